Context: an optimization exercise on an open-source flow, tuned for small area, a short achievable clock period and few clock cycles per item. The choices shown serve that exercise and are no tape-out recipe. Where RTL was checked, it was by simulation tests only, not by an equivalence proof against the original. Order is by start time. A run may have started before the one above it ended, and the first run may already hold edits. The series may have gaps, and a smaller design here may also do less where the tests do not look. For run 2, only the layout was checked, not whether the RTL still works.

===== flow/design.v =====
`default_nettype none
package npq_pkg;
  localparam int PALETTE_ENTRIES_MAX = 16;
  localparam int TREE_LEAVES         = 16;
  localparam int COLOR_W             = 8;
  localparam int ENTRY_W             = 4;
  localparam int DIST_W              = 18;
  localparam int RGB_W               = 24;
  localparam int PAIR_W              = 48;
  localparam int CFG_INDEX_W         = 4;
  localparam int CODE_W              = 8;
  localparam int SQ_W                = 2 * COLOR_W;
  localparam logic [COLOR_W-1:0] OPAQUE_ALPHA     = 8'hFF;
  localparam logic [CODE_W-1:0]  TRANSPARENT_CODE = 8'h0F;
  localparam int                 ENTRY_SHIFT      = 4;
  localparam logic [DIST_W-1:0]  DIST_NONE        = '1;
  localparam logic [DIST_W-1:0]  DIST_MAX         = 18'd195075;
  typedef struct packed {
    logic [ENTRY_W-1:0] entry;
    logic [DIST_W-1:0]  sq_dist;
  } cand_t;
  function automatic cand_t min_cand(cand_t a, cand_t b);
    min_cand = (b[DIST_W-1:0] < a[DIST_W-1:0]) ? b : a;
  endfunction
endpackage
`default_nettype wire
`default_nettype none
module npq_lane (
  input  wire logic                          clk,
  input  wire logic                          en,
  input  wire logic [npq_pkg::COLOR_W-1:0]   red,
  input  wire logic [npq_pkg::COLOR_W-1:0]   green,
  input  wire logic [npq_pkg::COLOR_W-1:0]   blue,
  input  wire logic [npq_pkg::RGB_W-1:0]     entry_rgb,
  output logic      [npq_pkg::DIST_W-1:0]    sq_dist
);
  logic [npq_pkg::COLOR_W-1:0] er, eg, eb;
  logic [npq_pkg::COLOR_W-1:0] dr, dg, db;
  logic [npq_pkg::SQ_W-1:0]    sr, sg, sb;
  assign er = entry_rgb[23:16];
  assign eg = entry_rgb[15:8];
  assign eb = entry_rgb[7:0];
  always_ff @(posedge clk) begin
    if (en) begin
      dr      <= (red   >= er) ? (red   - er) : (er - red);
      dg      <= (green >= eg) ? (green - eg) : (eg - green);
      db      <= (blue  >= eb) ? (blue  - eb) : (eb - blue);
      sr      <= dr * dr;
      sg      <= dg * dg;
      sb      <= db * db;
      sq_dist <= npq_pkg::DIST_W'(sr) + npq_pkg::DIST_W'(sg) + npq_pkg::DIST_W'(sb);
    end
  end
endmodule
`default_nettype wire
`default_nettype none
module nearest_palette_colour_quantizer #(
  parameter int PALETTE_ENTRIES = npq_pkg::PALETTE_ENTRIES_MAX
) (
  input  wire logic                              clk,
  input  wire logic                              rst,
  input  wire logic                              cfg_valid,
  output logic                                   cfg_ready,
  input  wire logic [npq_pkg::CFG_INDEX_W-1:0]   cfg_index,
  input  wire logic [npq_pkg::PAIR_W-1:0]        cfg_data,
  input  wire logic                              in_valid,
  output logic                                   in_ready,
  input  wire logic [npq_pkg::COLOR_W-1:0]       red,
  input  wire logic [npq_pkg::COLOR_W-1:0]       green,
  input  wire logic [npq_pkg::COLOR_W-1:0]       blue,
  input  wire logic [npq_pkg::COLOR_W-1:0]       alpha,
  output logic                                   out_valid,
  input  wire logic                              out_ready,
  output logic      [npq_pkg::ENTRY_W-1:0]       nearest_entry,
  output logic      [npq_pkg::DIST_W-1:0]        best_distance,
  output logic      [npq_pkg::CODE_W-1:0]        pixel_code,
  output logic                                   is_transparent
);
  localparam int PAIRS  = (PALETTE_ENTRIES + 1) / 2;
  localparam int CAND_W = npq_pkg::ENTRY_W + npq_pkg::DIST_W;
  logic [npq_pkg::PAIR_W-1:0] pair [PAIRS];
  logic              en;
  logic [3:0]        stage_valid;
  logic [3:0]        stage_transp;
  logic [CAND_W-1:0] leaf [npq_pkg::TREE_LEAVES];
  logic [CAND_W-1:0] lvl1 [npq_pkg::TREE_LEAVES/2];
  logic [CAND_W-1:0] lvl2 [npq_pkg::TREE_LEAVES/4];
  logic [CAND_W-1:0] q4   [npq_pkg::TREE_LEAVES/4];
  logic [CAND_W-1:0] m0, m1, best;
  assign cfg_ready = 1'b1;
  assign en       = !out_valid || out_ready;
  assign in_ready = en;
  always_ff @(posedge clk) begin
    for (int k = 0; k < PAIRS; k++) begin
      if (rst) begin
        pair[k] <= '0;
      end else if (cfg_valid && cfg_index == npq_pkg::CFG_INDEX_W'(k)) begin
        pair[k] <= cfg_data;
      end
    end
  end
  for (genvar n = 0; n < npq_pkg::TREE_LEAVES; n++) begin : g_lane
    if (n < PALETTE_ENTRIES) begin : g_used
      logic [npq_pkg::DIST_W-1:0] lane_dist;
      npq_lane u_lane (
        .clk       (clk),
        .en        (en),
        .red       (red),
        .green     (green),
        .blue      (blue),
        .entry_rgb (pair[n/2][(n%2)*npq_pkg::RGB_W +: npq_pkg::RGB_W]),
        .sq_dist   (lane_dist)
      );
      assign leaf[n] = {npq_pkg::ENTRY_W'(n), lane_dist};
    end else begin : g_pad
      assign leaf[n] = {npq_pkg::ENTRY_W'(n), npq_pkg::DIST_NONE};
    end
  end
  always_comb begin
    for (int i = 0; i < npq_pkg::TREE_LEAVES/2; i++) begin
      lvl1[i] = npq_pkg::min_cand(leaf[2*i], leaf[2*i+1]);
    end
    for (int i = 0; i < npq_pkg::TREE_LEAVES/4; i++) begin
      lvl2[i] = npq_pkg::min_cand(lvl1[2*i], lvl1[2*i+1]);
    end
    m0   = npq_pkg::min_cand(q4[0], q4[1]);
    m1   = npq_pkg::min_cand(q4[2], q4[3]);
    best = npq_pkg::min_cand(m0, m1);
  end
  always_ff @(posedge clk) begin
    if (rst) begin
      stage_valid <= '0;
      out_valid   <= 1'b0;
    end else if (en) begin
      stage_valid <= {stage_valid[2:0], in_valid};
      out_valid   <= stage_valid[3];
    end
  end
  always_ff @(posedge clk) begin
    if (en) begin
      stage_transp <= {stage_transp[2:0], alpha != npq_pkg::OPAQUE_ALPHA};
      for (int i = 0; i < npq_pkg::TREE_LEAVES/4; i++) begin
        q4[i] <= lvl2[i];
      end
      nearest_entry  <= best[CAND_W-1:npq_pkg::DIST_W];
      best_distance  <= best[npq_pkg::DIST_W-1:0];
      is_transparent <= stage_transp[3];
      pixel_code     <= stage_transp[3] ? npq_pkg::TRANSPARENT_CODE
                                        : (npq_pkg::CODE_W'(best[CAND_W-1:npq_pkg::DIST_W]) << npq_pkg::ENTRY_SHIFT);
    end
  end
endmodule
`default_nettype wire

===== flow/run.sh =====
#!/bin/bash
# synth_recipe.tcl (not shown) runs the flow's synth.tcl, then flattens the netlist and writes it again
# the make line also repeats each setting of config.mk as NAME=value (left out here)
make -C /OpenROAD-flow-scripts/flow DESIGN_CONFIG=/design/flow/config.mk WORK_HOME=/design/flow/orfs CLKGATE_MAP_FILE= SYNTH_SCRIPT=/design/flow/synth_recipe.tcl finish

===== flow/config.mk =====
export PLATFORM = sky130hd
export DESIGN_NAME = nearest_palette_colour_quantizer
export DESIGN_NICKNAME = nearest_palette_colour_quantizer
export VERILOG_FILES = /design/flow/design.v
export SDC_FILE = /design/flow/constraint.sdc
export NUM_CORES = 4
export LEC_CHECK = 0
export CAP_MARGIN = 20
export CORE_MARGIN = 2
export CORE_UTILIZATION = 40
export SLEW_MARGIN = 20

===== flow/constraint.sdc =====
create_clock -name core_clock -period 6.0 [get_ports {clk}]
set_input_delay 1.2000 -clock core_clock [delete_from_list [all_inputs] [get_ports {clk}]]
set_output_delay 1.2000 -clock core_clock [all_outputs]
set_load 0.01 [all_outputs]

==> notes.md, run 1 <==
* Setup bufs post-CTS at 0
* CTS buffer count at 233
* Worst-case clock buffer depth at 4
* H-tree Lvls at 4
* Maxcap violations at 0
* Average size of a mapped cell at about 10 um^2
* Reg-to-reg endpoint: q4[1][14]$_DFFE_PP_
* DP Cell Count at roughly 26000
* Die Height at slightly below 700 um
* CP bufs+invs at 3
* Top cells by area, synth: edfxtp_1 (24%), ha_1 (19%), fa_1 (14%)
* Final HPWL DP at about 420 mm
* Largest net degree at the start of global routing at 146
* CP peak stage delay at 0.74 ns
* Layout cell share with drive strength beyond 1 at 0.0478
* EDFF count, synth at approximately 1500
* Filler cells at 45700
* Critical Path Stages at 20
* Finished Layout Cells at roughly 26000
* Num Clock Sinks at 1892
* Post-synthesis register bit count at 1892
* Die ar. at 0.484 mm^2
* Most frequent CP cell: o21ai_0
* I/O Buffers at roughly 120
* Primary FF master, synth: edfxtp_1
* Critical Path Slowest Stage Cell: mux2i_2
* Sequential area share after synthesis at 0.277
* Hold Startpoint: stage_transp[2]$_DFFE_PP_
* Placer Congestion at 0.958
* DR vias at between 100k and 150k
* Flop2flop setup slack at 0.39 ns
* Final setup margin at 0.387 ns
* Most frequent cells in the layout: ha_1 (2868), inv_1 (2822), nand2_1 (1835)
* RSZ-0062 raised after global routing: yes
* Global-route congestion overflow total at 0
* Vias per Instance at approximately 5.3
* Layout area overhead at 9.10%
* Post-Route WL at about 550 mm
* Post-synth top area share at 0.236
* Worst-Margin Slew at 1.16 ns
* Worst skew pair latency at 1.00 ns
* Final Hold Violating Endpoints at 0
* Unique masters post-synth at 96
* CTS root buf: clkbuf_16
* Vias in the first global route at 135000
* Nets@finish at 24000
* Minimum clock period at 5.61 ns
* Wire length per cell at 20.7 um
* WP data arrival at between 6 and 7 ns
* FFs w/ async S/R, synth at 0
* Row count at 254
* Post-Synthesis Cells at 19600
* Post-DRT Antenna Nets at 0
* Drc violations at 0
* Starting Density at 0.401
* Synth area leader: edfxtp_1
* FF-to-FF Start: g_lane[7].g_used.u_lane.sq_dist[2]$_DFFE_PP_
* Final setup fails at 0
* Required @ worst endpoint at roughly 6.7 ns
* Area of the mapped netlist at 0.191 mm^2
* Yosys warning total at 12
* Commonest non-fill, non-tap cell in the layout: ha_1
* IO Pins at 123
* Final Max Slew Viols at 0
* Pre-CTS setup slack at 0.219 ns
* Hold EP: stage_transp[3]$_DFFE_PP_
* Resize count post-CTS at 0
* Worst min path class: reg -> reg
* Hold buffer count at CTS at 0
* Relative slew slack at 0.229
* Setup crit end kind: register
* Hold Crit Depth at 0
* Initial antenna violation count at between 70 and 80
* Critical path's top delay family: compound AO/OA/AOI/OAI gates
* Critical path class: reg -> reg
* Critical-path cell list: ha_1 -> nand2_1 -> o21ai_0 -> a41oi_1 -> a2111oi_0 -> nor3_1 -> o21ai_2 -> buf_4 -> mux2i_1 -> inv_1 -> ha_1 -> a21o_1 -> a21o_1 -> a21oi_1 -> o21ai_0 -> a21oi_1 -> o21ai_0 -> o41ai_4 -> buf_4 -> mux2i_2
* First-pass GRT wire length at around 800 mm
* Die Span X at 696 um
* Total core area at 0.478 mm^2
* Critical Path Start Type: register
* Post-route setup TNS at 0 ns
* Worst-case reg-to-reg path depth at 20
* Clock slew at reported path FFs at 0.06 ns
* First-pass DRT Iterations at 6
* GRT Total Usage at 0.223
* Max Fanout on Critical Path at 10
* Max Fclk at approximately 180 MHz
* Clock Skew at 0.0771 ns
* Final Cycle Share at 0.935
* CTS tree: built
* Initial drt markers at approximately 11000
* Status: finished clean
-- layer usage --
| layer | track usage | routed length [um] |
|---|---|---|
| met3 | 0.0415 | 40000 |
| met4 | 0.0779 | 22200 |
| met2 | 0.347 | 236000 |
| met1 | 0.311 | 248000 |
| met5 | 0 | 209 |
-- worst max path at each step --
stage                                                 startpoint                  end
finish              g_lane[7].g_used.u_lane.sq_dist[2]$_DFFE_PP_  q4[1][14]$_DFFE_PP_
global route        g_lane[7].g_used.u_lane.sq_dist[2]$_DFFE_PP_  q4[1][14]$_DFFE_PP_
CTS                 g_lane[7].g_used.u_lane.sq_dist[2]$_DFFE_PP_   q4[1][7]$_DFFE_PP_
detailed placement  g_lane[7].g_used.u_lane.sq_dist[2]$_DFFE_PP_   q4[1][7]$_DFFE_PP_
global placement    g_lane[4].g_used.u_lane.sq_dist[1]$_DFFE_PP_  q4[1][15]$_DFFE_PP_
floorplan                                              out_ready             in_ready
-- sequential cells by signal, indices dropped and copies added (netlist names), 5 cells and up --
| register | count |
|---|---|
| pair | 384 |
| g_lane.g_used.u_lane.sq_dist | 288 |
| g_lane.g_used.u_lane.sb | 240 |
| g_lane.g_used.u_lane.sg | 240 |
| g_lane.g_used.u_lane.sr | 240 |
| g_lane.g_used.u_lane.db | 128 |
| g_lane.g_used.u_lane.dg | 128 |
| g_lane.g_used.u_lane.dr | 128 |
| q4 | 80 |
| best_distance | 18 |
| pixel_code | 5 |
-- cell type report --
class                      count  area, um^2  share of cell area
antenna                       34        85.1            0.000407
clock buffer                 292        6440              0.0309
clock inverter               146        1800             0.00862
inverter                    2826       10600              0.0508
multi-input combinational  14500      126000               0.605
sequential                  1892       52900               0.253
tap                         6400        8010              0.0384
timing repair buffer         315        2710              0.0130
-- cells in the mapped netlist (72+ instances only) --
library cell  number
ha_1            2868
inv_1           2825
nand2_1         1837
edfxtp_1        1503
fa_1            1314
a21oi_1         1198
nor2_1          1037
xnor2_1         1028
and2_1           854
mux2i_1          402
o21ai_0          395
dfxtp_1          389
xor2_1           381
nor2b_1          349
clkbuf_1         304
a21o_1           287
nand3_1          285
nor3_1           236
o21bai_1         180
nand2b_1         165
o21a_1           152
o2111ai_1        115
a31oi_1           94
and3_1            92
mux2_2            87
a211oi_1          86
nand4_1           85
o41a_1            72
-- kinds of logic after synthesis --
logic type	synth area share
AO/OA/AOI/OAI	0.113
multiplexers	0.0261
AND/OR/NAND/NOR	0.130
buffers and inverters	0.0650
adder cells (fa/ha/maj)	0.325
XOR/XNOR	0.0645
other	0.0000392
flip-flops	0.277
-- stage by stage --
step	area (um^2)	hold slack, ns	utilization
floorplan	191000	0.400	-
global placement	200000	0.406	0.420
detailed placement	200000	0.407	0.420
CTS	209000	0.422	0.437
global route	209000	0.447	0.437
finish	209000	0.420	0.437
Testbench counts, summed over its fixed seeds: cycles 16,040, items 16,000.
Power of run 1 is not shown: the default activity estimate is doubtful for this run.
==> run 2, diff against run 1 <==
==> flow/design.v (replaced) <==
`default_nettype none
package npq_pkg;
  localparam int PALETTE_ENTRIES_MAX = 16;
  localparam int COLOR_W             = 8;
  localparam int ENTRY_W             = 4;
  localparam int DIST_W              = 18;
  localparam int RGB_W               = 24;
  localparam int PAIR_W              = 48;
  localparam int CFG_INDEX_W         = 4;
  localparam int CODE_W              = 8;
endpackage
`default_nettype wire
`default_nettype none
module npq_lane (
  input  wire logic        clk,
  input  wire logic [7:0]  a0,
  input  wire logic [7:0]  a1,
  input  wire logic [7:0]  a2,
  output logic      [17:0] sq_dist
);
  logic [17:0] ra, rb;
  logic w1;
  logic w2;
  logic w3;
  logic w4;
  logic w5;
  logic w6;
  logic w7;
  logic w8;
  logic w9;
  logic w10;
  logic w11;
  logic w12;
  logic w13;
  logic w14;
  logic w15;
  logic w16;
  logic w17;
  logic w18;
  logic w19;
  logic w20;
  logic w21;
  logic w22;
  logic w23;
  logic w24;
  logic w25;
  logic w26;
  logic w27;
  logic w28;
  logic w29;
  logic w30;
  logic w31;
  logic w32;
  logic w33;
  logic w34;
  logic w35;
  logic w36;
  logic w37;
  logic w38;
  logic w39;
  logic w40;
  logic w41;
  logic w42;
  logic w43;
  logic w44;
  logic w45;
  logic w46;
  logic w47;
  logic w48;
  logic w49;
  logic w50;
  logic w51;
  logic w52;
  logic w53;
  logic w54;
  logic w55;
  logic w56;
  logic w57;
  logic w58;
  logic w59;
  logic w60;
  logic w61;
  logic w62;
  logic w63;
  logic w64;
  logic w65;
  logic w66;
  logic w67;
  logic w68;
  logic w69;
  logic w70;
  logic w71;
  logic w72;
  logic w73;
  logic w74;
  logic w75;
  logic w76;
  logic w77;
  logic w78;
  logic w79;
  logic w80;
  logic w81;
  logic w82;
  logic w83;
  logic w84;
  logic w85;
  logic w86;
  logic w87;
  logic w88;
  logic w89;
  logic w90;
  logic w91;
  logic w92;
  logic w93;
  logic w94;
  logic w95;
  logic w96;
  logic w97;
  logic w98;
  logic w99;
  logic w100;
  logic w101;
  logic w102;
  logic w103;
  logic w104;
  logic w105;
  logic w106;
  logic w107;
  logic w108;
  logic w109;
  logic w110;
  logic w111;
  logic w112;
  logic w113;
  logic w114;
  logic w115;
  logic w116;
  logic w117;
  logic w118;
  logic w119;
  logic w120;
  logic w121;
  logic w122;
  logic w123;
  logic w124;
  logic w125;
  logic w126;
  logic w127;
  logic w128;
  logic w129;
  logic w130;
  logic w131;
  logic w132;
  logic w133;
  logic w134;
  logic w135;
  logic w136;
  logic w137;
  logic w138;
  logic w139;
  logic w140;
  logic w141;
  logic w142;
  logic w143;
  logic w144;
  logic w145;
  logic w146;
  logic w147;
  logic w148;
  logic w149;
  logic w150;
  logic w151;
  logic w152;
  logic w153;
  logic w154;
  logic w155;
  logic w156;
  logic w157;
  logic w158;
  logic w159;
  logic w160;
  logic w161;
  logic w162;
  logic w163;
  logic w164;
  logic w165;
  logic w166;
  logic w167;
  logic w168;
  logic w169;
  logic w170;
  logic w171;
  logic w172;
  logic w173;
  logic w174;
  logic w175;
  logic w176;
  logic w177;
  logic w178;
  logic w179;
  logic w180;
  logic w181;
  logic w182;
  logic w183;
  logic w184;
  logic w185;
  logic w186;
  logic w187;
  logic w188;
  logic w189;
  logic w190;
  logic w191;
  logic w192;
  logic w193;
  logic w194;
  logic w195;
  logic w196;
  logic w197;
  logic w198;
  logic w199;
  logic w200;
  logic w201;
  logic w202;
  logic w203;
  logic w204;
  logic w205;
  logic w206;
  logic w207;
  logic w208;
  logic w209;
  logic w210;
  logic w211;
  logic w212;
  logic w213;
  logic w214;
  logic w215;
  logic w216;
  logic w217;
  logic w218;
  logic w219;
  logic w220;
  logic w221;
  logic w222;
  logic w223;
  logic w224;
  logic w225;
  logic w226;
  logic w227;
  logic w228;
  logic w229;
  logic w230;
  logic w231;
  logic w232;
  logic w233;
  logic w234;
  logic w235;
  logic w236;
  logic w237;
  logic w238;
  logic w239;
  logic w240;
  logic w241;
  logic w242;
  logic w243;
  logic w244;
  logic w245;
  logic w246;
  logic w247;
  logic w248;
  logic w249;
  logic w250;
  logic w251;
  logic w252;
  logic w253;
  logic w254;
  logic w255;
  logic w256;
  logic w257;
  logic w258;
  logic w259;
  logic w260;
  logic w261;
  logic w262;
  logic w263;
  logic w264;
  logic w265;
  logic w266;
  logic w267;
  logic w268;
  logic w269;
  logic w270;
  logic w271;
  logic w272;
  logic w273;
  logic w274;
  logic w275;
  logic w276;
  assign w1 = a0[0];
  assign w2 = a1[0];
  assign w3 = a2[0];
  assign w4 = (a0[1] & ~a0[0]);
  assign w5 = (a1[1] & ~a1[0]);
  assign w6 = (a2[1] & ~a2[0]);
  assign w7 = (a0[0] & a0[1]);
  assign w8 = (a0[0] & a0[2]);
  assign w9 = (a1[0] & a1[1]);
  assign w10 = (a1[0] & a1[2]);
  assign w11 = (a2[0] & a2[1]);
  assign w12 = (a2[0] & a2[2]);
  assign w13 = (a0[2] & ~a0[1]);
  assign w14 = (a0[0] & a0[3]);
  assign w15 = (a1[2] & ~a1[1]);
  assign w16 = (a1[0] & a1[3]);
  assign w17 = (a2[2] & ~a2[1]);
  assign w18 = (a2[0] & a2[3]);
  assign w19 = (a0[1] & a0[2]);
  assign w20 = (a0[0] & a0[4]);
  assign w21 = (a0[1] & a0[3]);
  assign w22 = (a1[1] & a1[2]);
  assign w23 = (a1[0] & a1[4]);
  assign w24 = (a1[1] & a1[3]);
  assign w25 = (a2[1] & a2[2]);
  assign w26 = (a2[0] & a2[4]);
  assign w27 = (a2[1] & a2[3]);
  assign w28 = (a0[3] & ~a0[2]);
  assign w29 = (a0[0] & a0[5]);
  assign w30 = (a0[1] & a0[4]);
  assign w31 = (a1[3] & ~a1[2]);
  assign w32 = (a1[0] & a1[5]);
  assign w33 = (a1[1] & a1[4]);
  assign w34 = (a2[3] & ~a2[2]);
  assign w35 = (a2[0] & a2[5]);
  assign w36 = (a2[1] & a2[4]);
  assign w37 = (a0[2] & a0[3]);
  assign w38 = (a0[0] & a0[6]);
  assign w39 = (a0[1] & a0[5]);
  assign w40 = (a0[2] & a0[4]);
  assign w41 = (a1[2] & a1[3]);
  assign w42 = (a1[0] & a1[6]);
  assign w43 = (a1[1] & a1[5]);
  assign w44 = (a1[2] & a1[4]);
  assign w45 = (a2[2] & a2[3]);
  assign w46 = (a2[0] & a2[6]);
  assign w47 = (a2[1] & a2[5]);
  assign w48 = (a2[2] & a2[4]);
  assign w49 = (a0[4] & ~a0[3]);
  assign w50 = (a0[0] & a0[7]);
  assign w51 = (a0[1] & a0[6]);
  assign w52 = (a0[2] & a0[5]);
  assign w53 = (a1[4] & ~a1[3]);
  assign w54 = (a1[0] & a1[7]);
  assign w55 = (a1[1] & a1[6]);
  assign w56 = (a1[2] & a1[5]);
  assign w57 = (a2[4] & ~a2[3]);
  assign w58 = (a2[0] & a2[7]);
  assign w59 = (a2[1] & a2[6]);
  assign w60 = (a2[2] & a2[5]);
  assign w61 = (a0[3] & a0[4]);
  assign w62 = (a0[1] & a0[7]);
  assign w63 = (a0[2] & a0[6]);
  assign w64 = (a0[3] & a0[5]);
  assign w65 = (a1[3] & a1[4]);
  assign w66 = (a1[1] & a1[7]);
  assign w67 = (a1[2] & a1[6]);
  assign w68 = (a1[3] & a1[5]);
  assign w69 = (a2[3] & a2[4]);
  assign w70 = (a2[1] & a2[7]);
  assign w71 = (a2[2] & a2[6]);
  assign w72 = (a2[3] & a2[5]);
  assign w73 = (a0[5] & ~a0[4]);
  assign w74 = (a0[2] & a0[7]);
  assign w75 = (a0[3] & a0[6]);
  assign w76 = (a1[5] & ~a1[4]);
  assign w77 = (a1[2] & a1[7]);
  assign w78 = (a1[3] & a1[6]);
  assign w79 = (a2[5] & ~a2[4]);
  assign w80 = (a2[2] & a2[7]);
  assign w81 = (a2[3] & a2[6]);
  assign w82 = (a0[4] & a0[5]);
  assign w83 = (a0[3] & a0[7]);
  assign w84 = (a0[4] & a0[6]);
  assign w85 = (a1[4] & a1[5]);
  assign w86 = (a1[3] & a1[7]);
  assign w87 = (a1[4] & a1[6]);
  assign w88 = (a2[4] & a2[5]);
  assign w89 = (a2[3] & a2[7]);
  assign w90 = (a2[4] & a2[6]);
  assign w91 = (a0[6] & ~a0[5]);
  assign w92 = (a0[4] & a0[7]);
  assign w93 = (a1[6] & ~a1[5]);
  assign w94 = (a1[4] & a1[7]);
  assign w95 = (a2[6] & ~a2[5]);
  assign w96 = (a2[4] & a2[7]);
  assign w97 = (a0[5] & a0[6]);
  assign w98 = (a0[5] & a0[7]);
  assign w99 = (a1[5] & a1[6]);
  assign w100 = (a1[5] & a1[7]);
  assign w101 = (a2[5] & a2[6]);
  assign w102 = (a2[5] & a2[7]);
  assign w103 = (a0[7] & ~a0[6]);
  assign w104 = (a1[7] & ~a1[6]);
  assign w105 = (a2[7] & ~a2[6]);
  assign w106 = (a0[6] & a0[7]);
  assign w107 = (a1[6] & a1[7]);
  assign w108 = (a2[6] & a2[7]);
  assign w109 = w37 ^ w38 ^ w39;
  assign w110 = (w37 & w38) | (w37 & w39) | (w38 & w39);
  assign w111 = w40 ^ w41;
  assign w112 = w40 & w41;
  assign w113 = w49 ^ w50 ^ w51;
  assign w114 = (w49 & w50) | (w49 & w51) | (w50 & w51);
  assign w115 = w52 ^ w53 ^ w54;
  assign w116 = (w52 & w53) | (w52 & w54) | (w53 & w54);
  assign w117 = w55 ^ w56;
  assign w118 = w55 & w56;
  assign w119 = w61 ^ w62 ^ w63;
  assign w120 = (w61 & w62) | (w61 & w63) | (w62 & w63);
  assign w121 = w64 ^ w65 ^ w66;
  assign w122 = (w64 & w65) | (w64 & w66) | (w65 & w66);
  assign w123 = w67 ^ w68 ^ w69;
  assign w124 = (w67 & w68) | (w67 & w69) | (w68 & w69);
  assign w125 = w73 ^ w74 ^ w75;
  assign w126 = (w73 & w74) | (w73 & w75) | (w74 & w75);
  assign w127 = w76 ^ w77;
  assign w128 = w76 & w77;
  assign w129 = w82 ^ w83 ^ w84;
  assign w130 = (w82 & w83) | (w82 & w84) | (w83 & w84);
  assign w131 = w19 ^ w20 ^ w21;
  assign w132 = (w19 & w20) | (w19 & w21) | (w20 & w21);
  assign w133 = w22 ^ w23;
  assign w134 = w22 & w23;
  assign w135 = w28 ^ w29 ^ w30;
  assign w136 = (w28 & w29) | (w28 & w30) | (w29 & w30);
  assign w137 = w31 ^ w32 ^ w33;
  assign w138 = (w31 & w32) | (w31 & w33) | (w32 & w33);
  assign w139 = w34 ^ w35;
  assign w140 = w34 & w35;
  assign w141 = w109 ^ w111 ^ w42;
  assign w142 = (w109 & w111) | (w109 & w42) | (w111 & w42);
  assign w143 = w43 ^ w44 ^ w45;
  assign w144 = (w43 & w44) | (w43 & w45) | (w44 & w45);
  assign w145 = w46 ^ w47 ^ w48;
  assign w146 = (w46 & w47) | (w46 & w48) | (w47 & w48);
  assign w147 = w113 ^ w115 ^ w117;
  assign w148 = (w113 & w115) | (w113 & w117) | (w115 & w117);
  assign w149 = w57 ^ w58 ^ w59;
  assign w150 = (w57 & w58) | (w57 & w59) | (w58 & w59);
  assign w151 = w60 ^ w110 ^ w112;
  assign w152 = (w60 & w110) | (w60 & w112) | (w110 & w112);
  assign w153 = w119 ^ w121 ^ w123;
  assign w154 = (w119 & w121) | (w119 & w123) | (w121 & w123);
  assign w155 = w70 ^ w71 ^ w72;
  assign w156 = (w70 & w71) | (w70 & w72) | (w71 & w72);
  assign w157 = w114 ^ w116 ^ w118;
  assign w158 = (w114 & w116) | (w114 & w118) | (w116 & w118);
  assign w159 = w125 ^ w127 ^ w78;
  assign w160 = (w125 & w127) | (w125 & w78) | (w127 & w78);
  assign w161 = w79 ^ w80 ^ w81;
  assign w162 = (w79 & w80) | (w79 & w81) | (w80 & w81);
  assign w163 = w120 ^ w122 ^ w124;
  assign w164 = (w120 & w122) | (w120 & w124) | (w122 & w124);
  assign w165 = w129 ^ w85 ^ w86;
  assign w166 = (w129 & w85) | (w129 & w86) | (w85 & w86);
  assign w167 = w87 ^ w88 ^ w89;
  assign w168 = (w87 & w88) | (w87 & w89) | (w88 & w89);
  assign w169 = w90 ^ w126 ^ w128;
  assign w170 = (w90 & w126) | (w90 & w128) | (w126 & w128);
  assign w171 = w91 ^ w92 ^ w93;
  assign w172 = (w91 & w92) | (w91 & w93) | (w92 & w93);
  assign w173 = w94 ^ w95 ^ w96;
  assign w174 = (w94 & w95) | (w94 & w96) | (w95 & w96);
  assign w175 = w97 ^ w98 ^ w99;
  assign w176 = (w97 & w98) | (w97 & w99) | (w98 & w99);
  assign w177 = w7 ^ w8 ^ w9;
  assign w178 = (w7 & w8) | (w7 & w9) | (w8 & w9);
  assign w179 = w13 ^ w14 ^ w15;
  assign w180 = (w13 & w14) | (w13 & w15) | (w14 & w15);
  assign w181 = w16 ^ w17;
  assign w182 = w16 & w17;
  assign w183 = w131 ^ w133 ^ w24;
  assign w184 = (w131 & w133) | (w131 & w24) | (w133 & w24);
  assign w185 = w25 ^ w26 ^ w27;
  assign w186 = (w25 & w26) | (w25 & w27) | (w26 & w27);
  assign w187 = w135 ^ w137 ^ w139;
  assign w188 = (w135 & w137) | (w135 & w139) | (w137 & w139);
  assign w189 = w36 ^ w132 ^ w134;
  assign w190 = (w36 & w132) | (w36 & w134) | (w132 & w134);
  assign w191 = w141 ^ w143 ^ w145;
  assign w192 = (w141 & w143) | (w141 & w145) | (w143 & w145);
  assign w193 = w136 ^ w138 ^ w140;
  assign w194 = (w136 & w138) | (w136 & w140) | (w138 & w140);
  assign w195 = w147 ^ w149 ^ w151;
  assign w196 = (w147 & w149) | (w147 & w151) | (w149 & w151);
  assign w197 = w142 ^ w144 ^ w146;
  assign w198 = (w142 & w144) | (w142 & w146) | (w144 & w146);
  assign w199 = w153 ^ w155 ^ w157;
  assign w200 = (w153 & w155) | (w153 & w157) | (w155 & w157);
  assign w201 = w148 ^ w150 ^ w152;
  assign w202 = (w148 & w150) | (w148 & w152) | (w150 & w152);
  assign w203 = w159 ^ w161 ^ w163;
  assign w204 = (w159 & w161) | (w159 & w163) | (w161 & w163);
  assign w205 = w154 ^ w156 ^ w158;
  assign w206 = (w154 & w156) | (w154 & w158) | (w156 & w158);
  assign w207 = w165 ^ w167 ^ w169;
  assign w208 = (w165 & w167) | (w165 & w169) | (w167 & w169);
  assign w209 = w160 ^ w162 ^ w164;
  assign w210 = (w160 & w162) | (w160 & w164) | (w162 & w164);
  assign w211 = w171 ^ w173 ^ w130;
  assign w212 = (w171 & w173) | (w171 & w130) | (w173 & w130);
  assign w213 = w166 ^ w168 ^ w170;
  assign w214 = (w166 & w168) | (w166 & w170) | (w168 & w170);
  assign w215 = w175 ^ w100 ^ w101;
  assign w216 = (w175 & w100) | (w175 & w101) | (w100 & w101);
  assign w217 = w102 ^ w172 ^ w174;
  assign w218 = (w102 & w172) | (w102 & w174) | (w172 & w174);
  assign w219 = w103 ^ w104 ^ w105;
  assign w220 = (w103 & w104) | (w103 & w105) | (w104 & w105);
  assign w221 = w177 ^ w10;
  assign w222 = w177 & w10;
  assign w223 = w179 ^ w181 ^ w18;
  assign w224 = (w179 & w181) | (w179 & w18) | (w181 & w18);
  assign w225 = w183 ^ w185 ^ w180;
  assign w226 = (w183 & w185) | (w183 & w180) | (w185 & w180);
  assign w227 = w187 ^ w189 ^ w184;
  assign w228 = (w187 & w189) | (w187 & w184) | (w189 & w184);
  assign w229 = w191 ^ w193 ^ w188;
  assign w230 = (w191 & w193) | (w191 & w188) | (w193 & w188);
  assign w231 = w195 ^ w197 ^ w192;
  assign w232 = (w195 & w197) | (w195 & w192) | (w197 & w192);
  assign w233 = w199 ^ w201 ^ w196;
  assign w234 = (w199 & w201) | (w199 & w196) | (w201 & w196);
  assign w235 = w203 ^ w205 ^ w200;
  assign w236 = (w203 & w205) | (w203 & w200) | (w205 & w200);
  assign w237 = w207 ^ w209 ^ w204;
  assign w238 = (w207 & w209) | (w207 & w204) | (w209 & w204);
  assign w239 = w211 ^ w213 ^ w208;
  assign w240 = (w211 & w213) | (w211 & w208) | (w213 & w208);
  assign w241 = w215 ^ w217 ^ w212;
  assign w242 = (w215 & w217) | (w215 & w212) | (w217 & w212);
  assign w243 = w219 ^ w176 ^ w216;
  assign w244 = (w219 & w176) | (w219 & w216) | (w176 & w216);
  assign w245 = w106 ^ w107 ^ w108;
  assign w246 = (w106 & w107) | (w106 & w108) | (w107 & w108);
  assign w247 = w1 ^ w2;
  assign w248 = w1 & w2;
  assign w249 = w4 ^ w5;
  assign w250 = w4 & w5;
  assign w251 = w221 ^ w11 ^ w12;
  assign w252 = (w221 & w11) | (w221 & w12) | (w11 & w12);
  assign w253 = w223 ^ w178 ^ w222;
  assign w254 = (w223 & w178) | (w223 & w222) | (w178 & w222);
  assign w255 = w225 ^ w182 ^ w224;
  assign w256 = (w225 & w182) | (w225 & w224) | (w182 & w224);
  assign w257 = w227 ^ w186 ^ w226;
  assign w258 = (w227 & w186) | (w227 & w226) | (w186 & w226);
  assign w259 = w229 ^ w190 ^ w228;
  assign w260 = (w229 & w190) | (w229 & w228) | (w190 & w228);
  assign w261 = w231 ^ w194 ^ w230;
  assign w262 = (w231 & w194) | (w231 & w230) | (w194 & w230);
  assign w263 = w233 ^ w198 ^ w232;
  assign w264 = (w233 & w198) | (w233 & w232) | (w198 & w232);
  assign w265 = w235 ^ w202 ^ w234;
  assign w266 = (w235 & w202) | (w235 & w234) | (w202 & w234);
  assign w267 = w237 ^ w206 ^ w236;
  assign w268 = (w237 & w206) | (w237 & w236) | (w206 & w236);
  assign w269 = w239 ^ w210 ^ w238;
  assign w270 = (w239 & w210) | (w239 & w238) | (w210 & w238);
  assign w271 = w241 ^ w214 ^ w240;
  assign w272 = (w241 & w214) | (w241 & w240) | (w214 & w240);
  assign w273 = w243 ^ w218 ^ w242;
  assign w274 = (w243 & w218) | (w243 & w242) | (w218 & w242);
  assign w275 = w245 ^ w220 ^ w244;
  assign w276 = (w245 & w220) | (w245 & w244) | (w220 & w244);
  assign ra[17] = 1'b0;
  assign rb[1] = 1'b0;
  assign rb[17] = 1'b0;
  always_ff @(posedge clk) begin
      ra[0] <= w247;
      ra[1] <= w248;
      ra[2] <= w249;
      ra[3] <= w251;
      ra[4] <= w253;
      ra[5] <= w255;
      ra[6] <= w257;
      ra[7] <= w259;
      ra[8] <= w261;
      ra[9] <= w263;
      ra[10] <= w265;
      ra[11] <= w267;
      ra[12] <= w269;
      ra[13] <= w271;
      ra[14] <= w273;
      ra[15] <= w275;
      ra[16] <= w246;
      rb[0] <= w3;
      rb[2] <= w6;
      rb[3] <= w250;
      rb[4] <= w252;
      rb[5] <= w254;
      rb[6] <= w256;
      rb[7] <= w258;
      rb[8] <= w260;
      rb[9] <= w262;
      rb[10] <= w264;
      rb[11] <= w266;
      rb[12] <= w268;
      rb[13] <= w270;
      rb[14] <= w272;
      rb[15] <= w274;
      rb[16] <= w276;
  end
  assign sq_dist = ra + rb;
endmodule
`default_nettype wire
`default_nettype none
module nearest_palette_colour_quantizer #(
  parameter int PALETTE_ENTRIES = npq_pkg::PALETTE_ENTRIES_MAX
) (
  input  wire logic                              clk,
  input  wire logic                              rst,
  input  wire logic                              cfg_valid,
  output logic                                   cfg_ready,
  input  wire logic [npq_pkg::CFG_INDEX_W-1:0]   cfg_index,
  input  wire logic [npq_pkg::PAIR_W-1:0]        cfg_data,
  input  wire logic                              in_valid,
  output logic                                   in_ready,
  input  wire logic [npq_pkg::COLOR_W-1:0]       red,
  input  wire logic [npq_pkg::COLOR_W-1:0]       green,
  input  wire logic [npq_pkg::COLOR_W-1:0]       blue,
  input  wire logic [npq_pkg::COLOR_W-1:0]       alpha,
  output logic                                   out_valid,
  input  wire logic                              out_ready,
  output logic      [npq_pkg::ENTRY_W-1:0]       nearest_entry,
  output logic      [npq_pkg::DIST_W-1:0]        best_distance,
  output logic      [npq_pkg::CODE_W-1:0]        pixel_code,
  output logic                                   is_transparent
);
  logic [23:0] pal [16];
  logic        take, deq;
  logic [2:0]  inflight;           
  logic        v1, v2, v3, t1, t2, t3;
  logic [7:0]  ad1 [16][3];        
  logic [17:0] sqd [16];          
  logic [17:0] gmin [4];           
  logic [1:0]  gidx [4];           
  assign cfg_ready = 1'b1;
  always_ff @(posedge clk) begin
    for (int k = 0; k < 8; k++) begin
      if (rst) begin
        pal[2*k]   <= '0;
        pal[2*k+1] <= '0;
      end else if (cfg_valid && cfg_index == 4'(k)) begin
        pal[2*k]   <= cfg_data[23:0];
        pal[2*k+1] <= cfg_data[47:24];
      end
    end
  end
  assign deq      = out_valid && out_ready;
  assign in_ready = (inflight != 3'd4) || out_ready;
  assign take     = in_valid && in_ready;
  always_ff @(posedge clk) begin
    if (rst) begin
      inflight <= '0;
      v1 <= 1'b0;
      v2 <= 1'b0;
      v3 <= 1'b0;
    end else begin
      inflight <= inflight + 3'(take) - 3'(deq);
      v1 <= take;
      v2 <= v1;
      v3 <= v2;
    end
  end
  function automatic logic [7:0] absdiff(input logic [7:0] p, input logic [7:0] e);
    logic [8:0] d;
    d = {1'b0, p} - {1'b0, e};
    absdiff = d[8] ? 8'(-d[7:0]) : d[7:0];
  endfunction
  always_ff @(posedge clk) begin
    t1 <= alpha != 8'hFF;
    t2 <= t1;
    t3 <= t2;
    for (int n = 0; n < 16; n++) begin
      ad1[n][0] <= absdiff(red,   pal[n][23:16]);
      ad1[n][1] <= absdiff(green, pal[n][15:8]);
      ad1[n][2] <= absdiff(blue,  pal[n][7:0]);
    end
  end
  for (genvar n = 0; n < 16; n++) begin : g_lane
    npq_lane u_lane (.clk(clk), .a0(ad1[n][0]), .a1(ad1[n][1]), .a2(ad1[n][2]), .sq_dist(sqd[n]));
  end
  function automatic logic [19:0] min4(input logic [17:0] a0, input logic [17:0] a1,
                                       input logic [17:0] a2, input logic [17:0] a3);
    logic c01, c02, c03, c12, c13, c23;
    logic w0, w1, w2, w3;
    c01 = a1 < a0;  c02 = a2 < a0;  c03 = a3 < a0;
    c12 = a2 < a1;  c13 = a3 < a1;  c23 = a3 < a2;
    w0 = !c01 && !c02 && !c03;
    w1 =  c01 && !c12 && !c13;
    w2 =  c02 &&  c12 && !c23;
    w3 =  c03 &&  c13 &&  c23;
    min4[17:0]  = ({18{w0}} & a0) | ({18{w1}} & a1) | ({18{w2}} & a2) | ({18{w3}} & a3);
    min4[19:18] = {w2 | w3, w1 | w3};
  endfunction
  always_ff @(posedge clk) begin
    for (int q = 0; q < 4; q++) begin
      {gidx[q], gmin[q]} <= min4(sqd[4*q], sqd[4*q+1], sqd[4*q+2], sqd[4*q+3]);
    end
  end
  logic [19:0] fin;
  logic [3:0]  sel_entry;
  always_comb begin
    fin = min4(gmin[0], gmin[1], gmin[2], gmin[3]);
    case (fin[19:18])
      2'd0: sel_entry = {2'd0, gidx[0]};
      2'd1: sel_entry = {2'd1, gidx[1]};
      2'd2: sel_entry = {2'd2, gidx[2]};
      default: sel_entry = {2'd3, gidx[3]};
    endcase
  end
  logic [22:0] q [4];
  logic [1:0]  wp, rp;
  logic [2:0]  qcount;
  logic [22:0] head;
  always_ff @(posedge clk) begin
    if (v3) q[wp] <= {t3, sel_entry, fin[17:0]};
  end
  always_ff @(posedge clk) begin
    if (rst) begin
      wp <= '0;
      rp <= '0;
      qcount <= '0;
    end else begin
      if (v3) wp <= wp + 2'd1;
      if (deq) rp <= rp + 2'd1;
      qcount <= qcount + 3'(v3) - 3'(deq);
    end
  end
  assign head           = q[rp];
  assign out_valid      = qcount != 3'd0;
  assign is_transparent = head[22];
  assign nearest_entry  = head[21:18];
  assign best_distance  = head[17:0];
  assign pixel_code     = {head[21:18] & {4{!head[22]}}, {4{head[22]}}};
endmodule
`default_nettype wire
==> run 2 against run 1 <==
Compared with the run above:
- still clean on timing, DRC and antenna
- sequential share of layout area decreased by 2.6 points
- die area decreased by 36%
- cell count decreased by 33%
- global-route usage increased by 0.097 points
- synthesized area decreased by 36%
- first-iteration DRC count decreased by 46%
- synthesized cell count decreased by 33%
- utilization increased by 0.46 points
- highest routed layer unchanged
==> notes.md, run 2 <==
* Most frequent cells in the layout: inv_1 (1922), dfxtp_1 (1394), ha_1 (1326)
* Vias in the first global route at 88200
* Relative slew slack at 0.181
* Maxcap violations at 0
* First-pass DRT Iterations at 8
* Setup crit end kind: register
* CP peak stage delay at 0.58 ns
* DP Cell Count at 17200
* Primary FF master, synth: dfxtp_1
* Yosys warning total at 11
* EDFF count, synth at just over 90
* Synth area leader: dfxtp_1
* Setup bufs post-CTS at 0
* Max Fanout on Critical Path at 16
* Placed Area at 0.129 mm^2
* Post-Route WL at around 350 mm
* Largest net degree at the start of global routing at 117
* Met3 Use GR at 0.0291
* Post-Synthesis Cells at 13100
* Critical-path cell list: ha_1 -> nand3_1 -> a2111oi_0 -> o211ai_1 -> a21boi_1 -> o21ai_0 -> nand2b_1 -> a31oi_1 -> xor2_1 -> ha_1 -> a21o_1 -> a21o_1 -> a21o_1 -> a211o_1 -> o21ai_0 -> nand3b_1 -> inv_1 -> a221o_1
* Wire length per cell at 19.9 um
* Unique masters post-synth at 102
* CP bufs+invs at 1
* Initial drt markers at 6032
* First-pass GRT wire length at 531 mm
* Count leader, synth: inv_1
* Resize count post-CTS at 0
* Pre-CTS setup slack at 0.827 ns
* Die ar. at 0.311 mm^2
* Commonest non-fill, non-tap cell in the layout: inv_1
* Post-synth top area share at 0.228
* Total core area at between 0.3 and 0.4 mm^2
* RSZ-0062 raised after global routing: no
* IO Pins at ~120
* Layout cell share with drive strength beyond 1 at 0.0444
* WP data arrival at about 6.0 ns
* GRT Total Usage at 0.224
* Die Span X at 557 um
* I/O Buffers at 121
* Global-route congestion overflow total at 0
* Post-DRT Antenna Nets at 0
* Average size of a mapped cell at 9.35 um^2
* CTS tree: built
* Critical path class: reg -> reg
* Row count at 203
* Clock Skew at 0.0755 ns
* Final setup fails at 0
* Post-route setup TNS at 0 ns
* Top cells by area, synth: dfxtp_1 (23%), fa_1 (20%), ha_1 (14%)
* Grt met1 use at 0.302
* CTS buffer count at 180
* Worst min path class: reg -> reg
* Final Max Slew Viols at 0
* Placer Congestion at around 0.94
* Initial antenna violation count at 24
* GR Util met2 at 0.357
* Worst skew pair latency at 0.88 ns
* Layout area overhead at 10.1%
* H-tree Lvls at 4
* FFs w/ async S/R, synth at 0
* Hold buffer count at CTS at 0
* Die Height at 557 um
* Final setup margin at ~0.70 ns
* Drc violations at 0
* Final HPWL DP at 267 mm
* Post-synthesis register bit count at 1486
* Area of the mapped netlist at 0.122 mm^2
* Num Clock Sinks at ~1500
* Biggest regs: ad1 x384, pal x384, g_lane.u_lane.ra x272
* Final Cycle Share at 0.883
* Critical Path Slowest Stage Cell: a2111oi_0
* Worst-case clock buffer depth at 4
* Critical path's top delay family: compound AO/OA/AOI/OAI gates
* Final Hold Violating Endpoints at 0
* Synth top cells by count: inv_1 (1925), dfxtp_1 (1394), ha_1 (1326), nand2_1 (1323), fa_1 (1250)
* Required @ worst endpoint at 6.74 ns
* Busiest grt layer: met2
* Nets@finish at around 16000
* Status: finished clean
* Sequential area share after synthesis at 0.250
* Most frequent CP cell: a21o_1
* Critical Path Start Type: register
* CTS root buf: clkbuf_16
* Vias per Instance at 5.08
* DR vias at 89400
* Max Fclk at 189 MHz
* Design area at 0.135 mm^2
* Worst-Margin Slew at 1.23 ns
* Starting Density at 0.401
* Finished Layout Cells at roughly 18000
* Clock slew at reported path FFs at 0.06 ns
* Minimum clock period at 5.30 ns
## run 2: cell families (layout without fill, tap and decap cells)
kind of cell / after synthesis / count (layout) / share of synthesized area
other cells: 1 / 24 / 0.0000306
simple gates: 3814 / 3814 / 0.162
xor+xnor: 800 / 800 / 0.0573
compound gates: 2226 / 2226 / 0.116
buf+inv: 2145 / 2496 / 0.0679
fa+ha+maj: 2588 / 2588 / 0.341
mux: 42 / 42 / 0.00590
flops: 1486 / 1486 / 0.250
## run 2: worst register-to-register path: stages (launching register included)
cell and delay [ns]:
dfxtp_1 0.30, ha_1 0.36, nand3_1 0.12, a2111oi_0 0.58, o211ai_1 0.22, a21boi_1 0.27, o21ai_0 0.11, nand2b_1 0.13
a31oi_1 0.14, xor2_1 0.42, ha_1 0.34, a21o_1 0.18, a21o_1 0.17, a21o_1 0.17, a211o_1 0.22, o21ai_0 0.30
nand3b_1 0.58, inv_1 0.24, a221o_1 0.35
## run 2: layout make-up
class | count | area, um^2
antenna | 23 | 57.6
clock buffer | 246 | 5210
clock inverter | 78 | 1030
fill | 29800 | 170000
inverter | 1926 | 7230
multi-input combinational | 9471 | 83500
sequential | 1486 | 30700
tap | 4100 | 5130
timing repair buffer | 246 | 2010
## run 2: final timing paths
path                                    from             endpoint  slack (ns)  cells past startpoint
min                               t1$_DFF_P_           t2$_DFF_P_        0.33                      0
max reg2reg  g_lane[13].u_lane.rb[2]$_DFF_P_  gmin[3][17]$_DFF_P_        0.70                     18
min reg2reg                       t1$_DFF_P_           t2$_DFF_P_        0.33                      0
max          g_lane[13].u_lane.rb[2]$_DFF_P_  gmin[3][17]$_DFF_P_        0.70                     18
## run 2: through the flow
| step | utilization | hold WS [ns] |
|---|---|---|
| after floorplan | - | 0.310 |
| after global placement | 0.421 | 0.315 |
| after detailed placement | 0.421 | 0.319 |
| after CTS | 0.442 | 0.331 |
| after global routing | 0.442 | 0.345 |
| final | 0.442 | 0.327 |
## run 2: routing by layer
layer,up-vias,wire [um]
met2,2244,156000
met4,12,17200
li1,43000,-
met1,43500,156000
met3,612,20300
met5,-,62
Power of run 2 is not shown: the default activity estimate is doubtful for this run.
==> run 3, diff against run 2 <==
--- a/flow/design.v
+++ b/flow/design.v
@@ -611,3 +611,3 @@
   end
-  assign sq_dist = ra + rb;
+  always_ff @(posedge clk) sq_dist <= ra + rb;
 endmodule
@@ -638,7 +638,10 @@
   logic [23:0] pal [16];
+  logic [7:0]  wr_pair;            
+  logic [47:0] wr_data;
   logic        take, deq;
   logic [2:0]  inflight;           
-  logic        v1, v2, v3, t1, t2, t3;
+  logic [4:0]  v, t;               
+  logic [23:0] px0;                
   logic [7:0]  ad1 [16][3];        
-  logic [17:0] sqd [16];          
+  logic [17:0] sqd [16];           
   logic [17:0] gmin [4];           
@@ -647,2 +650,8 @@
   always_ff @(posedge clk) begin
+    wr_data <= cfg_data;
+    for (int k = 0; k < 8; k++) begin
+      wr_pair[k] <= !rst && cfg_valid && cfg_index == 4'(k);
+    end
+  end
+  always_ff @(posedge clk) begin
     for (int k = 0; k < 8; k++) begin
@@ -651,5 +660,5 @@
         pal[2*k+1] <= '0;
-      end else if (cfg_valid && cfg_index == 4'(k)) begin
-        pal[2*k]   <= cfg_data[23:0];
-        pal[2*k+1] <= cfg_data[47:24];
+      end else if (wr_pair[k]) begin
+        pal[2*k]   <= wr_data[23:0];
+        pal[2*k+1] <= wr_data[47:24];
       end
@@ -658,3 +667,3 @@
   assign deq      = out_valid && out_ready;
-  assign in_ready = (inflight != 3'd4) || out_ready;
+  assign in_ready = (inflight != 3'd6) || out_ready;
   assign take     = in_valid && in_ready;
@@ -663,10 +672,6 @@
       inflight <= '0;
-      v1 <= 1'b0;
-      v2 <= 1'b0;
-      v3 <= 1'b0;
+      v <= '0;
     end else begin
       inflight <= inflight + 3'(take) - 3'(deq);
-      v1 <= take;
-      v2 <= v1;
-      v3 <= v2;
+      v <= {v[3:0], take};
     end
@@ -679,9 +684,8 @@
   always_ff @(posedge clk) begin
-    t1 <= alpha != 8'hFF;
-    t2 <= t1;
-    t3 <= t2;
+    px0 <= {red, green, blue};
+    t <= {t[3:0], alpha != 8'hFF};
     for (int n = 0; n < 16; n++) begin
-      ad1[n][0] <= absdiff(red,   pal[n][23:16]);
-      ad1[n][1] <= absdiff(green, pal[n][15:8]);
-      ad1[n][2] <= absdiff(blue,  pal[n][7:0]);
+      ad1[n][0] <= absdiff(px0[23:16], pal[n][23:16]);
+      ad1[n][1] <= absdiff(px0[15:8],  pal[n][15:8]);
+      ad1[n][2] <= absdiff(px0[7:0],   pal[n][7:0]);
     end
@@ -710,18 +714,26 @@
   logic [19:0] fin;
-  logic [3:0]  sel_entry;
+  logic [22:0] res;                
   always_comb begin
     fin = min4(gmin[0], gmin[1], gmin[2], gmin[3]);
+    res[22]    = t[4];
+    res[17:0]  = fin[17:0];
     case (fin[19:18])
-      2'd0: sel_entry = {2'd0, gidx[0]};
-      2'd1: sel_entry = {2'd1, gidx[1]};
-      2'd2: sel_entry = {2'd2, gidx[2]};
-      default: sel_entry = {2'd3, gidx[3]};
+      2'd0: res[21:18] = {2'd0, gidx[0]};
+      2'd1: res[21:18] = {2'd1, gidx[1]};
+      2'd2: res[21:18] = {2'd2, gidx[2]};
+      default: res[21:18] = {2'd3, gidx[3]};
     endcase
   end
-  logic [22:0] q [4];
-  logic [1:0]  wp, rp;
+  logic [22:0] q [6];
   logic [2:0]  qcount;
-  logic [22:0] head;
+  logic [2:0]  wpos;
+  assign wpos = qcount - 3'(deq);
   always_ff @(posedge clk) begin
-    if (v3) q[wp] <= {t3, sel_entry, fin[17:0]};
+    for (int i = 0; i < 6; i++) begin
+      if (v[4] && wpos == 3'(i)) begin
+        q[i] <= res;
+      end else if (deq) begin
+        q[i] <= (i == 5) ? q[i] : q[(i == 5) ? i : i + 1];
+      end
+    end
   end
@@ -729,17 +741,12 @@
     if (rst) begin
-      wp <= '0;
-      rp <= '0;
       qcount <= '0;
     end else begin
-      if (v3) wp <= wp + 2'd1;
-      if (deq) rp <= rp + 2'd1;
-      qcount <= qcount + 3'(v3) - 3'(deq);
+      qcount <= qcount + 3'(v[4]) - 3'(deq);
     end
   end
-  assign head           = q[rp];
   assign out_valid      = qcount != 3'd0;
-  assign is_transparent = head[22];
-  assign nearest_entry  = head[21:18];
-  assign best_distance  = head[17:0];
-  assign pixel_code     = {head[21:18] & {4{!head[22]}}, {4{head[22]}}};
+  assign is_transparent = q[0][22];
+  assign nearest_entry  = q[0][21:18];
+  assign best_distance  = q[0][17:0];
+  assign pixel_code     = {q[0][21:18] & {4{!q[0][22]}}, {4{q[0][22]}}};
 endmodule
--- a/flow/config.mk
+++ b/flow/config.mk
@@ -9,3 +9,3 @@
 export CORE_MARGIN = 2
-export CORE_UTILIZATION = 40
+export CORE_UTILIZATION = 50
 export SLEW_MARGIN = 20
==> run 3 against run 2 <==
Compared with the run above:
- setup slack better by 0.97 ns
- critical path depth decreased by 8
- hold slack worse by 0.011 ns
- cell count decreased by 0.71%
- still clean on timing, DRC and antenna
- synthesized area rose by 9.0%
- die area fell by 13%
- clock skew fell by 0.023 ns
==> notes.md, run 3 <==
* Post-Synthesis Cells at about 13000
* Yosys warning total at 13
* Initial drt markers at 6040
* Final HPWL DP at 293 mm
* Area of the mapped netlist at 0.133 mm^2
* Adder-cell area share of the yosys netlist at 0.315
* Post-synthesis register bit count at 1898
* Unique masters post-synth at 85
* Post-synthesis simple-gate area fraction at 0.143
* Synth top cells by count: inv_1 (1901), dfxtp_1 (1760), ha_1 (1364), fa_1 (1250), and2_1 (1108)
* Status: finished clean
* GRT Total Usage at 0.285
* FFs w/ async S/R, synth at 0
* Die ar. at 0.271 mm^2
* Total core area at 0.265 mm^2
* First-pass GRT wire length at 589 mm
* H-tree Lvls at 4
* EDFF count, synth at 138
* Resize count post-CTS at 0
* Final Max Slew Viols at 0
* Filler cells at between 20000 and 25000
* Largest net degree at the start of global routing at 148
* Layout area overhead at 9.81%
* Die Span X at 521 um
* Sequential area share after synthesis at 0.295
* Placer Congestion at 0.933
* XOR/XNOR Fraction of Synth Area at 0.0505
* I/O Buffers at 121
* Commonest non-fill, non-tap cell in the layout: inv_1
* Hold Slack at 0.317 ns
* CP Launch Point: gmin[0][17]$_DFF_P_
* Average size of a mapped cell at around 9.9 um^2
* Max Fclk at 231 MHz
* First-pass DRT Iterations at 6
* Final Cycle Share at 0.720
* FF-to-FF Start: gmin[0][17]$_DFF_P_
* Hold Startpoint: t[2]$_DFF_P_
* Worst min path class: reg -> reg
* Starting Density at 0.503
* Num Clock Sinks at roughly 1900
* Worst skew pair latency at slightly above 0.9 ns
* Worst-case clock buffer depth at 4
* Setup bufs post-CTS at 0
* Critical path class: reg -> reg
* Area of the multi-input gates at 0.0862 mm^2
* Drc violations at 0
* DR vias at 95400
* Max Fanout on Critical Path at 13
* CTS root buf: clkbuf_16
* Post-route setup TNS at 0 ns
* Biggest regs: ad1 x384, pal x384, g_lane.u_lane.sq_dist x288
* RSZ-0062 raised after global routing: no
* Initial antenna violation count at 61
* Largest family of logic cells by synthesized area: adder cells
* WP data arrival at 5.09 ns
* Top cells by area, synth: dfxtp_1 (26%), fa_1 (19%), ha_1 (13%)
* CTS tree: built
* Row count at 189
* Post-DRT Antenna Nets at 0
* Relative slew slack at 0.0862
* Primary FF master, synth: dfxtp_1
* Hold buffer count at CTS at 0
* IO Pins at 123
* Synth area leader: dfxtp_1
* Layout cell share with drive strength beyond 1 at 0.0448
* Global-route congestion overflow total at 0
* Required @ worst endpoint at 6.77 ns
* Count leader, synth: inv_1
* Vias in the first global route at roughly 100000
* Final setup fails at 0
* Critical Path Start Type: register
* Reg area at 0.0394 mm^2
* Wire length per cell at approximately 22 um
* Clock slew at reported path FFs at 0.06 ns
* Maxcap violations at 0
* Post-synth top area share at 0.264
* Die Height at around 520 um
* Mux share of post-synthesis cell area at 0.0366
* Minimum clock period at 4.32 ns
* Most frequent cells in the layout: inv_1 (1900), dfxtp_1 (1719), ha_1 (1364)
* Post-Route WL at between 300 and 400 mm
* Clock Skew at 0.0530 ns
* Final Hold Violating Endpoints at 0
* Compound-Gate Fraction of Synth Area at 0.100
* Setup crit end kind: register
* CTS buffer count at 219
* Nets@finish at 16400
* Vias per Instance at 5.47
* Worst-Margin Slew at 1.36 ns
run 3: cell types whose count changed after synthesis, sizes merged, moves of 75 or more:
| cell | previous run | this run |
|---|---|---|
| a21oi | 922 | 560 |
| dfxtp | 1394 | 1760 |
| mux2 | 11 | 93 |
| mux2i | 8 | 384 |
| nand2 | 1323 | 619 |
| nor2 | 287 | 766 |
| nor3 | 74 | 149 |
| o21ai | 258 | 404 |
| o21bai | 151 | 56 |
| o31ai | 94 | 3 |
run 3: layer usage:
layer,global-route usage,vias to the layer above,part of all wire
li1,-,44800,-
met1,0.391,47400,0.45
met2,0.449,2587,0.45
met3,0.0445,612,0.064
met4,0.122,16,0.045
met5,0,-,0.00022
run 3: through the flow:
step / cell area (um^2) / utilization / std cells / worst slack, ns
finish: 147000 / 0.552 / 17500 / 1.68
global route: 147000 / 0.552 / 17400 / 1.62
CTS: 146000 / 0.552 / 17400 / 1.79
detailed placement: 139000 / 0.524 / 17000 / 1.46
global placement: 139000 / 0.524 / 17000 / 1.51
floorplan: 133000 / - / 13500 / 1.74
run 3: final cells by class:
class,instances,share of cell area
flip-flops and latches,1898,0.269
inverters,1901,0.0487
clock buffers,295,0.0424
well taps,3533,0.0302
clock inverters,104,0.00854
multi-input cells,9499,0.588
diodes,23,0.000393
repair buffers,199,0.0125
run 3: cell families (layout without fill, tap and decap cells):
kind of cell,after synthesis,count (layout)
AO/OA/AOI/OAI,1994,1994
buffers and inverters,2102,2499
AND/OR/NAND/NOR,3643,3643
XOR/XNOR,770,770
flip-flops,1898,1898
adder cells (fa/ha/maj),2614,2614
multiplexers,477,477
other,1,24
run 3: final timing paths:
kind	endpoint	slack, ns	cells past startpoint
setup / recovery	q[2][12]$_DFFE_PP_	1.68	10
hold / removal	t[3]$_DFF_P_	0.32	0
setup reg to reg	q[2][12]$_DFFE_PP_	1.68	10
hold reg to reg	t[3]$_DFF_P_	0.32	0
run 3: critical path, stage by stage (launching register included):
cell	delay [ns]
dfxtp_1	0.60
inv_1	0.36
ha_1	0.41
nand2_1	0.09
nor2_1	0.04
a211oi_1	0.36
nor3b_1	0.34
a32oi_1	0.27
or3_1	0.75
o221ai_2	0.69
mux2_2	0.29
Testbench counts for the RTL of run 3, summed over its fixed seeds: cycles 16,048, items 16,000.
Power of run 3 is not shown: the default activity estimate is doubtful for this run.
==> run 4, diff against run 3 <==
--- a/flow/design.v
+++ b/flow/design.v
@@ -641,4 +641,5 @@
   logic        take, deq;
-  logic [2:0]  inflight;           
-  logic [4:0]  v, t;               
+  logic [3:0]  inflight;           
+  logic [3:0]  inflight_nx;
+  logic [5:0]  v, t;               
   logic [23:0] px0;                
@@ -655,10 +656,9 @@
   end
+  logic [47:0] wd;
+  assign wd = wr_data & {48{!rst}};
   always_ff @(posedge clk) begin
     for (int k = 0; k < 8; k++) begin
-      if (rst) begin
-        pal[2*k]   <= '0;
-        pal[2*k+1] <= '0;
-      end else if (wr_pair[k]) begin
-        pal[2*k]   <= wr_data[23:0];
-        pal[2*k+1] <= wr_data[47:24];
+      if (wr_pair[k] || rst) begin
+        pal[2*k]   <= wd[23:0];
+        pal[2*k+1] <= wd[47:24];
       end
@@ -667,4 +667,4 @@
   assign deq      = out_valid && out_ready;
-  assign in_ready = (inflight != 3'd6) || out_ready;
   assign take     = in_valid && in_ready;
+  assign inflight_nx = inflight + 4'(take) - 4'(deq);
   always_ff @(posedge clk) begin
@@ -672,6 +672,8 @@
       inflight <= '0;
+      in_ready <= 1'b1;
       v <= '0;
     end else begin
-      inflight <= inflight + 3'(take) - 3'(deq);
-      v <= {v[3:0], take};
+      inflight <= inflight_nx;
+      in_ready <= inflight_nx != 4'd8;
+      v <= {v[4:0], take};
     end
@@ -679,5 +681,13 @@
   function automatic logic [7:0] absdiff(input logic [7:0] p, input logic [7:0] e);
-    logic [8:0] d;
-    d = {1'b0, p} - {1'b0, e};
-    absdiff = d[8] ? 8'(-d[7:0]) : d[7:0];
+    logic [7:0] g, t;
+    logic [8:0] c0, c1;
+    g = p & ~e;
+    t = ~(p ^ e);
+    c0[0] = 1'b0;
+    c1[0] = 1'b1;
+    for (int i = 0; i < 8; i++) begin
+      c0[i+1] = g[i] | (t[i] & c0[i]);
+      c1[i+1] = g[i] | (t[i] & c1[i]);
+    end
+    absdiff = t ^ (c1[8] ? c1[7:0] : ~c0[7:0]);
   endfunction
@@ -685,3 +695,3 @@
     px0 <= {red, green, blue};
-    t <= {t[3:0], alpha != 8'hFF};
+    t <= {t[4:0], alpha != 8'hFF};
     for (int n = 0; n < 16; n++) begin
@@ -708,5 +718,24 @@
   endfunction
+  function automatic logic lt18(input logic [17:0] a, input logic [17:0] b);
+    logic c;
+    c = 1'b0;
+    for (int i = 0; i < 18; i++) c = (!a[i] && b[i]) || ((!a[i] || b[i]) && c);
+    lt18 = c;
+  endfunction
+  function automatic logic [19:0] min4r(input logic [17:0] a0, input logic [17:0] a1,
+                                        input logic [17:0] a2, input logic [17:0] a3);
+    logic c01, c02, c03, c12, c13, c23;
+    logic w0, w1, w2, w3;
+    c01 = lt18(a1, a0);  c02 = lt18(a2, a0);  c03 = lt18(a3, a0);
+    c12 = lt18(a2, a1);  c13 = lt18(a3, a1);  c23 = lt18(a3, a2);
+    w0 = !c01 && !c02 && !c03;
+    w1 =  c01 && !c12 && !c13;
+    w2 =  c02 &&  c12 && !c23;
+    w3 =  c03 &&  c13 &&  c23;
+    min4r[17:0]  = ({18{w0}} & a0) | ({18{w1}} & a1) | ({18{w2}} & a2) | ({18{w3}} & a3);
+    min4r[19:18] = {w2 | w3, w1 | w3};
+  endfunction
   always_ff @(posedge clk) begin
     for (int q = 0; q < 4; q++) begin
-      {gidx[q], gmin[q]} <= min4(sqd[4*q], sqd[4*q+1], sqd[4*q+2], sqd[4*q+3]);
+      {gidx[q], gmin[q]} <= min4r(sqd[4*q], sqd[4*q+1], sqd[4*q+2], sqd[4*q+3]);
     end
@@ -726,12 +755,16 @@
   end
-  logic [22:0] q [6];
-  logic [2:0]  qcount;
-  logic [2:0]  wpos;
-  assign wpos = qcount - 3'(deq);
-  always_ff @(posedge clk) begin
-    for (int i = 0; i < 6; i++) begin
-      if (v[4] && wpos == 3'(i)) begin
-        q[i] <= res;
+  logic [22:0] res5;
+  always_ff @(posedge clk) res5 <= res;
+  logic [22:0] q [8];
+  logic [3:0]  qcount;
+  logic [3:0]  qcount_nx;
+  logic [3:0]  wpos;
+  assign wpos = qcount - 4'(deq);
+  assign qcount_nx = qcount + 4'(v[5]) - 4'(deq);
+  always_ff @(posedge clk) begin
+    for (int i = 0; i < 8; i++) begin
+      if (v[5] && wpos == 4'(i)) begin
+        q[i] <= res5;
       end else if (deq) begin
-        q[i] <= (i == 5) ? q[i] : q[(i == 5) ? i : i + 1];
+        q[i] <= (i == 7) ? q[i] : q[(i == 7) ? i : i + 1];
       end
@@ -742,7 +775,8 @@
       qcount <= '0;
+      out_valid <= 1'b0;
     end else begin
-      qcount <= qcount + 3'(v[4]) - 3'(deq);
+      qcount <= qcount_nx;
+      out_valid <= qcount_nx != 4'd0;
     end
   end
-  assign out_valid      = qcount != 3'd0;
   assign is_transparent = q[0][22];
--- a/flow/config.mk
+++ b/flow/config.mk
@@ -10,2 +10,3 @@
 export CORE_UTILIZATION = 50
+export SETUP_SLACK_MARGIN = 2.5
 export SLEW_MARGIN = 20
==> run 4 against run 3 <==
Compared with the run above:
- die area fell by 2.9%
- hold slack improved by 0.015 ns
- flip-flop and latch count rose by 74
- critical endpoint is now gmin[3][14]$_DFF_P_
- synthesized area fell by 2.9%
- synthesized cell count fell by 9.2%
- sequential share of layout area rose by 4.5 points
- cell count fell by 6.8%
- maximum frequency rose by 16%
- critical path depth did not move
- global-route usage rose by 0.55 points
- clock-buffer cell count rose by 1
- cell area fell by 1.5%
==> notes.md, run 4 <==
* Critical path class: reg -> reg
* Initial drt markers at approximately 7300
* Worst-Margin Slew at 1.28 ns
* GRT Total Usage at 0.291
* Wire length per cell at 23.6 um
* CTS buffer count at between 200 and 250
* Primary FF master, synth: dfxtp_1
* Die Height at about 510 um
* Flop2flop setup slack at between 2 and 2.5 ns
* FFs w/ async S/R, synth at 0
* WP data arrival at 4.38 ns
* Global-route congestion overflow total at 0
* Required @ worst endpoint at 6.66 ns
* I/O Buffers at 121
* Final Max Slew Viols at 0
* Worst-case clock buffer depth at 4
* Post-Synthesis Cells at 12300
* Final setup fails at 0
* First-pass DRT Iterations at 8
* Hold Crit Depth at 0
* Average size of a mapped cell at 10.6 um^2
* Critical Path Start Type: register
* First-pass GRT wire length at 575 mm
* IO Pins at roughly 120
* Minimum clock period at 3.72 ns
* Max Fanout on Critical Path at 4
* Drc violations at 0
* Placer Congestion at 0.930
* Max Fclk at between 200 and 300 MHz
* Starting Density at 0.503
* Post-route setup TNS at 0 ns
* Hold buffer count at CTS at 0
* Vias in the first global route at 92800
* Reg-to-reg endpoint: gmin[3][14]$_DFF_P_
* EDFF count, synth at 568
* Status: finished clean
* Layout area overhead at 11.4%
* Count leader, synth: inv_1
* Final HPWL DP at 287 mm
* Initial antenna violation count at between 50 and 60
* Setup crit end kind: register
* FF-to-FF Start: g_lane[15].u_lane.sq_dist[0]$_DFF_P_
* Yosys warning total at 13
* CTS tree: built
* Final Hold Violating Endpoints at 0
* Worst min path class: reg -> reg
* RSZ-0062 raised after global routing: yes
* Final Cycle Share at 0.621
* Post-Route WL at 384 mm
* Synth top cells by count: inv_1 (2053), dfxtp_1 (1404), fa_1 (1202), and2_1 (1146), ha_1 (960)
* Largest net degree at the start of global routing at 49
* Synth area leader: dfxtp_1
* Design area at 0.144 mm^2
* Post-synth top area share at 0.217
* DR vias at 90400
* Maxcap violations at 0
* Die Span X at 513 um
* CTS root buf: clkbuf_16
* Unique masters post-synth at 97
* Layout cell share with drive strength beyond 1 at 0.0784
* Vias per Instance at approximately 5.6
* Worst-case reg-to-reg path depth at 10
* Placed Area at 0.136 mm^2
* Sequential area share after synthesis at 0.349
* Commonest non-fill, non-tap cell in the layout: inv_1
* Worst skew pair latency at just over 0.9 ns
* Clock Skew at 0.0658 ns
* Post-DRT Antenna Nets at 0
* Die ar. at 0.263 mm^2
* Total core area at 0.257 mm^2
* Most frequent cells in the layout: inv_1 (2051), dfxtp_1 (1243), fa_1 (1202)
* Post-synthesis register bit count at 1972
* Biggest regs: ad1 x384, pal x384, g_lane.u_lane.sq_dist x288
* Hold EP: t[4]$_DFF_P_
* Hold Startpoint: t[3]$_DFF_P_
* Clock slew at reported path FFs at 0.06 ns
* Nets@finish at 14900
* Num Clock Sinks at about 2000
* Relative slew slack at 0.143
* Area of the mapped netlist at 0.130 mm^2
* Row count at 186
* H-tree Lvls at 4
* Top cells by area, synth: dfxtp_1 (22%), fa_1 (19%), edfxtp_1 (13%)
## run 4: routing by layer
metal	global-route usage	vias up	wire length [um]
li1	-	41400	-
met1	0.382	45300	161000
met2	0.467	2991	175000
met3	0.0430	685	25900
met4	0.152	4	21000
met5	0	-	24
## run 4: worst max-delay path by stage
stage                           to  cells past startpoint  slack, ns                                  from
2_1_floorplan    q[2][0]$_DFFE_PP_                      8       2.26                             out_ready
3_3_place_gp   gmin[3][14]$_DFF_P_                     10       1.15  g_lane[12].u_lane.sq_dist[0]$_DFF_P_
3_5_place_dp   gmin[3][12]$_DFF_P_                     10       1.20  g_lane[12].u_lane.sq_dist[0]$_DFF_P_
4_1_cts        gmin[3][12]$_DFF_P_                     10       2.38  g_lane[15].u_lane.sq_dist[0]$_DFF_P_
5_1_grt        gmin[3][12]$_DFF_P_                     10       2.33  g_lane[15].u_lane.sq_dist[0]$_DFF_P_
6_report       gmin[3][14]$_DFF_P_                     10       2.28  g_lane[15].u_lane.sq_dist[0]$_DFF_P_
## run 4: cell type report
class	instances	area, um^2
Multi-Input combinational cell	8166	77200
Timing Repair Buffer	242	2280
Clock inverter	111	1170
Sequential cell	1972	45400
Fill cell	22100	113000
Antenna cell	46	115
Clock buffer	296	6310
Tap cell	3384	4230
Inverter	2053	7710
## run 4: logic make-up (layout without fill, tap and decap cells)
kind of cell | Yosys count | after routing | share of synthesized area
adder cells (fa/ha/maj) | 2274 | 2274 | 0.287
multiplexers | 449 | 449 | 0.0362
AND/OR/NAND/NOR | 3090 | 3094 | 0.131
XOR/XNOR | 564 | 564 | 0.0381
AO/OA/AOI/OAI | 1783 | 1784 | 0.0967
buffers and inverters | 2130 | 2702 | 0.0622
flip-flops | 1972 | 1972 | 0.349
other | 1 | 47 | 0.0000289
## run 4: critical path: stages (launching register included)
cell and delay [ns]:
dfxtp_2 0.32, nand2b_4 0.13, maj3_2 0.29, maj3_2 0.30, maj3_2 0.34, a31oi_4 0.20, o2111ai_4 0.19, nand3_2 0.15
o2111ai_4 0.15, or3b_4 0.45, o211ai_1 1.01
## run 4: through the flow
step	instances	util	hold WS [ns]	setup WS (ns)
floorplan	12300	-	0.310	2.26
global placement	15800	0.527	0.318	1.15
detailed placement	15800	0.527	0.314	1.20
CTS	16200	0.558	0.335	2.38
global route	16200	0.561	0.346	2.33
finish	16300	0.561	0.331	2.28
## run 4: timing repair
item | in CTS | in global routing
gates cloned | 2 | 3
setup endpoints to repair | 479 | 594
pin swaps | 15 | 17
setup buffers | 21 | 21
gates resized for setup | 115 | 161
Testbench counts for the RTL of run 4, summed over its fixed seeds: cycles 16,056, items 16,000.
Power of run 4 is not shown: the default activity estimate is doubtful for this run.
==> run 5, diff against run 4 <==
--- a/flow/design.v
+++ b/flow/design.v
@@ -20,3 +20,5 @@
 );
-  logic [17:0] ra, rb;
+  logic [4:0] lo;
+  logic lo_c;
+  logic [12:0] ra, rb;
   logic w1;
@@ -297,192 +299,202 @@
   logic w276;
+  logic w277;
+  logic w278;
+  logic w279;
+  logic w280;
+  logic w281;
+  logic w282;
+  logic w283;
+  logic w284;
+  logic w285;
+  logic w286;
   assign w1 = a0[0];
-  assign w2 = a1[0];
-  assign w3 = a2[0];
-  assign w4 = (a0[1] & ~a0[0]);
-  assign w5 = (a1[1] & ~a1[0]);
-  assign w6 = (a2[1] & ~a2[0]);
-  assign w7 = (a0[0] & a0[1]);
-  assign w8 = (a0[0] & a0[2]);
-  assign w9 = (a1[0] & a1[1]);
-  assign w10 = (a1[0] & a1[2]);
-  assign w11 = (a2[0] & a2[1]);
-  assign w12 = (a2[0] & a2[2]);
-  assign w13 = (a0[2] & ~a0[1]);
-  assign w14 = (a0[0] & a0[3]);
-  assign w15 = (a1[2] & ~a1[1]);
-  assign w16 = (a1[0] & a1[3]);
-  assign w17 = (a2[2] & ~a2[1]);
-  assign w18 = (a2[0] & a2[3]);
-  assign w19 = (a0[1] & a0[2]);
-  assign w20 = (a0[0] & a0[4]);
-  assign w21 = (a0[1] & a0[3]);
-  assign w22 = (a1[1] & a1[2]);
-  assign w23 = (a1[0] & a1[4]);
-  assign w24 = (a1[1] & a1[3]);
-  assign w25 = (a2[1] & a2[2]);
-  assign w26 = (a2[0] & a2[4]);
-  assign w27 = (a2[1] & a2[3]);
-  assign w28 = (a0[3] & ~a0[2]);
-  assign w29 = (a0[0] & a0[5]);
-  assign w30 = (a0[1] & a0[4]);
-  assign w31 = (a1[3] & ~a1[2]);
-  assign w32 = (a1[0] & a1[5]);
-  assign w33 = (a1[1] & a1[4]);
-  assign w34 = (a2[3] & ~a2[2]);
-  assign w35 = (a2[0] & a2[5]);
-  assign w36 = (a2[1] & a2[4]);
-  assign w37 = (a0[2] & a0[3]);
-  assign w38 = (a0[0] & a0[6]);
-  assign w39 = (a0[1] & a0[5]);
-  assign w40 = (a0[2] & a0[4]);
-  assign w41 = (a1[2] & a1[3]);
-  assign w42 = (a1[0] & a1[6]);
-  assign w43 = (a1[1] & a1[5]);
-  assign w44 = (a1[2] & a1[4]);
-  assign w45 = (a2[2] & a2[3]);
-  assign w46 = (a2[0] & a2[6]);
-  assign w47 = (a2[1] & a2[5]);
-  assign w48 = (a2[2] & a2[4]);
-  assign w49 = (a0[4] & ~a0[3]);
-  assign w50 = (a0[0] & a0[7]);
-  assign w51 = (a0[1] & a0[6]);
-  assign w52 = (a0[2] & a0[5]);
-  assign w53 = (a1[4] & ~a1[3]);
-  assign w54 = (a1[0] & a1[7]);
-  assign w55 = (a1[1] & a1[6]);
-  assign w56 = (a1[2] & a1[5]);
-  assign w57 = (a2[4] & ~a2[3]);
-  assign w58 = (a2[0] & a2[7]);
-  assign w59 = (a2[1] & a2[6]);
-  assign w60 = (a2[2] & a2[5]);
-  assign w61 = (a0[3] & a0[4]);
-  assign w62 = (a0[1] & a0[7]);
-  assign w63 = (a0[2] & a0[6]);
-  assign w64 = (a0[3] & a0[5]);
-  assign w65 = (a1[3] & a1[4]);
-  assign w66 = (a1[1] & a1[7]);
-  assign w67 = (a1[2] & a1[6]);
-  assign w68 = (a1[3] & a1[5]);
-  assign w69 = (a2[3] & a2[4]);
-  assign w70 = (a2[1] & a2[7]);
-  assign w71 = (a2[2] & a2[6]);
-  assign w72 = (a2[3] & a2[5]);
-  assign w73 = (a0[5] & ~a0[4]);
-  assign w74 = (a0[2] & a0[7]);
-  assign w75 = (a0[3] & a0[6]);
-  assign w76 = (a1[5] & ~a1[4]);
-  assign w77 = (a1[2] & a1[7]);
-  assign w78 = (a1[3] & a1[6]);
-  assign w79 = (a2[5] & ~a2[4]);
-  assign w80 = (a2[2] & a2[7]);
-  assign w81 = (a2[3] & a2[6]);
-  assign w82 = (a0[4] & a0[5]);
-  assign w83 = (a0[3] & a0[7]);
-  assign w84 = (a0[4] & a0[6]);
-  assign w85 = (a1[4] & a1[5]);
-  assign w86 = (a1[3] & a1[7]);
-  assign w87 = (a1[4] & a1[6]);
-  assign w88 = (a2[4] & a2[5]);
-  assign w89 = (a2[3] & a2[7]);
-  assign w90 = (a2[4] & a2[6]);
-  assign w91 = (a0[6] & ~a0[5]);
-  assign w92 = (a0[4] & a0[7]);
-  assign w93 = (a1[6] & ~a1[5]);
-  assign w94 = (a1[4] & a1[7]);
-  assign w95 = (a2[6] & ~a2[5]);
-  assign w96 = (a2[4] & a2[7]);
-  assign w97 = (a0[5] & a0[6]);
-  assign w98 = (a0[5] & a0[7]);
-  assign w99 = (a1[5] & a1[6]);
-  assign w100 = (a1[5] & a1[7]);
-  assign w101 = (a2[5] & a2[6]);
-  assign w102 = (a2[5] & a2[7]);
-  assign w103 = (a0[7] & ~a0[6]);
-  assign w104 = (a1[7] & ~a1[6]);
-  assign w105 = (a2[7] & ~a2[6]);
-  assign w106 = (a0[6] & a0[7]);
-  assign w107 = (a1[6] & a1[7]);
-  assign w108 = (a2[6] & a2[7]);
-  assign w109 = w37 ^ w38 ^ w39;
-  assign w110 = (w37 & w38) | (w37 & w39) | (w38 & w39);
-  assign w111 = w40 ^ w41;
-  assign w112 = w40 & w41;
-  assign w113 = w49 ^ w50 ^ w51;
-  assign w114 = (w49 & w50) | (w49 & w51) | (w50 & w51);
-  assign w115 = w52 ^ w53 ^ w54;
-  assign w116 = (w52 & w53) | (w52 & w54) | (w53 & w54);
-  assign w117 = w55 ^ w56;
-  assign w118 = w55 & w56;
-  assign w119 = w61 ^ w62 ^ w63;
-  assign w120 = (w61 & w62) | (w61 & w63) | (w62 & w63);
-  assign w121 = w64 ^ w65 ^ w66;
-  assign w122 = (w64 & w65) | (w64 & w66) | (w65 & w66);
-  assign w123 = w67 ^ w68 ^ w69;
-  assign w124 = (w67 & w68) | (w67 & w69) | (w68 & w69);
-  assign w125 = w73 ^ w74 ^ w75;
-  assign w126 = (w73 & w74) | (w73 & w75) | (w74 & w75);
-  assign w127 = w76 ^ w77;
-  assign w128 = w76 & w77;
-  assign w129 = w82 ^ w83 ^ w84;
-  assign w130 = (w82 & w83) | (w82 & w84) | (w83 & w84);
-  assign w131 = w19 ^ w20 ^ w21;
-  assign w132 = (w19 & w20) | (w19 & w21) | (w20 & w21);
-  assign w133 = w22 ^ w23;
-  assign w134 = w22 & w23;
-  assign w135 = w28 ^ w29 ^ w30;
-  assign w136 = (w28 & w29) | (w28 & w30) | (w29 & w30);
-  assign w137 = w31 ^ w32 ^ w33;
-  assign w138 = (w31 & w32) | (w31 & w33) | (w32 & w33);
-  assign w139 = w34 ^ w35;
-  assign w140 = w34 & w35;
-  assign w141 = w109 ^ w111 ^ w42;
-  assign w142 = (w109 & w111) | (w109 & w42) | (w111 & w42);
-  assign w143 = w43 ^ w44 ^ w45;
-  assign w144 = (w43 & w44) | (w43 & w45) | (w44 & w45);
-  assign w145 = w46 ^ w47 ^ w48;
-  assign w146 = (w46 & w47) | (w46 & w48) | (w47 & w48);
+  assign w2 = (a0[1] & ~a0[0]);
+  assign w3 = (a0[0] & a0[1]);
+  assign w4 = (a0[2] & ~a0[1]);
+  assign w5 = (a0[1] & a0[2]);
+  assign w6 = (a0[3] & ~a0[2]);
+  assign w7 = (a0[2] & a0[3]);
+  assign w8 = (a0[4] & ~a0[3]);
+  assign w9 = (a0[3] & a0[4]);
+  assign w10 = (a0[5] & ~a0[4]);
+  assign w11 = (a0[4] & a0[5]);
+  assign w12 = (a0[6] & ~a0[5]);
+  assign w13 = (a0[5] & a0[6]);
+  assign w14 = (a0[7] & ~a0[6]);
+  assign w15 = (a0[6] & a0[7]);
+  assign w16 = (a0[0] & a0[2]);
+  assign w17 = (a0[0] & a0[3]);
+  assign w18 = (a0[0] & a0[4]);
+  assign w19 = (a0[0] & a0[5]);
+  assign w20 = (a0[0] & a0[6]);
+  assign w21 = (a0[0] & a0[7]);
+  assign w22 = (a0[1] & a0[3]);
+  assign w23 = (a0[1] & a0[4]);
+  assign w24 = (a0[1] & a0[5]);
+  assign w25 = (a0[1] & a0[6]);
+  assign w26 = (a0[1] & a0[7]);
+  assign w27 = (a0[2] & a0[4]);
+  assign w28 = (a0[2] & a0[5]);
+  assign w29 = (a0[2] & a0[6]);
+  assign w30 = (a0[2] & a0[7]);
+  assign w31 = (a0[3] & a0[5]);
+  assign w32 = (a0[3] & a0[6]);
+  assign w33 = (a0[3] & a0[7]);
+  assign w34 = (a0[4] & a0[6]);
+  assign w35 = (a0[4] & a0[7]);
+  assign w36 = (a0[5] & a0[7]);
+  assign w37 = a1[0];
+  assign w38 = (a1[1] & ~a1[0]);
+  assign w39 = (a1[0] & a1[1]);
+  assign w40 = (a1[2] & ~a1[1]);
+  assign w41 = (a1[1] & a1[2]);
+  assign w42 = (a1[3] & ~a1[2]);
+  assign w43 = (a1[2] & a1[3]);
+  assign w44 = (a1[4] & ~a1[3]);
+  assign w45 = (a1[3] & a1[4]);
+  assign w46 = (a1[5] & ~a1[4]);
+  assign w47 = (a1[4] & a1[5]);
+  assign w48 = (a1[6] & ~a1[5]);
+  assign w49 = (a1[5] & a1[6]);
+  assign w50 = (a1[7] & ~a1[6]);
+  assign w51 = (a1[6] & a1[7]);
+  assign w52 = (a1[0] & a1[2]);
+  assign w53 = (a1[0] & a1[3]);
+  assign w54 = (a1[0] & a1[4]);
+  assign w55 = (a1[0] & a1[5]);
+  assign w56 = (a1[0] & a1[6]);
+  assign w57 = (a1[0] & a1[7]);
+  assign w58 = (a1[1] & a1[3]);
+  assign w59 = (a1[1] & a1[4]);
+  assign w60 = (a1[1] & a1[5]);
+  assign w61 = (a1[1] & a1[6]);
+  assign w62 = (a1[1] & a1[7]);
+  assign w63 = (a1[2] & a1[4]);
+  assign w64 = (a1[2] & a1[5]);
+  assign w65 = (a1[2] & a1[6]);
+  assign w66 = (a1[2] & a1[7]);
+  assign w67 = (a1[3] & a1[5]);
+  assign w68 = (a1[3] & a1[6]);
+  assign w69 = (a1[3] & a1[7]);
+  assign w70 = (a1[4] & a1[6]);
+  assign w71 = (a1[4] & a1[7]);
+  assign w72 = (a1[5] & a1[7]);
+  assign w73 = a2[0];
+  assign w74 = (a2[1] & ~a2[0]);
+  assign w75 = (a2[0] & a2[1]);
+  assign w76 = (a2[2] & ~a2[1]);
+  assign w77 = (a2[1] & a2[2]);
+  assign w78 = (a2[3] & ~a2[2]);
+  assign w79 = (a2[2] & a2[3]);
+  assign w80 = (a2[4] & ~a2[3]);
+  assign w81 = (a2[3] & a2[4]);
+  assign w82 = (a2[5] & ~a2[4]);
+  assign w83 = (a2[4] & a2[5]);
+  assign w84 = (a2[6] & ~a2[5]);
+  assign w85 = (a2[5] & a2[6]);
+  assign w86 = (a2[7] & ~a2[6]);
+  assign w87 = (a2[6] & a2[7]);
+  assign w88 = (a2[0] & a2[2]);
+  assign w89 = (a2[0] & a2[3]);
+  assign w90 = (a2[0] & a2[4]);
+  assign w91 = (a2[0] & a2[5]);
+  assign w92 = (a2[0] & a2[6]);
+  assign w93 = (a2[0] & a2[7]);
+  assign w94 = (a2[1] & a2[3]);
+  assign w95 = (a2[1] & a2[4]);
+  assign w96 = (a2[1] & a2[5]);
+  assign w97 = (a2[1] & a2[6]);
+  assign w98 = (a2[1] & a2[7]);
+  assign w99 = (a2[2] & a2[4]);
+  assign w100 = (a2[2] & a2[5]);
+  assign w101 = (a2[2] & a2[6]);
+  assign w102 = (a2[2] & a2[7]);
+  assign w103 = (a2[3] & a2[5]);
+  assign w104 = (a2[3] & a2[6]);
+  assign w105 = (a2[3] & a2[7]);
+  assign w106 = (a2[4] & a2[6]);
+  assign w107 = (a2[4] & a2[7]);
+  assign w108 = (a2[5] & a2[7]);
+  assign w109 = w7 ^ w20 ^ w24;
+  assign w110 = (w7 & w20) | (w7 & w24) | (w20 & w24);
+  assign w111 = w27 ^ w43;
+  assign w112 = w27 & w43;
+  assign w113 = w8 ^ w21 ^ w25;
+  assign w114 = (w8 & w21) | (w8 & w25) | (w21 & w25);
+  assign w115 = w28 ^ w44 ^ w57;
+  assign w116 = (w28 & w44) | (w28 & w57) | (w44 & w57);
+  assign w117 = w61 ^ w64;
+  assign w118 = w61 & w64;
+  assign w119 = w9 ^ w26 ^ w29;
+  assign w120 = (w9 & w26) | (w9 & w29) | (w26 & w29);
+  assign w121 = w31 ^ w45 ^ w62;
+  assign w122 = (w31 & w45) | (w31 & w62) | (w45 & w62);
+  assign w123 = w65 ^ w67 ^ w81;
+  assign w124 = (w65 & w67) | (w65 & w81) | (w67 & w81);
+  assign w125 = w10 ^ w30 ^ w32;
+  assign w126 = (w10 & w30) | (w10 & w32) | (w30 & w32);
+  assign w127 = w46 ^ w66;
+  assign w128 = w46 & w66;
+  assign w129 = w11 ^ w33 ^ w34;
+  assign w130 = (w11 & w33) | (w11 & w34) | (w33 & w34);
+  assign w131 = w5 ^ w18 ^ w22;
+  assign w132 = (w5 & w18) | (w5 & w22) | (w18 & w22);
+  assign w133 = w41 ^ w54;
+  assign w134 = w41 & w54;
+  assign w135 = w6 ^ w19 ^ w23;
+  assign w136 = (w6 & w19) | (w6 & w23) | (w19 & w23);
+  assign w137 = w42 ^ w55 ^ w59;
+  assign w138 = (w42 & w55) | (w42 & w59) | (w55 & w59);
+  assign w139 = w78 ^ w91;
+  assign w140 = w78 & w91;
+  assign w141 = w109 ^ w111 ^ w56;
+  assign w142 = (w109 & w111) | (w109 & w56) | (w111 & w56);
+  assign w143 = w60 ^ w63 ^ w79;
+  assign w144 = (w60 & w63) | (w60 & w79) | (w63 & w79);
+  assign w145 = w92 ^ w96 ^ w99;
+  assign w146 = (w92 & w96) | (w92 & w99) | (w96 & w99);
   assign w147 = w113 ^ w115 ^ w117;
   assign w148 = (w113 & w115) | (w113 & w117) | (w115 & w117);
-  assign w149 = w57 ^ w58 ^ w59;
-  assign w150 = (w57 & w58) | (w57 & w59) | (w58 & w59);
-  assign w151 = w60 ^ w110 ^ w112;
-  assign w152 = (w60 & w110) | (w60 & w112) | (w110 & w112);
+  assign w149 = w80 ^ w93 ^ w97;
+  assign w150 = (w80 & w93) | (w80 & w97) | (w93 & w97);
+  assign w151 = w100 ^ w110 ^ w112;
+  assign w152 = (w100 & w110) | (w100 & w112) | (w110 & w112);
   assign w153 = w119 ^ w121 ^ w123;
   assign w154 = (w119 & w121) | (w119 & w123) | (w121 & w123);
-  assign w155 = w70 ^ w71 ^ w72;
-  assign w156 = (w70 & w71) | (w70 & w72) | (w71 & w72);
+  assign w155 = w98 ^ w101 ^ w103;
+  assign w156 = (w98 & w101) | (w98 & w103) | (w101 & w103);
   assign w157 = w114 ^ w116 ^ w118;
   assign w158 = (w114 & w116) | (w114 & w118) | (w116 & w118);
-  assign w159 = w125 ^ w127 ^ w78;
-  assign w160 = (w125 & w127) | (w125 & w78) | (w127 & w78);
-  assign w161 = w79 ^ w80 ^ w81;
-  assign w162 = (w79 & w80) | (w79 & w81) | (w80 & w81);
+  assign w159 = w125 ^ w127 ^ w68;
+  assign w160 = (w125 & w127) | (w125 & w68) | (w127 & w68);
+  assign w161 = w82 ^ w102 ^ w104;
+  assign w162 = (w82 & w102) | (w82 & w104) | (w102 & w104);
   assign w163 = w120 ^ w122 ^ w124;
   assign w164 = (w120 & w122) | (w120 & w124) | (w122 & w124);
-  assign w165 = w129 ^ w85 ^ w86;
-  assign w166 = (w129 & w85) | (w129 & w86) | (w85 & w86);
-  assign w167 = w87 ^ w88 ^ w89;
-  assign w168 = (w87 & w88) | (w87 & w89) | (w88 & w89);
-  assign w169 = w90 ^ w126 ^ w128;
-  assign w170 = (w90 & w126) | (w90 & w128) | (w126 & w128);
-  assign w171 = w91 ^ w92 ^ w93;
-  assign w172 = (w91 & w92) | (w91 & w93) | (w92 & w93);
-  assign w173 = w94 ^ w95 ^ w96;
-  assign w174 = (w94 & w95) | (w94 & w96) | (w95 & w96);
-  assign w175 = w97 ^ w98 ^ w99;
-  assign w176 = (w97 & w98) | (w97 & w99) | (w98 & w99);
-  assign w177 = w7 ^ w8 ^ w9;
-  assign w178 = (w7 & w8) | (w7 & w9) | (w8 & w9);
-  assign w179 = w13 ^ w14 ^ w15;
-  assign w180 = (w13 & w14) | (w13 & w15) | (w14 & w15);
-  assign w181 = w16 ^ w17;
-  assign w182 = w16 & w17;
-  assign w183 = w131 ^ w133 ^ w24;
-  assign w184 = (w131 & w133) | (w131 & w24) | (w133 & w24);
-  assign w185 = w25 ^ w26 ^ w27;
-  assign w186 = (w25 & w26) | (w25 & w27) | (w26 & w27);
+  assign w165 = w129 ^ w47 ^ w69;
+  assign w166 = (w129 & w47) | (w129 & w69) | (w47 & w69);
+  assign w167 = w70 ^ w83 ^ w105;
+  assign w168 = (w70 & w83) | (w70 & w105) | (w83 & w105);
+  assign w169 = w106 ^ w126 ^ w128;
+  assign w170 = (w106 & w126) | (w106 & w128) | (w126 & w128);
+  assign w171 = w12 ^ w35 ^ w48;
+  assign w172 = (w12 & w35) | (w12 & w48) | (w35 & w48);
+  assign w173 = w71 ^ w84 ^ w107;
+  assign w174 = (w71 & w84) | (w71 & w107) | (w84 & w107);
+  assign w175 = w13 ^ w36 ^ w49;
+  assign w176 = (w13 & w36) | (w13 & w49) | (w36 & w49);
+  assign w177 = w3 ^ w16 ^ w39;
+  assign w178 = (w3 & w16) | (w3 & w39) | (w16 & w39);
+  assign w179 = w4 ^ w17 ^ w40;
+  assign w180 = (w4 & w17) | (w4 & w40) | (w17 & w40);
+  assign w181 = w53 ^ w76;
+  assign w182 = w53 & w76;
+  assign w183 = w131 ^ w133 ^ w58;
+  assign w184 = (w131 & w133) | (w131 & w58) | (w133 & w58);
+  assign w185 = w77 ^ w90 ^ w94;
+  assign w186 = (w77 & w90) | (w77 & w94) | (w90 & w94);
   assign w187 = w135 ^ w137 ^ w139;
   assign w188 = (w135 & w137) | (w135 & w139) | (w137 & w139);
-  assign w189 = w36 ^ w132 ^ w134;
-  assign w190 = (w36 & w132) | (w36 & w134) | (w132 & w134);
+  assign w189 = w95 ^ w132 ^ w134;
+  assign w190 = (w95 & w132) | (w95 & w134) | (w132 & w134);
   assign w191 = w141 ^ w143 ^ w145;
@@ -511,12 +523,12 @@
   assign w214 = (w166 & w168) | (w166 & w170) | (w168 & w170);
-  assign w215 = w175 ^ w100 ^ w101;
-  assign w216 = (w175 & w100) | (w175 & w101) | (w100 & w101);
-  assign w217 = w102 ^ w172 ^ w174;
-  assign w218 = (w102 & w172) | (w102 & w174) | (w172 & w174);
-  assign w219 = w103 ^ w104 ^ w105;
-  assign w220 = (w103 & w104) | (w103 & w105) | (w104 & w105);
-  assign w221 = w177 ^ w10;
-  assign w222 = w177 & w10;
-  assign w223 = w179 ^ w181 ^ w18;
-  assign w224 = (w179 & w181) | (w179 & w18) | (w181 & w18);
+  assign w215 = w175 ^ w72 ^ w85;
+  assign w216 = (w175 & w72) | (w175 & w85) | (w72 & w85);
+  assign w217 = w108 ^ w172 ^ w174;
+  assign w218 = (w108 & w172) | (w108 & w174) | (w172 & w174);
+  assign w219 = w14 ^ w50 ^ w86;
+  assign w220 = (w14 & w50) | (w14 & w86) | (w50 & w86);
+  assign w221 = w177 ^ w52;
+  assign w222 = w177 & w52;
+  assign w223 = w179 ^ w181 ^ w89;
+  assign w224 = (w179 & w181) | (w179 & w89) | (w181 & w89);
   assign w225 = w183 ^ w185 ^ w180;
@@ -541,10 +553,10 @@
   assign w244 = (w219 & w176) | (w219 & w216) | (w176 & w216);
-  assign w245 = w106 ^ w107 ^ w108;
-  assign w246 = (w106 & w107) | (w106 & w108) | (w107 & w108);
-  assign w247 = w1 ^ w2;
-  assign w248 = w1 & w2;
-  assign w249 = w4 ^ w5;
-  assign w250 = w4 & w5;
-  assign w251 = w221 ^ w11 ^ w12;
-  assign w252 = (w221 & w11) | (w221 & w12) | (w11 & w12);
+  assign w245 = w15 ^ w51 ^ w87;
+  assign w246 = (w15 & w51) | (w15 & w87) | (w51 & w87);
+  assign w247 = w1 ^ w37;
+  assign w248 = w1 & w37;
+  assign w249 = w2 ^ w38;
+  assign w250 = w2 & w38;
+  assign w251 = w221 ^ w75 ^ w88;
+  assign w252 = (w221 & w75) | (w221 & w88) | (w75 & w88);
   assign w253 = w223 ^ w178 ^ w222;
@@ -573,41 +585,47 @@
   assign w276 = (w245 & w220) | (w245 & w244) | (w220 & w244);
-  assign ra[17] = 1'b0;
-  assign rb[1] = 1'b0;
-  assign rb[17] = 1'b0;
+  assign w277 = w247 ^ w73;
+  assign w278 = w247 & w73;
+  assign w279 = w248 ^ w278;
+  assign w280 = w248 & w278;
+  assign w281 = w249 ^ w74 ^ w280;
+  assign w282 = (w249 & w74) | (w249 & w280) | (w74 & w280);
+  assign w283 = w251 ^ w250 ^ w282;
+  assign w284 = (w251 & w250) | (w251 & w282) | (w250 & w282);
+  assign w285 = w253 ^ w252 ^ w284;
+  assign w286 = (w253 & w252) | (w253 & w284) | (w252 & w284);
+  assign ra[12] = 1'b0;
+  assign rb[12] = 1'b0;
   always_ff @(posedge clk) begin
-      ra[0] <= w247;
-      ra[1] <= w248;
-      ra[2] <= w249;
-      ra[3] <= w251;
-      ra[4] <= w253;
-      ra[5] <= w255;
-      ra[6] <= w257;
-      ra[7] <= w259;
-      ra[8] <= w261;
-      ra[9] <= w263;
-      ra[10] <= w265;
-      ra[11] <= w267;
-      ra[12] <= w269;
-      ra[13] <= w271;
-      ra[14] <= w273;
-      ra[15] <= w275;
-      ra[16] <= w246;
-      rb[0] <= w3;
-      rb[2] <= w6;
-      rb[3] <= w250;
-      rb[4] <= w252;
-      rb[5] <= w254;
-      rb[6] <= w256;
-      rb[7] <= w258;
-      rb[8] <= w260;
-      rb[9] <= w262;
-      rb[10] <= w264;
-      rb[11] <= w266;
-      rb[12] <= w268;
-      rb[13] <= w270;
-      rb[14] <= w272;
-      rb[15] <= w274;
-      rb[16] <= w276;
+      lo[0] <= w277;
+      lo[1] <= w279;
+      lo[2] <= w281;
+      lo[3] <= w283;
+      lo[4] <= w285;
+      lo_c <= w286;
+      ra[0] <= w255;
+      ra[1] <= w257;
+      ra[2] <= w259;
+      ra[3] <= w261;
+      ra[4] <= w263;
+      ra[5] <= w265;
+      ra[6] <= w267;
+      ra[7] <= w269;
+      ra[8] <= w271;
+      ra[9] <= w273;
+      ra[10] <= w275;
+      ra[11] <= w246;
+      rb[0] <= w254;
+      rb[1] <= w256;
+      rb[2] <= w258;
+      rb[3] <= w260;
+      rb[4] <= w262;
+      rb[5] <= w264;
+      rb[6] <= w266;
+      rb[7] <= w268;
+      rb[8] <= w270;
+      rb[9] <= w272;
+      rb[10] <= w274;
+      rb[11] <= w276;
   end
-  always_ff @(posedge clk) sq_dist <= ra + rb;
+  always_ff @(posedge clk) sq_dist <= {ra + rb + 13'(lo_c), lo};
 endmodule
--- a/flow/config.mk
+++ b/flow/config.mk
@@ -10,3 +10,5 @@
 export CORE_UTILIZATION = 50
-export SETUP_SLACK_MARGIN = 2.5
+export CTS_CLUSTER_DIAMETER = 100
+export CTS_CLUSTER_SIZE = 30
+export SETUP_SLACK_MARGIN = 2.8
 export SLEW_MARGIN = 20
==> run 5 against run 4 <==
Compared with the run above:
- still clean on timing, DRC and antenna
- sequential share of layout area is 0.12 points higher
- critical path depth shrank 2
- clock-buffer cell count is 173 lower
- clock skew shrank 0.017 ns
- critical path type unchanged
==> notes.md, run 5 <==
* Minimum clock period at 3.34 ns
* CTS tree: built
* Critical path class: reg -> reg
* Initial antenna violation count at 50
* Count leader, synth: inv_1
* Die ar. at between 0.2 and 0.3 mm^2
* GR Util met2 at 0.460
* Status: finished clean
* Final Max Slew Viols at 0
* Met3 Use GR at 0.0492
* Area of the multi-input gates at slightly below 0.08 mm^2
* Biggest regs: ad1 x384, pal x384, g_lane.u_lane.sq_dist x288
* Max Fclk at 299 MHz
* RSZ-0062 raised after global routing: yes
* Grt met1 use at 0.374
* Final Hold Violating Endpoints at 0
* Starting Density at 0.502
* Largest net degree at the start of global routing at 49
* Synth area leader: dfxtp_1
* Row count at about 190
* Initial drt markers at roughly 6300
* Yosys warning total at 13
* Placer Congestion at about 0.93
* Vias per Instance at roughly 5.5
* GRT Total Usage at 0.283
* Average size of a mapped cell at 10.6 um^2
* Die Height at 511 um
* Area of the mapped netlist at ~0.13 mm^2
* Wire length per cell at 23.1 um
* Critical Path Slowest Stage Cell: fa_2
* Post-synth top area share at 0.211
* First-pass GRT wire length at around 560 mm
* Pre-CTS setup slack at approximately 1.5 ns
* Nets@finish at 15000
* Critical Path Start Type: register
* IO Pins at between 100 and 150
* Worst min path class: reg -> reg
* Die Span X at 511 um
* First-pass DRT Iterations at 9
* Reg area at 0.0453 mm^2
* Global-route congestion overflow total at 0
* CTS buffer count at 100
* Critical-path cell list: and2_4 -> fa_1 -> fa_1 -> inv_2 -> fa_2 -> inv_2 -> fa_2 -> fa_2
* Final setup fails at 0
* Final Cycle Share at 0.557
* CP peak stage delay at 0.54 ns
* Commonest non-fill, non-tap cell in the layout: inv_1
* CTS root buf: clkbuf_16
* Hold buffer count at CTS at 0
* Final setup margin at 2.66 ns
* Unique masters post-synth at 95
* Worst-Margin Slew at approximately 1.2 ns
* Max Fanout on Critical Path at 7
* Filler cells at 22300
* FFs w/ async S/R, synth at 0
* Most frequent cells in the layout: inv_1 (2128), fa_1 (1197), and2_1 (1037)
* WP data arrival at approximately 4 ns
* Worst skew pair latency at around 0.83 ns
* Sequential area share after synthesis at 0.343
* Final HPWL DP at 276 mm
* Hold Slack at 0.326 ns
* Post-Route WL at 375 mm
* Vias in the first global route at 90300
* Clock slew at reported path FFs at ~0.12 ns
* Top cells by area, synth: dfxtp_1 (21%), fa_1 (20%), edfxtp_1 (13%)
* H-tree Lvls at 3
* Num Clock Sinks at 1924
* EDFF count, synth at 568
* Setup crit end kind: register
* Required @ worst endpoint at 6.66 ns
* Post-Synthesis Cells at 12100
* Synth top cells by count: inv_1 (2169), dfxtp_1 (1356), fa_1 (1298), and2_1 (1110), ha_1 (896)
* FF-to-FF Start: ad1[15][3]$_DFF_P_
* Hold Startpoint: g_lane[12].u_lane.lo[4]$_DFF_P_
* Layout cell share with drive strength beyond 1 at 0.123
* Post-synthesis register bit count at around 1900
* Primary FF master, synth: dfxtp_1
* Maxcap violations at 0
* Drc violations at 0
* Relative slew slack at 0.197
* I/O Buffers at between 100 and 150
* Layout area overhead at 11.5%
* CP Launch Point: ad1[15][3]$_DFF_P_
* CP bufs+invs at 2
* Busiest grt layer: met2
* Critical path's top delay family: adder cells
* Post-route setup TNS at 0 ns
* DR vias at between 80000 and 90000
* Worst-case clock buffer depth at 3
* Total core area at 0.256 mm^2
* Most frequent CP cell: fa_2
* Post-DRT Antenna Nets at 0
* Clock Skew at 0.0488 ns
## run 5: what timing repair did
action	in CTS	in global routing
setup endpoints to repair	847	688
gates resized for setup	675	364
cloned	1	2
setup buffers	240	99
pin swaps	141	135
## run 5: final timing paths
check,to,slack (ns),depth (start not counted)
setup / recovery,g_lane[5].u_lane.ra[6]$_DFF_P_,2.66,8
hold / removal,g_lane[12].u_lane.sq_dist[4]$_DFF_P_,0.33,0
setup reg to reg,g_lane[5].u_lane.ra[6]$_DFF_P_,2.66,8
hold reg to reg,g_lane[12].u_lane.sq_dist[4]$_DFF_P_,0.33,0
## run 5: area by class of cell
cell class              instances  share of cell area
multi-input cells            7959               0.541
flip-flops and latches       1924               0.316
inverters                    2169              0.0568
repair buffers                525              0.0309
well taps                    3384              0.0295
clock buffers                 123              0.0188
clock inverters                66             0.00688
diodes                         52            0.000906
## run 5: cell families (layout without fill, tap and decap cells)
kind of cell / count (synthesis) / count (layout) / share of synthesized area
AOI/OAI and AO/OA: 1732 / 1732 / 0.0930
other: 1 / 53 / 0.0000291
muxes: 450 / 450 / 0.0366
and+or+nand+nor: 3005 / 3008 / 0.131
DFF: 1924 / 1924 / 0.343
adders and majority gates: 2279 / 2279 / 0.296
buffers and inverters: 2263 / 2883 / 0.0667
xor gates and xnor gates: 489 / 489 / 0.0333
## run 5: per-layer routing
metal | share of wire | vias up | routed length, um
met5 | 0.00025 | - | 95
li1 | - | 40800 | -
met3 | 0.067 | 602 | 25000
met1 | 0.43 | 44400 | 160000
met2 | 0.47 | 2604 | 175000
met4 | 0.040 | 14 | 15000
## run 5: metrics by stage
stage	instances	instance area [um^2]	util
floorplan	12100	129000	-
global placement	15600	135000	0.525
detailed placement	15600	135000	0.525
CTS	16000	142000	0.552
global route	16200	143000	0.559
finish	16200	144000	0.560
Testbench counts for the RTL of run 5, summed over its fixed seeds: cycles 16,056, items 16,000.
Power of run 5 is not shown: the default activity estimate is doubtful for this run.
==> run 6, diff against run 5 <==
--- a/flow/design.v
+++ b/flow/design.v
@@ -656,4 +656,2 @@
   logic [23:0] pal [16];
-  logic [7:0]  wr_pair;            
-  logic [47:0] wr_data;
   logic        take, deq;
@@ -661,4 +659,3 @@
   logic [3:0]  inflight_nx;
-  logic [5:0]  v, t;               
-  logic [23:0] px0;                
+  logic [4:0]  v, t;               
   logic [7:0]  ad1 [16][3];        
@@ -668,13 +665,7 @@
   assign cfg_ready = 1'b1;
-  always_ff @(posedge clk) begin
-    wr_data <= cfg_data;
-    for (int k = 0; k < 8; k++) begin
-      wr_pair[k] <= !rst && cfg_valid && cfg_index == 4'(k);
-    end
-  end
   logic [47:0] wd;
-  assign wd = wr_data & {48{!rst}};
+  assign wd = cfg_data & {48{!rst}};
   always_ff @(posedge clk) begin
     for (int k = 0; k < 8; k++) begin
-      if (wr_pair[k] || rst) begin
+      if ((cfg_valid && cfg_index == 4'(k)) || rst) begin
         pal[2*k]   <= wd[23:0];
@@ -694,4 +685,4 @@
       inflight <= inflight_nx;
-      in_ready <= inflight_nx != 4'd8;
-      v <= {v[4:0], take};
+      in_ready <= inflight_nx != 4'd7;
+      v <= {v[3:0], take};
     end
@@ -712,8 +703,7 @@
   always_ff @(posedge clk) begin
-    px0 <= {red, green, blue};
-    t <= {t[4:0], alpha != 8'hFF};
+    t <= {t[3:0], alpha != 8'hFF};
     for (int n = 0; n < 16; n++) begin
-      ad1[n][0] <= absdiff(px0[23:16], pal[n][23:16]);
-      ad1[n][1] <= absdiff(px0[15:8],  pal[n][15:8]);
-      ad1[n][2] <= absdiff(px0[7:0],   pal[n][7:0]);
+      ad1[n][0] <= absdiff(red,   pal[n][23:16]);
+      ad1[n][1] <= absdiff(green, pal[n][15:8]);
+      ad1[n][2] <= absdiff(blue,  pal[n][7:0]);
     end
@@ -764,3 +754,3 @@
     fin = min4(gmin[0], gmin[1], gmin[2], gmin[3]);
-    res[22]    = t[4];
+    res[22]    = t[3];
     res[17:0]  = fin[17:0];
@@ -775,3 +765,3 @@
   always_ff @(posedge clk) res5 <= res;
-  logic [22:0] q [8];
+  logic [22:0] q [7];
   logic [3:0]  qcount;
@@ -780,9 +770,9 @@
   assign wpos = qcount - 4'(deq);
-  assign qcount_nx = qcount + 4'(v[5]) - 4'(deq);
+  assign qcount_nx = qcount + 4'(v[4]) - 4'(deq);
   always_ff @(posedge clk) begin
-    for (int i = 0; i < 8; i++) begin
-      if (v[5] && wpos == 4'(i)) begin
+    for (int i = 0; i < 7; i++) begin
+      if (v[4] && wpos == 4'(i)) begin
         q[i] <= res5;
       end else if (deq) begin
-        q[i] <= (i == 7) ? q[i] : q[(i == 7) ? i : i + 1];
+        q[i] <= (i == 6) ? q[i] : q[(i == 6) ? i : i + 1];
       end
==> run 6 against run 5 <==
Compared with the run above:
- wire length down 1.4%
- utilization about the same
- highest routed layer unchanged
- critical endpoint is now g_lane[9].u_lane.ra[4]$_DFF_P_
- register-to-register slack about the same
- global-route usage up 0.36 points
- die area down 2.3%
==> notes.md, run 6 <==
* Synth area leader: fa_1
* Initial drt markers at approximately 6400
* Worst min path class: reg -> reg
* FF-to-FF Start: ad1[28][5]$_DFF_P_
* Max Fanout on Critical Path at 8
* Count leader, synth: inv_1
* Area of the mapped netlist at between 0.1 and 0.15 mm^2
* Post-synthesis simple-gate area fraction at 0.125
* Reg area at roughly 0.043 mm^2
* Most frequent cells in the layout: inv_1 (2188), fa_1 (1199), and2_1 (1032)
* Nets@finish at 14700
* Mux share of post-synthesis cell area at 0.0353
* I/O Buffers at 121
* Post-Synthesis Cells at ~12000
* Minimum clock period at 3.33 ns
* EDFF count, synth at 545
* CTS tree: built
* Hold Startpoint: g_lane[14].u_lane.lo[0]$_DFF_P_
* Critical Path Start Type: register
* Critical path class: reg -> reg
* Area of the multi-input gates at about 0.077 mm^2
* DR vias at 87100
* Starting Density at 0.502
* Largest net degree at the start of global routing at 62
* Vias per Instance at 5.45
* CTS root buf: clkbuf_16
* Row count at 184
* H-tree Lvls at 3
* Die ar. at 0.256 mm^2
* Vias in the first global route at 88200
* Biggest regs: ad1 x384, pal x384, g_lane.u_lane.sq_dist x288
* Compound-Gate Fraction of Synth Area at 0.101
* GRT Total Usage at 0.287
* Num Clock Sinks at 1819
* Final Hold Violating Endpoints at 0
* Global-route congestion overflow total at 0
* Adder-cell area share of the yosys netlist at 0.302
* Layout cell share with drive strength beyond 1 at 0.126
* Post-Route WL at around 370 mm
* Status: finished clean
* Critical-path cell list: and2_1 -> fa_1 -> fa_1 -> inv_1 -> fa_1 -> inv_1 -> fa_1 -> fa_2
* Maxcap violations at 0
* Critical path's top delay family: adder cells
* Drc violations at 0
* Synth top cells by count: inv_1 (2227), fa_1 (1298), dfxtp_1 (1274), and2_1 (1108), ha_1 (896)
* Yosys warning total at 13
* Relative slew slack at 0.141
* Placer Congestion at ~0.96
* Post-DRT Antenna Nets at 0
* Sequential area share after synthesis at 0.333
* Post-synthesis register bit count at 1819
* Worst-Margin Slew at 1.28 ns
* Die Span X at roughly 500 um
* Commonest non-fill, non-tap cell in the layout: inv_1
* Primary FF master, synth: dfxtp_1
* Flop2flop setup slack at roughly 2.7 ns
* Average size of a mapped cell at roughly 11 um^2
* FFs w/ async S/R, synth at 0
* Layout area overhead at 11.7%
* Total core area at 0.251 mm^2
* Wire length per cell at 23.1 um
* Worst-case clock buffer depth at 3
* Post-synth top area share at 0.207
* RSZ-0062 raised after global routing: yes
* Required @ worst endpoint at between 6 and 7 ns
* Filler cells at roughly 22000
* First-pass DRT Iterations at 6
* Final Cycle Share at 0.555
* Final HPWL DP at between 200 and 300 mm
* Max Fclk at 301 MHz
* Largest family of logic cells by synthesized area: adder cells
* Setup crit end kind: register
* Post-route setup TNS at 0 ns
* IO Pins at approximately 120
* Critical Path Slowest Stage Cell: fa_1
* Die Height at 506 um
* Hold buffer count at CTS at 0
* WP data arrival at 3.98 ns
* Initial antenna violation count at 60
* Worst skew pair latency at 0.78 ns
* First-pass GRT wire length at 550 mm
* CTS buffer count at 90
* Most frequent CP cell: fa_1
* Clock Skew at 0.0361 ns
* CP bufs+invs at 2
* CP peak stage delay at 0.54 ns
* CP Launch Point: ad1[28][5]$_DFF_P_
* Clock slew at reported path FFs at 0.11 ns
* Final Max Slew Viols at 0
* Final setup fails at 0
* Top cells by area, synth: fa_1 (21%), dfxtp_1 (20%), edfxtp_1 (13%)
* Unique masters post-synth at 94
* XOR/XNOR Fraction of Synth Area at 0.0341
run 6: cell count changes after synthesis, sizes merged, moves of 41 or more:
cell / previous run / this run
o311ai: 5 / 53
o221ai: 33 / 93
nor4: 16 / 70
dfxtp: 1356 / 1274
a21o: 334 / 399
nor2b: 571 / 516
nand2: 540 / 425
inv: 2169 / 2228
a21oi: 472 / 392
a31o: 3 / 51
a31oi: 27 / 68
run 6: worst paths after layout:
kind / cells past startpoint / endpoint
min: 0 / g_lane[14].u_lane.sq_dist[0]$_DFF_P_
max: 8 / g_lane[9].u_lane.ra[4]$_DFF_P_
max reg2reg: 8 / g_lane[9].u_lane.ra[4]$_DFF_P_
min reg2reg: 0 / g_lane[14].u_lane.sq_dist[0]$_DFF_P_
run 6: logic make-up (layout without fill, tap and decap cells):
logic type | Yosys count | in the layout
multiplexers | 426 | 426
AO/OA/AOI/OAI | 1777 | 1779
AND/OR/NAND/NOR | 2786 | 2790
flip-flops | 1819 | 1819
other | 1 | 105
adder cells (fa/ha/maj) | 2272 | 2272
buffers and inverters | 2337 | 2938
XOR/XNOR | 490 | 490
run 6: area by class of cell:
| class | instances | area share |
|---|---|---|
| multi-input cells | 7758 | 0.547 |
| flip-flops and latches | 1819 | 0.306 |
| inverters | 2229 | 0.0597 |
| repair buffers | 542 | 0.0325 |
| well taps | 3348 | 0.0298 |
| clock buffers | 116 | 0.0181 |
| clock inverters | 51 | 0.00560 |
| diodes | 104 | 0.00185 |
run 6: routing by layer:
metal  part of all wire  global-route usage  wire [um]  up-vias
met5            0.00047                   0        172        -
met4              0.042               0.110      15400       24
met3              0.075              0.0615      27500      579
met1               0.43               0.387     159000    43700
met2               0.45               0.452     167000     2588
li1                   -                   -          -    40200
run 6: per-stage QoR:
| stage | hold WS, ns | utilization | worst slack [ns] | cells | instance area (um^2) |
|---|---|---|---|---|---|
| 2_1_floorplan | 0.310 | - | 2.73 | 11900 | 126000 |
| 3_3_place_gp | 0.312 | 0.526 | 1.04 | 15400 | 132000 |
| 3_5_place_dp | 0.312 | 0.526 | 0.973 | 15400 | 132000 |
| 4_1_cts | 0.327 | 0.552 | 2.54 | 15800 | 138000 |
| 5_1_grt | 0.333 | 0.559 | 2.60 | 15900 | 140000 |
| 6_report | 0.324 | 0.560 | 2.67 | 16000 | 140000 |
run 6: repair_timing:
item | 4_1_cts | 5_1_grt
cloned | 3 | 3
endpoints found under the setup margin | 668 | 652
pin swaps | 123 | 158
hold endpoints to repair | 0 | 0
setup buffers | 220 | 104
resized for setup | 689 | 300
Testbench counts for the RTL of run 6, summed over its fixed seeds: cycles 16,048, items 16,000.
Power of run 6 is not shown: the default activity estimate is doubtful for this run.
==> run 7, diff against run 6 <==
--- a/flow/design.v
+++ b/flow/design.v
@@ -20,5 +20,5 @@
 );
-  logic [4:0] lo;
+  logic [5:0] lo;
   logic lo_c;
-  logic [12:0] ra, rb;
+  logic [11:0] ra, rb;
   logic w1;
@@ -309,2 +309,4 @@
   logic w286;
+  logic w287;
+  logic w288;
   assign w1 = a0[0];
@@ -417,140 +419,78 @@
   assign w108 = (a2[5] & a2[7]);
-  assign w109 = w7 ^ w20 ^ w24;
-  assign w110 = (w7 & w20) | (w7 & w24) | (w20 & w24);
+  npq_fa u_w109 (.a(w7), .b(w20), .c(w24), .s(w109), .co(w110));
   assign w111 = w27 ^ w43;
   assign w112 = w27 & w43;
-  assign w113 = w8 ^ w21 ^ w25;
-  assign w114 = (w8 & w21) | (w8 & w25) | (w21 & w25);
-  assign w115 = w28 ^ w44 ^ w57;
-  assign w116 = (w28 & w44) | (w28 & w57) | (w44 & w57);
+  npq_fa u_w113 (.a(w8), .b(w21), .c(w25), .s(w113), .co(w114));
+  npq_fa u_w115 (.a(w28), .b(w44), .c(w57), .s(w115), .co(w116));
   assign w117 = w61 ^ w64;
   assign w118 = w61 & w64;
-  assign w119 = w9 ^ w26 ^ w29;
-  assign w120 = (w9 & w26) | (w9 & w29) | (w26 & w29);
-  assign w121 = w31 ^ w45 ^ w62;
-  assign w122 = (w31 & w45) | (w31 & w62) | (w45 & w62);
-  assign w123 = w65 ^ w67 ^ w81;
-  assign w124 = (w65 & w67) | (w65 & w81) | (w67 & w81);
-  assign w125 = w10 ^ w30 ^ w32;
-  assign w126 = (w10 & w30) | (w10 & w32) | (w30 & w32);
+  npq_fa u_w119 (.a(w9), .b(w26), .c(w29), .s(w119), .co(w120));
+  npq_fa u_w121 (.a(w31), .b(w45), .c(w62), .s(w121), .co(w122));
+  npq_fa u_w123 (.a(w65), .b(w67), .c(w81), .s(w123), .co(w124));
+  npq_fa u_w125 (.a(w10), .b(w30), .c(w32), .s(w125), .co(w126));
   assign w127 = w46 ^ w66;
   assign w128 = w46 & w66;
-  assign w129 = w11 ^ w33 ^ w34;
-  assign w130 = (w11 & w33) | (w11 & w34) | (w33 & w34);
-  assign w131 = w5 ^ w18 ^ w22;
-  assign w132 = (w5 & w18) | (w5 & w22) | (w18 & w22);
+  npq_fa u_w129 (.a(w11), .b(w33), .c(w34), .s(w129), .co(w130));
+  npq_fa u_w131 (.a(w5), .b(w18), .c(w22), .s(w131), .co(w132));
   assign w133 = w41 ^ w54;
   assign w134 = w41 & w54;
-  assign w135 = w6 ^ w19 ^ w23;
-  assign w136 = (w6 & w19) | (w6 & w23) | (w19 & w23);
-  assign w137 = w42 ^ w55 ^ w59;
-  assign w138 = (w42 & w55) | (w42 & w59) | (w55 & w59);
+  npq_fa u_w135 (.a(w6), .b(w19), .c(w23), .s(w135), .co(w136));
+  npq_fa u_w137 (.a(w42), .b(w55), .c(w59), .s(w137), .co(w138));
   assign w139 = w78 ^ w91;
   assign w140 = w78 & w91;
-  assign w141 = w109 ^ w111 ^ w56;
-  assign w142 = (w109 & w111) | (w109 & w56) | (w111 & w56);
-  assign w143 = w60 ^ w63 ^ w79;
-  assign w144 = (w60 & w63) | (w60 & w79) | (w63 & w79);
-  assign w145 = w92 ^ w96 ^ w99;
-  assign w146 = (w92 & w96) | (w92 & w99) | (w96 & w99);
-  assign w147 = w113 ^ w115 ^ w117;
-  assign w148 = (w113 & w115) | (w113 & w117) | (w115 & w117);
-  assign w149 = w80 ^ w93 ^ w97;
-  assign w150 = (w80 & w93) | (w80 & w97) | (w93 & w97);
-  assign w151 = w100 ^ w110 ^ w112;
-  assign w152 = (w100 & w110) | (w100 & w112) | (w110 & w112);
-  assign w153 = w119 ^ w121 ^ w123;
-  assign w154 = (w119 & w121) | (w119 & w123) | (w121 & w123);
-  assign w155 = w98 ^ w101 ^ w103;
-  assign w156 = (w98 & w101) | (w98 & w103) | (w101 & w103);
-  assign w157 = w114 ^ w116 ^ w118;
-  assign w158 = (w114 & w116) | (w114 & w118) | (w116 & w118);
-  assign w159 = w125 ^ w127 ^ w68;
-  assign w160 = (w125 & w127) | (w125 & w68) | (w127 & w68);
-  assign w161 = w82 ^ w102 ^ w104;
-  assign w162 = (w82 & w102) | (w82 & w104) | (w102 & w104);
-  assign w163 = w120 ^ w122 ^ w124;
-  assign w164 = (w120 & w122) | (w120 & w124) | (w122 & w124);
-  assign w165 = w129 ^ w47 ^ w69;
-  assign w166 = (w129 & w47) | (w129 & w69) | (w47 & w69);
-  assign w167 = w70 ^ w83 ^ w105;
-  assign w168 = (w70 & w83) | (w70 & w105) | (w83 & w105);
-  assign w169 = w106 ^ w126 ^ w128;
-  assign w170 = (w106 & w126) | (w106 & w128) | (w126 & w128);
-  assign w171 = w12 ^ w35 ^ w48;
-  assign w172 = (w12 & w35) | (w12 & w48) | (w35 & w48);
-  assign w173 = w71 ^ w84 ^ w107;
-  assign w174 = (w71 & w84) | (w71 & w107) | (w84 & w107);
-  assign w175 = w13 ^ w36 ^ w49;
-  assign w176 = (w13 & w36) | (w13 & w49) | (w36 & w49);
-  assign w177 = w3 ^ w16 ^ w39;
-  assign w178 = (w3 & w16) | (w3 & w39) | (w16 & w39);
-  assign w179 = w4 ^ w17 ^ w40;
-  assign w180 = (w4 & w17) | (w4 & w40) | (w17 & w40);
+  npq_fa u_w141 (.a(w56), .b(w60), .c(w63), .s(w141), .co(w142));
+  npq_fa u_w143 (.a(w79), .b(w92), .c(w96), .s(w143), .co(w144));
+  npq_fa u_w145 (.a(w99), .b(w111), .c(w109), .s(w145), .co(w146));
+  npq_fa u_w147 (.a(w80), .b(w93), .c(w97), .s(w147), .co(w148));
+  npq_fa u_w149 (.a(w100), .b(w112), .c(w117), .s(w149), .co(w150));
+  npq_fa u_w151 (.a(w110), .b(w113), .c(w115), .s(w151), .co(w152));
+  npq_fa u_w153 (.a(w98), .b(w101), .c(w103), .s(w153), .co(w154));
+  npq_fa u_w155 (.a(w118), .b(w114), .c(w116), .s(w155), .co(w156));
+  npq_fa u_w157 (.a(w119), .b(w121), .c(w123), .s(w157), .co(w158));
+  npq_fa u_w159 (.a(w68), .b(w82), .c(w102), .s(w159), .co(w160));
+  npq_fa u_w161 (.a(w104), .b(w127), .c(w120), .s(w161), .co(w162));
+  npq_fa u_w163 (.a(w122), .b(w124), .c(w125), .s(w163), .co(w164));
+  npq_fa u_w165 (.a(w47), .b(w69), .c(w70), .s(w165), .co(w166));
+  npq_fa u_w167 (.a(w83), .b(w105), .c(w106), .s(w167), .co(w168));
+  npq_fa u_w169 (.a(w128), .b(w126), .c(w129), .s(w169), .co(w170));
+  npq_fa u_w171 (.a(w12), .b(w35), .c(w48), .s(w171), .co(w172));
+  npq_fa u_w173 (.a(w71), .b(w84), .c(w107), .s(w173), .co(w174));
+  npq_fa u_w175 (.a(w13), .b(w36), .c(w49), .s(w175), .co(w176));
+  npq_fa u_w177 (.a(w3), .b(w16), .c(w39), .s(w177), .co(w178));
+  npq_fa u_w179 (.a(w4), .b(w17), .c(w40), .s(w179), .co(w180));
   assign w181 = w53 ^ w76;
   assign w182 = w53 & w76;
-  assign w183 = w131 ^ w133 ^ w58;
-  assign w184 = (w131 & w133) | (w131 & w58) | (w133 & w58);
-  assign w185 = w77 ^ w90 ^ w94;
-  assign w186 = (w77 & w90) | (w77 & w94) | (w90 & w94);
-  assign w187 = w135 ^ w137 ^ w139;
-  assign w188 = (w135 & w137) | (w135 & w139) | (w137 & w139);
-  assign w189 = w95 ^ w132 ^ w134;
-  assign w190 = (w95 & w132) | (w95 & w134) | (w132 & w134);
-  assign w191 = w141 ^ w143 ^ w145;
-  assign w192 = (w141 & w143) | (w141 & w145) | (w143 & w145);
-  assign w193 = w136 ^ w138 ^ w140;
-  assign w194 = (w136 & w138) | (w136 & w140) | (w138 & w140);
-  assign w195 = w147 ^ w149 ^ w151;
-  assign w196 = (w147 & w149) | (w147 & w151) | (w149 & w151);
-  assign w197 = w142 ^ w144 ^ w146;
-  assign w198 = (w142 & w144) | (w142 & w146) | (w144 & w146);
-  assign w199 = w153 ^ w155 ^ w157;
-  assign w200 = (w153 & w155) | (w153 & w157) | (w155 & w157);
-  assign w201 = w148 ^ w150 ^ w152;
-  assign w202 = (w148 & w150) | (w148 & w152) | (w150 & w152);
-  assign w203 = w159 ^ w161 ^ w163;
-  assign w204 = (w159 & w161) | (w159 & w163) | (w161 & w163);
-  assign w205 = w154 ^ w156 ^ w158;
-  assign w206 = (w154 & w156) | (w154 & w158) | (w156 & w158);
-  assign w207 = w165 ^ w167 ^ w169;
-  assign w208 = (w165 & w167) | (w165 & w169) | (w167 & w169);
-  assign w209 = w160 ^ w162 ^ w164;
-  assign w210 = (w160 & w162) | (w160 & w164) | (w162 & w164);
-  assign w211 = w171 ^ w173 ^ w130;
-  assign w212 = (w171 & w173) | (w171 & w130) | (w173 & w130);
-  assign w213 = w166 ^ w168 ^ w170;
-  assign w214 = (w166 & w168) | (w166 & w170) | (w168 & w170);
-  assign w215 = w175 ^ w72 ^ w85;
-  assign w216 = (w175 & w72) | (w175 & w85) | (w72 & w85);
-  assign w217 = w108 ^ w172 ^ w174;
-  assign w218 = (w108 & w172) | (w108 & w174) | (w172 & w174);
-  assign w219 = w14 ^ w50 ^ w86;
-  assign w220 = (w14 & w50) | (w14 & w86) | (w50 & w86);
-  assign w221 = w177 ^ w52;
-  assign w222 = w177 & w52;
-  assign w223 = w179 ^ w181 ^ w89;
-  assign w224 = (w179 & w181) | (w179 & w89) | (w181 & w89);
-  assign w225 = w183 ^ w185 ^ w180;
-  assign w226 = (w183 & w185) | (w183 & w180) | (w185 & w180);
-  assign w227 = w187 ^ w189 ^ w184;
-  assign w228 = (w187 & w189) | (w187 & w184) | (w189 & w184);
-  assign w229 = w191 ^ w193 ^ w188;
-  assign w230 = (w191 & w193) | (w191 & w188) | (w193 & w188);
-  assign w231 = w195 ^ w197 ^ w192;
-  assign w232 = (w195 & w197) | (w195 & w192) | (w197 & w192);
-  assign w233 = w199 ^ w201 ^ w196;
-  assign w234 = (w199 & w201) | (w199 & w196) | (w201 & w196);
-  assign w235 = w203 ^ w205 ^ w200;
-  assign w236 = (w203 & w205) | (w203 & w200) | (w205 & w200);
-  assign w237 = w207 ^ w209 ^ w204;
-  assign w238 = (w207 & w209) | (w207 & w204) | (w209 & w204);
-  assign w239 = w211 ^ w213 ^ w208;
-  assign w240 = (w211 & w213) | (w211 & w208) | (w213 & w208);
-  assign w241 = w215 ^ w217 ^ w212;
-  assign w242 = (w215 & w217) | (w215 & w212) | (w217 & w212);
-  assign w243 = w219 ^ w176 ^ w216;
-  assign w244 = (w219 & w176) | (w219 & w216) | (w176 & w216);
-  assign w245 = w15 ^ w51 ^ w87;
-  assign w246 = (w15 & w51) | (w15 & w87) | (w51 & w87);
+  npq_fa u_w183 (.a(w58), .b(w77), .c(w90), .s(w183), .co(w184));
+  npq_fa u_w185 (.a(w94), .b(w133), .c(w131), .s(w185), .co(w186));
+  npq_fa u_w187 (.a(w95), .b(w134), .c(w139), .s(w187), .co(w188));
+  npq_fa u_w189 (.a(w132), .b(w135), .c(w137), .s(w189), .co(w190));
+  npq_fa u_w191 (.a(w140), .b(w136), .c(w138), .s(w191), .co(w192));
+  npq_fa u_w193 (.a(w141), .b(w143), .c(w145), .s(w193), .co(w194));
+  npq_fa u_w195 (.a(w142), .b(w144), .c(w147), .s(w195), .co(w196));
+  npq_fa u_w197 (.a(w149), .b(w146), .c(w151), .s(w197), .co(w198));
+  npq_fa u_w199 (.a(w148), .b(w153), .c(w150), .s(w199), .co(w200));
+  npq_fa u_w201 (.a(w155), .b(w152), .c(w157), .s(w201), .co(w202));
+  npq_fa u_w203 (.a(w154), .b(w159), .c(w156), .s(w203), .co(w204));
+  npq_fa u_w205 (.a(w161), .b(w158), .c(w163), .s(w205), .co(w206));
+  npq_fa u_w207 (.a(w160), .b(w165), .c(w167), .s(w207), .co(w208));
+  npq_fa u_w209 (.a(w162), .b(w164), .c(w169), .s(w209), .co(w210));
+  npq_fa u_w211 (.a(w130), .b(w166), .c(w168), .s(w211), .co(w212));
+  npq_fa u_w213 (.a(w171), .b(w173), .c(w170), .s(w213), .co(w214));
+  npq_fa u_w215 (.a(w72), .b(w85), .c(w108), .s(w215), .co(w216));
+  npq_fa u_w217 (.a(w172), .b(w174), .c(w175), .s(w217), .co(w218));
+  npq_fa u_w219 (.a(w14), .b(w50), .c(w86), .s(w219), .co(w220));
+  assign w221 = w52 ^ w75;
+  assign w222 = w52 & w75;
+  npq_fa u_w223 (.a(w89), .b(w181), .c(w178), .s(w223), .co(w224));
+  npq_fa u_w225 (.a(w182), .b(w180), .c(w183), .s(w225), .co(w226));
+  npq_fa u_w227 (.a(w184), .b(w187), .c(w186), .s(w227), .co(w228));
+  npq_fa u_w229 (.a(w188), .b(w191), .c(w190), .s(w229), .co(w230));
+  npq_fa u_w231 (.a(w192), .b(w195), .c(w194), .s(w231), .co(w232));
+  npq_fa u_w233 (.a(w196), .b(w199), .c(w198), .s(w233), .co(w234));
+  npq_fa u_w235 (.a(w200), .b(w203), .c(w202), .s(w235), .co(w236));
+  npq_fa u_w237 (.a(w207), .b(w204), .c(w206), .s(w237), .co(w238));
+  npq_fa u_w239 (.a(w211), .b(w208), .c(w213), .s(w239), .co(w240));
+  npq_fa u_w241 (.a(w215), .b(w212), .c(w217), .s(w241), .co(w242));
+  npq_fa u_w243 (.a(w176), .b(w216), .c(w219), .s(w243), .co(w244));
+  npq_fa u_w245 (.a(w15), .b(w51), .c(w87), .s(w245), .co(w246));
   assign w247 = w1 ^ w37;
@@ -559,28 +499,15 @@
   assign w250 = w2 & w38;
-  assign w251 = w221 ^ w75 ^ w88;
-  assign w252 = (w221 & w75) | (w221 & w88) | (w75 & w88);
-  assign w253 = w223 ^ w178 ^ w222;
-  assign w254 = (w223 & w178) | (w223 & w222) | (w178 & w222);
-  assign w255 = w225 ^ w182 ^ w224;
-  assign w256 = (w225 & w182) | (w225 & w224) | (w182 & w224);
-  assign w257 = w227 ^ w186 ^ w226;
-  assign w258 = (w227 & w186) | (w227 & w226) | (w186 & w226);
-  assign w259 = w229 ^ w190 ^ w228;
-  assign w260 = (w229 & w190) | (w229 & w228) | (w190 & w228);
-  assign w261 = w231 ^ w194 ^ w230;
-  assign w262 = (w231 & w194) | (w231 & w230) | (w194 & w230);
-  assign w263 = w233 ^ w198 ^ w232;
-  assign w264 = (w233 & w198) | (w233 & w232) | (w198 & w232);
-  assign w265 = w235 ^ w202 ^ w234;
-  assign w266 = (w235 & w202) | (w235 & w234) | (w202 & w234);
-  assign w267 = w237 ^ w206 ^ w236;
-  assign w268 = (w237 & w206) | (w237 & w236) | (w206 & w236);
-  assign w269 = w239 ^ w210 ^ w238;
-  assign w270 = (w239 & w210) | (w239 & w238) | (w210 & w238);
-  assign w271 = w241 ^ w214 ^ w240;
-  assign w272 = (w241 & w214) | (w241 & w240) | (w214 & w240);
-  assign w273 = w243 ^ w218 ^ w242;
-  assign w274 = (w243 & w218) | (w243 & w242) | (w218 & w242);
-  assign w275 = w245 ^ w220 ^ w244;
-  assign w276 = (w245 & w220) | (w245 & w244) | (w220 & w244);
+  npq_fa u_w251 (.a(w88), .b(w221), .c(w177), .s(w251), .co(w252));
+  npq_fa u_w253 (.a(w222), .b(w179), .c(w223), .s(w253), .co(w254));
+  npq_fa u_w255 (.a(w224), .b(w225), .c(w185), .s(w255), .co(w256));
+  npq_fa u_w257 (.a(w226), .b(w189), .c(w227), .s(w257), .co(w258));
+  npq_fa u_w259 (.a(w228), .b(w229), .c(w193), .s(w259), .co(w260));
+  npq_fa u_w261 (.a(w230), .b(w197), .c(w231), .s(w261), .co(w262));
+  npq_fa u_w263 (.a(w201), .b(w232), .c(w233), .s(w263), .co(w264));
+  npq_fa u_w265 (.a(w205), .b(w234), .c(w235), .s(w265), .co(w266));
+  npq_fa u_w267 (.a(w209), .b(w236), .c(w237), .s(w267), .co(w268));
+  npq_fa u_w269 (.a(w210), .b(w238), .c(w239), .s(w269), .co(w270));
+  npq_fa u_w271 (.a(w214), .b(w241), .c(w240), .s(w271), .co(w272));
+  npq_fa u_w273 (.a(w218), .b(w243), .c(w242), .s(w273), .co(w274));
+  npq_fa u_w275 (.a(w220), .b(w245), .c(w244), .s(w275), .co(w276));
   assign w277 = w247 ^ w73;
@@ -595,4 +522,6 @@
   assign w286 = (w253 & w252) | (w253 & w284) | (w252 & w284);
-  assign ra[12] = 1'b0;
-  assign rb[12] = 1'b0;
+  assign w287 = w255 ^ w254 ^ w286;
+  assign w288 = (w255 & w254) | (w255 & w286) | (w254 & w286);
+  assign ra[11] = 1'b0;
+  assign rb[11] = 1'b0;
   always_ff @(posedge clk) begin
@@ -603,29 +532,38 @@
       lo[4] <= w285;
-      lo_c <= w286;
-      ra[0] <= w255;
-      ra[1] <= w257;
-      ra[2] <= w259;
-      ra[3] <= w261;
-      ra[4] <= w263;
-      ra[5] <= w265;
-      ra[6] <= w267;
-      ra[7] <= w269;
-      ra[8] <= w271;
-      ra[9] <= w273;
-      ra[10] <= w275;
-      ra[11] <= w246;
-      rb[0] <= w254;
-      rb[1] <= w256;
-      rb[2] <= w258;
-      rb[3] <= w260;
-      rb[4] <= w262;
-      rb[5] <= w264;
-      rb[6] <= w266;
-      rb[7] <= w268;
-      rb[8] <= w270;
-      rb[9] <= w272;
-      rb[10] <= w274;
-      rb[11] <= w276;
+      lo[5] <= w287;
+      lo_c <= w288;
+      ra[0] <= w257;
+      ra[1] <= w259;
+      ra[2] <= w261;
+      ra[3] <= w263;
+      ra[4] <= w265;
+      ra[5] <= w267;
+      ra[6] <= w269;
+      ra[7] <= w271;
+      ra[8] <= w273;
+      ra[9] <= w275;
+      ra[10] <= w246;
+      rb[0] <= w256;
+      rb[1] <= w258;
+      rb[2] <= w260;
+      rb[3] <= w262;
+      rb[4] <= w264;
+      rb[5] <= w266;
+      rb[6] <= w268;
+      rb[7] <= w270;
+      rb[8] <= w272;
+      rb[9] <= w274;
+      rb[10] <= w276;
   end
-  always_ff @(posedge clk) sq_dist <= {ra + rb + 13'(lo_c), lo};
+  always_ff @(posedge clk) sq_dist <= {ra + rb + 12'(lo_c), lo};
+endmodule
+module npq_fa (
+  input  wire logic a,
+  input  wire logic b,
+  input  wire logic c,
+  output logic      s,
+  output logic      co
+);
+  assign s  = a ^ b ^ c;
+  assign co = (a & b) | (a & c) | (b & c);
 endmodule
--- a/flow/config.mk
+++ b/flow/config.mk
@@ -14 +14,2 @@
 export SLEW_MARGIN = 20
+export SYNTH_HIERARCHICAL = 1
==> run 7 against run 6 <==
Compared with the run above:
- wire length down 1.5%
- via count down 4.1%
- still clean on timing, DRC and antenna
- cell area down 4.1%
- critical endpoint is now gmin[2][8]$_DFF_P_
- hold slack worse by 0.012 ns
- die area down 2.4%
- clock-buffer cell count down 7
==> notes.md, run 7 <==
* Status: finished clean
* Vias per Instance at 5.74
* Worst-case reg-to-reg path depth at 11
* First-pass GRT wire length at 543 mm
* Most frequent cells in the layout: and2_1 (1344), fa_1 (1313), inv_1 (1277)
* Hold Startpoint: g_lane[9].u_lane.lo[5]$_DFF_P_
* Synth area leader: fa_1
* CTS tree: built
* Initial drt markers at 6858
* Average size of a mapped cell at 11.2 um^2
* Hold buffer count at CTS at 0
* Worst-Margin Slew at 1.25 ns
* Top cells by area, synth: fa_1 (21%), dfxtp_1 (21%), edfxtp_1 (13%)
* RSZ-0062 raised after global routing: yes
* Wire length per cell at 25.0 um
* Die Height at 499 um
* Count leader, synth: and2_1
* GRT Total Usage at 0.290
* Post-Route WL at 364 mm
* Biggest regs: ad1 x384, pal x384, g_lane.u_lane.sq_dist x288
* Flop2flop setup slack at 2.52 ns
* First-pass DRT Iterations at 9
* Critical Path Start Type: register
* Synth top cells by count: and2_1 (1348), fa_1 (1314), inv_1 (1283), dfxtp_1 (1258), ha_1 (880)
* Row count at 181
* Worst-case clock buffer depth at 3
* Max Fclk at around 290 MHz
* CP Launch Point: g_lane[11].u_lane.sq_dist[0]$_DFF_P_
* Worst skew pair latency at around 0.80 ns
* Clock Skew at 0.0438 ns
* Worst min path class: reg -> reg
* WP data arrival at between 4 and 5 ns
* IO Pins at 123
* Initial antenna violation count at roughly 70
* Largest family of logic cells by synthesized area: adder cells
* Final Max Slew Viols at 0
* Die Span X at approximately 500 um
* Yosys warning total at 19
* Setup crit end kind: register
* Layout cell share with drive strength beyond 1 at 0.106
* Reg-to-reg endpoint: gmin[2][8]$_DFF_P_
* I/O Buffers at 121
* Mux share of post-synthesis cell area at 0.0284
* EDFF count, synth at 545
* Primary FF master, synth: dfxtp_1
* Post-Synthesis Cells at 11000
* Adder-cell area share of the yosys netlist at 0.316
* Post-synthesis register bit count at around 1800
* Num Clock Sinks at 1803
* Total core area at 0.244 mm^2
* Placer Congestion at 0.940
* Minimum clock period at 3.48 ns
* FF-to-FF Start: g_lane[11].u_lane.sq_dist[0]$_DFF_P_
* Largest net degree at the start of global routing at 44
* Post-synthesis simple-gate area fraction at 0.126
* XOR/XNOR Fraction of Synth Area at 0.0336
* DR vias at approximately 83000
* Final Hold Violating Endpoints at 0
* Clock slew at reported path FFs at approximately 0.11 ns
* Die ar. at about 0.25 mm^2
* Maxcap violations at 0
* CTS buffer count at 89
* Nets@finish at 13500
* Relative slew slack at 0.165
* Sequential area share after synthesis at 0.339
* Final setup fails at 0
* Final HPWL DP at ~270 mm
* Starting Density at 0.504
* Unique masters post-synth at 92
* Required @ worst endpoint at 6.68 ns
* Critical path class: reg -> reg
* FFs w/ async S/R, synth at 0
* Final Cycle Share at 0.579
* Global-route congestion overflow total at 0
* Post-synth top area share at 0.214
* Max Fanout on Critical Path at 9
* Commonest non-fill, non-tap cell in the layout: and2_1
* Hold EP: g_lane[9].u_lane.sq_dist[5]$_DFF_P_
* Drc violations at 0
* H-tree Lvls at 3
* Post-route setup TNS at 0 ns
* Hold Crit Depth at 0
* CTS root buf: clkbuf_16
* Layout area overhead at 9.79%
* Area of the mapped netlist at 0.123 mm^2
* Post-DRT Antenna Nets at 0
* Compound-Gate Fraction of Synth Area at 0.112
* Vias in the first global route at 85800
## run 7: cell type report
type,count,area (um^2)
Sequential cell,1803,42100
Multi-Input combinational cell,7722,77400
Clock buffer,109,2380
Fill cell,20900,109000
Antenna cell,61,153
Inverter,1285,4840
Clock inverter,56,783
Tap cell,3202,4010
Timing Repair Buffer,298,3080
## run 7: timing repair
item                                    4_1_cts  5_1_grt
pin swaps                                    43       70
endpoints found under the hold margin         0        0
setup buffers                                63       40
resized for setup                           345      382
endpoints found under the setup margin      730      610
gates cloned                                 12        7
## run 7: worst max-delay path by stage
stage,end,cells after the start
2_1_floorplan,ad1[0][1]$_DFF_P_,13
3_3_place_gp,ad1[17][1]$_DFF_P_,14
4_1_cts,gmin[2][12]$_DFF_P_,10
3_5_place_dp,q[1][9]$_DFFE_PP_,8
5_1_grt,gmin[2][12]$_DFF_P_,11
6_report,gmin[2][8]$_DFF_P_,11
## run 7: Yosys stat by module (local to each module, per instance)
module	cells inside	area, um^2	flip-flops and latches
nearest_palette_colour_quantizer	5838	60600	1051
npq_fa	1	20.0	0
npq_lane	246	2380	47
## run 7: cells by family after synthesis
family          after synthesis
other cells                   1
buf+inv                    1462
mux                         331
fa+ha+maj                  2339
flops                      1803
xor+xnor                    471
simple gates               2651
compound gates             1916
## run 7: through the flow
step | hold WS (ns) | util | cells | setup slack [ns] | area, um^2
final | 0.312 | 0.553 | 14500 | 2.52 | 135000
after global placement | 0.311 | 0.525 | 14200 | 1.22 | 128000
after global routing | 0.318 | 0.552 | 14500 | 2.51 | 135000
after CTS | 0.313 | 0.547 | 14400 | 2.50 | 133000
after detailed placement | 0.312 | 0.526 | 14200 | 1.28 | 128000
after floorplan | 0.310 | - | 11000 | 2.67 | 123000
## run 7: critical path, cell delays in order, from the launching register on
cell      delay (ns)
dfxtp_4         0.39
nand2b_4        0.14
maj3_2          0.32
maj3_2          0.32
maj3_2          0.35
o31ai_4         0.19
buf_6           0.17
a21boi_2        0.06
o311a_1         0.32
a211o_4         0.32
and2b_4         0.38
a221o_2         0.38
## run 7: metal layers
layer  up-vias  track usage  wire, um
met2      2936        0.463    167000
met3       561       0.0470     26400
met5         -            0        72
li1      37800            -         -
met1     42200        0.390    154000
met4        12        0.127     16500
Testbench counts for the RTL of run 7, summed over its fixed seeds: cycles 16,048, items 16,000.
Power of run 7 is not shown: the default activity estimate is doubtful for this run.
==> run 8, diff against run 7 <==
--- a/flow/design.v
+++ b/flow/design.v
@@ -593,3 +593,3 @@
 );
-  logic [23:0] pal [16];
+  logic [23:0] pal_n [16];
   logic        take, deq;
@@ -604,3 +604,3 @@
   logic [47:0] wd;
-  assign wd = cfg_data & {48{!rst}};
+  assign wd = ~cfg_data | {48{rst}};
   always_ff @(posedge clk) begin
@@ -608,4 +608,4 @@
       if ((cfg_valid && cfg_index == 4'(k)) || rst) begin
-        pal[2*k]   <= wd[23:0];
-        pal[2*k+1] <= wd[47:24];
+        pal_n[2*k]   <= wd[23:0];
+        pal_n[2*k+1] <= wd[47:24];
       end
@@ -627,7 +627,7 @@
   end
-  function automatic logic [7:0] absdiff(input logic [7:0] p, input logic [7:0] e);
+  function automatic logic [7:0] absdiff(input logic [7:0] p, input logic [7:0] en);
     logic [7:0] g, t;
     logic [8:0] c0, c1;
-    g = p & ~e;
-    t = ~(p ^ e);
+    g = p & en;
+    t = p ^ en;
     c0[0] = 1'b0;
@@ -643,5 +643,5 @@
     for (int n = 0; n < 16; n++) begin
-      ad1[n][0] <= absdiff(red,   pal[n][23:16]);
-      ad1[n][1] <= absdiff(green, pal[n][15:8]);
-      ad1[n][2] <= absdiff(blue,  pal[n][7:0]);
+      ad1[n][0] <= absdiff(red,   pal_n[n][23:16]);
+      ad1[n][1] <= absdiff(green, pal_n[n][15:8]);
+      ad1[n][2] <= absdiff(blue,  pal_n[n][7:0]);
     end
@@ -664,24 +664,5 @@
   endfunction
-  function automatic logic lt18(input logic [17:0] a, input logic [17:0] b);
-    logic c;
-    c = 1'b0;
-    for (int i = 0; i < 18; i++) c = (!a[i] && b[i]) || ((!a[i] || b[i]) && c);
-    lt18 = c;
-  endfunction
-  function automatic logic [19:0] min4r(input logic [17:0] a0, input logic [17:0] a1,
-                                        input logic [17:0] a2, input logic [17:0] a3);
-    logic c01, c02, c03, c12, c13, c23;
-    logic w0, w1, w2, w3;
-    c01 = lt18(a1, a0);  c02 = lt18(a2, a0);  c03 = lt18(a3, a0);
-    c12 = lt18(a2, a1);  c13 = lt18(a3, a1);  c23 = lt18(a3, a2);
-    w0 = !c01 && !c02 && !c03;
-    w1 =  c01 && !c12 && !c13;
-    w2 =  c02 &&  c12 && !c23;
-    w3 =  c03 &&  c13 &&  c23;
-    min4r[17:0]  = ({18{w0}} & a0) | ({18{w1}} & a1) | ({18{w2}} & a2) | ({18{w3}} & a3);
-    min4r[19:18] = {w2 | w3, w1 | w3};
-  endfunction
   always_ff @(posedge clk) begin
     for (int q = 0; q < 4; q++) begin
-      {gidx[q], gmin[q]} <= min4r(sqd[4*q], sqd[4*q+1], sqd[4*q+2], sqd[4*q+3]);
+      {gidx[q], gmin[q]} <= min4(sqd[4*q], sqd[4*q+1], sqd[4*q+2], sqd[4*q+3]);
     end
--- a/flow/config.mk
+++ b/flow/config.mk
@@ -11,4 +11,4 @@
 export CTS_CLUSTER_DIAMETER = 100
-export CTS_CLUSTER_SIZE = 30
-export SETUP_SLACK_MARGIN = 2.8
+export CTS_CLUSTER_SIZE = 22
+export SETUP_SLACK_MARGIN = 2.9
 export SLEW_MARGIN = 20
==> run 8 against run 7 <==
Compared with the run above:
- die area grew 1.7%
- synthesized area rose by 1.7%
- via count decreased by 0.59%
- first-iteration DRC count grew 4.1%
- sequential share of layout area down 0.17 points
- highest routed layer unchanged
==> notes.md, run 8 <==
* Synth top cells by count: and2_1 (1347), fa_1 (1314), ha_1 (1288), dfxtp_1 (1258), inv_1 (777)
* Required @ worst endpoint at 6.67 ns
* Top cells by area, synth: fa_1 (21%), dfxtp_1 (20%), edfxtp_1 (13%)
* Post-Route WL at 356 mm
* First-pass DRT Iterations at 9
* Hold EP: g_lane[9].u_lane.sq_dist[0]$_DFF_P_
* Worst skew pair latency at 0.82 ns
* Vias in the first global route at around 86000
* Final setup fails at 0
* Worst min path class: reg -> reg
* CP bufs+invs at 1
* FFs w/ async S/R, synth at 0
* Max Fclk at approximately 320 MHz
* Post-synthesis register bit count at between 1500 and 2000
* Final Cycle Share at 0.521
* Initial antenna violation count at 75
* CTS buffer count at 100
* Die Span X at 504 um
* Die Height at 504 um
* Yosys warning total at 19
* CP peak stage delay at 0.58 ns
* Placer Congestion at 0.919
* Hold Startpoint: g_lane[9].u_lane.lo[0]$_DFF_P_
* Hold Crit Depth at 0
* Post-route setup TNS at 0 ns
* Final Hold Violating Endpoints at 0
* Total core area at 0.248 mm^2
* GRT Total Usage at 0.281
* Commonest non-fill, non-tap cell in the layout: and2_1
* DR vias at 83000
* Sequential area share after synthesis at 0.333
* H-tree Lvls at 3
* Worst-case clock buffer depth at 3
* Num Clock Sinks at 1803
* Critical Path Slowest Stage Cell: fa_2
* Count leader, synth: and2_1
* WP data arrival at around 3.8 ns
* Layout area overhead at 9.26%
* Synth area leader: fa_1
* First-pass GRT wire length at 533 mm
* Average size of a mapped cell at 11.5 um^2
* RSZ-0062 raised after global routing: yes
* I/O Buffers at around 120
* Global-route congestion overflow total at 0
* Most frequent CP cell: fa_2
* Clock slew at reported path FFs at 0.10 ns
* Critical path class: reg -> reg
* Layout cell share with drive strength beyond 1 at 0.102
* Vias per Instance at about 5.7
* Post-Synthesis Cells at 10800
* Minimum clock period at 3.13 ns
* Drc violations at 0
* CTS root buf: clkbuf_16
* Nets@finish at 13800
* Post-synth top area share at 0.211
* Unique masters post-synth at 86
* Status: finished clean
* Final Max Slew Viols at 0
* Wire length per cell at 24.4 um
* Critical-path cell list: buf_8 -> nor2b_2 -> fa_2 -> fa_2 -> fa_2 -> fa_2 -> fa_1
* Hold buffer count at CTS at 0
* Area of the mapped netlist at roughly 0.12 mm^2
* Maxcap violations at 0
* Setup crit end kind: register
* Max Fanout on Critical Path at 6
* Largest net degree at the start of global routing at 49
* Primary FF master, synth: dfxtp_1
* Worst-case reg-to-reg path depth at 7
* Relative slew slack at 0.177
* Hold Slack at 0.320 ns
* Final HPWL DP at roughly 270 mm
* Biggest regs: ad1 x384, pal_n x384, g_lane.u_lane.sq_dist x288
* FF-to-FF Start: ad1[42][3]$_DFF_P_
* Most frequent cells in the layout: and2_1 (1341), ha_1 (1285), fa_1 (1247)
* Flop2flop setup slack at 2.87 ns
* CTS tree: built
* EDFF count, synth at 545
* Initial drt markers at 7142
* Critical path's top delay family: adder cells
* Row count at 183
* Reg-to-reg endpoint: g_lane[14].u_lane.ra[3]$_DFF_P_
* IO Pins at 123
* Critical Path Start Type: register
* Starting Density at 0.502
* Post-DRT Antenna Nets at 0
* Die ar. at 0.254 mm^2
* Worst-Margin Slew at 1.23 ns
* Clock Skew at approximately 0.037 ns
run 8: modules after synthesis (local to each module, per instance):
| module | flops+latches | times used |
|---|---|---|
| npq_fa | 0 | 1200 |
| npq_lane | 47 | 16 |
| nearest_palette_colour_quantizer | 1051 | 1 |
run 8: area by class of cell:
| class | count | area [um^2] |
|---|---|---|
| diodes | 54 | 135 |
| clock buffers | 160 | 2840 |
| clock inverters | 24 | 300 |
| fillers | 21200 | 112000 |
| inverters | 778 | 2940 |
| multi-input cells | 8167 | 81100 |
| flip-flops and latches | 1803 | 42300 |
| well taps | 3330 | 4170 |
| repair buffers | 286 | 2550 |
run 8: kinds of logic (layout without fill, tap and decap cells):
kind of cell / after synthesis / in the layout / synth area share
AO/OA/AOI/OAI: 1896 / 1896 / 0.103
adder cells (fa/ha/maj): 2602 / 2602 / 0.340
AND/OR/NAND/NOR: 2832 / 2837 / 0.134
XOR/XNOR: 431 / 431 / 0.0303
flip-flops: 1803 / 1803 / 0.333
multiplexers: 400 / 400 / 0.0335
other: 1 / 55 / 0.0000301
buffers and inverters: 856 / 1248 / 0.0263
run 8: stage by stage:
step | utilization | std cells | area [um^2] | setup WS [ns]
after floorplan | - | 10800 | 125000 | 2.79
after global placement | 0.526 | 14300 | 131000 | 1.71
after detailed placement | 0.526 | 14300 | 131000 | 1.62
after CTS | 0.542 | 14500 | 135000 | 2.88
after global routing | 0.548 | 14600 | 136000 | 2.81
final | 0.549 | 14600 | 136000 | 2.87
run 8: timing repair:
action	in CTS	in global routing
setup buffers	20	68
cloned	6	1
endpoints found under the setup margin	656	370
pin swaps	11	64
resized for setup	369	356
run 8: worst max path at each step:
stage,startpoint,end,slack [ns],cells after the start
2_1_floorplan,out_ready,q[4][0]$_DFFE_PP_,2.79,11
4_1_cts,g_lane[4].u_lane.sq_dist[11]$_DFF_P_,gmin[1][9]$_DFF_P_,2.88,10
5_1_grt,ad1[42][3]$_DFF_P_,g_lane[14].u_lane.ra[3]$_DFF_P_,2.81,7
6_report,ad1[42][3]$_DFF_P_,g_lane[14].u_lane.ra[3]$_DFF_P_,2.87,7
3_3_place_gp,green[1],ad1[10][1]$_DFF_P_,1.71,11
3_5_place_dp,blue[0],ad1[5][5]$_DFF_P_,1.62,12
run 8: routing by layer:
| layer | GRT usage | wire length (um) | up-vias |
|---|---|---|---|
| met3 | 0.0388 | 25900 | 569 |
| met1 | 0.382 | 151000 | 41800 |
| met2 | 0.454 | 164000 | 2712 |
| li1 | - | - | 37900 |
| met5 | 0 | 80 | - |
| met4 | 0.114 | 15400 | 14 |
Testbench counts for the RTL of run 8, summed over its fixed seeds: cycles 16,048, items 16,000.
Power of run 8 is not shown: the default activity estimate is doubtful for this run.
==> run 9, diff against run 8 <==
--- a/flow/config.mk
+++ b/flow/config.mk
@@ -9,3 +9,3 @@
 export CORE_MARGIN = 2
-export CORE_UTILIZATION = 50
+export CORE_UTILIZATION = 60
 export CTS_CLUSTER_DIAMETER = 100
==> run 9 against run 8 <==
Compared with the run above:
- setup slack better by 0.0090 ns
- non-clock buffer count fell by 31
- synthesized cell count unchanged
- clock-buffer cell count fell by 13
- cell area fell by 0.85%
- sequential share of layout area is 0.24 points higher
- flip-flop and latch count unchanged
==> notes.md, run 9 <==
* Status: finished clean
* Most frequent cells in the layout: and2_1 (1346), ha_1 (1273), fa_1 (1263)
* Busiest grt layer: met2
* Primary FF master, synth: dfxtp_1
* Post-Route WL at 355 mm
* Vias per Instance at approximately 6
* GRT Total Usage at 0.335
* Filler cells at between 15000 and 20000
* EDFF count, synth at 545
* Final HPWL DP at 266 mm
* Nets@finish at 13800
* CTS root buf: clkbuf_16
* Met3 Use GR at 0.0555
* Average size of a mapped cell at 11.5 um^2
* Grt met1 use at 0.438
* Maxcap violations at 0
* I/O Buffers at 121
* Synth top cells by count: and2_1 (1347), fa_1 (1314), ha_1 (1288), dfxtp_1 (1258), inv_1 (777)
* Layout area overhead at 8.34%
* Final Cycle Share at 0.520
* Commonest non-fill, non-tap cell in the layout: and2_1
* Top cells by area, synth: fa_1 (21%), dfxtp_1 (20%), edfxtp_1 (13%)
* Max Fanout on Critical Path at 11
* H-tree Lvls at 3
* Biggest regs: ad1 x384, pal_n x384, g_lane.u_lane.sq_dist x288
* Unique masters post-synth at 86
* FF-to-FF Start: ad1[14][3]$_DFF_P_
* Worst-Margin Slew at approximately 1.1 ns
* RSZ-0062 raised after global routing: yes
* Die Span X at 460 um
* Row count at roughly 170
* Wire length per cell at 25.4 um
* Hold buffer count at CTS at 0
* Critical path class: in -> reg
* Final setup fails at 0
* Die Height at 460 um
* Required @ worst endpoint at 6.73 ns
* Num Clock Sinks at around 1800
* GR Util met2 at 0.531
* Worst skew pair latency at 0.80 ns
* Placer Congestion at 0.934
* Count leader, synth: and2_1
* Clock slew at reported path FFs at 0.10 ns
* Drc violations at 0
* Yosys warning total at 19
* Vias in the first global route at 86400
* Sequential area share after synthesis at 0.333
* Relative slew slack at 0.247
* Critical Path Start Type: primary input
* DR vias at 84100
* Design area at roughly 0.14 mm^2
* Reg-to-reg endpoint: g_lane[4].u_lane.ra[4]$_DFF_P_
* FFs w/ async S/R, synth at 0
* Largest net degree at the start of global routing at 49
* Die ar. at 0.212 mm^2
* Final Hold Violating Endpoints at 0
* Post-Synthesis Cells at 10800
* Setup crit end kind: register
* Initial drt markers at 7297
* Placed Area at 0.130 mm^2
* Worst-case reg-to-reg path depth at 6
* Global-route congestion overflow total at 0
* Worst-case clock buffer depth at 3
* Clock Skew at 0.0382 ns
* Starting Density at 0.603
* CTS tree: built
* Post-synthesis register bit count at 1803
* Minimum clock period at 3.12 ns
* First-pass GRT wire length at 529 mm
* Hold EP: g_lane[6].u_lane.sq_dist[3]$_DFF_P_
* Reg area at 0.0423 mm^2
* Max Fclk at 321 MHz
* Hold Startpoint: g_lane[6].u_lane.lo[3]$_DFF_P_
* Post-DRT Antenna Nets at 0
* Final Max Slew Viols at 0
* Total core area at around 0.21 mm^2
* Area of the multi-input gates at 0.0811 mm^2
* WP data arrival at ~3.9 ns
* Synth area leader: fa_1
* Post-synth top area share at 0.211
* Post-route setup TNS at 0 ns
* Hold Crit Depth at 0
* Flop2flop setup slack at 2.93 ns
* Initial antenna violation count at 79
* First-pass DRT Iterations at 9
* CTS buffer count at 95
* Worst min path class: reg -> reg
* Area of the mapped netlist at approximately 0.12 mm^2
* IO Pins at 123
* Layout cell share with drive strength beyond 1 at 0.0964
run 9: routing by layer:
layer	up-vias	wire length [um]
li1	37900	-
met1	42300	143000
met2	3128	163000
met3	758	27300
met4	22	21200
met5	-	149
run 9: cell type report:
type,count,area share
sequential,1803,0.313
clock inverter,18,0.00201
tap,2704,0.0250
clock buffer,147,0.0194
inverter,778,0.0217
timing repair buffer,255,0.0175
antenna,85,0.00157
multi-input combinational,8165,0.600
run 9: worst max-delay path by stage:
stage | endpoint | cells after the start | startpoint | slack (ns)
CTS | pixel_code[5] | 3 | q[0][22]$_DFFE_PP_ | 2.71
finish | ad1[22][4]$_DFF_P_ | 7 | green[6] | 2.88
global placement | ad1[4][2]$_DFF_P_ | 10 | green[4] | 1.62
global route | ad1[35][3]$_DFF_P_ | 11 | blue[5] | 2.86
floorplan | q[4][0]$_DFFE_PP_ | 11 | out_ready | 2.79
detailed placement | ad1[2][1]$_DFF_P_ | 10 | blue[4] | 1.66
run 9: cell families (layout without fill, tap and decap cells):
group | count (synthesis) | in the layout | synth area share
adders and majority gates | 2602 | 2602 | 0.340
xor gates and xnor gates | 431 | 431 | 0.0303
other | 1 | 86 | 0.0000301
DFF | 1803 | 1803 | 0.333
muxes | 400 | 400 | 0.0335
buffers and inverters | 856 | 1198 | 0.0263
and+or+nand+nor | 2832 | 2835 | 0.134
AOI/OAI and AO/OA | 1896 | 1896 | 0.103
run 9: timing repair:
action	CTS	global route
setup buffers	18	36
resized for setup	286	396
setup endpoints to repair	590	513
cloned	3	2
pin swaps	9	64
run 9: per-module statistics from Yosys, one instance, submodules excluded:
module	copies in the design	flops+latches	cells inside
npq_fa	1200	0	1
npq_lane	16	47	245
nearest_palette_colour_quantizer	1	1051	5701
run 9: stage by stage:
stage               utilization  cells  setup WS, ns  hold slack [ns]
floorplan                     -  10800          2.79            0.310
global placement          0.628  13600          1.62            0.310
detailed placement        0.628  13600          1.66            0.312
CTS                       0.645  13800          2.71            0.322
global route              0.652  13900          2.86            0.332
finish                    0.653  14000          2.88            0.321
run 9: critical path, stage by stage:
cell,delay (ns)
buf_2,0.81
buf_4,0.45
ha_1,0.35
a21o_1,0.21
a21oi_2,0.37
mux2i_1,0.29
xnor2_1,0.14
Power of run 9 is not shown: the default activity estimate is doubtful for this run.
==> run 10, diff against run 9 <==
--- a/flow/design.v
+++ b/flow/design.v
@@ -684,15 +684,20 @@
   always_ff @(posedge clk) res5 <= res;
-  logic [22:0] q [7];
-  logic [3:0]  qcount;
-  logic [3:0]  qcount_nx;
-  logic [3:0]  wpos;
-  assign wpos = qcount - 4'(deq);
-  assign qcount_nx = qcount + 4'(v[4]) - 4'(deq);
+  localparam int QB = 6;
+  logic [22:0] q [1];
+  logic [22:0] qb [QB];
+  logic [2:0]  wp, rp;
+  logic [2:0]  bcount;
+  logic        head_from_b, head_from_res, b_write, b_empty;
+  assign b_empty       = bcount == 3'd0;
+  assign head_from_b   = deq && !b_empty;
+  assign head_from_res = v[4] && (!out_valid || deq) && b_empty;
+  assign b_write       = v[4] && !head_from_res;
   always_ff @(posedge clk) begin
-    for (int i = 0; i < 7; i++) begin
-      if (v[4] && wpos == 4'(i)) begin
-        q[i] <= res5;
-      end else if (deq) begin
-        q[i] <= (i == 6) ? q[i] : q[(i == 6) ? i : i + 1];
-      end
+    if (head_from_b) begin
+      q[0] <= qb[rp];
+    end else if (head_from_res) begin
+      q[0] <= res5;
+    end
+    if (b_write) begin
+      qb[wp] <= res5;
     end
@@ -701,7 +706,11 @@
     if (rst) begin
-      qcount <= '0;
+      wp <= '0;
+      rp <= '0;
+      bcount <= '0;
       out_valid <= 1'b0;
     end else begin
-      qcount <= qcount_nx;
-      out_valid <= qcount_nx != 4'd0;
+      if (b_write) wp <= (wp == 3'(QB - 1)) ? 3'd0 : wp + 3'd1;
+      if (head_from_b) rp <= (rp == 3'(QB - 1)) ? 3'd0 : rp + 3'd1;
+      bcount <= bcount + 3'(b_write) - 3'(head_from_b);
+      out_valid <= (out_valid && !deq) || head_from_b || head_from_res;
     end
==> run 10 against run 9 <==
Compared with the run above:
- flip-flop and latch count is 8 higher
- die area down 0.45%
- non-clock buffer count up 65
==> notes.md, run 10 <==
* Worst-Margin Slew at 1.12 ns
* Final setup fails at 0
* IO Pins at 123
* DR vias at approximately 85000
* Initial drt markers at between 6000 and 7000
* GRT Total Usage at 0.343
* Worst-case reg-to-reg path depth at 12
* Clock Skew at 0.0421 ns
* Hold Crit Depth at 0
* Layout cell share with drive strength beyond 1 at 0.0999
* Maxcap violations at 0
* Final HPWL DP at 271 mm
* Unique masters post-synth at 79
* Critical Path Slowest Stage Cell: or4_4
* Post-route setup TNS at 0 ns
* Top cells by area, synth: fa_1 (21%), dfxtp_1 (20%), edfxtp_1 (13%)
* Worst skew pair latency at around 0.81 ns
* CTS buffer count at 100
* Primary FF master, synth: dfxtp_1
* Critical path class: reg -> reg
* Vias per Instance at ~6
* Hold Slack at ~0.33 ns
* Die Height at 459 um
* Die Span X at 459 um
* Filler cells at 15800
* Setup crit end kind: register
* Global-route congestion overflow total at 0
* Relative slew slack at 0.256
* Yosys warning total at 19
* Minimum clock period at ~3.1 ns
* Required @ worst endpoint at around 6.7 ns
* Hold EP: g_lane[6].u_lane.sq_dist[5]$_DFF_P_
* Wire length per cell at 25.9 um
* Synth area leader: fa_1
* CTS root buf: clkbuf_16
* Largest net degree at the start of global routing at 49
* Post-DRT Antenna Nets at 0
* Hold buffer count at CTS at 0
* Critical-path cell list: inv_1 -> ha_1 -> nand4_1 -> or4_4 -> a21oi_4 -> a2111oi_4 -> buf_4 -> nor4bb_4 -> buf_4 -> a222oi_1 -> o21ai_2 -> buf_16
* H-tree Lvls at 3
* RSZ-0062 raised after global routing: yes
* Worst-case clock buffer depth at 3
* Post-synthesis register bit count at about 1800
* Critical Path Start Type: register
* Clock slew at reported path FFs at 0.09 ns
* Biggest regs: ad1 x384, pal_n x384, g_lane.u_lane.sq_dist x288
* CP peak stage delay at 0.56 ns
* Num Clock Sinks at 1811
* Max Fanout on Critical Path at 8
* Nets@finish at 13900
* Reg-to-reg endpoint: gmin[0][14]$_DFF_P_
* Reg area at about 0.042 mm^2
* Post-synth top area share at 0.212
* CTS tree: built
* Most frequent cells in the layout: and2_1 (1342), ha_1 (1273), fa_1 (1250)
* Area of the mapped netlist at 0.124 mm^2
* First-pass DRT Iterations at 10
* FFs w/ async S/R, synth at 0
* Initial antenna violation count at between 60 and 70
* Max Fclk at 318 MHz
* Starting Density at 0.605
* First-pass GRT wire length at ~540 mm
* Final Hold Violating Endpoints at 0
* EDFF count, synth at about 550
* WP data arrival at approximately 3.8 ns
* Synth top cells by count: and2_1 (1348), fa_1 (1314), ha_1 (1284), dfxtp_1 (1266), inv_1 (818)
* Commonest non-fill, non-tap cell in the layout: and2_1
* Flop2flop setup slack at 2.86 ns
* Area of the multi-input gates at 0.0806 mm^2
* Final Max Slew Viols at 0
* Post-Synthesis Cells at 10800
* FF-to-FF Start: g_lane[1].u_lane.sq_dist[12]$_DFF_P_
* Most frequent CP cell: buf_4
* Final Cycle Share at 0.523
* Post-Route WL at 363 mm
* Die ar. at between 0.2 and 0.25 mm^2
* Hold Startpoint: g_lane[6].u_lane.lo[5]$_DFF_P_
* Row count at 166
* Total core area at slightly above 0.2 mm^2
* Worst min path class: reg -> reg
* Count leader, synth: and2_1
* I/O Buffers at 121
* CP Launch Point: g_lane[1].u_lane.sq_dist[12]$_DFF_P_
* Sequential area share after synthesis at 0.336
* Layout area overhead at 9.44%
* Status: finished clean
* Average size of a mapped cell at approximately 11 um^2
* Drc violations at 0
* Vias in the first global route at 87600
* Placer Congestion at between 0.9 and 1
## run 10: cell count changes in the layout (fill, tap and decap cells not counted), sizes merged, moves of 16 or more
cell    previous run  this run
nor3              67        86
mux2             138         0
buf              144       207
inv              783       828
nor2b            425       393
mux4               0        23
o21ai            278       354
nand3             80        99
o311ai             6        22
## run 10: cell families after synthesis
| kind of cell | synth area share |
|---|---|
| other cells | 0.0000302 |
| mux | 0.0260 |
| xor+xnor | 0.0303 |
| simple gates | 0.133 |
| flops | 0.336 |
| compound gates | 0.106 |
| buf+inv | 0.0276 |
| fa+ha+maj | 0.341 |
## run 10: area by class of cell
type,instances,area share
Clock buffer,155,0.0201
Inverter,818,0.0227
Timing Repair Buffer,320,0.0218
Antenna cell,99,0.00182
Tap cell,2688,0.0247
Multi-Input combinational cell,8117,0.593
Sequential cell,1811,0.313
Clock inverter,25,0.00293
## run 10: what timing repair did
action | in CTS | in global routing
endpoints found under the setup margin | 551 | 385
setup buffers | 31 | 83
cloned | 2 | 3
gates resized for setup | 394 | 413
pin swaps | 19 | 85
hold endpoints to repair | 0 | 0
## run 10: modules after synthesis (local to each module, per instance)
module	cells inside	flops+latches	times used
nearest_palette_colour_quantizer	5689	1059	1
npq_fa	1	0	1200
npq_lane	246	47	16
## run 10: how the worst max path moves through the flow
stage | endpoint | slack (ns) | depth (start not counted)
3_5_place_dp | ad1[20][5]$_DFF_P_ | 1.59 | 11
2_1_floorplan | qb[2][0]$_DFFE_PP_ | 2.69 | 3
5_1_grt | res5[19]$_DFF_P_ | 2.74 | 11
4_1_cts | gmin[1][3]$_DFF_P_ | 2.79 | 9
3_3_place_gp | gmin[0][14]$_DFF_P_ | 0.97 | 9
6_report | gmin[0][14]$_DFF_P_ | 2.86 | 12
## run 10: per-stage QoR
stage	setup slack [ns]	utilization	std cells	instance area, um^2
floorplan	2.69	-	10800	125000
global placement	0.966	0.632	13600	130000
detailed placement	1.59	0.632	13600	130000
CTS	2.79	0.652	13800	134000
global route	2.74	0.662	14000	136000
finish	2.86	0.662	14000	136000
## run 10: critical path, delay by kind of cell (launching register included)
kind / cells / cell delay, ns
AOI/OAI and AO/OA: 4 / 0.73
adders and majority gates: 1 / 0.31
buffers and inverters: 4 / 0.61
DFF: 1 / 0.37
and+or+nand+nor: 3 / 0.95
## run 10: metal layers
metal  routed length, um  global-route usage
met1              142000               0.434
met2              170000               0.555
met3               28800              0.0660
met4               21600               0.191
met5                 111                   0
Testbench counts for the RTL of run 10, summed over its fixed seeds: cycles 16,048, items 16,000.
Power of run 10 is not shown: the default activity estimate is doubtful for this run.
==> run 11, diff against run 10 <==
--- a/flow/config.mk
+++ b/flow/config.mk
@@ -9,5 +9,6 @@
 export CORE_MARGIN = 2
-export CORE_UTILIZATION = 60
+export CORE_UTILIZATION = 66
 export CTS_CLUSTER_DIAMETER = 100
 export CTS_CLUSTER_SIZE = 22
+export PLACE_DENSITY = 0.7
 export SETUP_SLACK_MARGIN = 2.9
==> run 11 against run 10 <==
Compared with the run above:
- clock-buffer cell count is 2 lower
- cell count is 1.9% lower
- via count is 0.89% higher
- setup slack better by 0.015 ns
- critical path depth is 6 lower
- die area is 9.0% lower
- utilization is 5.9 points higher
- synthesized cell count stayed put
- wire length is 3.2% lower
- clock skew is 0.0061 ns higher
- critical endpoint is now g_lane[8].u_lane.ra[2]$_DFF_P_
- highest routed layer unchanged
==> notes.md, run 11 <==
* Status: finished clean
* Max Fanout on Critical Path at 7
* Row count at 159
* Finished Layout Cells at 13800
* GRT Total Usage at 0.365
* Vias in the first global route at 87900
* Crit path capture: g_lane[8].u_lane.ra[2]$_DFF_P_
* Relative slew slack at 0.264
* Clock Skew at slightly below 0.05 ns
* DP Cell Count at 13400
* Total core area at about 0.19 mm^2
* Vias per Instance at between 6 and 7
* Commonest non-fill, non-tap cell in the layout: and2_1
* I/O Buffers at around 120
* Critical path class: reg -> reg
* CTS tree: built
* Largest net degree at the start of global routing at 58
* Nets@finish at between 10000 and 15000
* Top cells by area, synth: fa_1 (21%), dfxtp_1 (20%), edfxtp_1 (13%)
* Hold buffer count at CTS at 0
* Reg-to-reg endpoint: g_lane[8].u_lane.ra[2]$_DFF_P_
* Minimum clock period at 3.13 ns
* WP data arrival at 3.77 ns
* Maxcap violations at 0
* Count leader, synth: and2_1
* Setup crit end kind: register
* Final Cycle Share at 0.521
* Clock slew at reported path FFs at about 0.1 ns
* Worst-case clock buffer depth at 3
* Post-synthesis register bit count at between 1500 and 2000
* Starting Density at 0.663
* Most frequent cells in the layout: and2_1 (1346), ha_1 (1263), fa_1 (1257)
* Global-route congestion overflow total at 0
* Wire length on met2 at 160 mm
* RSZ-0062 raised after global routing: yes
* Die ar. at 0.192 mm^2
* Final Max Slew Viols at 0
* Worst skew pair latency at between 0.8 and 0.9 ns
* Required @ worst endpoint at approximately 6.6 ns
* Placer Congestion at between 0.9 and 1
* H-tree Lvls at 3
* Post-DRT Antenna Nets at 0
* Final HPWL DP at 263 mm
* Final setup fails at 0
* Max Fclk at 320 MHz
* Critical Path Start Type: register
* First-pass DRT Iterations at 10
* First-pass GRT wire length at 526 mm
* Synth area leader: fa_1
* Die Height at 438 um
* EDFF count, synth at 545
* Layout area overhead at 8.80%
* Num Clock Sinks at 1811
* Worst-case reg-to-reg path depth at 6
* CTS buffer count at 98
* CP Launch Point: ad1[24][5]$_DFF_P_
* Yosys warning total at 19
* Synth top cells by count: and2_1 (1348), fa_1 (1314), ha_1 (1284), dfxtp_1 (1266), inv_1 (818)
* Biggest regs: ad1 x384, pal_n x384, g_lane.u_lane.sq_dist x288
* Worst-Margin Slew at 1.10 ns
* Initial drt markers at 7623
* Max layer used: met5
* Worst min path class: reg -> reg
* Average size of a mapped cell at 11.5 um^2
* CTS root buf: clkbuf_16
* Unique masters post-synth at around 80
* Die Span X at about 440 um
* Post-route setup TNS at 0 ns
* Drc violations at 0
* Wire length per cell at 25.5 um
* WL met3 at roughly 31 mm
* Met1 WL at 138 mm
* Area of the mapped netlist at 0.124 mm^2
* Layout cell share with drive strength beyond 1 at 0.0971
* Post-Route WL at 351 mm
* FFs w/ async S/R, synth at 0
* IO Pins at about 120
* Primary FF master, synth: dfxtp_1
* Post-synth top area share at 0.212
* FF-to-FF Start: ad1[24][5]$_DFF_P_
* Final Hold Violating Endpoints at 0
* Sequential area share after synthesis at 0.336
* DR vias at between 80000 and 90000
* Post-Synthesis Cells at 10800
* Initial antenna violation count at 40
* Flop2flop setup slack at about 2.9 ns
[run 11: cell counts after synthesis]
No cell type changed its count.
[run 11: kinds of logic after synthesis]
group | Yosys count | share of synthesized area
XOR/XNOR | 430 | 0.0303
buffers and inverters | 900 | 0.0276
AO/OA/AOI/OAI | 1984 | 0.106
adder cells (fa/ha/maj) | 2598 | 0.341
AND/OR/NAND/NOR | 2807 | 0.133
multiplexers | 294 | 0.0260
flip-flops | 1811 | 0.336
other | 1 | 0.0000302
[run 11: stage by stage]
step                cell area [um^2]  setup slack [ns]   util  hold slack [ns]
floorplan                     125000              2.69      -            0.310
global placement              129000              1.72  0.690            0.311
detailed placement            129000              1.65  0.690            0.312
CTS                           133000              2.89  0.711            0.321
global route                  135000              2.79  0.720            0.319
finish                        135000              2.87  0.721            0.299
[run 11: layer usage]
metal | vias to the layer above | global-route usage
met5 | - | 0
met4 | 4 | 0.207
met3 | 887 | 0.0730
met2 | 3640 | 0.571
met1 | 42800 | 0.479
li1 | 38000 | -
[run 11: worst min-delay path by stage]
stage                                   start  depth (start not counted)                             endpoint  slack, ns
2_1_floorplan  g_lane[0].u_lane.lo[0]$_DFF_P_                          0  g_lane[0].u_lane.sq_dist[0]$_DFF_P_       0.31
3_3_place_gp   g_lane[1].u_lane.lo[5]$_DFF_P_                          0  g_lane[1].u_lane.sq_dist[5]$_DFF_P_       0.31
3_5_place_dp   g_lane[1].u_lane.lo[5]$_DFF_P_                          0  g_lane[1].u_lane.sq_dist[5]$_DFF_P_       0.31
4_1_cts        g_lane[3].u_lane.lo[1]$_DFF_P_                          0  g_lane[3].u_lane.sq_dist[1]$_DFF_P_       0.32
5_1_grt        g_lane[8].u_lane.lo[3]$_DFF_P_                          0  g_lane[8].u_lane.sq_dist[3]$_DFF_P_       0.32
6_report       g_lane[8].u_lane.lo[3]$_DFF_P_                          0  g_lane[8].u_lane.sq_dist[3]$_DFF_P_       0.30
[run 11: layout make-up]
cell class                      count  area, um^2
Multi-Input combinational cell   8117       80600
Antenna cell                       67         168
Inverter                          818        3100
Fill cell                       13400       52300
Timing Repair inverter              1        7.51
Clock inverter                     22         255
Tap cell                         2495        3120
Timing Repair Buffer              282        2600
Clock buffer                      153        2770
Sequential cell                  1811       42500
[run 11: modules after synthesis, one instance, submodules excluded]
module | area, um^2 | times used | flops+latches
npq_fa | 20.0 | 1200 | 0
npq_lane | 2380 | 16 | 47
nearest_palette_colour_quantizer | 62100 | 1 | 1059
[run 11: repair_timing]
| item | in CTS | in global routing |
|---|---|---|
| setup endpoints to repair | 520 | 457 |
| cloned | 2 | 3 |
| resized for setup | 335 | 442 |
| pin swaps | 22 | 86 |
| setup buffers | 31 | 56 |
[run 11: worst max-delay path, stage by stage (launching register included)]
cell     delay (ns)
dfxtp_4        0.38
and2_4         0.16
fa_1           0.59
fa_1           0.47
fa_2           0.38
fa_2           0.55
fa_1           0.43
Power of run 11 is not shown: the default activity estimate is doubtful for this run.

## separate check: timing with driven ports
Ports are ideal in the flow. The routed layouts listed here were re-timed in OpenROAD.
Step 1: set_driving_cell puts a clkbuf_16 on clk and a buf_2 on each other input, an assumption about the parent block.
Step 2 adds t to the input delays and takes it off the output delays; t is the mean of the earliest and latest rising clock arrival at the registers after step 1. Input paths then give back, and output paths get back, about the clock's delay inside the block.
a / b / c = ideal ports / drivers / drivers and shift; a / b = the first two.
| run | t (ns) | setup slack, ns | clock arrival spread, ns | slew at the worst register clock pin (ns) |
|---|---|---|---|---|
| run 1 | 1.095 | 0.387 / 0.387 / 0.387 | 0.083 / 0.083 | 0.07 / 0.07 |
| run 2 | 0.949 | 0.705 / 0.705 / 0.705 | 0.080 / 0.080 | 0.07 / 0.07 |
| run 3 | 0.979 | 1.679 / 1.679 / 1.398 | 0.063 / 0.063 | 0.07 / 0.07 |
| run 4 | 0.975 | 2.276 / 2.276 / 1.664 | 0.070 / 0.070 | 0.07 / 0.07 |
| run 5 | 0.894 | 2.660 / 2.660 / 2.019 | 0.058 / 0.058 | 0.12 / 0.12 |
| run 6 | 0.863 | 2.673 / 2.673 / 2.068 | 0.049 / 0.050 | 0.12 / 0.12 |
| run 7 | 0.879 | 2.525 / 2.525 / 2.019 | 0.054 / 0.054 | 0.12 / 0.12 |
| run 8 | 0.875 | 2.873 / 2.873 / 2.084 | 0.052 / 0.052 | 0.10 / 0.10 |
| run 9 | 0.885 | 2.882 / 2.888 / 2.070 | 0.046 / 0.046 | 0.10 / 0.10 |
| run 10 | 0.893 | 2.859 / 2.859 / 2.084 | 0.053 / 0.053 | 0.10 / 0.10 |
| run 11 | 0.880 | 2.874 / 2.874 / 2.091 | 0.050 / 0.050 | 0.10 / 0.10 |
After both steps setup and hold are still met in every run listed. The setup slack of run 9, which loses most, moves by +0.006 ns with the drivers and by -0.812 ns with both steps.
